This is an optimization exercise on Yosys and OpenROAD, whose aim is small area, a short achievable clock period and few clock cycles, not a production implementation. RTL that was checked went through simulation tests only; none was proved equivalent to the original. The runs stand in the order in which they began. Some may have run side by side, so a run need not build on the results above it, and the first need not be the original design. Some runs may be left out. An edit can pass the tests and still lose a function that they never use. Function not checked in runs 2, 5 and 6: the RTL went through the layout flow alone.

==> flow/design.v <==
package slpm_pkg;
    typedef enum logic [2:0] {
        REQ_CLEAR   = 3'd0,
        REQ_ELEMENT = 3'd1,
        REQ_RANGE   = 3'd2,
        REQ_BYTE    = 3'd3,
        REQ_END     = 3'd4
    } req_code_t;
    typedef struct packed {
        logic [2:0] req_type;
        logic       is_percent;
        logic       negate;
        logic [7:0] range_low;
        logic [7:0] range_high;
        logic [7:0] value_byte;
    } item_t;
    typedef struct packed {
        logic matched;
        logic pattern_error;
    } result_t;
    typedef struct packed {
        logic       new_elem;
        logic       add_range;
        logic       is_percent;
        logic       negate;
        logic [7:0] range_low;
        logic [7:0] range_high;
    } cell_wr_t;
endpackage
module slpm_cell #(
    parameter int MAX_RANGES = 4
) (
    input  logic              clk,
    input  slpm_pkg::cell_wr_t wr,
    input  logic              sel_new,
    input  logic              sel_range,
    input  logic [7:0]        value_byte,
    output logic              pct,
    output logic              hit,
    output logic              full
);
    localparam int RCW = $clog2(MAX_RANGES + 1);
    localparam int RIW = (MAX_RANGES > 1) ? $clog2(MAX_RANGES) : 1;
    logic           pct_reg;
    logic           neg_reg;
    logic [RCW-1:0] rcnt_reg;
    logic [7:0]     lo_reg [MAX_RANGES];
    logic [7:0]     hi_reg [MAX_RANGES];
    logic           any_hit;
    always_ff @(posedge clk)
    begin
        if (wr.new_elem && sel_new)
        begin
            pct_reg  <= wr.is_percent;
            neg_reg  <= wr.negate;
            rcnt_reg <= '0;
        end
        else if (wr.add_range && sel_range && !full)
        begin
            lo_reg[rcnt_reg[RIW-1:0]] <= wr.range_low;
            hi_reg[rcnt_reg[RIW-1:0]] <= wr.range_high;
            rcnt_reg                  <= rcnt_reg + RCW'(1);
        end
    end
    always_comb
    begin
        any_hit = 1'b0;
        for (int r = 0; r < MAX_RANGES; r++)
        begin
            if (RCW'(r) < rcnt_reg && lo_reg[r] <= value_byte && value_byte <= hi_reg[r])
                any_hit = 1'b1;
        end
    end
    assign full = (rcnt_reg >= RCW'(MAX_RANGES));
    assign pct  = pct_reg;
    assign hit  = any_hit ^ neg_reg;
endmodule
module sql_like_pattern_matcher #(
    parameter int MAX_ELEMENTS = 32,
    parameter int MAX_RANGES   = 4
) (
    input  logic        clk,
    input  logic        rst_n,
    input  logic        item_valid,
    output logic        item_ready,
    input  logic [2:0]  item_req_type,
    input  logic        item_is_percent,
    input  logic        item_negate,
    input  logic [7:0]  item_range_low,
    input  logic [7:0]  item_range_high,
    input  logic [7:0]  item_value_byte,
    output logic        result_valid,
    input  logic        result_ready,
    output logic        result_matched,
    output logic        result_pattern_error
);
    localparam int NP = MAX_ELEMENTS + 1;
    localparam int CW = $clog2(MAX_ELEMENTS + 1);
    localparam int LV = $clog2(NP);
    logic    s1_valid_reg, s1_valid_next;
    slpm_pkg::item_t   s1_item_reg;
    logic    s1_go;
    logic    is_clear, is_elem, is_range, is_byte, is_end;
    logic [CW-1:0] count_reg, count_next;
    logic          ovf_reg, ovf_next;
    logic [NP-1:0] act_reg, act_next;
    logic    out_valid_reg, out_valid_next;
    slpm_pkg::result_t out_data_reg;
    logic    out_free;
    slpm_pkg::cell_wr_t                cell_wr;
    logic [MAX_ELEMENTS-1:0] cell_pct, cell_hit, cell_full;
    logic [MAX_ELEMENTS-1:0] sel_new, sel_range, elem_valid;
    logic                    elem_full, last_full, range_ok;
    logic [NP-1:0] kg [LV+1];
    logic [NP-1:0] kp [LV+1];
    logic [NP-1:0] closed;
    logic [NP-1:0] step_next;
    logic          matched;
    always_comb
    begin
        is_clear = 1'b0;
        is_elem  = 1'b0;
        is_range = 1'b0;
        is_byte  = 1'b0;
        is_end   = 1'b0;
        unique case (s1_item_reg.req_type)
            slpm_pkg::REQ_CLEAR:   is_clear = 1'b1;
            slpm_pkg::REQ_ELEMENT: is_elem  = 1'b1;
            slpm_pkg::REQ_RANGE:   is_range = 1'b1;
            slpm_pkg::REQ_BYTE:    is_byte  = 1'b1;
            slpm_pkg::REQ_END:     is_end   = 1'b1;
            default:     ;                  
        endcase
    end
    slpm_pkg::item_t item_data;
    assign item_data = {item_req_type, item_is_percent, item_negate,
                        item_range_low, item_range_high, item_value_byte};
    assign out_free      = !out_valid_reg || result_ready;
    assign s1_go         = s1_valid_reg && (!is_end || out_free);
    assign item_ready    = !s1_valid_reg || s1_go;
    assign s1_valid_next = item_valid ? 1'b1 : (s1_go ? 1'b0 : s1_valid_reg);
    always_ff @(posedge clk or negedge rst_n)
    begin
        if (!rst_n)
            s1_valid_reg <= 1'b0;
        else
            s1_valid_reg <= s1_valid_next;
    end
    always_ff @(posedge clk)
    begin
        if (item_valid && item_ready)
            s1_item_reg <= item_data;
    end
    assign elem_full = (count_reg >= CW'(MAX_ELEMENTS));
    assign last_full = |(sel_range & cell_full);
    assign range_ok  = (count_reg != '0) && !last_full;
    always_comb
    begin
        cell_wr.new_elem   = s1_go && is_elem && !elem_full;
        cell_wr.add_range  = s1_go && is_range && range_ok;
        cell_wr.is_percent = s1_item_reg.is_percent;
        cell_wr.negate     = s1_item_reg.negate;
        cell_wr.range_low  = s1_item_reg.range_low;
        cell_wr.range_high = s1_item_reg.range_high;
    end
    for (genvar g = 0; g < MAX_ELEMENTS; g++)
    begin : g_cell
        assign sel_new[g]    = (count_reg == CW'(g));
        assign sel_range[g]  = (count_reg == CW'(g + 1));
        assign elem_valid[g] = (count_reg > CW'(g));
        slpm_cell #(
            .MAX_RANGES (MAX_RANGES)
        ) u_cell (
            .clk        (clk),
            .wr         (cell_wr),
            .sel_new    (sel_new[g]),
            .sel_range  (sel_range[g]),
            .value_byte (s1_item_reg.value_byte),
            .pct        (cell_pct[g]),
            .hit        (cell_hit[g]),
            .full       (cell_full[g])
        );
    end
    always_comb
    begin
        kg[0]    = act_reg;
        kp[0]    = '0;
        for (int j = 1; j < NP; j++)
            kp[0][j] = elem_valid[j-1] && cell_pct[j-1];
        for (int k = 0; k < LV; k++)
        begin
            for (int j = 0; j < NP; j++)
            begin
                if (j >= (1 << k))
                begin
                    kg[k+1][j] = kg[k][j] || (kp[k][j] && kg[k][j-(1<<k)]);
                    kp[k+1][j] = kp[k][j] && kp[k][j-(1<<k)];
                end
                else
                begin
                    kg[k+1][j] = kg[k][j];
                    kp[k+1][j] = kp[k][j];
                end
            end
        end
    end
    assign closed = kg[LV];
    always_comb
    begin
        step_next = '0;
        for (int j = 0; j < NP; j++)
        begin
            if (j < MAX_ELEMENTS)
            begin
                if (closed[j] && elem_valid[j] && cell_pct[j])
                    step_next[j] = 1'b1;
            end
            if (j > 0)
            begin
                if (closed[j-1] && elem_valid[j-1] && !cell_pct[j-1] && cell_hit[j-1])
                    step_next[j] = 1'b1;
            end
        end
    end
    always_comb
    begin
        matched = 1'b0;
        for (int j = 0; j < NP; j++)
        begin
            if (count_reg == CW'(j))
                matched = closed[j];
        end
    end
    always_comb
    begin
        count_next = count_reg;
        ovf_next   = ovf_reg;
        act_next   = act_reg;
        if (s1_go)
        begin
            if (is_clear)
            begin
                count_next = '0;
                ovf_next   = 1'b0;
                act_next   = NP'(1);
            end
            if (is_elem)
            begin
                if (elem_full)
                    ovf_next = 1'b1;
                else
                    count_next = count_reg + CW'(1);
            end
            if (is_range && !range_ok)
                ovf_next = 1'b1;
            if (is_byte)
                act_next = step_next;
            if (is_end)
                act_next = NP'(1);
        end
    end
    always_ff @(posedge clk or negedge rst_n)
    begin
        if (!rst_n)
        begin
            count_reg <= '0;
            ovf_reg   <= 1'b0;
            act_reg   <= NP'(1);
        end
        else
        begin
            count_reg <= count_next;
            ovf_reg   <= ovf_next;
            act_reg   <= act_next;
        end
    end
    assign out_valid_next = (s1_go && is_end) ? 1'b1 :
                            (result_ready ? 1'b0 : out_valid_reg);
    always_ff @(posedge clk or negedge rst_n)
    begin
        if (!rst_n)
            out_valid_reg <= 1'b0;
        else
            out_valid_reg <= out_valid_next;
    end
    always_ff @(posedge clk)
    begin
        if (s1_go && is_end)
        begin
            out_data_reg.matched       <= matched;
            out_data_reg.pattern_error <= ovf_reg;
        end
    end
    assign result_valid         = out_valid_reg;
    assign result_matched       = out_data_reg.matched;
    assign result_pattern_error = out_data_reg.pattern_error;
endmodule
==> flow/run.sh <==
#!/bin/bash
# synth_recipe.tcl (not shown) runs the flow's synth.tcl, then flattens the netlist and writes it again
# the make line also repeats each setting of config.mk as NAME=value (left out here)
make -C /OpenROAD-flow-scripts/flow DESIGN_CONFIG=/design/flow/config.mk WORK_HOME=/design/flow/orfs CLKGATE_MAP_FILE= SYNTH_SCRIPT=/design/flow/synth_recipe.tcl finish
==> flow/config.mk <==
export PLATFORM = sky130hd
export DESIGN_NAME = sql_like_pattern_matcher
export DESIGN_NICKNAME = sql_like_pattern_matcher
export VERILOG_FILES = /design/flow/design.v
export SDC_FILE = /design/flow/constraint.sdc
export NUM_CORES = 4
export LEC_CHECK = 0
export CAP_MARGIN = 20
export CORE_MARGIN = 2
export CORE_UTILIZATION = 40
export SLEW_MARGIN = 20
==> flow/constraint.sdc <==
create_clock -name core_clock -period 7.0 [get_ports {clk}]
set_input_delay 1.4000 -clock core_clock [delete_from_list [all_inputs] [get_ports {clk}]]
set_output_delay 1.4000 -clock core_clock [all_outputs]
set_load 0.01 [all_outputs]
==> results.sh, run 1 <==
export IMPL_run_status="complete, no violations"
export IMPL_gr_total_overflow=0
export IMPL_post_layout_nonfiller_instances=14562
export IMPL_die_width_um=561
export IMPL_busiest_layer="met2"
export IMPL_synthesis_area_per_instance_um2=12.6
export IMPL_grt_pass1_vias=81980
export IMPL_hold_wc_path_type="reg2reg"
export IMPL_whs_path_depth=0
export IMPL_chipHeight_um=561
export IMPL_net_count_after_synthesis=12058
export IMPL_use_met1_pct=29.0
export IMPL_cell_count_after_synthesis=9845
export IMPL_worst_skew_pair_late_latency_ns=0.94
export IMPL_grt_setup_unrepaired="false"
export IMPL_final_antenna_net_count=0
export IMPL_max_slew_margin_rel_pct=19.6
export IMPL_ys_types=88
export IMPL_regToRegSetupSlack_ns=1.62
export IMPL_async_flop_share_pct=1.84
export IMPL_synth_main_ff_cell="sky130_fd_sc_hd__edfxtp_1"
export IMPL_area_growth_syn_to_layout_pct=12.4
export IMPL_clock_path_buffers=4
export IMPL_design_die_area_um2=314000
export IMPL_cts_made_buffers=276
export IMPL_detailedRoute_firstPassIterationCount=8
export IMPL_ioPinCount=37
export IMPL_cts_post_setup_buffers_inserted=0
export IMPL_clk_pin_slew_ns=0.06
export IMPL_worst_slew_pin_slew_ns=1.20
export IMPL_port_buffers=36
export IMPL_cp_max_fo=32
export IMPL_dp_cells=14086
export IMPL_use_met2_pct=37.2
export IMPL_number_of_antenna_violations_at_the_first_check_in_global_routing=21
export IMPL_ys_warnings_count=4
export IMPL_yosys_register_bits=2281
export IMPL_drtIter0Drc=7344
export IMPL_route_vias_total=81029
export IMPL_maxCapViolCount=0
export IMPL_timing_hold_violations_final=0
export IMPL_postLayoutSetupSlackWorst_ns=1.62
export IMPL_groute_usage_overall_pct=22.1
export IMPL_grt_pass1_wl_um=518000
export IMPL_r2r_start="count_reg[2]$_DFFE_PN0P_"
export IMPL_placeableCoreArea_um2=309000
export IMPL_critical_path_arrival_ns=6.17
export IMPL_wl_um=353000
export IMPL_cts_root_buf="sky130_fd_sc_hd__clkbuf_16"
export IMPL_layout_min_cycle_time_ns=5.38
export IMPL_ff2ff_path_depth=11
export IMPL_worst_hold_slack_across_all_endpoints_ns=0.487
export IMPL_finClkSkew_ns=0.0527
export IMPL_timing_max_transition_violations_final=0
export IMPL_timing_worst_setup_path_type="reg2reg"
export IMPL_timing_rr_end="g_cell[14].u_cell.rcnt_reg[2]$_SDFFE_PP0P_"
export IMPL_holdPathEnd="out_data_reg[0]$_DFFE_PP_"
export IMPL_cts_tree="done"
export IMPL_drc_errors=0
export IMPL_synth_seq_area_share_pct=54.3
export IMPL_critPathLaunchType="flip-flop"
export IMPL_routed_length_per_instance_um=24.3
export IMPL_dp_slack_ns=1.77
export IMPL_grt_start_max_net_pins=102
export IMPL_worst_setup_path_end_kind="flip-flop"
export IMPL_vias_per_cell=5.56
export IMPL_beginning_of_the_worst_hold_path="ovf_reg$_DFFE_PN0P_"
export IMPL_worstPathRequired_ns=7.79
export IMPL_cts_repair_resize_count=0
export IMPL_summed_instance_area_of_the_synthesized_netlist_um2=124000
export IMPL_fmaxAchievable_mhz=186
export IMPL_cts_hold_buf=0
export IMPL_grt_util_met3_pct=2.99
export IMPL_placement_rows=204
export IMPL_setup_violations=0
export IMPL_htree_levels=5
export IMPL_layout_drive_gt1_share_pct=5.37
export IMPL_hpwlAfterDp_um=202000
export IMPL_design_final_nets=12457
export IMPL_clock_sinks=2281
export IMPL_start_util_pct=40.2
export IMPL_fillCellCount=27245
export IMPL_edff_count_synth=2143
export IMPL_finalWeightedCongestion=0.917
export IMPL_final_period_utilization_pct=76.8
critical path: stages (launching register included):
cell and delay (ns):
sky130_fd_sc_hd__dfrtp_1 1.07, sky130_fd_sc_hd__nand2b_1 0.38, sky130_fd_sc_hd__nor3b_2 0.79, sky130_fd_sc_hd__a32oi_1 0.28, sky130_fd_sc_hd__nand4_1 0.16, sky130_fd_sc_hd__nor3_1 0.06
sky130_fd_sc_hd__nand2_1 0.11, sky130_fd_sc_hd__or2_4 0.55, sky130_fd_sc_hd__buf_4 0.74, sky130_fd_sc_hd__nor3_2 0.23, sky130_fd_sc_hd__and2_1 0.47, sky130_fd_sc_hd__nand2b_1 0.25
synth_stat cells, drive strengths merged, types with 12 or more instances:
master     n  area (um2)
a221oi    15         131
a221o     12         120
a31oi     18         113
dfxtp     96        1920
xnor2     46         403
o21a     253        1900
inv     1141        4280
nor2b    269        1680
ha      2180       27300
dfrtp     41        1030
nand4    183        1140
buf       17         110
a211oi    13         103
o21bai    22         165
nand3    376        1880
or3       17         106
clkbuf    32         120
o22ai     14        87.6
o21ai    719        3600
a32oi     18         158
and3     146         913
xor2      19         166
nor2     224         841
nand2b   270        1690
a21o     312        2340
a22oi     33         253
and2     138         863
edfxtp  2143       64400
nand2    189         709
o311ai    15         131
a22o      13         114
nor3      75         588
a21oi    613        3070
mux2i     34         340
o211ai    23         178
logic make-up after synthesis:
| kind of cell | share of synthesized area (%) |
|---|---|
| buffers and inverters | 3.64 |
| muxes | 0.293 |
| adders and majority gates | 22.0 |
| xor gates and xnor gates | 0.459 |
| and+or+nand+nor | 8.71 |
| AOI/OAI and AO/OA | 10.5 |
| DFF | 54.3 |
metrics by stage:
| step | cell area (um2) | setup TNS, ns | util, % |
|---|---|---|---|
| floorplan | 124000 | -40.99 | - |
| global placement | 131000 | 0 | 42.4 |
| detailed placement | 131000 | 0 | 42.4 |
| CTS | 139000 | 0 | 45.2 |
| global route | 139000 | 0 | 45.2 |
| finish | 139000 | 0 | 45.2 |
final cells by class:
| cell class | count | area (um2) | area share [%] |
|---|---|---|---|
| clock buffer | 373 | 7690 | 5.52 |
| inverter | 1141 | 4340 | 3.12 |
| antenna | 3 | 7.51 | 0.00539 |
| sequential | 2281 | 67300 | 48.3 |
| clock inverter | 100 | 866 | 0.621 |
| multi-input combinational | 6374 | 52100 | 37.4 |
| timing repair buffer | 170 | 1830 | 1.31 |
| tap | 4120 | 5150 | 3.70 |
layout by cell type, fill, tap and decap left out, types with 22 or more instances in the layout:
master / netlist / layout
sky130_fd_sc_hd__o21ai_1: 11 / 88
sky130_fd_sc_hd__a21o_1: 312 / 312
sky130_fd_sc_hd__edfxtp_1: 2143 / 2143
sky130_fd_sc_hd__and3_1: 146 / 146
sky130_fd_sc_hd__nor2_1: 224 / 224
sky130_fd_sc_hd__nor3_1: 45 / 45
sky130_fd_sc_hd__ha_1: 2180 / 2180
sky130_fd_sc_hd__o21ai_0: 707 / 630
sky130_fd_sc_hd__nand4_1: 183 / 183
sky130_fd_sc_hd__clkinv_2: 0 / 27
sky130_fd_sc_hd__clkinv_1: 0 / 45
sky130_fd_sc_hd__buf_12: 0 / 37
sky130_fd_sc_hd__a21oi_1: 612 / 611
sky130_fd_sc_hd__o21a_1: 253 / 253
sky130_fd_sc_hd__buf_4: 4 / 96
sky130_fd_sc_hd__mux2i_1: 34 / 34
sky130_fd_sc_hd__and2_1: 138 / 137
sky130_fd_sc_hd__a22oi_1: 32 / 32
sky130_fd_sc_hd__o211ai_1: 22 / 22
sky130_fd_sc_hd__nand2b_1: 270 / 270
sky130_fd_sc_hd__inv_1: 1141 / 1133
sky130_fd_sc_hd__xnor2_1: 46 / 46
sky130_fd_sc_hd__clkdlybuf4s50_1: 0 / 35
sky130_fd_sc_hd__nand2_1: 189 / 188
sky130_fd_sc_hd__dfxtp_1: 96 / 96
sky130_fd_sc_hd__nand3_1: 376 / 376
sky130_fd_sc_hd__o21bai_1: 22 / 22
sky130_fd_sc_hd__clkbuf_1: 32 / 66
sky130_fd_sc_hd__nor2b_1: 269 / 269
sky130_fd_sc_hd__dfrtp_1: 41 / 41
sky130_fd_sc_hd__clkbuf_16: 0 / 286
worst max path at each step:
stage / start / end / slack [ns] / cells after the start
3_3_place_gp: count_reg[4]$_DFFE_PN0P_ / g_cell[14].u_cell.lo_reg[1][0]$_DFFE_PP_ / 1.83 / 11
4_1_cts: count_reg[2]$_DFFE_PN0P_ / g_cell[14].u_cell.hi_reg[1][5]$_DFFE_PP_ / 1.76 / 10
6_report: count_reg[2]$_DFFE_PN0P_ / g_cell[14].u_cell.rcnt_reg[2]$_SDFFE_PP0P_ / 1.62 / 11
2_1_floorplan: s1_item_reg[1]$_DFFE_PP_ / act_reg[23]$_DFFE_PN0P_ / -1.64 / 14
5_1_grt: count_reg[1]$_DFFE_PN0P_ / g_cell[14].u_cell.hi_reg[1][5]$_DFFE_PP_ / 1.44 / 12
3_5_place_dp: count_reg[2]$_DFFE_PN0P_ / g_cell[14].u_cell.rcnt_reg[2]$_SDFFE_PP0P_ / 1.77 / 11
layer usage:
metal	vias to the layer above	share of wire [%]
li1	37450	-
met1	40351	43
met2	2528	47
met3	700	6.3
met4	0	3.6
met5	-	0
Testbench counts, summed over its fixed seeds: cycles 53,294.
Power of run 1 is not shown: the default activity estimate is doubtful for this run.
==> inputs of run 2 (changes only) <==
==> flow/design.v (replaced) <==
package slpm_pkg;
    typedef enum logic [2:0] {
        REQ_CLEAR   = 3'd0,
        REQ_ELEMENT = 3'd1,
        REQ_RANGE   = 3'd2,
        REQ_BYTE    = 3'd3,
        REQ_END     = 3'd4
    } req_code_t;
    typedef struct packed {
        logic [2:0] req_type;
        logic       is_percent;
        logic       negate;
        logic [7:0] range_low;
        logic [7:0] range_high;
        logic [7:0] value_byte;
    } item_t;
    typedef struct packed {
        logic matched;
        logic pattern_error;
    } result_t;
    typedef struct packed {
        logic       new_elem;
        logic       add_range;
        logic       is_percent;
        logic       negate;
        logic [7:0] range_low;
        logic [7:0] range_high;
    } cell_wr_t;
endpackage
module slpm_cell #(
    parameter int MAX_RANGES = 4
) (
    input  logic                  clk,
    input  logic                  new_elem,      
    input  logic [MAX_RANGES-1:0] wr_range,      
    input  logic                  is_percent,
    input  logic                  negate,
    input  logic [7:0]            range_low,     
    input  logic [7:0]            range_high,
    input  logic [7:0]            value_byte,
    output logic                  pct,
    output logic                  hit
);
    logic       pct_reg;
    logic       neg_reg;
    logic [7:0] lo_reg [MAX_RANGES];
    logic [7:0] hi_reg [MAX_RANGES];
    logic [MAX_RANGES-1:0] in_rng;
    function automatic logic le8(input logic [7:0] a, input logic [7:0] b);
        logic c;
        c = 1'b1;
        for (int i = 0; i < 8; i++)
            c = (b[i] & ~a[i]) | (c & (b[i] | ~a[i]));
        le8 = c;
    endfunction
    always_ff @(posedge clk)
    begin
        if (new_elem)
        begin
            pct_reg <= is_percent;
            neg_reg <= negate;
        end
    end
    for (genvar r = 0; r < MAX_RANGES; r++)
    begin : g_rng
        always_ff @(posedge clk)
        begin
            if (new_elem || wr_range[r])
            begin
                lo_reg[r] <= range_low;
                hi_reg[r] <= range_high;
            end
        end
        assign in_rng[r] = le8(lo_reg[r], value_byte) && le8(value_byte, hi_reg[r]);
    end
    assign pct = pct_reg;
    assign hit = (|in_rng) ^ neg_reg;
endmodule
module sql_like_pattern_matcher #(
    parameter int MAX_ELEMENTS = 32,
    parameter int MAX_RANGES   = 4
) (
    input  logic        clk,
    input  logic        rst_n,
    input  logic        item_valid,
    output logic        item_ready,
    input  logic [2:0]  item_req_type,
    input  logic        item_is_percent,
    input  logic        item_negate,
    input  logic [7:0]  item_range_low,
    input  logic [7:0]  item_range_high,
    input  logic [7:0]  item_value_byte,
    output logic        result_valid,
    input  logic        result_ready,
    output logic        result_matched,
    output logic        result_pattern_error
);
    localparam int ME = MAX_ELEMENTS;
    localparam int MR = MAX_RANGES;
    localparam int NP = ME + 1;
    localparam int LV = $clog2(NP);
    localparam int RQ_DEPTH = 4;
    localparam int TW = $clog2(RQ_DEPTH + 1);
    logic       s1_valid;
    logic [2:0] s1_type;
    logic       s1_pct, s1_neg;
    logic [7:0] s1_lo, s1_hi, s1_byte;
    logic       s1_clear, s1_elem, s1_range, s1_byte_req, s1_end;
    logic       take;
    assign take = item_valid && item_ready;
    always_ff @(posedge clk or negedge rst_n)
    begin
        if (!rst_n)
            s1_valid <= 1'b0;
        else
            s1_valid <= take;
    end
    always_ff @(posedge clk)
    begin
        s1_type <= item_req_type;
        s1_pct  <= item_is_percent;
        s1_neg  <= item_negate;
        s1_lo   <= item_range_low;
        s1_hi   <= item_range_high;
        s1_byte <= item_value_byte;
    end
    assign s1_clear    = s1_valid && (s1_type == slpm_pkg::REQ_CLEAR);
    assign s1_elem     = s1_valid && (s1_type == slpm_pkg::REQ_ELEMENT);
    assign s1_range    = s1_valid && (s1_type == slpm_pkg::REQ_RANGE);
    assign s1_byte_req = s1_valid && (s1_type == slpm_pkg::REQ_BYTE);
    assign s1_end      = s1_valid && (s1_type == slpm_pkg::REQ_END);
    logic [ME-1:0] elem_mask;
    logic [MR-1:0] rng_mask;
    logic          ovf_reg;
    logic          elem_full, range_ok;
    logic [ME-1:0] sel_new, sel_last;
    logic [MR-1:0] sel_slot;
    assign elem_full = elem_mask[ME-1];
    assign range_ok  = elem_mask[0] && !rng_mask[MR-1];
    for (genvar e = 0; e < ME; e++)
    begin : g_sel
        if (e == 0)
            assign sel_new[e] = !elem_mask[0];
        else
            assign sel_new[e] = elem_mask[e-1] && !elem_mask[e];
        if (e == ME - 1)
            assign sel_last[e] = elem_mask[e];
        else
            assign sel_last[e] = elem_mask[e] && !elem_mask[e+1];
    end
    for (genvar r = 0; r < MR; r++)
    begin : g_slot
        if (r == 0)
            assign sel_slot[r] = !rng_mask[0];
        else
            assign sel_slot[r] = rng_mask[r-1] && !rng_mask[r];
    end
    always_ff @(posedge clk or negedge rst_n)
    begin
        if (!rst_n)
        begin
            elem_mask <= '0;
            ovf_reg   <= 1'b0;
        end
        else
        begin
            if (s1_clear)
            begin
                elem_mask <= '0;
                ovf_reg   <= 1'b0;
            end
            if (s1_elem)
            begin
                if (elem_full)
                    ovf_reg <= 1'b1;
                else
                    elem_mask <= {elem_mask[ME-2:0], 1'b1};
            end
            if (s1_range && !range_ok)
                ovf_reg <= 1'b1;
        end
    end
    always_ff @(posedge clk)
    begin
        if (s1_elem && !elem_full)
            rng_mask <= '0;
        else if (s1_range && range_ok)
            rng_mask <= {rng_mask[MR-2:0], 1'b1};
    end
    logic          new_elem;
    logic          wr_range;
    logic [7:0]    wr_lo, wr_hi;
    logic [ME-1:0] cell_pct, cell_hit;
    assign new_elem = s1_elem && !elem_full;
    assign wr_range = s1_range && range_ok;
    assign wr_lo    = {s1_lo[7] | s1_elem, s1_lo[6:0]};
    assign wr_hi    = {s1_hi[7] & !s1_elem, s1_hi[6:0]};
    for (genvar e = 0; e < ME; e++)
    begin : g_cell
        slpm_cell #(
            .MAX_RANGES (MR)
        ) u_cell (
            .clk        (clk),
            .new_elem   (new_elem && sel_new[e]),
            .wr_range   ({MR{wr_range && sel_last[e]}} & sel_slot),
            .is_percent (s1_pct),
            .negate     (s1_neg),
            .range_low  (wr_lo),
            .range_high (wr_hi),
            .value_byte (s1_byte),
            .pct        (cell_pct[e]),
            .hit        (cell_hit[e])
        );
    end
    logic          s2_byte, s2_end, s2_clear;
    logic [ME-1:0] s2_hit;
    always_ff @(posedge clk or negedge rst_n)
    begin
        if (!rst_n)
        begin
            s2_byte  <= 1'b0;
            s2_end   <= 1'b0;
            s2_clear <= 1'b0;
        end
        else
        begin
            s2_byte  <= s1_byte_req;
            s2_end   <= s1_end;
            s2_clear <= s1_clear;
        end
    end
    always_ff @(posedge clk)
        s2_hit <= cell_hit;
    logic [NP-1:0] act_reg;
    logic [NP-1:0] kg [LV+1];
    logic [NP-1:0] kp [LV+1];
    logic [NP-1:0] closed, step_next, end_pos;
    logic [ME-1:0] lpct;
    logic          matched;
    assign lpct = cell_pct & elem_mask;
    always_comb
    begin
        kg[0] = act_reg;
        kp[0] = {lpct, 1'b0};
        for (int k = 0; k < LV; k++)
        begin
            for (int j = 0; j < NP; j++)
            begin
                if (j >= (1 << k))
                begin
                    kg[k+1][j] = kg[k][j] || (kp[k][j] && kg[k][j-(1<<k)]);
                    kp[k+1][j] = kp[k][j] && kp[k][j-(1<<k)];
                end
                else
                begin
                    kg[k+1][j] = kg[k][j];
                    kp[k+1][j] = kp[k][j];
                end
            end
        end
    end
    assign closed = kg[LV];
    always_comb
    begin
        for (int j = 0; j < NP; j++)
        begin
            step_next[j] = 1'b0;
            if (j < ME)
                step_next[j] = closed[j] && lpct[j];
            if (j > 0)
                step_next[j] = step_next[j] ||
                               (closed[j-1] && elem_mask[j-1] && !cell_pct[j-1] && s2_hit[j-1]);
        end
    end
    assign end_pos = {elem_mask, 1'b1} & ~{1'b0, elem_mask};
    assign matched = |(closed & end_pos);
    always_ff @(posedge clk or negedge rst_n)
    begin
        if (!rst_n)
            act_reg <= NP'(1);
        else if (s2_end || s2_clear)
            act_reg <= NP'(1);
        else if (s2_byte)
            act_reg <= step_next;
    end
    logic [RQ_DEPTH-1:0] rq_valid;
    logic [1:0]          rq_data [RQ_DEPTH];
    logic [RQ_DEPTH-1:0] rq_valid_sh;
    logic [1:0]          rq_data_sh [RQ_DEPTH];
    logic                pop;
    logic [TW-1:0]       ends_reg;      
    assign pop = rq_valid[0] && result_ready;
    always_comb
    begin
        for (int k = 0; k < RQ_DEPTH; k++)
        begin
            if (pop)
            begin
                rq_valid_sh[k] = (k + 1 < RQ_DEPTH) ? rq_valid[(k+1) % RQ_DEPTH] : 1'b0;
                rq_data_sh[k]  = (k + 1 < RQ_DEPTH) ? rq_data[(k+1) % RQ_DEPTH] : rq_data[k];
            end
            else
            begin
                rq_valid_sh[k] = rq_valid[k];
                rq_data_sh[k]  = rq_data[k];
            end
        end
    end
    always_ff @(posedge clk or negedge rst_n)
    begin
        if (!rst_n)
            rq_valid <= '0;
        else
        begin
            for (int k = 0; k < RQ_DEPTH; k++)
                rq_valid[k] <= rq_valid_sh[k] ||
                               (s2_end && (k == 0 || rq_valid_sh[(k+RQ_DEPTH-1) % RQ_DEPTH]));
        end
    end
    always_ff @(posedge clk)
    begin
        for (int k = 0; k < RQ_DEPTH; k++)
        begin
            if (s2_end && !rq_valid_sh[k] && (k == 0 || rq_valid_sh[(k+RQ_DEPTH-1) % RQ_DEPTH]))
                rq_data[k] <= {matched, ovf_reg};
            else
                rq_data[k] <= rq_data_sh[k];
        end
    end
    always_ff @(posedge clk or negedge rst_n)
    begin
        if (!rst_n)
            ends_reg <= '0;
        else
            ends_reg <= ends_reg + TW'(take && item_req_type == slpm_pkg::REQ_END) - TW'(pop);
    end
    assign item_ready           = (ends_reg < TW'(RQ_DEPTH));
    assign result_valid         = rq_valid[0];
    assign result_matched       = rq_data[0][1];
    assign result_pattern_error = rq_data[0][0];
endmodule
==> results.sh, run 2 <==
export IMPL_run_status="complete, no violations"
export IMPL_synthesis_area_per_instance_um2=13.7
export IMPL_layout_drive_gt1_share_pct=10.9
export IMPL_r2r_start="s1_byte[1]$_DFF_P_"
export IMPL_drc_errors=0
export IMPL_cts_tree="done"
export IMPL_ff2ff_path_depth=11
export IMPL_cts_made_buffers=231
export IMPL_ioPinCount=37
export IMPL_yosys_register_bits=2262
export IMPL_worst_setup_path_end_kind="flip-flop"
export IMPL_critPathLaunchType="flip-flop"
export IMPL_final_period_utilization_pct=64.5
export IMPL_layout_min_cycle_time_ns=4.52
export IMPL_design_final_nets=7414
export IMPL_placement_rows=183
export IMPL_synth_most_common_cell="sky130_fd_sc_hd__edfxtp_1"
export IMPL_routed_length_per_instance_um=26.1
export IMPL_grt_pass1_wl_um=415000
export IMPL_most_common_layout_cells="2,120 x sky130_fd_sc_hd__edfxtp_1, 708 x sky130_fd_sc_hd__maj3_1, 415 x sky130_fd_sc_hd__nand2_1, 367 x sky130_fd_sc_hd__nand2b_1, 338 x sky130_fd_sc_hd__inv_1"
export IMPL_cts_hold_buf=0
export IMPL_setup_violations=0
export IMPL_regToRegSetupSlack_ns=2.48
export IMPL_cts_root_buf="sky130_fd_sc_hd__clkbuf_16"
export IMPL_yosysTopAreaCellShare_pct=64.0
export IMPL_worst_skew_pair_late_latency_ns=0.89
export IMPL_hpwlAfterDp_um=149000
export IMPL_port_buffers=36
export IMPL_max_slew_margin_rel_pct=25.4
export IMPL_area_growth_syn_to_layout_pct=12.6
export IMPL_maxCapViolCount=0
export IMPL_design_die_area_um2=253000
export IMPL_vias_per_cell=5.82
export IMPL_grt_start_max_net_pins=129
export IMPL_synth_main_ff_cell="sky130_fd_sc_hd__edfxtp_1"
export IMPL_clk_pin_slew_ns=0.06
export IMPL_timing_hold_violations_final=0
export IMPL_ys_types=100
export IMPL_gr_total_overflow=0
export IMPL_cts_repair_resize_count=0
export IMPL_timing_rr_end="s2_hit[27]$_DFF_P_"
export IMPL_fmaxAchievable_mhz=221
export IMPL_timing_max_transition_violations_final=0
export IMPL_net_count_after_synthesis=7308
export IMPL_synthTopCellsByCount="2,120 x sky130_fd_sc_hd__edfxtp_1, 708 x sky130_fd_sc_hd__maj3_1, 416 x sky130_fd_sc_hd__o21ai_0"
export IMPL_worst_slew_pin_slew_ns=1.12
export IMPL_ys_warnings_count=8
export IMPL_synth_top_cells_by_area="sky130_fd_sc_hd__edfxtp_1 64%, sky130_fd_sc_hd__maj3_1 7.1%, sky130_fd_sc_hd__nand2b_1 2.3%, sky130_fd_sc_hd__o21ai_0 2.1%, sky130_fd_sc_hd__nor2b_1 1.9%"
export IMPL_htree_levels=4
export IMPL_finalWeightedCongestion=0.945
export IMPL_clock_path_buffers=3
export IMPL_most_common_library_cell_in_the_layout_ignoring_fill_and_taps="sky130_fd_sc_hd__edfxtp_1"
export IMPL_grt_setup_unrepaired="false"
export IMPL_summed_instance_area_of_the_synthesized_netlist_um2=99400
export IMPL_die_width_um=503
export IMPL_finClkSkew_ns=0.0357
export IMPL_edff_count_synth=2120
export IMPL_route_vias_total=63479
export IMPL_clock_sinks=2262
export IMPL_async_flop_share_pct=3.40
export IMPL_number_of_antenna_violations_at_the_first_check_in_global_routing=10
export IMPL_netlist_top_cell_by_area="sky130_fd_sc_hd__edfxtp_1"
export IMPL_cts_post_setup_buffers_inserted=0
export IMPL_hold_wc_path_type="in2async"
export IMPL_start_util_pct=40.1
export IMPL_critical_path_max_stage_delay_ns=0.83
export IMPL_setup_tns_ns=0
export IMPL_wl_um=285000
export IMPL_grt_pass1_vias=62257
export IMPL_critical_path_arrival_ns=5.25
export IMPL_critical_path_slowest_cell="sky130_fd_sc_hd__dfxtp_4"
export IMPL_groute_usage_overall_pct=22.2
export IMPL_final_antenna_net_count=0
export IMPL_cp_max_fo=70
export IMPL_timing_worst_setup_path_type="reg2reg"
export IMPL_detailedRoute_firstPassIterationCount=6
export IMPL_cell_count_after_synthesis=7272
export IMPL_placeableCoreArea_um2=248000
export IMPL_path_cells="inv_8 -> buf_12 -> maj3_2 -> maj3_1 -> maj3_1 -> maj3_2 -> maj3_2 -> maj3_1 -> o21ai_1 -> nand3_1 -> xor2_1"
export IMPL_chipHeight_um=503
export IMPL_synth_seq_area_share_pct=67.3
export IMPL_drtIter0Drc=6548
export IMPL_worstPathRequired_ns=7.73
## run 2: layer usage
| layer | part of all wire [%] | vias to the layer above | track usage, % |
|---|---|---|---|
| met5 | 0.0025 | - | 0 |
| met1 | 43 | 32624 | 31.0 |
| met2 | 48 | 2346 | 36.5 |
| met3 | 6.6 | 455 | 2.75 |
| met4 | 2.4 | 2 | 5.81 |
| li1 | - | 28052 | - |
## run 2: area by class of cell
type | count | area (um2)
Multi-Input combinational cell | 4276 | 29600
Clock buffer | 310 | 6310
Tap cell | 3330 | 4170
Antenna cell | 1 | 2.50
Timing Repair Buffer | 262 | 2360
Fill cell | 21639 | 136000
Clock inverter | 121 | 1140
Sequential cell | 2262 | 67000
Inverter | 345 | 1350
## run 2: worst max-delay path: cells and delay by family, from the launching register on
family | cells | cell delay (ns)
adders and majority gates | 6 | 2.17
DFF | 1 | 0.83
xor gates and xnor gates | 1 | 0.18
AOI/OAI and AO/OA | 1 | 0.14
and+or+nand+nor | 1 | 0.12
buffers and inverters | 2 | 0.70
## run 2: worst max path at each step
| stage | to | cells after the start | slack (ns) | startpoint |
|---|---|---|---|---|
| after floorplan | g_cell[0].u_cell.hi_reg[0][7]$_DFFE_PP_ | 4 | 2.36 | s1_valid$_DFF_PN0_ |
| after global placement | s2_hit[22]$_DFF_P_ | 10 | 2.56 | s1_byte[1]$_DFF_P_ |
| after detailed placement | s2_hit[22]$_DFF_P_ | 10 | 2.49 | s1_byte[1]$_DFF_P_ |
| after CTS | s2_hit[22]$_DFF_P_ | 10 | 2.49 | s1_byte[1]$_DFF_P_ |
| after global routing | s2_hit[22]$_DFF_P_ | 11 | 2.35 | s1_byte[2]$_DFF_P_ |
| final | s2_hit[27]$_DFF_P_ | 11 | 2.48 | s1_byte[1]$_DFF_P_ |
## run 2: logic make-up (layout without fill, tap and decap cells)
family | Yosys count | after routing | synth area share, %
DFF | 2262 | 2262 | 67.3
and+or+nand+nor | 1777 | 1777 | 9.48
AOI/OAI and AO/OA | 1586 | 1586 | 10.9
adders and majority gates | 869 | 869 | 8.96
buffers and inverters | 734 | 1038 | 2.98
xor gates and xnor gates | 34 | 34 | 0.300
muxes | 10 | 10 | 0.109
other | 0 | 1 | 0
## run 2: per-stage QoR
stage / hold slack [ns] / std cells / setup WS (ns) / util (%) / instance area, um2
after floorplan: 0.424 / 7272 / 2.36 / - / 99400
after global placement: 0.438 / 10474 / 2.56 / 42.1 / 104000
after detailed placement: 0.439 / 10474 / 2.49 / 42.1 / 104000
after CTS: 0.346 / 10905 / 2.49 / 45.1 / 112000
after global routing: 0.368 / 10907 / 2.35 / 45.1 / 112000
final: 0.400 / 10907 / 2.48 / 45.1 / 112000
Power of run 2 is not shown: the default activity estimate is doubtful for this run.
==> inputs of run 3 (changes only) <==
--- a/flow/design.v
+++ b/flow/design.v
@@ -32,12 +32,13 @@
 ) (
-    input  logic                  clk,
-    input  logic                  new_elem,      
-    input  logic [MAX_RANGES-1:0] wr_range,      
-    input  logic                  is_percent,
-    input  logic                  negate,
-    input  logic [7:0]            range_low,     
-    input  logic [7:0]            range_high,
-    input  logic [7:0]            value_byte,
-    output logic                  pct,
-    output logic                  hit
+    input  logic       clk,
+    input  logic       create,        
+    input  logic       wr_slot,       
+    input  logic       is_percent,
+    input  logic       negate,
+    input  logic [7:0] range_low,     
+    input  logic [7:0] range_high,
+    input  logic [7:0] value_byte,
+    output logic       pct,
+    output logic       neg,
+    output logic       any_hit        
 );
@@ -49,7 +50,14 @@
     function automatic logic le8(input logic [7:0] a, input logic [7:0] b);
-        logic c;
-        c = 1'b1;
-        for (int i = 0; i < 8; i++)
-            c = (b[i] & ~a[i]) | (c & (b[i] | ~a[i]));
-        le8 = c;
+        logic c_lo, c_h0, c_h1;
+        c_lo = 1'b1;
+        for (int i = 0; i < 4; i++)
+            c_lo = (b[i] & ~a[i]) | (c_lo & (b[i] | ~a[i]));
+        c_h0 = 1'b0;
+        c_h1 = 1'b1;
+        for (int i = 4; i < 8; i++)
+        begin
+            c_h0 = (b[i] & ~a[i]) | (c_h0 & (b[i] | ~a[i]));
+            c_h1 = (b[i] & ~a[i]) | (c_h1 & (b[i] | ~a[i]));
+        end
+        le8 = c_h0 | (c_lo & c_h1);
     endfunction
@@ -57,3 +65,3 @@
     begin
-        if (new_elem)
+        if (create)
         begin
@@ -63,16 +71,27 @@
     end
-    for (genvar r = 0; r < MAX_RANGES; r++)
-    begin : g_rng
-        always_ff @(posedge clk)
+    always_ff @(posedge clk)
+    begin
+        if (wr_slot)
         begin
-            if (new_elem || wr_range[r])
-            begin
-                lo_reg[r] <= range_low;
-                hi_reg[r] <= range_high;
-            end
+            lo_reg[0] <= range_low;
+            hi_reg[0] <= range_high;
+        end
+        else
+        begin
+            lo_reg[0] <= lo_reg[MAX_RANGES-1];
+            hi_reg[0] <= hi_reg[MAX_RANGES-1];
+        end
+        for (int k = 1; k < MAX_RANGES; k++)
+        begin
+            lo_reg[k] <= {lo_reg[k-1][7] | create, lo_reg[k-1][6:0]};
+            hi_reg[k] <= {hi_reg[k-1][7] & !create, hi_reg[k-1][6:0]};
         end
+    end
+    for (genvar r = 0; r < MAX_RANGES; r++)
+    begin : g_rng
         assign in_rng[r] = le8(lo_reg[r], value_byte) && le8(value_byte, hi_reg[r]);
     end
-    assign pct = pct_reg;
-    assign hit = (|in_rng) ^ neg_reg;
+    assign pct     = pct_reg;
+    assign neg     = neg_reg;
+    assign any_hit = |in_rng;
 endmodule
@@ -103,2 +122,3 @@
     localparam int TW = $clog2(RQ_DEPTH + 1);
+    logic       ready_reg;
     logic       s1_valid;
@@ -108,4 +128,5 @@
     logic       s1_clear, s1_elem, s1_range, s1_byte_req, s1_end;
+    logic       s1_stall;
     logic       take;
-    assign take = item_valid && item_ready;
+    assign take = item_valid && ready_reg;
     always_ff @(posedge clk or negedge rst_n)
@@ -115,3 +136,3 @@
         else
-            s1_valid <= take;
+            s1_valid <= ready_reg ? item_valid : s1_stall;
     end
@@ -119,8 +140,11 @@
     begin
-        s1_type <= item_req_type;
-        s1_pct  <= item_is_percent;
-        s1_neg  <= item_negate;
-        s1_lo   <= item_range_low;
-        s1_hi   <= item_range_high;
-        s1_byte <= item_value_byte;
+        if (ready_reg)
+        begin
+            s1_type <= item_req_type;
+            s1_pct  <= item_is_percent;
+            s1_neg  <= item_negate;
+            s1_lo   <= item_range_low;
+            s1_hi   <= item_range_high;
+            s1_byte <= item_value_byte;
+        end
     end
@@ -131,10 +155,14 @@
     assign s1_end      = s1_valid && (s1_type == slpm_pkg::REQ_END);
-    logic [ME-1:0] elem_mask;
-    logic [MR-1:0] rng_mask;
+    logic [ME-1:0] elem_mask, elem_mask_d;
+    logic [MR-1:0] slot_used, slot_used_d;
     logic          ovf_reg;
-    logic          elem_full, range_ok;
+    logic          elem_full, rng_full, range_ok;
+    logic          new_elem, wr_range;
     logic [ME-1:0] sel_new, sel_last;
-    logic [MR-1:0] sel_slot;
     assign elem_full = elem_mask[ME-1];
-    assign range_ok  = elem_mask[0] && !rng_mask[MR-1];
+    assign rng_full  = &slot_used;
+    assign range_ok  = elem_mask[0] && !rng_full;
+    assign s1_stall  = s1_range && range_ok && slot_used[MR-1];
+    assign new_elem  = s1_elem && !elem_full;
+    assign wr_range  = s1_range && range_ok && !slot_used[MR-1];
     for (genvar e = 0; e < ME; e++)
@@ -150,8 +178,13 @@
     end
-    for (genvar r = 0; r < MR; r++)
-    begin : g_slot
-        if (r == 0)
-            assign sel_slot[r] = !rng_mask[0];
+    always_comb
+    begin
+        elem_mask_d = elem_mask;
+        if (s1_clear)
+            elem_mask_d = '0;
+        else if (new_elem)
+            elem_mask_d = {elem_mask[ME-2:0], 1'b1};
+        if (new_elem)
+            slot_used_d = '0;
         else
-            assign sel_slot[r] = rng_mask[r-1] && !rng_mask[r];
+            slot_used_d = {slot_used[MR-2:0], slot_used[MR-1] | wr_range};
     end
@@ -166,15 +199,6 @@
         begin
+            elem_mask <= elem_mask_d;
             if (s1_clear)
-            begin
-                elem_mask <= '0;
-                ovf_reg   <= 1'b0;
-            end
-            if (s1_elem)
-            begin
-                if (elem_full)
-                    ovf_reg <= 1'b1;
-                else
-                    elem_mask <= {elem_mask[ME-2:0], 1'b1};
-            end
-            if (s1_range && !range_ok)
+                ovf_reg <= 1'b0;
+            else if ((s1_elem && elem_full) || (s1_range && !range_ok))
                 ovf_reg <= 1'b1;
@@ -183,16 +207,7 @@
     always_ff @(posedge clk)
-    begin
-        if (s1_elem && !elem_full)
-            rng_mask <= '0;
-        else if (s1_range && range_ok)
-            rng_mask <= {rng_mask[MR-2:0], 1'b1};
-    end
-    logic          new_elem;
-    logic          wr_range;
+        slot_used <= slot_used_d;
     logic [7:0]    wr_lo, wr_hi;
-    logic [ME-1:0] cell_pct, cell_hit;
-    assign new_elem = s1_elem && !elem_full;
-    assign wr_range = s1_range && range_ok;
-    assign wr_lo    = {s1_lo[7] | s1_elem, s1_lo[6:0]};
-    assign wr_hi    = {s1_hi[7] & !s1_elem, s1_hi[6:0]};
+    logic [ME-1:0] cell_pct, cell_neg, cell_any;
+    assign wr_lo = {s1_lo[7] | s1_elem, s1_lo[6:0]};
+    assign wr_hi = {s1_hi[7] & !s1_elem, s1_hi[6:0]};
     for (genvar e = 0; e < ME; e++)
@@ -203,4 +218,4 @@
             .clk        (clk),
-            .new_elem   (new_elem && sel_new[e]),
-            .wr_range   ({MR{wr_range && sel_last[e]}} & sel_slot),
+            .create     (new_elem && sel_new[e]),
+            .wr_slot    ((new_elem && sel_new[e]) || (wr_range && sel_last[e])),
             .is_percent (s1_pct),
@@ -211,7 +226,30 @@
             .pct        (cell_pct[e]),
-            .hit        (cell_hit[e])
+            .neg        (cell_neg[e]),
+            .any_hit    (cell_any[e])
         );
     end
+    logic          s1_range_d, stall_d, pop;
+    logic [TW-1:0] ends_reg, ends_d;    
+    logic          rq_head_valid;
+    assign pop        = rq_head_valid && result_ready;
+    assign ends_d     = ends_reg + TW'(take && item_req_type == slpm_pkg::REQ_END) - TW'(pop);
+    assign s1_range_d = ready_reg ? (item_valid && item_req_type == slpm_pkg::REQ_RANGE) : s1_stall;
+    assign stall_d    = s1_range_d && !(&slot_used_d) && slot_used_d[MR-1] &&
+                        !s1_clear && (elem_mask[0] || new_elem);
+    always_ff @(posedge clk or negedge rst_n)
+    begin
+        if (!rst_n)
+        begin
+            ends_reg  <= '0;
+            ready_reg <= 1'b1;
+        end
+        else
+        begin
+            ends_reg  <= ends_d;
+            ready_reg <= !stall_d && (ends_d < TW'(RQ_DEPTH));
+        end
+    end
+    assign item_ready = ready_reg;
     logic          s2_byte, s2_end, s2_clear;
-    logic [ME-1:0] s2_hit;
+    logic [ME-1:0] s2_any;
     always_ff @(posedge clk or negedge rst_n)
@@ -232,3 +270,3 @@
     always_ff @(posedge clk)
-        s2_hit <= cell_hit;
+        s2_any <= cell_any;
     logic [NP-1:0] act_reg;
@@ -237,5 +275,6 @@
     logic [NP-1:0] closed, step_next, end_pos;
-    logic [ME-1:0] lpct;
+    logic [ME-1:0] lpct, adv;
     logic          matched;
     assign lpct = cell_pct & elem_mask;
+    assign adv  = elem_mask & ~cell_pct & (s2_any ^ cell_neg);
     always_comb
@@ -262,14 +301,3 @@
     assign closed = kg[LV];
-    always_comb
-    begin
-        for (int j = 0; j < NP; j++)
-        begin
-            step_next[j] = 1'b0;
-            if (j < ME)
-                step_next[j] = closed[j] && lpct[j];
-            if (j > 0)
-                step_next[j] = step_next[j] ||
-                               (closed[j-1] && elem_mask[j-1] && !cell_pct[j-1] && s2_hit[j-1]);
-        end
-    end
+    assign step_next = ({1'b0, closed[ME-1:0] & lpct}) | ({closed[ME-1:0] & adv, 1'b0});
     assign end_pos = {elem_mask, 1'b1} & ~{1'b0, elem_mask};
@@ -285,2 +313,16 @@
     end
+    logic s3_end;
+    logic s3_matched, s3_error;
+    always_ff @(posedge clk or negedge rst_n)
+    begin
+        if (!rst_n)
+            s3_end <= 1'b0;
+        else
+            s3_end <= s2_end;
+    end
+    always_ff @(posedge clk)
+    begin
+        s3_matched <= matched;
+        s3_error   <= ovf_reg;
+    end
     logic [RQ_DEPTH-1:0] rq_valid;
@@ -289,5 +331,3 @@
     logic [1:0]          rq_data_sh [RQ_DEPTH];
-    logic                pop;
-    logic [TW-1:0]       ends_reg;      
-    assign pop = rq_valid[0] && result_ready;
+    assign rq_head_valid = rq_valid[0];
     always_comb
@@ -316,3 +356,3 @@
                 rq_valid[k] <= rq_valid_sh[k] ||
-                               (s2_end && (k == 0 || rq_valid_sh[(k+RQ_DEPTH-1) % RQ_DEPTH]));
+                               (s3_end && (k == 0 || rq_valid_sh[(k+RQ_DEPTH-1) % RQ_DEPTH]));
         end
@@ -323,4 +363,4 @@
         begin
-            if (s2_end && !rq_valid_sh[k] && (k == 0 || rq_valid_sh[(k+RQ_DEPTH-1) % RQ_DEPTH]))
-                rq_data[k] <= {matched, ovf_reg};
+            if (s3_end && !rq_valid_sh[k] && (k == 0 || rq_valid_sh[(k+RQ_DEPTH-1) % RQ_DEPTH]))
+                rq_data[k] <= {s3_matched, s3_error};
             else
@@ -329,10 +369,2 @@
     end
-    always_ff @(posedge clk or negedge rst_n)
-    begin
-        if (!rst_n)
-            ends_reg <= '0;
-        else
-            ends_reg <= ends_reg + TW'(take && item_req_type == slpm_pkg::REQ_END) - TW'(pop);
-    end
-    assign item_ready           = (ends_reg < TW'(RQ_DEPTH));
     assign result_valid         = rq_valid[0];
==> results.sh, run 3 <==
export IMPL_run_status="complete, no violations"
export IMPL_netlist_top_cell_by_area="sky130_fd_sc_hd__dfxtp_1"
export IMPL_grt_util_met3_pct=2.90
export IMPL_most_common_library_cell_in_the_layout_ignoring_fill_and_taps="sky130_fd_sc_hd__dfxtp_1"
export IMPL_cts_tree="done"
export IMPL_setup_violations=0
export IMPL_hold_wc_path_type="reg2reg"
export IMPL_hpwlAfterDp_um=153000
export IMPL_cts_made_buffers=221
export IMPL_route_vias_total=62151
export IMPL_die_width_um=468
export IMPL_maxCapViolCount=0
export IMPL_cpMostUsedCell="sky130_fd_sc_hd__buf_4"
export IMPL_dp_slack_ns=2.61
export IMPL_synthTopCellsByCount="2,086 x sky130_fd_sc_hd__dfxtp_1, 668 x sky130_fd_sc_hd__maj3_1, 492 x sky130_fd_sc_hd__nand2_1"
export IMPL_grt_pass1_wl_um=378000
export IMPL_groute_usage_overall_pct=22.4
export IMPL_worstSetupStartpoint="s1_byte[1]$_DFFE_PP_"
export IMPL_synthesis_area_per_instance_um2=10.4
export IMPL_grt_setup_unrepaired="false"
export IMPL_drtIter0Drc=5462
export IMPL_cts_repair_resize_count=0
export IMPL_edff_count_synth=101
export IMPL_most_common_layout_cells="2,086 x sky130_fd_sc_hd__dfxtp_1, 668 x sky130_fd_sc_hd__maj3_1, 492 x sky130_fd_sc_hd__nand2_1, 407 x sky130_fd_sc_hd__nor2b_1, 402 x sky130_fd_sc_hd__mux2_2"
export IMPL_clk_pin_slew_ns=0.07
export IMPL_synth_main_ff_cell="sky130_fd_sc_hd__dfxtp_1"
export IMPL_fillCellCount=19762
export IMPL_timing_hold_violations_final=0
export IMPL_critPathLaunchType="flip-flop"
export IMPL_summed_instance_area_of_the_synthesized_netlist_um2=86000
export IMPL_layout_min_cycle_time_ns=4.47
export IMPL_cp_max_fo=24
export IMPL_use_met2_pct=36.4
export IMPL_clock_sinks=2266
export IMPL_wl_um=251000
export IMPL_setup_tns_ns=0
export IMPL_worst_slew_pin_slew_ns=1.16
export IMPL_detailedRoute_firstPassIterationCount=6
export IMPL_fmaxAchievable_mhz=224
export IMPL_cts_hold_buf=0
export IMPL_number_of_antenna_violations_at_the_first_check_in_global_routing=19
export IMPL_placeableCoreArea_um2=214000
export IMPL_layout_drive_gt1_share_pct=12.7
export IMPL_yosys_register_bits=2266
export IMPL_vias_per_cell=5.56
export IMPL_worst_hold_slack_across_all_endpoints_ns=0.332
export IMPL_finClkSkew_ns=0.0272
export IMPL_use_met1_pct=31.2
export IMPL_placement_rows=170
export IMPL_design_die_area_um2=219000
export IMPL_gr_total_overflow=0
export IMPL_r2r_start="s1_byte[1]$_DFFE_PP_"
export IMPL_net_count_after_synthesis=8323
export IMPL_area_occupied_by_multi_input_gates_um2=36000
export IMPL_beginning_of_the_worst_hold_path="g_cell[15].u_cell.lo_reg[2][4]$_DFF_P_"
export IMPL_final_antenna_net_count=0
export IMPL_design_final_nets=8175
export IMPL_grt_pass1_vias=61305
export IMPL_routed_length_per_instance_um=22.4
export IMPL_critical_path_max_stage_delay_ns=0.56
export IMPL_chipHeight_um=468
export IMPL_drc_errors=0
export IMPL_synth_seq_area_share_pct=54.4
export IMPL_path_cells="buf_4 -> buf_4 -> nand2_2 -> buf_4 -> o21ai_1 -> o21ai_1 -> maj3_1 -> maj3_2 -> maj3_2 -> o21a_1 -> a221o_1 -> or4_1"
export IMPL_worst_skew_pair_late_latency_ns=0.87
export IMPL_area_growth_syn_to_layout_pct=12.4
export IMPL_cts_post_setup_buffers_inserted=0
export IMPL_clock_path_buffers=3
export IMPL_grt_start_max_net_pins=111
export IMPL_max_slew_margin_rel_pct=22.6
export IMPL_postLayoutSetupSlackWorst_ns=2.53
export IMPL_start_util_pct=40.2
export IMPL_final_period_utilization_pct=63.8
export IMPL_critical_path_arrival_ns=5.21
export IMPL_worstPathRequired_ns=7.74
export IMPL_ys_warnings_count=8
export IMPL_cell_count_after_synthesis=8287
export IMPL_critical_path_n_buffers_inverters=3
export IMPL_yosysTopAreaCellShare_pct=48.5
export IMPL_finish_utilization_pct=45.1
export IMPL_cp_top_family="buffers and inverters"
export IMPL_async_flop_share_pct=3.49
export IMPL_timing_max_transition_violations_final=0
export IMPL_timing_worst_setup_path_type="reg2reg"
export IMPL_busiest_layer="met2"
export IMPL_ys_types=97
export IMPL_htree_levels=4
export IMPL_ioPinCount=37
export IMPL_cts_root_buf="sky130_fd_sc_hd__clkbuf_16"
export IMPL_critical_path_slowest_cell="sky130_fd_sc_hd__buf_4"
export IMPL_finalWeightedCongestion=0.953
export IMPL_area_sequential_um2=46800
export IMPL_port_buffers=36
export IMPL_synth_top_cells_by_area="sky130_fd_sc_hd__dfxtp_1 49%, sky130_fd_sc_hd__maj3_1 7.8%, sky130_fd_sc_hd__mux2_2 5.3%, sky130_fd_sc_hd__edfxtp_1 3.5%, sky130_fd_sc_hd__nor2b_1 3.0%"
export IMPL_synth_most_common_cell="sky130_fd_sc_hd__dfxtp_1"
export IMPL_worst_setup_path_end_kind="flip-flop"
## run 3: per-layer routing
layer / share of wire [%] / vias to the layer above / routed length (um)
li1: - / 29279 / -
met1: 46 / 30613 / 115000
met2: 46 / 1885 / 114000
met3: 5.8 / 374 / 14500
met4: 2.5 / 0 / 6230
met5: 0 / - / 0
## run 3: final timing paths
kind | end | slack (ns) | depth (start not counted)
max | s2_any[1]$_DFF_P_ | 2.53 | 12
min | g_cell[15].u_cell.lo_reg[3][4]$_DFF_P_ | 0.33 | 0
max reg2reg | s2_any[1]$_DFF_P_ | 2.53 | 12
min reg2reg | g_cell[15].u_cell.lo_reg[3][4]$_DFF_P_ | 0.33 | 0
max in group asynchronous | elem_mask[15]$_DFFE_PN0P_ | 5.41 | 2
min in group asynchronous | elem_mask[31]$_DFFE_PN0P_ | 0.38 | 1
## run 3: layout make-up
type,count,share of cell area (%)
multi-input combinational,5166,37.2
clock inverter,79,0.977
timing repair buffer,141,1.44
antenna,8,0.0207
clock buffer,337,6.88
inverter,343,1.39
tap,2838,3.67
sequential,2266,48.4
## run 3: logic make-up (layout without fill, tap and decap cells)
group / after synthesis / count (layout) / share of synthesized area (%)
adders and majority gates: 709 / 709 / 8.32
and+or+nand+nor: 2208 / 2208 / 13.4
buffers and inverters: 855 / 900 / 3.95
other: 0 / 8 / 0
xor gates and xnor gates: 32 / 32 / 0.326
muxes: 407 / 407 / 5.32
DFF: 2266 / 2266 / 54.4
AOI/OAI and AO/OA: 1810 / 1810 / 14.3
## run 3: worst register-to-register path, cell delays in order (launching register included)
cell	delay [ns]
sky130_fd_sc_hd__edfxtp_1	0.46
sky130_fd_sc_hd__buf_4	0.56
sky130_fd_sc_hd__buf_4	0.56
sky130_fd_sc_hd__nand2_2	0.10
sky130_fd_sc_hd__buf_4	0.30
sky130_fd_sc_hd__o21ai_1	0.24
sky130_fd_sc_hd__o21ai_1	0.09
sky130_fd_sc_hd__maj3_1	0.38
sky130_fd_sc_hd__maj3_2	0.31
sky130_fd_sc_hd__maj3_2	0.31
sky130_fd_sc_hd__o21a_1	0.19
sky130_fd_sc_hd__a221o_1	0.33
sky130_fd_sc_hd__or4_1	0.52
## run 3: stage by stage
step           instance area [um2]  cells
6_report                     96700  11178
5_1_grt                      96700  11170
4_1_cts                      96600  11169
3_5_place_dp                 89100  10753
3_3_place_gp                 89000  10748
2_1_floorplan                86000   8287
Testbench counts for the RTL of run 3, summed over its fixed seeds: cycles 53,310.
Power of run 3 is not shown: the default activity estimate is doubtful for this run.
==> inputs of run 4 (changes only) <==
--- a/flow/config.mk
+++ b/flow/config.mk
@@ -9,3 +9,5 @@
 export CORE_MARGIN = 2
-export CORE_UTILIZATION = 40
+export CORE_UTILIZATION = 55
+export PLACE_DENSITY = 0.65
+export SETUP_SLACK_MARGIN = 3.8
 export SLEW_MARGIN = 20
==> results.sh, run 4 <==
export IMPL_ys_types=97
export IMPL_ioPinCount=37
export IMPL_cts_hold_buf=0
export IMPL_layout_drive_gt1_share_pct=16.8
export IMPL_synth_most_common_cell="sky130_fd_sc_hd__dfxtp_1"
export IMPL_ff2ff_path_depth=12
export IMPL_setup_tns_ns=0
export IMPL_route_vias_total=64406
export IMPL_finClkSkew_ns=0.0396
export IMPL_summed_instance_area_of_the_synthesized_netlist_um2=86000
export IMPL_clock_path_buffers=3
export IMPL_hpwlAfterDp_um=148000
export IMPL_placed_instance_area_um2=88000
export IMPL_async_flop_share_pct=3.49
export IMPL_whs_path_depth=0
export IMPL_yosysTopAreaCellShare_pct=48.5
export IMPL_chipHeight_um=399
export IMPL_critical_path_max_stage_delay_ns=0.42
export IMPL_design_final_nets=8318
export IMPL_timing_rr_end="s2_any[23]$_DFF_P_"
export IMPL_timing_max_transition_violations_final=0
export IMPL_final_period_utilization_pct=49.7
export IMPL_worstPathRequired_ns=7.76
export IMPL_grt_setup_unrepaired="true"
export IMPL_netlist_top_cell_by_area="sky130_fd_sc_hd__dfxtp_1"
export IMPL_placeableCoreArea_um2=156000
export IMPL_cts_root_buf="sky130_fd_sc_hd__clkbuf_16"
export IMPL_htree_levels=4
export IMPL_gr_total_overflow=0
export IMPL_maxCapViolCount=0
export IMPL_timing_worst_setup_path_type="reg2reg"
export IMPL_cts_tree="done"
export IMPL_final_design_area_no_fill_um2=99400
export IMPL_synth_main_ff_cell="sky130_fd_sc_hd__dfxtp_1"
export IMPL_synthesis_area_per_instance_um2=10.4
export IMPL_critical_path_arrival_ns=4.24
export IMPL_path_cells="buf_12 -> buf_12 -> buf_8 -> inv_12 -> maj3_1 -> maj3_1 -> maj3_1 -> maj3_1 -> maj3_1 -> maj3_2 -> a31oi_1 -> or4_1"
export IMPL_design_die_area_um2=160000
export IMPL_net_count_after_synthesis=8323
export IMPL_drtIter0Drc=6139
export IMPL_edff_count_synth=101
export IMPL_regToRegSetupSlack_ns=3.52
export IMPL_vias_per_cell=6.12
export IMPL_worst_slew_pin_slew_ns=1.17
export IMPL_detailedRoute_firstPassIterationCount=6
export IMPL_number_of_antenna_violations_at_the_first_check_in_global_routing=12
export IMPL_grt_pass1_vias=62601
export IMPL_synth_top_cells_by_area="sky130_fd_sc_hd__dfxtp_1 49%, sky130_fd_sc_hd__maj3_1 7.8%, sky130_fd_sc_hd__mux2_2 5.3%, sky130_fd_sc_hd__edfxtp_1 3.5%, sky130_fd_sc_hd__nor2b_1 3.0%"
export IMPL_clock_sinks=2266
export IMPL_cp_max_fo=11
export IMPL_setup_violations=0
export IMPL_r2r_start="s1_byte[1]$_DFFE_PP_"
export IMPL_clk_pin_slew_ns=0.06
export IMPL_beginning_of_the_worst_hold_path="g_cell[23].u_cell.hi_reg[0][6]$_DFF_P_"
export IMPL_worst_setup_path_end_kind="flip-flop"
export IMPL_critPathLaunchType="flip-flop"
export IMPL_cell_count_after_synthesis=8287
export IMPL_drc_errors=0
export IMPL_most_common_library_cell_in_the_layout_ignoring_fill_and_taps="sky130_fd_sc_hd__dfxtp_1"
export IMPL_timing_hold_violations_final=0
export IMPL_synth_seq_area_share_pct=54.4
export IMPL_area_growth_syn_to_layout_pct=15.6
export IMPL_hold_wc_path_type="reg2reg"
export IMPL_final_antenna_net_count=0
export IMPL_groute_usage_overall_pct=32.8
export IMPL_cts_made_buffers=221
export IMPL_synthTopCellsByCount="2,086 x sky130_fd_sc_hd__dfxtp_1, 668 x sky130_fd_sc_hd__maj3_1, 492 x sky130_fd_sc_hd__nand2_1"
export IMPL_holdPathEnd="g_cell[23].u_cell.hi_reg[1][6]$_DFF_P_"
export IMPL_most_common_layout_cells="2,086 x sky130_fd_sc_hd__dfxtp_1, 592 x sky130_fd_sc_hd__maj3_1, 491 x sky130_fd_sc_hd__nand2_1, 406 x sky130_fd_sc_hd__nor2b_1, 402 x sky130_fd_sc_hd__mux2_2"
export IMPL_critical_path_slowest_cell="sky130_fd_sc_hd__edfxtp_1"
export IMPL_port_buffers=36
export IMPL_wl_um=272000
export IMPL_yosys_register_bits=2266
export IMPL_grt_start_max_net_pins=154
export IMPL_max_slew_margin_rel_pct=22.2
export IMPL_start_util_pct=55.2
export IMPL_routed_length_per_instance_um=25.8
export IMPL_die_width_um=399
export IMPL_cpMostUsedCell="sky130_fd_sc_hd__maj3_1"
export IMPL_ys_warnings_count=8
export IMPL_layout_min_cycle_time_ns=3.48
export IMPL_fmaxAchievable_mhz=287
export IMPL_placement_rows=145
export IMPL_run_status="complete, no violations"
export IMPL_worst_skew_pair_late_latency_ns=0.85
export IMPL_finalWeightedCongestion=0.965
export IMPL_grt_pass1_wl_um=394000
## run 4: cell types whose count changed in the layout (fill, tap and decap cells not counted), moves of 22 or more
cell / change
sky130_fd_sc_hd__maj3_1: -76
sky130_fd_sc_hd__buf_16: +24
sky130_fd_sc_hd__maj3_2: +76
sky130_fd_sc_hd__buf_4: +34
sky130_fd_sc_hd__buf_12: +26
sky130_fd_sc_hd__buf_6: +22
sky130_fd_sc_hd__a221oi_1: -23
sky130_fd_sc_hd__a221oi_2: +23
## run 4: cell type report
class	count	area [um2]
flip-flops and latches	2266	46800
repair inverters	6	82.6
clock inverters	81	1070
diodes	1	2.50
clock buffers	329	6590
multi-input cells	5167	37000
inverters	343	1400
well taps	2058	2570
fillers	12314	56400
repair buffers	277	3960
## run 4: worst max-delay path, delay by kind of cell, from the launching register on
family / cells / cell delay (ns)
adders and majority gates: 6 / 2.18
buffers and inverters: 4 / 0.52
DFF: 1 / 0.42
AOI/OAI and AO/OA: 1 / 0.13
and+or+nand+nor: 1 / 0.12
## run 4: timing repair
item,CTS,global route
setup buffers,75,28
pin swaps,57,81
hold endpoints to repair,0,0
cloned,33,10
endpoints found under the setup margin,365,153
gates resized for setup,216,207
## run 4: kinds of logic (layout without fill, tap and decap cells)
family                   Yosys count  in the layout  share of synthesized area (%)
adder cells (fa/ha/maj)          709            709                           8.32
AND/OR/NAND/NOR                 2208           2208                           13.4
other                              0              1                              0
flip-flops                      2266           2266                           54.4
multiplexers                     407            407                           5.32
XOR/XNOR                          32             32                          0.326
buffers and inverters            855           1036                           3.95
AO/OA/AOI/OAI                   1810           1811                           14.3
## run 4: worst max-delay path by stage
stage,to,slack (ns),from
after detailed placement,s2_any[11]$_DFF_P_,3.03,s1_byte[1]$_DFFE_PP_
final,s2_any[23]$_DFF_P_,3.52,s1_byte[1]$_DFFE_PP_
after CTS,s2_any[23]$_DFF_P_,3.56,s1_byte[1]$_DFFE_PP_
after global placement,s2_any[23]$_DFF_P_,2.87,s1_byte[1]$_DFFE_PP_
after global routing,s2_any[19]$_DFF_P_,3.44,s1_byte[0]$_DFFE_PP_
after floorplan,s2_any[11]$_DFF_P_,3.88,s1_byte[1]$_DFFE_PP_
## run 4: through the flow
step | hold WS [ns] | cells | utilization (%) | setup slack [ns]
after global placement | 0.324 | 9969 | 56.5 | 2.87
after detailed placement | 0.327 | 9971 | 56.5 | 3.03
final | 0.324 | 10528 | 63.8 | 3.52
after floorplan | 0.323 | 8287 | - | 3.88
after CTS | 0.318 | 10489 | 63.0 | 3.56
after global routing | 0.327 | 10527 | 63.8 | 3.44
## run 4: layer usage
| layer | vias up | wire length (um) | GRT usage [%] |
|---|---|---|---|
| li1 | 29609 | - | - |
| met1 | 31615 | 116000 | 44.0 |
| met2 | 2530 | 122000 | 52.6 |
| met3 | 646 | 20600 | 5.30 |
| met4 | 6 | 13000 | 13.7 |
| met5 | - | 46 | 0 |
Power of run 4 is not shown: the default activity estimate is doubtful for this run.
==> inputs of run 5 (changes only) <==
--- a/flow/design.v
+++ b/flow/design.v
@@ -39,3 +39,6 @@
     input  logic [7:0] range_high,
-    input  logic [7:0] value_byte,
+    input  logic [3:0] byte_lo,       
+    input  logic [3:0] byte_lo_n,     
+    input  logic [3:0] byte_hi,       
+    input  logic [3:0] byte_hi_n,     
     output logic       pct,
@@ -44,20 +47,17 @@
 );
+    localparam int MR = MAX_RANGES;
     logic       pct_reg;
     logic       neg_reg;
-    logic [7:0] lo_reg [MAX_RANGES];
-    logic [7:0] hi_reg [MAX_RANGES];
-    logic [MAX_RANGES-1:0] in_rng;
-    function automatic logic le8(input logic [7:0] a, input logic [7:0] b);
-        logic c_lo, c_h0, c_h1;
-        c_lo = 1'b1;
+    logic [7:0] lo_reg [MR];
+    logic [7:0] hi_reg [MR];
+    logic [MR-1:0] c_lo, c_hi;            
+    logic [MR-1:0] c_lo_reg, c_hi_reg;    
+    logic [MR-1:0] in_rng;
+    function automatic logic le4(input logic [3:0] a_n, input logic [3:0] b,
+                                 input logic c_in);
+        logic c;
+        c = c_in;
         for (int i = 0; i < 4; i++)
-            c_lo = (b[i] & ~a[i]) | (c_lo & (b[i] | ~a[i]));
-        c_h0 = 1'b0;
-        c_h1 = 1'b1;
-        for (int i = 4; i < 8; i++)
-        begin
-            c_h0 = (b[i] & ~a[i]) | (c_h0 & (b[i] | ~a[i]));
-            c_h1 = (b[i] & ~a[i]) | (c_h1 & (b[i] | ~a[i]));
-        end
-        le8 = c_h0 | (c_lo & c_h1);
+            c = (b[i] & a_n[i]) | (c & (b[i] | a_n[i]));
+        le4 = c;
     endfunction
@@ -80,6 +80,6 @@
         begin
-            lo_reg[0] <= lo_reg[MAX_RANGES-1];
-            hi_reg[0] <= hi_reg[MAX_RANGES-1];
+            lo_reg[0] <= lo_reg[MR-1];
+            hi_reg[0] <= hi_reg[MR-1];
         end
-        for (int k = 1; k < MAX_RANGES; k++)
+        for (int k = 1; k < MR; k++)
         begin
@@ -89,5 +89,16 @@
     end
-    for (genvar r = 0; r < MAX_RANGES; r++)
-    begin : g_rng
-        assign in_rng[r] = le8(lo_reg[r], value_byte) && le8(value_byte, hi_reg[r]);
+    for (genvar r = 0; r < MR; r++)
+    begin : g_lo
+        assign c_lo[r] = le4(~lo_reg[r][3:0], byte_lo, 1'b1);
+        assign c_hi[r] = le4(byte_lo_n, hi_reg[r][3:0], 1'b1);
+    end
+    always_ff @(posedge clk)
+    begin
+        c_lo_reg <= {c_lo[MR-2:0], c_lo[MR-1]};
+        c_hi_reg <= {c_hi[MR-2:0], c_hi[MR-1]};
+    end
+    for (genvar r = 0; r < MR; r++)
+    begin : g_hi
+        assign in_rng[r] = le4(~lo_reg[r][7:4], byte_hi, c_lo_reg[r]) &&
+                           le4(byte_hi_n, hi_reg[r][7:4], c_hi_reg[r]);
     end
@@ -120,3 +131,3 @@
     localparam int LV = $clog2(NP);
-    localparam int RQ_DEPTH = 4;
+    localparam int RQ_DEPTH = 5;
     localparam int TW = $clog2(RQ_DEPTH + 1);
@@ -126,3 +137,4 @@
     logic       s1_pct, s1_neg;
-    logic [7:0] s1_lo, s1_hi, s1_byte;
+    logic [7:0] s1_lo, s1_hi;
+    logic [3:0] s1_blo, s1_blo_n, s1_bhi;
     logic       s1_clear, s1_elem, s1_range, s1_byte_req, s1_end;
@@ -147,3 +159,5 @@
             s1_hi   <= item_range_high;
-            s1_byte <= item_value_byte;
+            s1_blo   <= item_value_byte[3:0];
+            s1_blo_n <= ~item_value_byte[3:0];
+            s1_bhi   <= item_value_byte[7:4];
         end
@@ -210,2 +224,3 @@
     logic [ME-1:0] cell_pct, cell_neg, cell_any;
+    logic [3:0]    s2_bhi, s2_bhi_n;
     assign wr_lo = {s1_lo[7] | s1_elem, s1_lo[6:0]};
@@ -224,3 +239,6 @@
             .range_high (wr_hi),
-            .value_byte (s1_byte),
+            .byte_lo    (s1_blo),
+            .byte_lo_n  (s1_blo_n),
+            .byte_hi    (s2_bhi),
+            .byte_hi_n  (s2_bhi_n),
             .pct        (cell_pct[e]),
@@ -253,3 +271,6 @@
     logic          s2_byte, s2_end, s2_clear;
-    logic [ME-1:0] s2_any;
+    logic          s3_byte, s3_end, s3_clear;
+    logic [ME-1:0] s3_any;
+    logic [ME-1:0] elem_mask_p;     
+    logic          ovf_p;           
     always_ff @(posedge clk or negedge rst_n)
@@ -261,2 +282,5 @@
             s2_clear <= 1'b0;
+            s3_byte  <= 1'b0;
+            s3_end   <= 1'b0;
+            s3_clear <= 1'b0;
         end
@@ -267,2 +291,5 @@
             s2_clear <= s1_clear;
+            s3_byte  <= s2_byte;
+            s3_end   <= s2_end;
+            s3_clear <= s2_clear;
         end
@@ -270,3 +297,9 @@
     always_ff @(posedge clk)
-        s2_any <= cell_any;
+    begin
+        s2_bhi      <= s1_bhi;
+        s2_bhi_n    <= ~s1_bhi;
+        s3_any      <= cell_any;
+        elem_mask_p <= elem_mask;
+        ovf_p       <= ovf_reg;
+    end
     logic [NP-1:0] act_reg;
@@ -277,4 +310,4 @@
     logic          matched;
-    assign lpct = cell_pct & elem_mask;
-    assign adv  = elem_mask & ~cell_pct & (s2_any ^ cell_neg);
+    assign lpct = cell_pct & elem_mask_p;
+    assign adv  = elem_mask_p & ~cell_pct & (s3_any ^ cell_neg);
     always_comb
@@ -302,3 +335,3 @@
     assign step_next = ({1'b0, closed[ME-1:0] & lpct}) | ({closed[ME-1:0] & adv, 1'b0});
-    assign end_pos = {elem_mask, 1'b1} & ~{1'b0, elem_mask};
+    assign end_pos = {elem_mask_p, 1'b1} & ~{1'b0, elem_mask_p};
     assign matched = |(closed & end_pos);
@@ -308,9 +341,9 @@
             act_reg <= NP'(1);
-        else if (s2_end || s2_clear)
+        else if (s3_end || s3_clear)
             act_reg <= NP'(1);
-        else if (s2_byte)
+        else if (s3_byte)
             act_reg <= step_next;
     end
-    logic s3_end;
-    logic s3_matched, s3_error;
+    logic s4_end;
+    logic s4_matched, s4_error;
     always_ff @(posedge clk or negedge rst_n)
@@ -318,5 +351,5 @@
         if (!rst_n)
-            s3_end <= 1'b0;
+            s4_end <= 1'b0;
         else
-            s3_end <= s2_end;
+            s4_end <= s3_end;
     end
@@ -324,4 +357,4 @@
     begin
-        s3_matched <= matched;
-        s3_error   <= ovf_reg;
+        s4_matched <= matched;
+        s4_error   <= ovf_p;
     end
@@ -356,3 +389,3 @@
                 rq_valid[k] <= rq_valid_sh[k] ||
-                               (s3_end && (k == 0 || rq_valid_sh[(k+RQ_DEPTH-1) % RQ_DEPTH]));
+                               (s4_end && (k == 0 || rq_valid_sh[(k+RQ_DEPTH-1) % RQ_DEPTH]));
         end
@@ -363,4 +396,4 @@
         begin
-            if (s3_end && !rq_valid_sh[k] && (k == 0 || rq_valid_sh[(k+RQ_DEPTH-1) % RQ_DEPTH]))
-                rq_data[k] <= {s3_matched, s3_error};
+            if (s4_end && !rq_valid_sh[k] && (k == 0 || rq_valid_sh[(k+RQ_DEPTH-1) % RQ_DEPTH]))
+                rq_data[k] <= {s4_matched, s4_error};
             else
--- a/flow/config.mk
+++ b/flow/config.mk
@@ -11,3 +11,3 @@
 export PLACE_DENSITY = 0.65
-export SETUP_SLACK_MARGIN = 3.8
+export SETUP_SLACK_MARGIN = 4.5
 export SLEW_MARGIN = 20
==> results.sh, run 5 <==
export IMPL_final_design_area_no_fill_um2=103000
export IMPL_yosys_register_bits=2573
export IMPL_finClkSkew_ns=0.0494
export IMPL_drtIter0Drc=4492
export IMPL_timing_max_transition_violations_final=0
export IMPL_grt_start_max_net_pins=101
export IMPL_setup_tns_ns=0
export IMPL_worstPathRequired_ns=5.60
export IMPL_drc_errors=0
export IMPL_worst_slew_pin_slew_ns=1.10
export IMPL_grt_pass1_wl_um=347000
export IMPL_edff_count_synth=107
export IMPL_most_common_layout_cells="2,364 x sky130_fd_sc_hd__dfxtp_1, 770 x sky130_fd_sc_hd__maj3_1, 484 x sky130_fd_sc_hd__mux2_2, 410 x sky130_fd_sc_hd__maj3_2, 406 x sky130_fd_sc_hd__nand2_1"
export IMPL_final_period_utilization_pct=45.1
export IMPL_groute_usage_overall_pct=28.2
export IMPL_netlist_top_cell_by_area="sky130_fd_sc_hd__dfxtp_1"
export IMPL_placed_instance_area_um2=89500
export IMPL_synth_main_ff_cell="sky130_fd_sc_hd__dfxtp_1"
export IMPL_cts_root_buf="sky130_fd_sc_hd__clkbuf_16"
export IMPL_setup_violations=0
export IMPL_cell_count_after_synthesis=7467
export IMPL_path_cells="buf_6"
export IMPL_detailedRoute_firstPassIterationCount=6
export IMPL_maxCapViolCount=0
export IMPL_wl_um=233000
export IMPL_final_antenna_net_count=0
export IMPL_critical_path_max_stage_delay_ns=0.71
export IMPL_route_vias_total=56336
export IMPL_max_slew_margin_rel_pct=25.7
export IMPL_synthTopCellsByCount="2,383 x sky130_fd_sc_hd__dfxtp_1, 1,087 x sky130_fd_sc_hd__maj3_1, 484 x sky130_fd_sc_hd__mux2_2"
export IMPL_ioPinCount=37
export IMPL_placeableCoreArea_um2=158000
export IMPL_cts_tree="done"
export IMPL_layout_drive_gt1_share_pct=25.3
export IMPL_worst_setup_path_end_kind="primary output"
export IMPL_timing_hold_violations_final=0
export IMPL_worst_skew_pair_late_latency_ns=0.91
export IMPL_most_common_library_cell_in_the_layout_ignoring_fill_and_taps="sky130_fd_sc_hd__dfxtp_1"
export IMPL_cts_made_buffers=274
export IMPL_net_count_after_synthesis=7503
export IMPL_routed_length_per_instance_um=23.4
export IMPL_grt_setup_unrepaired="true"
export IMPL_yosysTopAreaCellShare_pct=54.7
export IMPL_critPathLaunchType="flip-flop"
export IMPL_die_width_um=402
export IMPL_cp_max_fo=2
export IMPL_area_growth_syn_to_layout_pct=18.5
export IMPL_fmaxAchievable_mhz=317
export IMPL_design_die_area_um2=162000
export IMPL_cp_top_family="flip-flops"
export IMPL_ys_types=92
export IMPL_critical_path_slowest_cell="sky130_fd_sc_hd__dfstp_4"
export IMPL_synthesis_area_per_instance_um2=11.7
export IMPL_design_final_nets=7702
export IMPL_port_buffers=36
export IMPL_critical_path_n_buffers_inverters=1
export IMPL_grt_pass1_vias=56217
export IMPL_summed_instance_area_of_the_synthesized_netlist_um2=87200
export IMPL_number_of_antenna_violations_at_the_first_check_in_global_routing=12
export IMPL_clock_sinks=2573
export IMPL_timing_worst_setup_path_type="reg2out"
export IMPL_clk_pin_slew_ns=0.06
export IMPL_synth_seq_area_share_pct=60.8
export IMPL_finalWeightedCongestion=0.961
export IMPL_hpwlAfterDp_um=129000
export IMPL_gr_total_overflow=0
export IMPL_hold_wc_path_type="reg2reg"
export IMPL_vias_per_cell=5.67
export IMPL_start_util_pct=55.2
export IMPL_clock_path_buffers=4
export IMPL_async_flop_share_pct=3.23
export IMPL_chipHeight_um=402
export IMPL_synth_most_common_cell="sky130_fd_sc_hd__dfxtp_1"
export IMPL_ys_warnings_count=8
export IMPL_htree_levels=5
export IMPL_synth_top_cells_by_area="sky130_fd_sc_hd__dfxtp_1 55%, sky130_fd_sc_hd__maj3_1 12%, sky130_fd_sc_hd__mux2_2 6.2%, sky130_fd_sc_hd__edfxtp_1 3.7%, sky130_fd_sc_hd__dfrtp_1 2.3%"
export IMPL_run_status="complete, no violations"
export IMPL_critical_path_arrival_ns=1.76
export IMPL_layout_min_cycle_time_ns=3.16
export IMPL_placement_rows=146
## run 5: changes by cell type after synthesis, sizes merged, moves of 74 or more
cell / change
a221oi: -85
buf: -100
dfxtp: +297
inv: -191
maj3: +474
mux2: +82
nand2: -78
nand2b: -258
nor2b: -198
nor3: -93
o22ai: -74
## run 5: final cells by class
| type | count | area (um2) |
|---|---|---|
| Antenna cell | 7 | 17.5 |
| Clock buffer | 417 | 8340 |
| Clock inverter | 47 | 444 |
| Fill cell | 11918 | 54700 |
| Inverter | 152 | 633 |
| Multi-Input combinational cell | 4364 | 34100 |
| Sequential cell | 2573 | 53000 |
| Tap cell | 2072 | 2590 |
| Timing Repair Buffer | 300 | 4130 |
| Timing Repair inverter | 1 | 8.76 |
## run 5: path summary, 6_finish.rpt
path | from | to | slack [ns] | cells after the start
max in group asynchronous | rst_n | act_reg[11]$_DFFE_PN0P_ | 5.29 | 2
min in group asynchronous | rst_n | ends_reg[2]$_DFF_PN0_ | 0.40 | 1
setup reg to reg | act_reg[0]$_DFFE_PN1P_ | act_reg[27]$_DFFE_PN0P_ | 4.30 | 12
setup / recovery | ready_reg$_DFF_PN1_ | item_ready | 3.84 | 1
hold / removal | g_cell[6].u_cell.lo_reg[2][0]$_DFF_P_ | g_cell[6].u_cell.lo_reg[3][0]$_DFF_P_ | 0.32 | 0
hold reg to reg | g_cell[6].u_cell.lo_reg[2][0]$_DFF_P_ | g_cell[6].u_cell.lo_reg[3][0]$_DFF_P_ | 0.32 | 0
## run 5: cells by family after synthesis
kind of cell | count (synthesis) | synth area share (%)
and+or+nand+nor | 1404 | 7.63
muxes | 487 | 6.28
DFF | 2573 | 60.8
xor gates and xnor gates | 33 | 0.331
AOI/OAI and AO/OA | 1255 | 8.86
buffers and inverters | 532 | 2.40
adders and majority gates | 1183 | 13.7
## run 5: repair_timing
item / 4_1_cts / 5_1_grt
hold endpoints to repair: 0 / 0
endpoints found under the setup margin: 853 / 439
setup buffers: 124 / 39
resized for setup: 540 / 316
pin swaps: 240 / 193
gates cloned: 26 / 4
hold buffers: 0 / 0
## run 5: per-layer routing
metal	vias up	GRT usage, %	wire [um]
met5	-	0	0
met4	0	9.39	7640
met3	423	3.80	11800
met2	1507	47.6	110000
met1	27786	37.4	103000
li1	26620	-	-
## run 5: metrics by stage
stage | worst slack [ns] | hold slack (ns) | cells | utilization, %
floorplan | 4.21 | 0.310 | 7467 | -
global placement | 3.43 | 0.325 | 9269 | 56.6
detailed placement | 3.42 | 0.327 | 9269 | 56.6
CTS | 3.78 | 0.316 | 9883 | 64.6
global route | 3.80 | 0.321 | 9926 | 65.4
finish | 3.84 | 0.315 | 9933 | 65.4
Power of run 5 is not shown: the default activity estimate is doubtful for this run.
==> inputs of run 6 (changes only) <==
--- a/flow/config.mk
+++ b/flow/config.mk
@@ -10,2 +10,3 @@
 export CORE_UTILIZATION = 55
+export CTS_BUF_LIST = sky130_fd_sc_hd__clkbuf_4 sky130_fd_sc_hd__clkbuf_8
 export PLACE_DENSITY = 0.65
==> results.sh, run 6 <==
export IMPL_critical_path_n_buffers_inverters=1
export IMPL_chipHeight_um=402
export IMPL_clock_sinks=2573
export IMPL_design_final_nets=7863
export IMPL_use_met2_pct=48.4
export IMPL_hold_wc_path_type="in2async"
export IMPL_timing_hold_violations_final=0
export IMPL_cp_top_family="flip-flops"
export IMPL_area_growth_syn_to_layout_pct=18.6
export IMPL_synth_compound_area_share_pct=8.86
export IMPL_ioPinCount=37
export IMPL_yosysTopAreaCellShare_pct=54.7
export IMPL_layout_min_cycle_time_ns=3.23
export IMPL_clk_pin_slew_ns=0.06
export IMPL_gr_total_overflow=0
export IMPL_placement_rows=146
export IMPL_timing_worst_setup_path_type="reg2out"
export IMPL_die_width_um=402
export IMPL_critPathLaunchType="flip-flop"
export IMPL_vias_per_cell=5.61
export IMPL_yosys_register_bits=2573
export IMPL_cp_max_fo=2
export IMPL_worst_skew_pair_late_latency_ns=1.08
export IMPL_synth_comb_area_leader="adder cells"
export IMPL_grt_pass1_vias=57569
export IMPL_final_period_utilization_pct=46.2
export IMPL_start_util_pct=55.2
export IMPL_detailedRoute_firstPassIterationCount=6
export IMPL_critical_path_arrival_ns=1.83
export IMPL_worst_hold_slack_across_all_endpoints_ns=0.227
export IMPL_use_met1_pct=37.1
export IMPL_summed_instance_area_of_the_synthesized_netlist_um2=87200
export IMPL_drtIter0Drc=4455
export IMPL_drc_errors=0
export IMPL_run_status="complete, no violations"
export IMPL_critical_path_max_stage_delay_ns=0.70
export IMPL_synth_area_mux_share_pct=6.28
export IMPL_grt_setup_unrepaired="true"
export IMPL_fmaxAchievable_mhz=309
export IMPL_grt_pass1_wl_um=351000
export IMPL_design_die_area_um2=162000
export IMPL_synth_xor_area_share_pct=0.331
export IMPL_edff_count_synth=107
export IMPL_async_flop_share_pct=3.23
export IMPL_cts_hold_buf=0
export IMPL_grt_util_met3_pct=4.20
export IMPL_busiest_layer="met2"
export IMPL_net_count_after_synthesis=7503
export IMPL_clock_path_buffers=4
export IMPL_synthesis_area_per_instance_um2=11.7
export IMPL_netlist_top_cell_by_area="sky130_fd_sc_hd__dfxtp_1"
export IMPL_final_antenna_net_count=0
export IMPL_timing_max_transition_violations_final=0
export IMPL_wl_um=236000
export IMPL_grt_start_max_net_pins=101
export IMPL_synthTopCellsByCount="2,383 x sky130_fd_sc_hd__dfxtp_1, 1,087 x sky130_fd_sc_hd__maj3_1, 484 x sky130_fd_sc_hd__mux2_2"
export IMPL_ys_warnings_count=8
export IMPL_synth_seq_area_share_pct=60.8
export IMPL_groute_usage_overall_pct=28.5
export IMPL_maxCapViolCount=0
export IMPL_worstPathRequired_ns=5.60
export IMPL_htree_levels=5
export IMPL_finalWeightedCongestion=0.961
export IMPL_worst_setup_path_end_kind="primary output"
export IMPL_route_vias_total=57234
export IMPL_finClkSkew_ns=0.103
export IMPL_cts_made_buffers=411
export IMPL_number_of_antenna_violations_at_the_first_check_in_global_routing=15
export IMPL_ys_types=92
export IMPL_placeableCoreArea_um2=158000
export IMPL_setup_violations=0
export IMPL_worst_slew_pin_slew_ns=1.04
export IMPL_critical_path_slowest_cell="sky130_fd_sc_hd__dfstp_4"
export IMPL_path_cells="buf_6"
export IMPL_synth_most_common_cell="sky130_fd_sc_hd__dfxtp_1"
export IMPL_most_common_library_cell_in_the_layout_ignoring_fill_and_taps="sky130_fd_sc_hd__dfxtp_1"
export IMPL_synth_top_cells_by_area="sky130_fd_sc_hd__dfxtp_1 55%, sky130_fd_sc_hd__maj3_1 12%, sky130_fd_sc_hd__mux2_2 6.2%, sky130_fd_sc_hd__edfxtp_1 3.7%, sky130_fd_sc_hd__dfrtp_1 2.3%"
export IMPL_hpwlAfterDp_um=129000
export IMPL_layout_drive_gt1_share_pct=28.4
export IMPL_cts_root_buf="sky130_fd_sc_hd__clkbuf_8"
export IMPL_synthAdderAreaFrac_pct=13.7
export IMPL_cts_tree="done"
export IMPL_synth_simple_gate_area_share_pct=7.63
export IMPL_setup_tns_ns=0
export IMPL_cell_count_after_synthesis=7467
export IMPL_max_slew_margin_rel_pct=30.5
export IMPL_routed_length_per_instance_um=23.1
export IMPL_port_buffers=36
export IMPL_synth_main_ff_cell="sky130_fd_sc_hd__dfxtp_1"
export IMPL_most_common_layout_cells="2,366 x sky130_fd_sc_hd__dfxtp_1, 794 x sky130_fd_sc_hd__maj3_1, 513 x sky130_fd_sc_hd__clkbuf_8, 484 x sky130_fd_sc_hd__mux2_2, 403 x sky130_fd_sc_hd__nand2_1"
## run 6: final cells by class
type                            instances  area, um2
Timing Repair Buffer                  324       4320
Inverter                              152        627
Clock buffer                          664       8190
Multi-Input combinational cell       4364      34200
Fill cell                           11965      54600
Sequential cell                      2573      53000
Tap cell                             2072       2590
Clock inverter                         49        384
Antenna cell                            8       20.0
Timing Repair inverter                  1       8.76
## run 6: routing by layer
metal  share of wire, %  wire length (um)
met1                 44            103000
met2                 47            112000
met3                5.4             12600
met4                3.6              8500
met5                  0                 0
## run 6: cell families after synthesis
| kind of cell | count (synthesis) |
|---|---|
| compound gates | 1255 |
| xor+xnor | 33 |
| fa+ha+maj | 1183 |
| buf+inv | 532 |
| flops | 2573 |
| mux | 487 |
| simple gates | 1404 |
## run 6: path summary, 6_finish.rpt
| check | startpoint | to | slack [ns] | cells past startpoint |
|---|---|---|---|---|
| min in group core_clock | g_cell[5].u_cell.lo_reg[2][5]$_DFF_P_ | g_cell[5].u_cell.lo_reg[3][5]$_DFF_P_ | 0.27 | 0 |
| hold / removal | rst_n | ends_reg[2]$_DFF_PN0_ | 0.23 | 1 |
| setup / recovery | ready_reg$_DFF_PN1_ | item_ready | 3.77 | 1 |
| max in group asynchronous | rst_n | act_reg[11]$_DFFE_PN0P_ | 5.41 | 2 |
| hold reg to reg | g_cell[5].u_cell.lo_reg[2][5]$_DFF_P_ | g_cell[5].u_cell.lo_reg[3][5]$_DFF_P_ | 0.27 | 0 |
| setup reg to reg | s2_bhi[0]$_DFF_P_ | s3_any[8]$_DFF_P_ | 4.26 | 12 |
## run 6: worst register-to-register path, delay by kind of cell (launching register included)
kind	cells	cell delay (ns)
buffers and inverters	6	0.78
flip-flops	1	0.36
AND/OR/NAND/NOR	2	0.37
adder cells (fa/ha/maj)	4	1.21
## run 6: per-stage QoR
stage | instance area [um2] | utilization (%) | instances | worst slack, ns
floorplan | 87300 | - | 7467 | 4.21
global placement | 89400 | 56.6 | 9269 | 3.43
detailed placement | 89500 | 56.6 | 9269 | 3.42
CTS | 102000 | 64.4 | 10142 | 3.64
global route | 103000 | 65.4 | 10201 | 3.68
finish | 103000 | 65.4 | 10207 | 3.77
## run 6: what timing repair did
action,CTS,global route
endpoints found under the setup margin,866,320
gates resized for setup,493,382
pin swaps,180,224
gates cloned,26,3
setup buffers,134,54
Power of run 6 is not shown: the default activity estimate is doubtful for this run.
==> inputs of run 7 (changes only) <==
--- a/flow/design.v
+++ b/flow/design.v
@@ -133,3 +133,4 @@
     localparam int TW = $clog2(RQ_DEPTH + 1);
-    logic       ready_reg;
+    logic       ready_reg;      
+    logic       stall_reg;      
     logic       s1_valid;
@@ -148,3 +149,3 @@
         else
-            s1_valid <= ready_reg ? item_valid : s1_stall;
+            s1_valid <= stall_reg || take;
     end
@@ -152,3 +153,3 @@
     begin
-        if (ready_reg)
+        if (!stall_reg)
         begin
@@ -253,3 +254,3 @@
     assign ends_d     = ends_reg + TW'(take && item_req_type == slpm_pkg::REQ_END) - TW'(pop);
-    assign s1_range_d = ready_reg ? (item_valid && item_req_type == slpm_pkg::REQ_RANGE) : s1_stall;
+    assign s1_range_d = stall_reg || (take && item_req_type == slpm_pkg::REQ_RANGE);
     assign stall_d    = s1_range_d && !(&slot_used_d) && slot_used_d[MR-1] &&
@@ -262,2 +263,3 @@
             ready_reg <= 1'b1;
+            stall_reg <= 1'b0;
         end
@@ -267,2 +269,3 @@
             ready_reg <= !stall_d && (ends_d < TW'(RQ_DEPTH));
+            stall_reg <= stall_d;
         end
--- a/flow/config.mk
+++ b/flow/config.mk
@@ -10,3 +10,2 @@
 export CORE_UTILIZATION = 55
-export CTS_BUF_LIST = sky130_fd_sc_hd__clkbuf_4 sky130_fd_sc_hd__clkbuf_8
 export PLACE_DENSITY = 0.65
==> results.sh, run 7 <==
export IMPL_run_status="complete, no violations"
export IMPL_synth_area_mux_share_pct=6.28
export IMPL_chipHeight_um=402
export IMPL_timing_max_transition_violations_final=0
export IMPL_clock_sinks=2574
export IMPL_final_period_utilization_pct=42.5
export IMPL_most_common_layout_cells="2,374 x sky130_fd_sc_hd__dfxtp_1, 704 x sky130_fd_sc_hd__maj3_1, 484 x sky130_fd_sc_hd__mux2_2, 468 x sky130_fd_sc_hd__maj3_2, 406 x sky130_fd_sc_hd__nand2_1"
export IMPL_vias_per_cell=5.67
export IMPL_endpoint="item_ready"
export IMPL_grt_pass1_wl_um=346000
export IMPL_synth_top_cells_by_area="sky130_fd_sc_hd__dfxtp_1 55%, sky130_fd_sc_hd__maj3_1 13%, sky130_fd_sc_hd__mux2_2 6.3%, sky130_fd_sc_hd__edfxtp_1 3.7%, sky130_fd_sc_hd__o21ai_0 2.4%"
export IMPL_drc_errors=0
export IMPL_fmaxAchievable_mhz=336
export IMPL_final_antenna_net_count=0
export IMPL_synth_main_ff_cell="sky130_fd_sc_hd__dfxtp_1"
export IMPL_synth_xor_area_share_pct=0.342
export IMPL_synthesis_area_per_instance_um2=11.7
export IMPL_route_vias_total=56237
export IMPL_worst_slew_pin_slew_ns=1.20
export IMPL_synth_simple_gate_area_share_pct=7.65
export IMPL_htree_levels=4
export IMPL_yosys_register_bits=2574
export IMPL_area_sequential_um2=53000
export IMPL_setup_tns_ns=0
export IMPL_cts_root_buf="sky130_fd_sc_hd__clkbuf_16"
export IMPL_ys_warnings_count=8
export IMPL_regToRegSetupSlack_ns=4.12
export IMPL_max_slew_margin_rel_pct=20.2
export IMPL_edff_count_synth=107
export IMPL_critPathLaunchType="flip-flop"
export IMPL_critical_path_arrival_ns=1.58
export IMPL_design_die_area_um2=162000
export IMPL_net_count_after_synthesis=7516
export IMPL_number_of_antenna_violations_at_the_first_check_in_global_routing=13
export IMPL_synth_seq_area_share_pct=60.8
export IMPL_die_width_um=402
export IMPL_ys_types=85
export IMPL_area_occupied_by_multi_input_gates_um2=34200
export IMPL_summed_instance_area_of_the_synthesized_netlist_um2=87200
export IMPL_critical_path_slowest_cell="sky130_fd_sc_hd__dfstp_2"
export IMPL_routed_length_per_instance_um=23.8
export IMPL_gr_total_overflow=0
export IMPL_clk_pin_slew_ns=0.06
export IMPL_cts_tree="done"
export IMPL_placed_instance_area_um2=89400
export IMPL_detailedRoute_firstPassIterationCount=6
export IMPL_drtIter0Drc=4445
export IMPL_cts_hold_buf=0
export IMPL_start_util_pct=55.2
export IMPL_hpwlAfterDp_um=129000
export IMPL_placement_rows=146
export IMPL_most_common_library_cell_in_the_layout_ignoring_fill_and_taps="sky130_fd_sc_hd__dfxtp_1"
export IMPL_worstPathRequired_ns=5.60
export IMPL_fillCellCount=12064
export IMPL_finalWeightedCongestion=0.917
export IMPL_cell_count_after_synthesis=7480
export IMPL_critical_path_n_buffers_inverters=1
export IMPL_timing_worst_setup_path_type="reg2out"
export IMPL_netlist_top_cell_by_area="sky130_fd_sc_hd__dfxtp_1"
export IMPL_synth_comb_area_leader="adder cells"
export IMPL_r2r_start="g_cell[17].u_cell.pct_reg$_DFFE_PP_"
export IMPL_port_buffers=36
export IMPL_layout_drive_gt1_share_pct=25.9
export IMPL_worst_skew_pair_late_latency_ns=0.89
export IMPL_async_flop_share_pct=3.26
export IMPL_timing_rr_end="s4_matched$_DFF_P_"
export IMPL_worstSetupStartpoint="ready_reg$_DFF_PN1_"
export IMPL_cp_top_family="flip-flops"
export IMPL_ff2ff_path_depth=9
export IMPL_synth_most_common_cell="sky130_fd_sc_hd__dfxtp_1"
export IMPL_grt_pass1_vias=56267
export IMPL_placeableCoreArea_um2=158000
export IMPL_clock_path_buffers=3
export IMPL_timing_hold_violations_final=0
export IMPL_layout_min_cycle_time_ns=2.98
export IMPL_finClkSkew_ns=0.0708
export IMPL_path_cells="buf_6"
export IMPL_grt_setup_unrepaired="true"
export IMPL_synth_compound_area_share_pct=8.81
export IMPL_synthTopCellsByCount="2,383 x sky130_fd_sc_hd__dfxtp_1, 1,100 x sky130_fd_sc_hd__maj3_1, 484 x sky130_fd_sc_hd__mux2_2"
export IMPL_cts_made_buffers=241
export IMPL_design_final_nets=7675
export IMPL_cp_max_fo=2
export IMPL_timing_critical_path_depth=1
export IMPL_grt_start_max_net_pins=177
export IMPL_hold_wc_path_type="reg2reg"
export IMPL_maxCapViolCount=0
export IMPL_groute_usage_overall_pct=28.1
export IMPL_ioPinCount=37
export IMPL_worst_setup_path_end_kind="primary output"
export IMPL_setup_violations=0
export IMPL_wl_um=236000
export IMPL_area_growth_syn_to_layout_pct=18.5
export IMPL_critical_path_max_stage_delay_ns=0.60
export IMPL_final_design_area_no_fill_um2=103000
export IMPL_synthAdderAreaFrac_pct=13.6
export IMPL_yosysTopAreaCellShare_pct=54.7
[run 7: cell count changes in the layout (fill, tap and decap cells not counted), sizes merged, moves of 8 or more]
cell and change:
buf -34, clkinv +31, a21boi +10, a31oi +12, nor2b -10, maj3 -8, or3 -8, nand2b +11
clkbuf -307, o21ai +14, nor2 -16, a21oi -21, bufinv +24
[run 7: cells by family (layout without fill, tap and decap cells)]
kind of cell	count (synthesis)	after routing
buf+inv	542	913
xor+xnor	34	34
mux	486	486
other cells	0	1
simple gates	1401	1403
fa+ha+maj	1175	1175
flops	2574	2574
compound gates	1268	1268
[run 7: cell type report]
class	instances	share of cell area [%]
Antenna cell	1	0.00242
Clock buffer	346	6.75
Clock inverter	111	1.54
Inverter	151	0.612
Multi-Input combinational cell	4366	33.1
Sequential cell	2574	51.4
Tap cell	2072	2.51
Timing Repair Buffer	299	3.98
Timing Repair inverter	6	0.110
[run 7: through the flow]
stage / setup WS (ns) / hold slack (ns) / instances / utilization (%)
3_3_place_gp: 2.78 / 0.314 / 9269 / 56.7
2_1_floorplan: 4.14 / 0.310 / 7480 / -
5_1_grt: 3.97 / 0.312 / 9925 / 65.4
4_1_cts: 3.96 / 0.306 / 9879 / 64.6
3_5_place_dp: 2.75 / 0.319 / 9269 / 56.7
6_report: 4.02 / 0.308 / 9926 / 65.4
[run 7: per-layer routing]
metal | global-route usage (%) | share of wire, %
met1 | 38.0 | 45
met2 | 46.2 | 47
met3 | 4.17 | 5.2
met4 | 9.27 | 3.2
met5 | 0 | 0
[run 7: worst reg2reg max path, stage by stage (launching register included)]
cell,delay [ns]
sky130_fd_sc_hd__edfxtp_1,0.55
sky130_fd_sc_hd__a31oi_1,0.25
sky130_fd_sc_hd__o21ai_1,0.17
sky130_fd_sc_hd__a222oi_1,0.26
sky130_fd_sc_hd__o21ai_0,0.13
sky130_fd_sc_hd__a2111o_1,0.29
sky130_fd_sc_hd__nor4_1,0.27
sky130_fd_sc_hd__nand4_1,0.18
sky130_fd_sc_hd__nor4bb_4,0.34
sky130_fd_sc_hd__nand4_1,0.23
[run 7: how the worst min path moves through the flow]
stage	cells past startpoint	end	startpoint
finish	0	g_cell[8].u_cell.hi_reg[3][5]$_DFF_P_	g_cell[8].u_cell.hi_reg[2][5]$_DFF_P_
global route	0	g_cell[26].u_cell.hi_reg[3][2]$_DFF_P_	g_cell[26].u_cell.hi_reg[2][2]$_DFF_P_
CTS	0	g_cell[8].u_cell.hi_reg[3][5]$_DFF_P_	g_cell[8].u_cell.hi_reg[2][5]$_DFF_P_
detailed placement	0	s4_error$_DFF_P_	ovf_p$_DFF_P_
global placement	0	s4_error$_DFF_P_	ovf_p$_DFF_P_
floorplan	0	s4_error$_DFF_P_	ovf_p$_DFF_P_
[run 7: what timing repair did]
item                                    in CTS  in global routing
pin swaps                                  204                268
setup buffers                              130                 30
endpoints found under the setup margin     964                308
cloned                                      23                 16
gates resized for setup                    636                310
Testbench counts for the RTL of run 7, summed over its fixed seeds: cycles 53,318.
Power of run 7 is not shown: the default activity estimate is doubtful for this run.
==> inputs of run 8 (changes only) <==
--- a/flow/config.mk
+++ b/flow/config.mk
@@ -9,5 +9,5 @@
 export CORE_MARGIN = 2
-export CORE_UTILIZATION = 55
-export PLACE_DENSITY = 0.65
-export SETUP_SLACK_MARGIN = 4.5
+export CORE_UTILIZATION = 65
+export PLACE_DENSITY = 0.72
+export SETUP_SLACK_MARGIN = 4.8
 export SLEW_MARGIN = 20
==> results.sh, run 8 <==
export IMPL_clock_sinks=2574
export IMPL_synth_top_cells_by_area="sky130_fd_sc_hd__dfxtp_1 55%, sky130_fd_sc_hd__maj3_1 13%, sky130_fd_sc_hd__mux2_2 6.3%, sky130_fd_sc_hd__edfxtp_1 3.7%, sky130_fd_sc_hd__o21ai_0 2.4%"
export IMPL_setup_violations=0
export IMPL_design_die_area_um2=137000
export IMPL_finClkSkew_ns=0.0440
export IMPL_synthesis_area_per_instance_um2=11.7
export IMPL_drtIter0Drc=6101
export IMPL_hold_wc_path_type="reg2reg"
export IMPL_grt_pass1_vias=59470
export IMPL_top_layer_used="met5"
export IMPL_net_count_after_synthesis=7516
export IMPL_area_growth_syn_to_layout_pct=26.0
export IMPL_synth_most_common_cell="sky130_fd_sc_hd__dfxtp_1"
export IMPL_cts_made_buffers=238
export IMPL_detailedRoute_firstPassIterationCount=5
export IMPL_fmaxAchievable_mhz=338
export IMPL_drc_errors=0
export IMPL_yosysTopAreaCellShare_pct=54.7
export IMPL_vias_per_cell=6.21
export IMPL_most_common_layout_cells="2,374 x sky130_fd_sc_hd__dfxtp_1, 635 x sky130_fd_sc_hd__maj3_2, 537 x sky130_fd_sc_hd__maj3_1, 403 x sky130_fd_sc_hd__nand2_1, 328 x sky130_fd_sc_hd__nor2_1"
export IMPL_yosys_register_bits=2574
export IMPL_chipHeight_um=370
export IMPL_port_buffers=36
export IMPL_placement_rows=134
export IMPL_final_antenna_net_count=0
export IMPL_edff_count_synth=107
export IMPL_cp_max_fo=8
export IMPL_hpwlAfterDp_um=126000
export IMPL_async_flop_share_pct=3.26
export IMPL_number_of_antenna_violations_at_the_first_check_in_global_routing=23
export IMPL_grt_pass1_wl_um=385000
export IMPL_dp_cells=8953
export IMPL_wl_um=282000
export IMPL_cts_tree="done"
export IMPL_run_status="complete, no violations"
export IMPL_timing_hold_violations_final=0
export IMPL_dr_wl_met3_um=27700
export IMPL_max_slew_margin_rel_pct=17.9
export IMPL_route_met2_wl_um=124000
export IMPL_final_period_utilization_pct=42.2
export IMPL_design_final_nets=7935
export IMPL_timing_worst_setup_path_type="reg2reg"
export IMPL_ys_types=85
export IMPL_routed_length_per_instance_um=28.5
export IMPL_gr_total_overflow=0
export IMPL_cell_count_after_synthesis=7480
export IMPL_grt_setup_unrepaired="true"
export IMPL_finalWeightedCongestion=0.988
export IMPL_summed_instance_area_of_the_synthesized_netlist_um2=87200
export IMPL_worst_slew_pin_slew_ns=1.23
export IMPL_groute_usage_overall_pct=38.0
export IMPL_drt_met1_wl_um=113000
export IMPL_route_vias_total=61450
export IMPL_cts_root_buf="sky130_fd_sc_hd__clkbuf_16"
export IMPL_layout_min_cycle_time_ns=2.96
export IMPL_maxCapViolCount=0
export IMPL_timing_max_transition_violations_final=0
export IMPL_start_util_pct=65.4
export IMPL_critical_path_arrival_ns=3.68
export IMPL_placeableCoreArea_um2=133000
export IMPL_setup_tns_ns=0
export IMPL_post_layout_nonfiller_instances=9897
export IMPL_netlist_top_cell_by_area="sky130_fd_sc_hd__dfxtp_1"
export IMPL_grt_start_max_net_pins=177
export IMPL_htree_levels=4
export IMPL_most_common_library_cell_in_the_layout_ignoring_fill_and_taps="sky130_fd_sc_hd__dfxtp_1"
export IMPL_worst_skew_pair_late_latency_ns=0.87
export IMPL_clk_pin_slew_ns=0.06
export IMPL_synth_main_ff_cell="sky130_fd_sc_hd__dfxtp_1"
export IMPL_ys_warnings_count=8
export IMPL_worst_setup_path_end_kind="flip-flop"
export IMPL_cts_hold_buf=0
export IMPL_synth_seq_area_share_pct=60.8
export IMPL_critPathLaunchType="flip-flop"
export IMPL_clock_path_buffers=3
export IMPL_ioPinCount=37
export IMPL_layout_drive_gt1_share_pct=32.9
export IMPL_synthTopCellsByCount="2,383 x sky130_fd_sc_hd__dfxtp_1, 1,100 x sky130_fd_sc_hd__maj3_1, 484 x sky130_fd_sc_hd__mux2_2"
export IMPL_die_width_um=370
export IMPL_worstPathRequired_ns=7.73
## run 8: final timing paths
kind                                                        start                                     end  slack (ns)  cells after the start
hold reg to reg            g_cell[15].u_cell.lo_reg[2][0]$_DFF_P_  g_cell[15].u_cell.lo_reg[3][0]$_DFF_P_        0.33                      0
setup / recovery                             s1_type[2]$_DFFE_PN_  g_cell[26].u_cell.hi_reg[0][5]$_DFF_P_        4.04                     17
max in group asynchronous                                   rst_n                  act_reg[9]$_DFFE_PN0P_        5.27                      2
hold / removal             g_cell[15].u_cell.lo_reg[2][0]$_DFF_P_  g_cell[15].u_cell.lo_reg[3][0]$_DFF_P_        0.33                      0
min in group asynchronous                                   rst_n                elem_mask[0]$_DFFE_PN0P_        0.44                      1
setup reg to reg                             s1_type[2]$_DFFE_PN_  g_cell[26].u_cell.hi_reg[0][5]$_DFF_P_        4.04                     17
## run 8: timing repair
item | CTS | global route
endpoints found under the hold margin | 0 | 0
resized for setup | 1092 | 721
cloned | 85 | 31
pin swaps | 343 | 350
endpoints found under the setup margin | 1054 | 895
setup buffers | 244 | 114
## run 8: per-stage QoR
step | setup WS, ns | area, um2 | hold WS [ns] | util (%)
after global placement | 3.02 | 89600 | 0.313 | 67.2
after floorplan | 4.14 | 88100 | 0.310 | -
after CTS | 4.07 | 106000 | 0.326 | 79.3
after detailed placement | 3.02 | 89600 | 0.324 | 67.2
final | 4.04 | 110000 | 0.332 | 82.4
after global routing | 3.99 | 110000 | 0.333 | 82.4
## run 8: worst max-delay path, stage by stage (launching register included)
cell                       delay, ns
sky130_fd_sc_hd__edfxtp_1       0.44
sky130_fd_sc_hd__nor2b_4        0.17
sky130_fd_sc_hd__buf_6          0.12
sky130_fd_sc_hd__nand2_4        0.05
sky130_fd_sc_hd__nor2_4         0.13
sky130_fd_sc_hd__nand3b_1       0.10
sky130_fd_sc_hd__buf_6          0.16
sky130_fd_sc_hd__buf_6          0.12
sky130_fd_sc_hd__buf_8          0.13
sky130_fd_sc_hd__buf_16         0.13
sky130_fd_sc_hd__buf_6          0.11
sky130_fd_sc_hd__buf_12         0.11
sky130_fd_sc_hd__buf_12         0.12
sky130_fd_sc_hd__buf_6          0.11
sky130_fd_sc_hd__o22ai_4        0.19
sky130_fd_sc_hd__buf_12         0.15
sky130_fd_sc_hd__buf_12         0.15
sky130_fd_sc_hd__mux2_4         0.31
## run 8: per-layer routing
layer  track usage, %  up-vias
li1                 -    27155
met5                0        -
met2             58.7     3067
met3             6.63      796
met1             51.9    30428
met4             18.5        4
## run 8: cells by family after synthesis
kind of cell    Yosys count  share of synthesized area [%]
buf+inv                 542                           2.46
fa+ha+maj              1175                           13.6
compound gates         1268                           8.82
flops                  2574                           60.8
xor+xnor                 34                          0.342
simple gates           1401                           7.65
mux                     486                           6.28
## run 8: cell type report
cell class | instances | area, um2
sequential | 2574 | 53100
multi-input combinational | 4366 | 36700
fill | 7269 | 23500
timing repair buffer | 551 | 8560
clock buffer | 365 | 7350
tap | 1768 | 2210
clock inverter | 86 | 921
inverter | 151 | 646
timing repair inverter | 17 | 357
antenna | 19 | 47.5
Power of run 8 is not shown: the default activity estimate is doubtful for this run.
==> inputs of run 9 (changes only) <==
--- a/flow/design.v
+++ b/flow/design.v
@@ -262,3 +262,3 @@
             ends_reg  <= '0;
-            ready_reg <= 1'b1;
+            ready_reg <= 1'b0;      
             stall_reg <= 1'b0;
--- a/flow/config.mk
+++ b/flow/config.mk
@@ -9,5 +9,5 @@
 export CORE_MARGIN = 2
-export CORE_UTILIZATION = 65
-export PLACE_DENSITY = 0.72
-export SETUP_SLACK_MARGIN = 4.8
+export CORE_UTILIZATION = 55
+export PLACE_DENSITY = 0.65
+export SETUP_SLACK_MARGIN = 4.5
 export SLEW_MARGIN = 20
==> results.sh, run 9 <==
export IMPL_synthesis_area_per_instance_um2=11.7
export IMPL_groute_usage_overall_pct=27.6
export IMPL_post_layout_nonfiller_instances=9915
export IMPL_grt_setup_unrepaired="true"
export IMPL_cts_made_buffers=276
export IMPL_synthTopCellsByCount="2,383 x sky130_fd_sc_hd__dfxtp_1, 1,100 x sky130_fd_sc_hd__maj3_1, 484 x sky130_fd_sc_hd__mux2_2"
export IMPL_summed_instance_area_of_the_synthesized_netlist_um2=87100
export IMPL_worst_hold_slack_across_all_endpoints_ns=0.323
export IMPL_synth_top_cells_by_area="sky130_fd_sc_hd__dfxtp_1 55%, sky130_fd_sc_hd__maj3_1 13%, sky130_fd_sc_hd__mux2_2 6.3%, sky130_fd_sc_hd__edfxtp_1 3.7%, sky130_fd_sc_hd__dfrtp_1 2.4%"
export IMPL_critical_path_slowest_cell="sky130_fd_sc_hd__edfxtp_1"
export IMPL_finClkSkew_ns=0.0407
export IMPL_net_count_after_synthesis=7516
export IMPL_use_met2_pct=45.8
export IMPL_max_slew_margin_rel_pct=31.6
export IMPL_area_occupied_by_multi_input_gates_um2=34000
export IMPL_async_flop_share_pct=3.26
export IMPL_worst_setup_path_end_kind="flip-flop"
export IMPL_run_status="complete, no violations"
export IMPL_routed_length_per_instance_um=23.1
export IMPL_grt_start_max_net_pins=132
export IMPL_die_width_um=402
export IMPL_synth_main_ff_cell="sky130_fd_sc_hd__dfxtp_1"
export IMPL_cts_root_buf="sky130_fd_sc_hd__clkbuf_16"
export IMPL_grt_pass1_vias=55253
export IMPL_area_sequential_um2=53000
export IMPL_path_cells="a311oi_2 -> o31a_1 -> and3_4 -> o22a_1 -> nand3_2 -> nor4_2 -> nand4_1 -> nor4bb_4 -> nand4_1"
export IMPL_number_of_antenna_violations_at_the_first_check_in_global_routing=13
export IMPL_critical_path_max_stage_delay_ns=0.54
export IMPL_setup_tns_ns=0
export IMPL_design_final_nets=7682
export IMPL_fillCellCount=12116
export IMPL_clock_sinks=2574
export IMPL_setup_violations=0
export IMPL_critPathLaunchType="flip-flop"
export IMPL_r2r_start="g_cell[16].u_cell.pct_reg$_DFFE_PP_"
export IMPL_cp_top_family="simple AND/OR/NAND/NOR gates"
export IMPL_grt_util_met3_pct=3.33
export IMPL_worstPathRequired_ns=7.70
export IMPL_htree_levels=5
export IMPL_synth_most_common_cell="sky130_fd_sc_hd__dfxtp_1"
export IMPL_worstSetupStartpoint="g_cell[16].u_cell.pct_reg$_DFFE_PP_"
export IMPL_placeableCoreArea_um2=158000
export IMPL_final_period_utilization_pct=41.0
export IMPL_layout_drive_gt1_share_pct=23.9
export IMPL_cts_tree="done"
export IMPL_drtIter0Drc=4490
export IMPL_hold_wc_path_type="reg2reg"
export IMPL_yosys_register_bits=2574
export IMPL_clock_path_buffers=4
export IMPL_port_buffers=36
export IMPL_worst_slew_pin_slew_ns=1.03
export IMPL_timing_hold_violations_final=0
export IMPL_start_util_pct=55.2
export IMPL_final_antenna_net_count=0
export IMPL_area_growth_syn_to_layout_pct=17.7
export IMPL_drc_errors=0
export IMPL_gr_total_overflow=0
export IMPL_use_met1_pct=37.3
export IMPL_cp_max_fo=6
export IMPL_ys_warnings_count=8
export IMPL_netlist_top_cell_by_area="sky130_fd_sc_hd__dfxtp_1"
export IMPL_finalWeightedCongestion=0.936
export IMPL_yosysTopAreaCellShare_pct=54.7
export IMPL_cpMostUsedCell="sky130_fd_sc_hd__nand4_1"
export IMPL_hpwlAfterDp_um=127000
export IMPL_layout_min_cycle_time_ns=2.87
export IMPL_placed_instance_area_um2=89400
export IMPL_dp_cells=9267
export IMPL_fmaxAchievable_mhz=349
export IMPL_critical_path_n_buffers_inverters=0
export IMPL_cts_hold_buf=0
export IMPL_final_design_area_no_fill_um2=103000
export IMPL_route_vias_total=55957
export IMPL_detailedRoute_firstPassIterationCount=6
export IMPL_timing_worst_setup_path_type="reg2reg"
export IMPL_timing_max_transition_violations_final=0
export IMPL_maxCapViolCount=0
export IMPL_synth_seq_area_share_pct=60.8
export IMPL_clk_pin_slew_ns=0.06
export IMPL_worst_skew_pair_late_latency_ns=0.88
export IMPL_most_common_layout_cells="2,374 x sky130_fd_sc_hd__dfxtp_1, 813 x sky130_fd_sc_hd__maj3_1, 484 x sky130_fd_sc_hd__mux2_2, 405 x sky130_fd_sc_hd__nand2_1, 386 x sky130_fd_sc_hd__nor2_1"
export IMPL_wl_um=229000
export IMPL_cell_count_after_synthesis=7480
export IMPL_ys_types=85
export IMPL_placement_rows=146
export IMPL_vias_per_cell=5.64
export IMPL_most_common_library_cell_in_the_layout_ignoring_fill_and_taps="sky130_fd_sc_hd__dfxtp_1"
export IMPL_ioPinCount=37
export IMPL_chipHeight_um=402
export IMPL_beginning_of_the_worst_hold_path="g_cell[8].u_cell.lo_reg[0][5]$_DFF_P_"
export IMPL_edff_count_synth=107
export IMPL_grt_pass1_wl_um=341000
export IMPL_critical_path_arrival_ns=3.57
export IMPL_busiest_layer="met2"
export IMPL_design_die_area_um2=162000
run 9: logic make-up after synthesis:
kind of cell / Yosys count / synth area share (%)
AO/OA/AOI/OAI: 1268 / 8.82
XOR/XNOR: 34 / 0.342
adder cells (fa/ha/maj): 1175 / 13.6
buffers and inverters: 542 / 2.46
flip-flops: 2574 / 60.8
multiplexers: 486 / 6.28
AND/OR/NAND/NOR: 1401 / 7.65
run 9: repair_timing:
action | 4_1_cts | 5_1_grt
setup buffers | 107 | 37
setup endpoints to repair | 1036 | 470
gates cloned | 23 | 6
pin swaps | 148 | 257
resized for setup | 447 | 334
run 9: worst paths after layout:
kind | to | slack [ns] | cells past startpoint
max | s4_matched$_DFF_P_ | 4.13 | 9
min | g_cell[8].u_cell.lo_reg[1][5]$_DFF_P_ | 0.32 | 0
max reg2reg | s4_matched$_DFF_P_ | 4.13 | 9
min reg2reg | g_cell[8].u_cell.lo_reg[1][5]$_DFF_P_ | 0.32 | 0
max in group asynchronous | elem_mask[14]$_DFFE_PN0P_ | 5.27 | 2
min in group asynchronous | rq_valid[4]$_DFF_PN0_ | 0.41 | 1
run 9: worst reg2reg max path, delay by kind of cell, from the launching register on:
family             cells  cell delay [ns]
AOI/OAI and AO/OA      3             0.84
DFF                    1             0.54
and+or+nand+nor        6             1.34
run 9: final cells by class:
type | instances | area share [%]
inverter | 151 | 0.600
multi-input combinational | 4366 | 33.1
antenna | 8 | 0.0195
sequential | 2574 | 51.7
timing repair inverter | 3 | 0.0512
tap | 2072 | 2.53
clock inverter | 49 | 0.438
clock buffer | 418 | 8.02
timing repair buffer | 274 | 3.51
run 9: routing by layer:
layer	up-vias	part of all wire (%)
met5	-	0.0087
met4	4	3.9
met3	447	4.7
met2	1482	46
met1	27394	45
li1	26630	-
run 9: per-stage QoR:
step | util (%) | setup slack, ns
2_1_floorplan | - | 4.09
3_3_place_gp | 56.6 | 3.27
3_5_place_dp | 56.6 | 3.25
4_1_cts | 64.2 | 4.12
5_1_grt | 65.0 | 4.10
6_report | 65.0 | 4.13
Testbench counts for the RTL of run 9, summed over its fixed seeds: cycles 53,318.
Power of run 9 is not shown: the default activity estimate is doubtful for this run.
==> inputs of run 10 (changes only) <==
--- a/flow/config.mk
+++ b/flow/config.mk
@@ -10,2 +10,4 @@
 export CORE_UTILIZATION = 55
+export CTS_CLUSTER_DIAMETER = 100
+export CTS_CLUSTER_SIZE = 30
 export PLACE_DENSITY = 0.65
==> results.sh, run 10 <==
export IMPL_run_status="complete, no violations"
export IMPL_clk_pin_slew_ns=0.12
export IMPL_htree_levels=3
export IMPL_final_period_utilization_pct=40.4
export IMPL_design_final_nets=7505
export IMPL_clock_path_buffers=3
export IMPL_critPathLaunchType="flip-flop"
export IMPL_timing_worst_setup_path_type="reg2reg"
export IMPL_start_util_pct=55.2
export IMPL_use_met1_pct=36.8
export IMPL_worst_skew_pair_late_latency_ns=0.78
export IMPL_async_flop_share_pct=3.26
export IMPL_ys_warnings_count=8
export IMPL_busiest_layer="met2"
export IMPL_synth_most_common_cell="sky130_fd_sc_hd__dfxtp_1"
export IMPL_die_width_um=402
export IMPL_netlist_top_cell_by_area="sky130_fd_sc_hd__dfxtp_1"
export IMPL_synthesis_area_per_instance_um2=11.7
export IMPL_maxCapViolCount=0
export IMPL_timing_max_transition_violations_final=0
export IMPL_placeableCoreArea_um2=158000
export IMPL_yosysTopAreaCellShare_pct=54.7
export IMPL_edff_count_synth=107
export IMPL_fillCellCount=12730
export IMPL_routed_length_per_instance_um=23.4
export IMPL_worstPathRequired_ns=7.63
export IMPL_clock_sinks=2574
export IMPL_most_common_library_cell_in_the_layout_ignoring_fill_and_taps="sky130_fd_sc_hd__dfxtp_1"
export IMPL_grt_pass1_wl_um=331000
export IMPL_timing_hold_violations_final=0
export IMPL_groute_usage_overall_pct=26.8
export IMPL_synth_main_ff_cell="sky130_fd_sc_hd__dfxtp_1"
export IMPL_hold_wc_path_type="reg2reg"
export IMPL_beginning_of_the_worst_hold_path="g_cell[5].u_cell.hi_reg[1][6]$_DFF_P_"
export IMPL_drc_errors=0
export IMPL_finClkSkew_ns=0.0401
export IMPL_chipHeight_um=402
export IMPL_summed_instance_area_of_the_synthesized_netlist_um2=87100
export IMPL_route_vias_total=54504
export IMPL_layout_min_cycle_time_ns=2.83
export IMPL_grt_start_max_net_pins=132
export IMPL_worst_setup_path_end_kind="flip-flop"
export IMPL_whs_path_depth=0
export IMPL_vias_per_cell=5.68
export IMPL_use_met2_pct=44.8
export IMPL_ys_types=85
export IMPL_drtIter0Drc=4432
export IMPL_area_sequential_um2=53000
export IMPL_area_occupied_by_multi_input_gates_um2=33900
export IMPL_grt_util_met3_pct=2.65
export IMPL_finalWeightedCongestion=0.936
export IMPL_wl_um=225000
export IMPL_regToRegSetupSlack_ns=4.17
export IMPL_cp_max_fo=4
export IMPL_net_count_after_synthesis=7516
export IMPL_grt_setup_unrepaired="true"
export IMPL_port_buffers=36
export IMPL_fmaxAchievable_mhz=353
export IMPL_gr_total_overflow=0
export IMPL_layout_drive_gt1_share_pct=21.2
export IMPL_worst_slew_pin_slew_ns=1.09
export IMPL_cts_root_buf="sky130_fd_sc_hd__clkbuf_16"
export IMPL_placement_rows=146
export IMPL_ff2ff_path_depth=9
export IMPL_ioPinCount=37
export IMPL_grt_pass1_vias=52963
export IMPL_hpwlAfterDp_um=127000
export IMPL_detailedRoute_firstPassIterationCount=5
export IMPL_r2r_start="g_cell[16].u_cell.pct_reg$_DFFE_PP_"
export IMPL_synth_top_cells_by_area="sky130_fd_sc_hd__dfxtp_1 55%, sky130_fd_sc_hd__maj3_1 13%, sky130_fd_sc_hd__mux2_2 6.3%, sky130_fd_sc_hd__edfxtp_1 3.7%, sky130_fd_sc_hd__dfrtp_1 2.4%"
export IMPL_cts_tree="done"
export IMPL_cell_count_after_synthesis=7480
export IMPL_critical_path_arrival_ns=3.46
export IMPL_most_common_layout_cells="2,374 x sky130_fd_sc_hd__dfxtp_1, 821 x sky130_fd_sc_hd__maj3_1, 484 x sky130_fd_sc_hd__mux2_2, 406 x sky130_fd_sc_hd__nand2_1, 377 x sky130_fd_sc_hd__nor2_1"
export IMPL_setup_tns_ns=0
export IMPL_synth_seq_area_share_pct=60.8
export IMPL_setup_violations=0
export IMPL_cts_hold_buf=0
export IMPL_max_slew_margin_rel_pct=27.4
export IMPL_area_growth_syn_to_layout_pct=10.9
export IMPL_synthTopCellsByCount="2,383 x sky130_fd_sc_hd__dfxtp_1, 1,100 x sky130_fd_sc_hd__maj3_1, 484 x sky130_fd_sc_hd__mux2_2"
export IMPL_design_die_area_um2=162000
export IMPL_yosys_register_bits=2574
export IMPL_number_of_antenna_violations_at_the_first_check_in_global_routing=14
export IMPL_holdPathEnd="g_cell[5].u_cell.hi_reg[2][6]$_DFF_P_"
export IMPL_timing_rr_end="s4_matched$_DFF_P_"
export IMPL_cts_made_buffers=97
export IMPL_final_antenna_net_count=0
## run 10: cell counts after synthesis
Identical to the previous run, type by type.
## run 10: worst max path at each step
stage	end	cells past startpoint	slack [ns]	startpoint
3_3_place_gp	ready_reg$_DFF_PN0_	12	3.27	result_ready
6_report	s4_matched$_DFF_P_	9	4.17	g_cell[16].u_cell.pct_reg$_DFFE_PP_
3_5_place_dp	ready_reg$_DFF_PN0_	10	3.25	item_valid
4_1_cts	s4_matched$_DFF_P_	9	4.20	g_cell[23].u_cell.pct_reg$_DFFE_PP_
2_1_floorplan	ready_reg$_DFF_PN0_	9	4.09	item_valid
5_1_grt	s4_matched$_DFF_P_	10	4.12	g_cell[10].u_cell.pct_reg$_DFFE_PP_
## run 10: logic make-up after synthesis
group,Yosys count,synth area share (%)
compound gates,1268,8.82
xor+xnor,34,0.342
fa+ha+maj,1175,13.6
buf+inv,542,2.46
flops,2574,60.8
mux,486,6.28
simple gates,1401,7.65
## run 10: through the flow
step / std cells / worst slack [ns] / hold slack (ns) / utilization [%] / instance area, um2
3_3_place_gp: 9267 / 3.27 / 0.325 / 56.6 / 89400
4_1_cts: 9539 / 4.20 / 0.337 / 60.3 / 95200
2_1_floorplan: 7480 / 4.09 / 0.310 / - / 87200
6_report: 9593 / 4.17 / 0.340 / 61.3 / 96700
3_5_place_dp: 9267 / 3.25 / 0.328 / 56.6 / 89400
5_1_grt: 9584 / 4.12 / 0.333 / 61.2 / 96700
## run 10: layout make-up
cell class	count	share of cell area, %
clock inverter	11	0.167
clock buffer	131	2.64
timing repair buffer	275	3.81
tap	2072	2.68
inverter	151	0.639
multi-input combinational	4367	35.1
antenna	9	0.0233
timing repair inverter	3	0.0505
sequential	2574	54.9
## run 10: critical path, cell delays in order (launching register included)
cell                       delay [ns]
sky130_fd_sc_hd__edfxtp_1        0.53
sky130_fd_sc_hd__a311oi_2        0.35
sky130_fd_sc_hd__o31a_1          0.26
sky130_fd_sc_hd__and3_4          0.24
sky130_fd_sc_hd__o22a_1          0.20
sky130_fd_sc_hd__nand3_2         0.12
sky130_fd_sc_hd__nor4_2          0.27
sky130_fd_sc_hd__nand4_1         0.16
sky130_fd_sc_hd__nor4bb_2        0.38
sky130_fd_sc_hd__nand4_1         0.17
## run 10: timing repair
action,4_1_cts,5_1_grt
setup buffers,109,35
pin swaps,137,235
cloned,21,10
setup endpoints to repair,1036,429
endpoints found under the hold margin,0,0
gates resized for setup,411,359
## run 10: per-layer routing
metal / routed length [um] / up-vias
met5: 43 / -
met4: 8690 / 6
met3: 9590 / 338
met2: 105000 / 1244
met1: 102000 / 26816
li1: - / 26100
Power of run 10 is not shown: the default activity estimate is doubtful for this run.
==> inputs of run 11 (changes only) <==
--- a/flow/design.v
+++ b/flow/design.v
@@ -308,2 +308,4 @@
     logic [NP-1:0] act_reg;
+    logic [NP-1:1] act_hi_reg;
+    logic          act0_n_reg;      
     logic [NP-1:0] kg [LV+1];
@@ -312,3 +314,3 @@
     logic [ME-1:0] lpct, adv;
-    logic          matched;
+    logic [3:0]    matched_part;    
     assign lpct = cell_pct & elem_mask_p;
@@ -339,3 +341,9 @@
     assign end_pos = {elem_mask_p, 1'b1} & ~{1'b0, elem_mask_p};
-    assign matched = |(closed & end_pos);
+    always_comb
+    begin
+        matched_part = '0;
+        for (int j = 0; j < NP; j++)
+            matched_part[j * 4 / NP] = matched_part[j * 4 / NP] | (closed[j] & end_pos[j]);
+    end
+    assign act_reg = {act_hi_reg, !act0_n_reg};
     always_ff @(posedge clk or negedge rst_n)
@@ -343,9 +351,19 @@
         if (!rst_n)
-            act_reg <= NP'(1);
+        begin
+            act_hi_reg <= '0;
+            act0_n_reg <= 1'b0;
+        end
         else if (s3_end || s3_clear)
-            act_reg <= NP'(1);
+        begin
+            act_hi_reg <= '0;
+            act0_n_reg <= 1'b0;
+        end
         else if (s3_byte)
-            act_reg <= step_next;
+        begin
+            act_hi_reg <= step_next[NP-1:1];
+            act0_n_reg <= !step_next[0];
+        end
     end
     logic s4_end;
+    logic [3:0] s4_matched_part;
     logic s4_matched, s4_error;
@@ -360,5 +378,6 @@
     begin
-        s4_matched <= matched;
+        s4_matched_part <= matched_part;
         s4_error   <= ovf_p;
     end
+    assign s4_matched = |s4_matched_part;
     logic [RQ_DEPTH-1:0] rq_valid;
==> results.sh, run 11 <==
export IMPL_run_status="complete, no violations"
export IMPL_worstPathRequired_ns=5.60
export IMPL_drtIter0Drc=4065
export IMPL_r2r_start="s2_bhi[0]$_DFF_P_"
export IMPL_clk_pin_slew_ns=0.12
export IMPL_grt_pass1_vias=52941
export IMPL_critical_path_max_stage_delay_ns=0.43
export IMPL_critical_path_n_buffers_inverters=1
export IMPL_synth_top_cells_by_area="sky130_fd_sc_hd__dfxtp_1 55%, sky130_fd_sc_hd__maj3_1 12%, sky130_fd_sc_hd__mux2_2 6.2%, sky130_fd_sc_hd__edfxtp_1 3.7%, sky130_fd_sc_hd__dfrtp_1 2.4%"
export IMPL_yosysTopAreaCellShare_pct=54.9
export IMPL_worst_skew_pair_late_latency_ns=0.76
export IMPL_final_antenna_net_count=0
export IMPL_whs_path_depth=0
export IMPL_async_flop_share_pct=3.26
export IMPL_grt_setup_unrepaired="true"
export IMPL_setup_tns_ns=0
export IMPL_final_design_area_no_fill_um2=96500
export IMPL_finish_utilization_pct=61.6
export IMPL_most_common_library_cell_in_the_layout_ignoring_fill_and_taps="sky130_fd_sc_hd__dfxtp_1"
export IMPL_htree_levels=3
export IMPL_timing_max_transition_violations_final=0
export IMPL_synthTopCellsByCount="2,386 x sky130_fd_sc_hd__dfxtp_1, 1,078 x sky130_fd_sc_hd__maj3_1, 477 x sky130_fd_sc_hd__mux2_2"
export IMPL_cell_count_after_synthesis=7379
export IMPL_chipHeight_um=402
export IMPL_cp_max_fo=2
export IMPL_timing_rr_end="s3_any[22]$_DFF_P_"
export IMPL_grt_start_max_net_pins=137
export IMPL_ioPinCount=37
export IMPL_clock_sinks=2577
export IMPL_critical_path_slowest_cell="sky130_fd_sc_hd__dfrtp_2"
export IMPL_routed_length_per_instance_um=23.6
export IMPL_yosys_register_bits=2577
export IMPL_timing_hold_violations_final=0
export IMPL_worst_slew_pin_slew_ns=1.04
export IMPL_number_of_antenna_violations_at_the_first_check_in_global_routing=8
export IMPL_cts_tree="done"
export IMPL_finalWeightedCongestion=0.884
export IMPL_worst_hold_slack_across_all_endpoints_ns=0.337
export IMPL_layout_min_cycle_time_ns=2.70
export IMPL_finClkSkew_ns=0.0286
export IMPL_clock_path_buffers=3
export IMPL_groute_usage_overall_pct=26.7
export IMPL_worstSetupStartpoint="rq_valid[0]$_DFF_PN0_"
export IMPL_grt_pass1_wl_um=329000
export IMPL_detailedRoute_firstPassIterationCount=7
export IMPL_worst_setup_path_end_kind="primary output"
export IMPL_fmaxAchievable_mhz=371
export IMPL_timing_worst_setup_path_type="reg2out"
export IMPL_cts_root_buf="sky130_fd_sc_hd__clkbuf_16"
export IMPL_placeableCoreArea_um2=157000
export IMPL_design_die_area_um2=161000
export IMPL_hpwlAfterDp_um=125000
export IMPL_cp_top_family="flip-flops"
export IMPL_drc_errors=0
export IMPL_layout_drive_gt1_share_pct=22.6
export IMPL_ys_warnings_count=8
export IMPL_max_slew_margin_rel_pct=30.2
export IMPL_synth_most_common_cell="sky130_fd_sc_hd__dfxtp_1"
export IMPL_route_vias_total=53945
export IMPL_ys_types=82
export IMPL_path_cells="buf_6"
export IMPL_edff_count_synth=107
export IMPL_holdPathEnd="g_cell[26].u_cell.lo_reg[1][0]$_DFF_P_"
export IMPL_die_width_um=402
export IMPL_setup_violations=0
export IMPL_net_count_after_synthesis=7415
export IMPL_maxCapViolCount=0
export IMPL_synth_seq_area_share_pct=61.1
export IMPL_summed_instance_area_of_the_synthesized_netlist_um2=86900
export IMPL_regToRegSetupSlack_ns=4.35
export IMPL_critical_path_arrival_ns=1.30
export IMPL_port_buffers=36
export IMPL_most_common_layout_cells="2,378 x sky130_fd_sc_hd__dfxtp_1, 736 x sky130_fd_sc_hd__maj3_1, 477 x sky130_fd_sc_hd__mux2_2, 458 x sky130_fd_sc_hd__maj3_2, 403 x sky130_fd_sc_hd__nand2_1"
export IMPL_hold_wc_path_type="reg2reg"
export IMPL_placement_rows=145
export IMPL_vias_per_cell=5.69
export IMPL_netlist_top_cell_by_area="sky130_fd_sc_hd__dfxtp_1"
export IMPL_start_util_pct=55.5
export IMPL_cts_made_buffers=95
export IMPL_synth_main_ff_cell="sky130_fd_sc_hd__dfxtp_1"
export IMPL_ff2ff_path_depth=10
export IMPL_synthesis_area_per_instance_um2=11.8
export IMPL_critPathLaunchType="flip-flop"
export IMPL_gr_total_overflow=0
export IMPL_beginning_of_the_worst_hold_path="g_cell[26].u_cell.lo_reg[0][0]$_DFF_P_"
export IMPL_final_period_utilization_pct=38.5
export IMPL_design_final_nets=7415
export IMPL_placed_instance_area_um2=89100
export IMPL_wl_um=224000
export IMPL_area_growth_syn_to_layout_pct=11.0
[run 11: cell types whose count changed after synthesis, moves of 10 or more]
cell,before,now
sky130_fd_sc_hd__a211oi_1,63,47
sky130_fd_sc_hd__a21oi_1,311,287
sky130_fd_sc_hd__maj3_1,1100,1078
sky130_fd_sc_hd__maj3_2,72,116
sky130_fd_sc_hd__nor2_1,415,376
sky130_fd_sc_hd__nor4_1,11,1
sky130_fd_sc_hd__o22ai_1,39,13
sky130_fd_sc_hd__o22ai_2,1,20
[run 11: per-layer routing]
layer | global-route usage [%] | wire length (um) | vias up
li1 | - | - | 25705
met1 | 36.6 | 102000 | 26759
met2 | 44.9 | 105000 | 1189
met3 | 2.89 | 11000 | 290
met4 | 7.52 | 6290 | 2
met5 | 0 | 13 | -
[run 11: stage by stage]
stage / instances / setup slack, ns
after global placement: 9165 / 3.21
final: 9488 / 4.30
after detailed placement: 9165 / 3.13
after CTS: 9425 / 4.25
after floorplan: 7379 / 4.09
after global routing: 9486 / 4.25
[run 11: how the worst max path moves through the flow]
stage	end	slack, ns	cells past startpoint
2_1_floorplan	ready_reg$_DFF_PN0_	4.09	9
3_3_place_gp	ready_reg$_DFF_PN0_	3.21	12
3_5_place_dp	g_cell[17].u_cell.lo_reg[0][0]$_DFF_P_	3.13	7
4_1_cts	item_ready	4.25	1
5_1_grt	item_ready	4.25	1
6_report	result_valid	4.30	1
[run 11: logic make-up after synthesis]
kind of cell | count (synthesis) | synth area share (%)
buf+inv | 523 | 2.39
fa+ha+maj | 1197 | 14.0
mux | 484 | 6.27
simple gates | 1350 | 7.43
flops | 2577 | 61.1
compound gates | 1214 | 8.54
xor+xnor | 34 | 0.343
[run 11: final cells by class]
type	instances	area (um2)
Timing Repair Buffer	275	3780
Fill cell	12499	60100
Clock inverter	5	40.0
Tap cell	2058	2570
Clock buffer	141	2590
Antenna cell	2	5.00
Timing Repair inverter	3	48.8
Inverter	145	612
Sequential cell	2577	53100
Multi-Input combinational cell	4282	33700
[run 11: timing repair]
action,in CTS,in global routing
setup buffers,87,52
cloned,27,8
gates resized for setup,415,428
hold buffers,0,0
pin swaps,146,242
setup endpoints to repair,990,547
Testbench counts for the RTL of run 11, summed over its fixed seeds: cycles 53,318.
Power of run 11 is not shown: the default activity estimate is doubtful for this run.
==> inputs of run 12 (changes only) <==
--- a/flow/config.mk
+++ b/flow/config.mk
@@ -10,6 +10,6 @@
 export CORE_UTILIZATION = 55
-export CTS_CLUSTER_DIAMETER = 100
-export CTS_CLUSTER_SIZE = 30
+export CTS_CLUSTER_DIAMETER = 80
+export CTS_CLUSTER_SIZE = 24
 export PLACE_DENSITY = 0.65
-export SETUP_SLACK_MARGIN = 4.5
+export SETUP_SLACK_MARGIN = 4.2
 export SLEW_MARGIN = 20
==> results.sh, run 12 <==
export IMPL_whs_path_depth=0
export IMPL_finalWeightedCongestion=0.895
export IMPL_fmaxAchievable_mhz=357
export IMPL_area_growth_syn_to_layout_pct=8.32
export IMPL_maxCapViolCount=0
export IMPL_cell_count_after_synthesis=7379
export IMPL_finClkSkew_ns=0.0323
export IMPL_detailedRoute_firstPassIterationCount=5
export IMPL_placeableCoreArea_um2=157000
export IMPL_setup_violations=0
export IMPL_edff_count_synth=107
export IMPL_cts_root_buf="sky130_fd_sc_hd__clkbuf_16"
export IMPL_run_status="complete, no violations"
export IMPL_ioPinCount=37
export IMPL_synthAdderAreaFrac_pct=14.0
export IMPL_max_slew_margin_rel_pct=24.5
export IMPL_gr_total_overflow=0
export IMPL_placement_rows=145
export IMPL_grt_pass1_vias=51627
export IMPL_cp_max_fo=7
export IMPL_layout_drive_gt1_share_pct=14.8
export IMPL_drc_errors=0
export IMPL_number_of_antenna_violations_at_the_first_check_in_global_routing=12
export IMPL_dp_slack_ns=3.23
export IMPL_critical_path_arrival_ns=3.50
export IMPL_synth_area_mux_share_pct=6.27
export IMPL_drtIter0Drc=3796
export IMPL_final_period_utilization_pct=40.0
export IMPL_grt_pass1_wl_um=316000
export IMPL_yosysTopAreaCellShare_pct=54.9
export IMPL_synthTopCellsByCount="2,386 x sky130_fd_sc_hd__dfxtp_1, 1,078 x sky130_fd_sc_hd__maj3_1, 477 x sky130_fd_sc_hd__mux2_2"
export IMPL_synth_compound_area_share_pct=8.54
export IMPL_hold_wc_path_type="reg2reg"
export IMPL_cts_tree="done"
export IMPL_setup_tns_ns=0
export IMPL_clk_pin_slew_ns=0.10
export IMPL_post_layout_nonfiller_instances=9411
export IMPL_synth_simple_gate_area_share_pct=7.43
export IMPL_die_width_um=402
export IMPL_grt_setup_unrepaired="true"
export IMPL_timing_rr_end="s3_any[16]$_DFF_P_"
export IMPL_synth_xor_area_share_pct=0.343
export IMPL_synth_seq_area_share_pct=61.1
export IMPL_layout_min_cycle_time_ns=2.80
export IMPL_most_common_library_cell_in_the_layout_ignoring_fill_and_taps="sky130_fd_sc_hd__dfxtp_1"
export IMPL_finish_utilization_pct=60.1
export IMPL_start_util_pct=55.5
export IMPL_design_final_nets=7331
export IMPL_ys_warnings_count=8
export IMPL_chipHeight_um=402
export IMPL_htree_levels=3
export IMPL_holdPathEnd="g_cell[17].u_cell.lo_reg[3][0]$_DFF_P_"
export IMPL_synth_comb_area_leader="adder cells"
export IMPL_synth_main_ff_cell="sky130_fd_sc_hd__dfxtp_1"
export IMPL_cts_made_buffers=121
export IMPL_ff2ff_path_depth=8
export IMPL_wl_um=214000
export IMPL_async_flop_share_pct=3.26
export IMPL_ys_types=82
export IMPL_timing_worst_setup_path_type="reg2reg"
export IMPL_synth_top_cells_by_area="sky130_fd_sc_hd__dfxtp_1 55%, sky130_fd_sc_hd__maj3_1 12%, sky130_fd_sc_hd__mux2_2 6.2%, sky130_fd_sc_hd__edfxtp_1 3.7%, sky130_fd_sc_hd__dfrtp_1 2.4%"
export IMPL_regToRegSetupSlack_ns=4.20
export IMPL_critPathLaunchType="flip-flop"
export IMPL_synthesis_area_per_instance_um2=11.8
export IMPL_r2r_start="s2_bhi[0]$_DFF_P_"
export IMPL_port_buffers=36
export IMPL_synth_most_common_cell="sky130_fd_sc_hd__dfxtp_1"
export IMPL_summed_instance_area_of_the_synthesized_netlist_um2=86900
export IMPL_clock_sinks=2577
export IMPL_vias_per_cell=5.63
export IMPL_worst_skew_pair_late_latency_ns=0.78
export IMPL_worstPathRequired_ns=7.70
export IMPL_hpwlAfterDp_um=124000
export IMPL_postLayoutSetupSlackWorst_ns=4.20
export IMPL_timing_max_transition_violations_final=0
export IMPL_worst_setup_path_end_kind="flip-flop"
export IMPL_dp_cells=9164
export IMPL_route_vias_total=52991
export IMPL_yosys_register_bits=2577
export IMPL_clock_path_buffers=3
export IMPL_final_antenna_net_count=0
export IMPL_most_common_layout_cells="2,380 x sky130_fd_sc_hd__dfxtp_1, 1,074 x sky130_fd_sc_hd__maj3_1, 477 x sky130_fd_sc_hd__mux2_2, 417 x sky130_fd_sc_hd__o21ai_0, 411 x sky130_fd_sc_hd__nand2_1"
export IMPL_worst_slew_pin_slew_ns=1.13
export IMPL_net_count_after_synthesis=7415
export IMPL_timing_hold_violations_final=0
export IMPL_grt_start_max_net_pins=134
export IMPL_design_die_area_um2=161000
export IMPL_routed_length_per_instance_um=22.7
export IMPL_beginning_of_the_worst_hold_path="g_cell[17].u_cell.lo_reg[2][0]$_DFF_P_"
export IMPL_groute_usage_overall_pct=25.5
export IMPL_netlist_top_cell_by_area="sky130_fd_sc_hd__dfxtp_1"
## run 12: cell count changes in the layout (fill, tap and decap cells not counted), sizes merged
cell / delta
clkbuf: +14
nand3: -2
bufinv: +4
diode: +1
clkdlybuf4s50: +2
inv: +4
bufbuf: -1
dlymetal6s2s: +1
buf: -103
clkinv: +3
## run 12: how the worst max path moves through the flow
| stage | start | slack (ns) | end |
|---|---|---|---|
| floorplan | item_valid | 4.09 | ready_reg$_DFF_PN0_ |
| global placement | result_ready | 3.21 | ready_reg$_DFF_PN0_ |
| detailed placement | result_ready | 3.23 | ready_reg$_DFF_PN0_ |
| CTS | s1_type[0]$_DFFE_PN_ | 4.04 | g_cell[28].u_cell.hi_reg[0][5]$_DFF_P_ |
| global route | s2_bhi[0]$_DFF_P_ | 4.10 | s3_any[3]$_DFF_P_ |
| finish | s2_bhi[0]$_DFF_P_ | 4.20 | s3_any[16]$_DFF_P_ |
## run 12: logic make-up (layout without fill, tap and decap cells)
| logic type | Yosys count | count (layout) |
|---|---|---|
| other cells | 0 | 3 |
| compound gates | 1214 | 1214 |
| buf+inv | 523 | 493 |
| fa+ha+maj | 1197 | 1197 |
| simple gates | 1350 | 1351 |
| xor+xnor | 34 | 34 |
| flops | 2577 | 2577 |
| mux | 484 | 484 |
## run 12: worst max-delay path, cell delays in order (launching register included)
cell and delay [ns]:
sky130_fd_sc_hd__dfxtp_4 0.53, sky130_fd_sc_hd__clkinv_16 0.15, sky130_fd_sc_hd__buf_12 0.18, sky130_fd_sc_hd__maj3_2 0.32
sky130_fd_sc_hd__maj3_2 0.32, sky130_fd_sc_hd__maj3_2 0.31, sky130_fd_sc_hd__maj3_1 0.36, sky130_fd_sc_hd__o32ai_1 0.28
sky130_fd_sc_hd__nand3b_1 0.23
## run 12: final cells by class
class / count / area (um2)
sequential: 2577 / 53100
fill: 12711 / 62400
timing repair buffer: 167 / 1900
multi-input combinational: 4280 / 32400
clock buffer: 162 / 3330
timing repair inverter: 3 / 33.8
antenna: 3 / 7.51
clock inverter: 16 / 211
tap: 2058 / 2570
inverter: 145 / 607
## run 12: timing repair
item | 4_1_cts | 5_1_grt
setup buffers | 31 | 24
setup endpoints to repair | 751 | 307
hold buffers | 0 | 0
pin swaps | 18 | 14
gates resized for setup | 68 | 73
gates cloned | 3 | 8
## run 12: through the flow
stage	hold WS, ns	instance area [um2]
2_1_floorplan	0.310	87000
3_3_place_gp	0.325	89100
3_5_place_dp	0.326	89100
4_1_cts	0.336	93400
5_1_grt	0.344	94200
6_report	0.338	94200
## run 12: layer usage
layer,global-route usage [%],vias to the layer above,wire length [um]
li1,-,25583,-
met1,36.1,26076,102000
met2,41.5,1067,97200
met3,2.83,265,8720
met4,6.49,0,5800
met5,0,-,0
Power of run 12 is not shown: the default activity estimate is doubtful for this run.
==> inputs of run 13 (changes only) <==
--- a/flow/design.v
+++ b/flow/design.v
@@ -135,4 +135,2 @@
     logic       stall_reg;      
-    logic       s1_valid;
-    logic [2:0] s1_type;
     logic       s1_pct, s1_neg;
@@ -144,9 +142,2 @@
     assign take = item_valid && ready_reg;
-    always_ff @(posedge clk or negedge rst_n)
-    begin
-        if (!rst_n)
-            s1_valid <= 1'b0;
-        else
-            s1_valid <= stall_reg || take;
-    end
     always_ff @(posedge clk)
@@ -155,3 +146,2 @@
         begin
-            s1_type <= item_req_type;
             s1_pct  <= item_is_percent;
@@ -165,7 +155,21 @@
     end
-    assign s1_clear    = s1_valid && (s1_type == slpm_pkg::REQ_CLEAR);
-    assign s1_elem     = s1_valid && (s1_type == slpm_pkg::REQ_ELEMENT);
-    assign s1_range    = s1_valid && (s1_type == slpm_pkg::REQ_RANGE);
-    assign s1_byte_req = s1_valid && (s1_type == slpm_pkg::REQ_BYTE);
-    assign s1_end      = s1_valid && (s1_type == slpm_pkg::REQ_END);
+    always_ff @(posedge clk or negedge rst_n)
+    begin
+        if (!rst_n)
+        begin
+            s1_clear    <= 1'b0;
+            s1_elem     <= 1'b0;
+            s1_range    <= 1'b0;
+            s1_byte_req <= 1'b0;
+            s1_end      <= 1'b0;
+        end
+        else if (!stall_reg)
+        begin
+            s1_clear    <= take && (item_req_type == slpm_pkg::REQ_CLEAR);
+            s1_elem     <= take && (item_req_type == slpm_pkg::REQ_ELEMENT);
+            s1_range    <= take && (item_req_type == slpm_pkg::REQ_RANGE);
+            s1_byte_req <= take && (item_req_type == slpm_pkg::REQ_BYTE);
+            s1_end      <= take && (item_req_type == slpm_pkg::REQ_END);
+        end
+    end
     logic [ME-1:0] elem_mask, elem_mask_d;
--- a/flow/config.mk
+++ b/flow/config.mk
@@ -10,6 +10,6 @@
 export CORE_UTILIZATION = 55
-export CTS_CLUSTER_DIAMETER = 80
-export CTS_CLUSTER_SIZE = 24
+export CTS_CLUSTER_DIAMETER = 100
+export CTS_CLUSTER_SIZE = 30
 export PLACE_DENSITY = 0.65
-export SETUP_SLACK_MARGIN = 4.2
+export SETUP_SLACK_MARGIN = 4.5
 export SLEW_MARGIN = 20
==> results.sh, run 13 <==
export IMPL_run_status="complete, no violations"
export IMPL_critical_path_slowest_cell="sky130_fd_sc_hd__dfrtp_2"
export IMPL_hpwlAfterDp_um=127000
export IMPL_setup_tns_ns=0
export IMPL_timing_hold_violations_final=0
export IMPL_clk_pin_slew_ns=0.11
export IMPL_maxCapViolCount=0
export IMPL_route_vias_total=53845
export IMPL_cp_top_family="flip-flops"
export IMPL_wl_um=216000
export IMPL_worstPathRequired_ns=5.60
export IMPL_timing_rr_end="s3_any[10]$_DFF_P_"
export IMPL_area_growth_syn_to_layout_pct=9.55
export IMPL_detailedRoute_firstPassIterationCount=6
export IMPL_synth_most_common_cell="sky130_fd_sc_hd__dfxtp_1"
export IMPL_edff_count_synth=104
export IMPL_hold_wc_path_type="reg2reg"
export IMPL_port_buffers=36
export IMPL_netlist_top_cell_by_area="sky130_fd_sc_hd__dfxtp_1"
export IMPL_cell_count_after_synthesis=7419
export IMPL_worst_setup_path_end_kind="primary output"
export IMPL_htree_levels=3
export IMPL_critical_path_max_stage_delay_ns=0.43
export IMPL_layout_min_cycle_time_ns=2.71
export IMPL_most_common_layout_cells="2,374 x sky130_fd_sc_hd__dfxtp_1, 834 x sky130_fd_sc_hd__maj3_1, 489 x sky130_fd_sc_hd__mux2_2, 435 x sky130_fd_sc_hd__nand2_1, 398 x sky130_fd_sc_hd__o21ai_0"
export IMPL_whs_path_depth=0
export IMPL_cts_hold_buf=0
export IMPL_placeableCoreArea_um2=157000
export IMPL_critical_path_arrival_ns=1.31
export IMPL_design_die_area_um2=161000
export IMPL_design_final_nets=7435
export IMPL_grt_pass1_wl_um=324000
export IMPL_dp_slack_ns=3.40
export IMPL_gr_total_overflow=0
export IMPL_final_period_utilization_pct=38.7
export IMPL_yosys_register_bits=2578
export IMPL_clock_sinks=2578
export IMPL_holdPathEnd="s4_error$_DFF_P_"
export IMPL_most_common_library_cell_in_the_layout_ignoring_fill_and_taps="sky130_fd_sc_hd__dfxtp_1"
export IMPL_ys_warnings_count=8
export IMPL_worst_slew_pin_slew_ns=1.06
export IMPL_finalWeightedCongestion=0.931
export IMPL_fmaxAchievable_mhz=370
export IMPL_critPathLaunchType="flip-flop"
export IMPL_finish_utilization_pct=60.8
export IMPL_clock_path_buffers=3
export IMPL_chipHeight_um=401
export IMPL_final_antenna_net_count=0
export IMPL_ff2ff_path_depth=10
export IMPL_synthTopCellsByCount="2,386 x sky130_fd_sc_hd__dfxtp_1, 1,046 x sky130_fd_sc_hd__maj3_1, 489 x sky130_fd_sc_hd__mux2_2"
export IMPL_setup_violations=0
export IMPL_yosysTopAreaCellShare_pct=55.0
export IMPL_grt_pass1_vias=52901
export IMPL_start_util_pct=55.5
export IMPL_cts_tree="done"
export IMPL_worst_hold_slack_across_all_endpoints_ns=0.339
export IMPL_groute_usage_overall_pct=26.0
export IMPL_finClkSkew_ns=0.0283
export IMPL_drc_errors=0
export IMPL_drtIter0Drc=4021
export IMPL_ys_types=76
export IMPL_synth_seq_area_share_pct=61.1
export IMPL_critical_path_n_buffers_inverters=1
export IMPL_synth_main_ff_cell="sky130_fd_sc_hd__dfxtp_1"
export IMPL_synthesis_area_per_instance_um2=11.7
export IMPL_r2r_start="s2_bhi[0]$_DFF_P_"
export IMPL_layout_drive_gt1_share_pct=20.0
export IMPL_number_of_antenna_violations_at_the_first_check_in_global_routing=6
export IMPL_net_count_after_synthesis=7455
export IMPL_vias_per_cell=5.67
export IMPL_die_width_um=401
export IMPL_cts_made_buffers=95
export IMPL_beginning_of_the_worst_hold_path="ovf_p$_DFF_P_"
export IMPL_timing_worst_setup_path_type="reg2out"
export IMPL_summed_instance_area_of_the_synthesized_netlist_um2=86900
export IMPL_regToRegSetupSlack_ns=4.39
export IMPL_postLayoutSetupSlackWorst_ns=4.29
export IMPL_grt_start_max_net_pins=114
export IMPL_timing_max_transition_violations_final=0
export IMPL_path_cells="buf_6"
export IMPL_placement_rows=145
export IMPL_cp_max_fo=2
export IMPL_routed_length_per_instance_um=22.8
export IMPL_worst_skew_pair_late_latency_ns=0.76
export IMPL_async_flop_share_pct=3.41
export IMPL_synth_top_cells_by_area="sky130_fd_sc_hd__dfxtp_1 55%, sky130_fd_sc_hd__maj3_1 12%, sky130_fd_sc_hd__mux2_2 6.3%, sky130_fd_sc_hd__edfxtp_1 3.6%, sky130_fd_sc_hd__o21ai_0 2.6%"
export IMPL_cts_root_buf="sky130_fd_sc_hd__clkbuf_16"
export IMPL_max_slew_margin_rel_pct=29.6
export IMPL_ioPinCount=37
export IMPL_grt_setup_unrepaired="true"
==> run 13: logic make-up (layout without fill, tap and decap cells) <==
logic type | Yosys count | count (layout) | share of synthesized area [%]
DFF | 2578 | 2578 | 61.1
and+or+nand+nor | 1317 | 1317 | 7.17
AOI/OAI and AO/OA | 1266 | 1268 | 8.75
adders and majority gates | 1176 | 1176 | 13.7
buffers and inverters | 559 | 575 | 2.54
muxes | 489 | 489 | 6.34
xor gates and xnor gates | 34 | 34 | 0.343
other | 0 | 2 | 0
==> run 13: how the worst max path moves through the flow <==
stage | startpoint | to | slack, ns | cells after the start
6_report | rq_valid[0]$_DFF_PN0_ | result_valid | 4.29 | 1
5_1_grt | rq_data[0][0]$_DFFE_PP_ | result_pattern_error | 4.23 | 1
4_1_cts | rq_valid[0]$_DFF_PN0_ | result_valid | 4.23 | 1
3_5_place_dp | result_ready | ready_reg$_DFF_PN0_ | 3.40 | 11
3_3_place_gp | result_ready | ready_reg$_DFF_PN0_ | 3.40 | 11
2_1_floorplan | result_ready | ready_reg$_DFF_PN0_ | 4.14 | 10
==> run 13: timing repair <==
action / in CTS / in global routing
cloned: 19 / 6
resized for setup: 213 / 366
setup endpoints to repair: 660 / 286
setup buffers: 42 / 47
pin swaps: 52 / 191
==> run 13: final cells by class <==
type	instances	area, um2
repair buffers	259	3040
fillers	12673	61400
inverters	178	734
clock buffers	135	2580
diodes	2	5.00
multi-input cells	4284	33100
flip-flops and latches	2578	53100
repair inverters	3	61.3
well taps	2058	2570
==> run 13: layer usage <==
metal | up-vias | share of wire [%] | wire length, um | GRT usage [%]
li1 | 25874 | - | - | -
met1 | 26690 | 47 | 101000 | 36.3
met2 | 997 | 47 | 101000 | 43.7
met3 | 284 | 3.7 | 8100 | 2.31
met4 | 0 | 3.0 | 6490 | 6.51
met5 | - | 0 | 0 | 0
==> run 13: through the flow <==
| step | instance area [um2] | instances |
|---|---|---|
| detailed placement | 89500 | 9246 |
| floorplan | 86900 | 7419 |
| global route | 95200 | 9495 |
| finish | 95200 | 9497 |
| global placement | 89500 | 9246 |
| CTS | 93700 | 9442 |
Testbench counts for the RTL of run 13, summed over its fixed seeds: cycles 53,318.
Power of run 13 is not shown: the default activity estimate is doubtful for this run.
==> inputs of run 14 (changes only) <==
--- a/flow/config.mk
+++ b/flow/config.mk
@@ -13,3 +13,3 @@
 export PLACE_DENSITY = 0.65
-export SETUP_SLACK_MARGIN = 4.5
+export SETUP_SLACK_MARGIN = 4.35
 export SLEW_MARGIN = 20
==> results.sh, run 14 <==
export IMPL_drc_errors=0
export IMPL_placeableCoreArea_um2=157000
export IMPL_net_count_after_synthesis=7455
export IMPL_placement_rows=145
export IMPL_critical_path_max_stage_delay_ns=0.43
export IMPL_timing_rr_end="s3_any[3]$_DFF_P_"
export IMPL_cell_count_after_synthesis=7419
export IMPL_timing_worst_setup_path_type="reg2out"
export IMPL_cp_max_fo=2
export IMPL_cts_tree="done"
export IMPL_async_flop_share_pct=3.41
export IMPL_critical_path_slowest_cell="sky130_fd_sc_hd__dfrtp_2"
export IMPL_chipHeight_um=401
export IMPL_worst_setup_path_end_kind="primary output"
export IMPL_ys_types=76
export IMPL_die_width_um=401
export IMPL_gr_total_overflow=0
export IMPL_most_common_layout_cells="2,377 x sky130_fd_sc_hd__dfxtp_1, 1,020 x sky130_fd_sc_hd__maj3_1, 489 x sky130_fd_sc_hd__mux2_2, 443 x sky130_fd_sc_hd__o21ai_0, 437 x sky130_fd_sc_hd__nand2_1"
export IMPL_drtIter0Drc=3871
export IMPL_design_die_area_um2=161000
export IMPL_yosysTopAreaCellShare_pct=55.0
export IMPL_timing_critical_path_depth=1
export IMPL_groute_usage_overall_pct=25.0
export IMPL_finClkSkew_ns=0.0279
export IMPL_max_slew_margin_rel_pct=28.0
export IMPL_summed_instance_area_of_the_synthesized_netlist_um2=86900
export IMPL_hold_wc_path_type="reg2reg"
export IMPL_number_of_antenna_violations_at_the_first_check_in_global_routing=10
export IMPL_yosys_register_bits=2578
export IMPL_critical_path_arrival_ns=1.30
export IMPL_ys_warnings_count=8
export IMPL_synthesis_area_per_instance_um2=11.7
export IMPL_run_status="complete, no violations"
export IMPL_cts_hold_buf=0
export IMPL_routed_length_per_instance_um=22.1
export IMPL_setup_tns_ns=0
export IMPL_critical_path_n_buffers_inverters=1
export IMPL_wl_um=209000
export IMPL_htree_levels=3
export IMPL_finalWeightedCongestion=0.931
export IMPL_ioPinCount=37
export IMPL_ff2ff_path_depth=9
export IMPL_route_vias_total=53237
export IMPL_r2r_start="s2_bhi[0]$_DFF_P_"
export IMPL_detailedRoute_firstPassIterationCount=6
export IMPL_start_util_pct=55.5
export IMPL_clock_path_buffers=3
export IMPL_vias_per_cell=5.64
export IMPL_cts_root_buf="sky130_fd_sc_hd__clkbuf_16"
export IMPL_whs_path_depth=0
export IMPL_clock_sinks=2578
export IMPL_grt_pass1_vias=52417
export IMPL_edff_count_synth=104
export IMPL_synthTopCellsByCount="2,386 x sky130_fd_sc_hd__dfxtp_1, 1,046 x sky130_fd_sc_hd__maj3_1, 489 x sky130_fd_sc_hd__mux2_2"
export IMPL_timing_max_transition_violations_final=0
export IMPL_synth_seq_area_share_pct=61.1
export IMPL_setup_violations=0
export IMPL_synth_most_common_cell="sky130_fd_sc_hd__dfxtp_1"
export IMPL_path_cells="buf_6"
export IMPL_grt_start_max_net_pins=129
export IMPL_layout_min_cycle_time_ns=2.70
export IMPL_final_period_utilization_pct=38.6
export IMPL_timing_hold_violations_final=0
export IMPL_final_antenna_net_count=0
export IMPL_worstPathRequired_ns=5.60
export IMPL_design_final_nets=7379
export IMPL_critPathLaunchType="flip-flop"
export IMPL_cts_made_buffers=95
export IMPL_cp_top_family="flip-flops"
export IMPL_beginning_of_the_worst_hold_path="ovf_p$_DFF_P_"
export IMPL_maxCapViolCount=0
export IMPL_area_growth_syn_to_layout_pct=7.50
export IMPL_fmaxAchievable_mhz=370
export IMPL_regToRegSetupSlack_ns=4.36
export IMPL_most_common_library_cell_in_the_layout_ignoring_fill_and_taps="sky130_fd_sc_hd__dfxtp_1"
export IMPL_worst_skew_pair_late_latency_ns=0.75
export IMPL_grt_pass1_wl_um=313000
export IMPL_worst_slew_pin_slew_ns=1.08
export IMPL_clk_pin_slew_ns=0.11
export IMPL_synth_main_ff_cell="sky130_fd_sc_hd__dfxtp_1"
export IMPL_port_buffers=36
export IMPL_hpwlAfterDp_um=127000
export IMPL_synth_top_cells_by_area="sky130_fd_sc_hd__dfxtp_1 55%, sky130_fd_sc_hd__maj3_1 12%, sky130_fd_sc_hd__mux2_2 6.3%, sky130_fd_sc_hd__edfxtp_1 3.6%, sky130_fd_sc_hd__o21ai_0 2.6%"
export IMPL_netlist_top_cell_by_area="sky130_fd_sc_hd__dfxtp_1"
export IMPL_layout_drive_gt1_share_pct=15.2
export IMPL_holdPathEnd="s4_error$_DFF_P_"
export IMPL_grt_setup_unrepaired="true"
run 14: cell counts after synthesis:
Identical to the previous run, type by type.
run 14: repair_timing:
action | CTS | global route
gates resized for setup | 86 | 74
setup endpoints to repair | 522 | 249
pin swaps | 7 | 19
cloned | 5 | 8
setup buffers | 25 | 20
run 14: per-stage QoR:
stage | setup slack (ns) | util [%] | hold WS [ns] | instances | cell area (um2)
4_1_cts | 4.23 | 59.3 | 0.339 | 9411 | 92800
6_report | 4.30 | 59.7 | 0.337 | 9443 | 93400
3_3_place_gp | 3.40 | 57.2 | 0.315 | 9246 | 89500
3_5_place_dp | 3.40 | 57.2 | 0.315 | 9246 | 89500
5_1_grt | 4.23 | 59.6 | 0.341 | 9439 | 93400
2_1_floorplan | 4.14 | - | 0.310 | 7419 | 86900
run 14: how the worst max path moves through the flow:
| stage | startpoint | endpoint | slack (ns) |
|---|---|---|---|
| floorplan | result_ready | ready_reg$_DFF_PN0_ | 4.14 |
| global placement | result_ready | ready_reg$_DFF_PN0_ | 3.40 |
| detailed placement | result_ready | ready_reg$_DFF_PN0_ | 3.40 |
| CTS | rq_valid[0]$_DFF_PN0_ | result_valid | 4.23 |
| global route | rq_data[0][0]$_DFFE_PP_ | result_pattern_error | 4.23 |
| finish | rq_valid[0]$_DFF_PN0_ | result_valid | 4.30 |
run 14: routing by layer:
layer,vias up,part of all wire (%),track usage (%)
li1,25753,-,-
met4,0,2.7,6.24
met5,-,0,0
met3,264,3.6,2.29
met2,983,46,41.5
met1,26237,47,35.1
run 14: logic make-up after synthesis:
family,Yosys count,share of synthesized area [%]
flip-flops,2578,61.1
AO/OA/AOI/OAI,1266,8.75
XOR/XNOR,34,0.343
buffers and inverters,559,2.54
AND/OR/NAND/NOR,1317,7.17
multiplexers,489,6.34
adder cells (fa/ha/maj),1176,13.7
run 14: layout make-up:
type | count | area, um2
antenna | 4 | 10.0
inverter | 178 | 736
clock buffer | 135 | 2580
sequential | 2578 | 53100
fill | 12854 | 63200
multi-input combinational | 4284 | 32200
tap | 2058 | 2570
timing repair buffer | 203 | 2130
timing repair inverter | 3 | 33.8
Power of run 14 is not shown: the default activity estimate is doubtful for this run.
==> inputs of run 15 (changes only) <==
--- a/flow/config.mk
+++ b/flow/config.mk
@@ -9,6 +9,6 @@
 export CORE_MARGIN = 2
-export CORE_UTILIZATION = 55
+export CORE_UTILIZATION = 48
 export CTS_CLUSTER_DIAMETER = 100
 export CTS_CLUSTER_SIZE = 30
-export PLACE_DENSITY = 0.65
+export PLACE_DENSITY = 0.6
 export SETUP_SLACK_MARGIN = 4.35
==> results.sh, run 15 <==
export IMPL_layout_min_cycle_time_ns=2.71
export IMPL_design_final_nets=7385
export IMPL_cp_max_fo=3
export IMPL_timing_max_transition_violations_final=0
export IMPL_setup_violations=0
export IMPL_synthTopCellsByCount="2,386 x sky130_fd_sc_hd__dfxtp_1, 1,046 x sky130_fd_sc_hd__maj3_1, 489 x sky130_fd_sc_hd__mux2_2"
export IMPL_chipHeight_um=429
export IMPL_critical_path_n_buffers_inverters=1
export IMPL_area_growth_syn_to_layout_pct=8.46
export IMPL_summed_instance_area_of_the_synthesized_netlist_um2=86900
export IMPL_vias_per_cell=5.43
export IMPL_cts_tree="done"
export IMPL_yosysTopAreaCellShare_pct=55.0
export IMPL_path_cells="buf_2"
export IMPL_layout_drive_gt1_share_pct=15.5
export IMPL_routed_length_per_instance_um=23.1
export IMPL_run_status="complete, no violations"
export IMPL_synth_most_common_cell="sky130_fd_sc_hd__dfxtp_1"
export IMPL_hpwlAfterDp_um=130000
export IMPL_port_buffers=36
export IMPL_beginning_of_the_worst_hold_path="g_cell[25].u_cell.lo_reg[1][0]$_DFF_P_"
export IMPL_drtIter0Drc=3631
export IMPL_grt_pass1_vias=52204
export IMPL_finClkSkew_ns=0.0411
export IMPL_most_common_layout_cells="2,378 x sky130_fd_sc_hd__dfxtp_1, 1,027 x sky130_fd_sc_hd__maj3_1, 489 x sky130_fd_sc_hd__mux2_2, 441 x sky130_fd_sc_hd__o21ai_0, 438 x sky130_fd_sc_hd__nand2_1"
export IMPL_grt_setup_unrepaired="true"
export IMPL_max_slew_margin_rel_pct=30.9
export IMPL_setup_tns_ns=0
export IMPL_number_of_antenna_violations_at_the_first_check_in_global_routing=11
export IMPL_ys_warnings_count=8
export IMPL_timing_worst_setup_path_type="reg2out"
export IMPL_critical_path_arrival_ns=1.31
export IMPL_htree_levels=3
export IMPL_grt_start_max_net_pins=145
export IMPL_synthesis_area_per_instance_um2=11.7
export IMPL_grt_pass1_wl_um=329000
export IMPL_maxCapViolCount=0
export IMPL_most_common_library_cell_in_the_layout_ignoring_fill_and_taps="sky130_fd_sc_hd__dfxtp_1"
export IMPL_die_width_um=429
export IMPL_detailedRoute_firstPassIterationCount=7
export IMPL_design_die_area_um2=184000
export IMPL_ys_types=76
export IMPL_cts_root_buf="sky130_fd_sc_hd__clkbuf_16"
export IMPL_critical_path_max_stage_delay_ns=0.41
export IMPL_fmaxAchievable_mhz=369
export IMPL_yosys_register_bits=2578
export IMPL_gr_total_overflow=0
export IMPL_placement_rows=156
export IMPL_worst_slew_pin_slew_ns=1.04
export IMPL_timing_hold_violations_final=0
export IMPL_placeableCoreArea_um2=180000
export IMPL_cts_made_buffers=97
export IMPL_finalWeightedCongestion=0.913
export IMPL_cp_top_family="flip-flops"
export IMPL_r2r_start="s2_bhi[0]$_DFF_P_"
export IMPL_netlist_top_cell_by_area="sky130_fd_sc_hd__dfxtp_1"
export IMPL_route_vias_total=53113
export IMPL_worstPathRequired_ns=5.60
export IMPL_critPathLaunchType="flip-flop"
export IMPL_cell_count_after_synthesis=7419
export IMPL_async_flop_share_pct=3.41
export IMPL_final_antenna_net_count=0
export IMPL_groute_usage_overall_pct=23.4
export IMPL_critical_path_slowest_cell="sky130_fd_sc_hd__dfrtp_1"
export IMPL_clock_path_buffers=3
export IMPL_worstSetupStartpoint="ready_reg$_DFF_PN0_"
export IMPL_worst_setup_path_end_kind="primary output"
export IMPL_start_util_pct=48.2
export IMPL_wl_um=226000
export IMPL_worst_skew_pair_late_latency_ns=0.79
export IMPL_synth_seq_area_share_pct=61.1
export IMPL_hold_wc_path_type="reg2reg"
export IMPL_final_period_utilization_pct=38.7
export IMPL_edff_count_synth=104
export IMPL_drc_errors=0
export IMPL_synth_top_cells_by_area="sky130_fd_sc_hd__dfxtp_1 55%, sky130_fd_sc_hd__maj3_1 12%, sky130_fd_sc_hd__mux2_2 6.3%, sky130_fd_sc_hd__edfxtp_1 3.6%, sky130_fd_sc_hd__o21ai_0 2.6%"
export IMPL_ioPinCount=37
export IMPL_clock_sinks=2578
export IMPL_synth_main_ff_cell="sky130_fd_sc_hd__dfxtp_1"
export IMPL_net_count_after_synthesis=7455
export IMPL_clk_pin_slew_ns=0.11
run 15: cell counts after synthesis:
Identical to the previous run, type by type.
run 15: path summary, 6_finish.rpt:
check                      slack (ns)  cells past startpoint                                endpoint
min in group asynchronous        0.58                      1                elem_mask[1]$_DFFE_PN0P_
max in group asynchronous        5.17                      2              act_hi_reg[10]$_DFFE_PN0P_
hold reg to reg                  0.32                      0  g_cell[25].u_cell.lo_reg[2][0]$_DFF_P_
setup reg to reg                 4.34                      9                      s3_any[25]$_DFF_P_
setup / recovery                 4.29                      1                              item_ready
hold / removal                   0.32                      0  g_cell[25].u_cell.lo_reg[2][0]$_DFF_P_
run 15: cells by family after synthesis:
kind of cell / count (synthesis) / share of synthesized area, %
AND/OR/NAND/NOR: 1317 / 7.17
multiplexers: 489 / 6.34
AO/OA/AOI/OAI: 1266 / 8.75
XOR/XNOR: 34 / 0.343
flip-flops: 2578 / 61.1
buffers and inverters: 559 / 2.54
adder cells (fa/ha/maj): 1176 / 13.7
run 15: cell type report:
type | count | area [um2]
Clock buffer | 140 | 2690
Sequential cell | 2578 | 53100
Multi-Input combinational cell | 4282 | 32300
Clock inverter | 10 | 116
Inverter | 178 | 729
Timing Repair Buffer | 209 | 2270
Timing Repair inverter | 3 | 33.8
Antenna cell | 5 | 12.5
Tap cell | 2370 | 2970
Fill cell | 15870 | 86100
run 15: routing by layer:
layer	vias to the layer above	track usage, %	wire length (um)
met5	-	0	0
met4	0	6.52	6410
met3	255	2.27	7780
met2	938	39.7	107000
met1	26147	31.7	105000
li1	25773	-	-
run 15: timing repair:
| item | 4_1_cts | 5_1_grt |
|---|---|---|
| hold buffers | 0 | 0 |
| pin swaps | 4 | 28 |
| resized for setup | 74 | 97 |
| setup endpoints to repair | 524 | 249 |
| cloned | 7 | 11 |
| setup buffers | 23 | 21 |
run 15: metrics by stage:
stage	util, %	hold slack [ns]	setup slack (ns)	std cells	area (um2)
after detailed placement	49.9	0.327	3.36	9558	90000
after global placement	49.9	0.325	3.41	9558	89900
final	52.3	0.325	4.29	9775	94200
after global routing	52.2	0.350	4.24	9771	94200
after CTS	51.8	0.335	4.23	9738	93500
after floorplan	-	0.310	4.14	7419	86900
Power of run 15 is not shown: the default activity estimate is doubtful for this run.
==> inputs of run 16 (changes only) <==
--- a/flow/config.mk
+++ b/flow/config.mk
@@ -10,4 +10,4 @@
 export CORE_UTILIZATION = 48
-export CTS_CLUSTER_DIAMETER = 100
-export CTS_CLUSTER_SIZE = 30
+export CTS_CLUSTER_DIAMETER = 90
+export CTS_CLUSTER_SIZE = 26
 export PLACE_DENSITY = 0.6
==> results.sh, run 16 <==
export IMPL_yosys_register_bits=2578
export IMPL_run_status="complete, no violations"
export IMPL_summed_instance_area_of_the_synthesized_netlist_um2=86900
export IMPL_worst_setup_path_end_kind="primary output"
export IMPL_holdPathEnd="g_cell[3].u_cell.lo_reg[1][5]$_DFF_P_"
export IMPL_worstPathRequired_ns=5.60
export IMPL_whs_path_depth=0
export IMPL_cp_top_family="flip-flops"
export IMPL_cts_hold_buf=0
export IMPL_synth_main_ff_cell="sky130_fd_sc_hd__dfxtp_1"
export IMPL_grt_pass1_wl_um=329000
export IMPL_drc_errors=0
export IMPL_setup_tns_ns=0
export IMPL_clk_pin_slew_ns=0.10
export IMPL_htree_levels=3
export IMPL_chipHeight_um=429
export IMPL_critical_path_arrival_ns=1.32
export IMPL_layout_min_cycle_time_ns=2.72
export IMPL_cts_made_buffers=112
export IMPL_hold_wc_path_type="reg2reg"
export IMPL_grt_setup_unrepaired="true"
export IMPL_max_slew_margin_rel_pct=29.6
export IMPL_netlist_top_cell_by_area="sky130_fd_sc_hd__dfxtp_1"
export IMPL_synth_seq_area_share_pct=61.1
export IMPL_timing_rr_end="s3_any[8]$_DFF_P_"
export IMPL_finalWeightedCongestion=0.913
export IMPL_port_buffers=36
export IMPL_number_of_antenna_violations_at_the_first_check_in_global_routing=15
export IMPL_net_count_after_synthesis=7455
export IMPL_placeableCoreArea_um2=180000
export IMPL_clock_path_buffers=3
export IMPL_groute_usage_overall_pct=23.4
export IMPL_fillCellCount=15858
export IMPL_most_common_layout_cells="2,379 x sky130_fd_sc_hd__dfxtp_1, 1,023 x sky130_fd_sc_hd__maj3_1, 489 x sky130_fd_sc_hd__mux2_2, 438 x sky130_fd_sc_hd__nand2_1, 437 x sky130_fd_sc_hd__o21ai_0"
export IMPL_path_cells="buf_2"
export IMPL_ff2ff_path_depth=9
export IMPL_die_width_um=429
export IMPL_beginning_of_the_worst_hold_path="g_cell[3].u_cell.lo_reg[0][5]$_DFF_P_"
export IMPL_critical_path_slowest_cell="sky130_fd_sc_hd__dfrtp_1"
export IMPL_route_vias_total=53297
export IMPL_gr_total_overflow=0
export IMPL_start_util_pct=48.2
export IMPL_finish_utilization_pct=52.5
export IMPL_yosysTopAreaCellShare_pct=55.0
export IMPL_timing_worst_setup_path_type="reg2out"
export IMPL_design_die_area_um2=184000
export IMPL_timing_max_transition_violations_final=0
export IMPL_worst_skew_pair_late_latency_ns=0.80
export IMPL_critPathLaunchType="flip-flop"
export IMPL_ys_warnings_count=8
export IMPL_final_period_utilization_pct=38.9
export IMPL_setup_violations=0
export IMPL_ys_types=76
export IMPL_grt_start_max_net_pins=145
export IMPL_synth_most_common_cell="sky130_fd_sc_hd__dfxtp_1"
export IMPL_synthTopCellsByCount="2,386 x sky130_fd_sc_hd__dfxtp_1, 1,046 x sky130_fd_sc_hd__maj3_1, 489 x sky130_fd_sc_hd__mux2_2"
export IMPL_wl_um=226000
export IMPL_cts_tree="done"
export IMPL_grt_pass1_vias=52322
export IMPL_regToRegSetupSlack_ns=4.29
export IMPL_timing_hold_violations_final=0
export IMPL_final_antenna_net_count=0
export IMPL_clock_sinks=2578
export IMPL_edff_count_synth=104
export IMPL_routed_length_per_instance_um=23.1
export IMPL_cts_root_buf="sky130_fd_sc_hd__clkbuf_16"
export IMPL_r2r_start="s2_bhi[0]$_DFF_P_"
export IMPL_maxCapViolCount=0
export IMPL_synthesis_area_per_instance_um2=11.7
export IMPL_vias_per_cell=5.44
export IMPL_async_flop_share_pct=3.41
export IMPL_most_common_library_cell_in_the_layout_ignoring_fill_and_taps="sky130_fd_sc_hd__dfxtp_1"
export IMPL_finClkSkew_ns=0.0431
export IMPL_cp_max_fo=3
export IMPL_layout_drive_gt1_share_pct=15.8
export IMPL_critical_path_max_stage_delay_ns=0.41
export IMPL_area_growth_syn_to_layout_pct=9.05
export IMPL_worst_slew_pin_slew_ns=1.06
export IMPL_critical_path_n_buffers_inverters=1
export IMPL_placement_rows=156
export IMPL_ioPinCount=37
export IMPL_synth_top_cells_by_area="sky130_fd_sc_hd__dfxtp_1 55%, sky130_fd_sc_hd__maj3_1 12%, sky130_fd_sc_hd__mux2_2 6.3%, sky130_fd_sc_hd__edfxtp_1 3.6%, sky130_fd_sc_hd__o21ai_0 2.6%"
export IMPL_design_final_nets=7398
export IMPL_detailedRoute_firstPassIterationCount=6
export IMPL_fmaxAchievable_mhz=368
export IMPL_drtIter0Drc=3809
export IMPL_hpwlAfterDp_um=130000
export IMPL_cell_count_after_synthesis=7419
[run 16: kinds of logic (layout without fill, tap and decap cells)]
group	Yosys count	in the layout	synth area share (%)
flops	2578	2578	61.1
simple gates	1317	1317	7.17
compound gates	1266	1266	8.75
fa+ha+maj	1176	1176	13.7
buf+inv	559	562	2.54
mux	489	489	6.34
xor+xnor	34	34	0.343
other cells	0	2	0
[run 16: area by class of cell]
| type | count | area [um2] | area share (%) |
|---|---|---|---|
| repair inverters | 3 | 33.8 | 0.0357 |
| clock inverters | 14 | 184 | 0.194 |
| well taps | 2370 | 2970 | 3.13 |
| inverters | 178 | 729 | 0.770 |
| multi-input cells | 4282 | 32300 | 34.1 |
| repair buffers | 207 | 2290 | 2.42 |
| clock buffers | 160 | 3120 | 3.29 |
| flip-flops and latches | 2578 | 53100 | 56.1 |
| diodes | 2 | 5.00 | 0.00528 |
[run 16: layer usage]
layer  global-route usage, %  vias up  part of all wire [%]
met4                    6.58        0                   2.9
met5                       0        -                     0
met1                    31.8    26171                    46
met2                    39.5     1058                    47
li1                        -    25805                     -
met3                    2.44      263                   3.7
[run 16: through the flow]
| stage | hold slack, ns | std cells | area (um2) | setup slack, ns |
|---|---|---|---|---|
| floorplan | 0.310 | 7419 | 86900 | 4.14 |
| global placement | 0.325 | 9558 | 89900 | 3.41 |
| detailed placement | 0.327 | 9558 | 90000 | 3.36 |
| CTS | 0.339 | 9759 | 93900 | 4.21 |
| global route | 0.349 | 9792 | 94700 | 4.21 |
| finish | 0.335 | 9794 | 94700 | 4.28 |
[run 16: worst max-delay path by stage]
stage,start,depth (start not counted),endpoint,slack [ns]
final,ready_reg$_DFF_PN0_,1,item_ready,4.28
after floorplan,result_ready,10,ready_reg$_DFF_PN0_,4.14
after CTS,ready_reg$_DFF_PN0_,1,item_ready,4.21
after detailed placement,s2_bhi[0]$_DFF_P_,8,s3_any[23]$_DFF_P_,3.36
after global placement,s2_bhi[0]$_DFF_P_,8,s3_any[20]$_DFF_P_,3.41
after global routing,ready_reg$_DFF_PN0_,1,item_ready,4.21
[run 16: repair_timing]
item | 4_1_cts | 5_1_grt
endpoints found under the setup margin | 521 | 242
resized for setup | 74 | 108
gates cloned | 7 | 11
setup buffers | 20 | 22
pin swaps | 4 | 22
endpoints found under the hold margin | 0 | 0
Power of run 16 is not shown: the default activity estimate is doubtful for this run.

[static timing again, ports no longer ideal]
The results above use ideal ports. As a check the final layouts listed here were re-extracted and re-timed, cells and wires unchanged. Step 1: set_driving_cell puts a clkbuf_16 on clk and a buf_2 on each other input, an assumption about the parent block. Step 2 adds t to the input delays and takes it off the output delays; t is the mean of the earliest and latest rising clock arrival at the registers after step 1. Input paths then give back, and output paths get back, about the clock's delay inside the block. a / b / c = ideal / step 1 / step 2; a / b = the first two.
| run | t (ns) | setup slack, ns | worst hold slack (ns) | latest minus earliest clock arrival (ns) | pins driven straight from the clock port |
|---|---|---|---|---|---|
| run 1 | 1.008 | 1.622 / 1.622 / 1.622 | 0.487 / 0.487 / 0.487 | 0.054 / 0.055 | 1 |
| run 2 | 0.964 | 2.483 / 2.483 / 2.483 | 0.400 / 0.361 / 0.451 | 0.047 / 0.047 | 1 |
| run 3 | 0.954 | 2.532 / 2.532 / 2.532 | 0.332 / 0.313 / 0.332 | 0.032 / 0.032 | 1 |
| run 4 | 0.917 | 3.522 / 3.522 / 3.343 | 0.324 / 0.324 / 0.324 | 0.042 / 0.042 | 1 |
| run 5 | 0.974 | 3.842 / 3.758 / 3.705 | 0.315 / 0.315 / 0.315 | 0.051 / 0.051 | 1 |
| run 6 | 1.113 | 3.767 / 3.682 / 3.491 | 0.227 / 0.174 / 0.271 | 0.104 / 0.105 | 1 |
| run 7 | 0.939 | 4.025 / 3.936 / 3.746 | 0.308 / 0.308 / 0.308 | 0.072 / 0.071 | 1 |
| run 8 | 0.929 | 4.043 / 4.016 / 3.772 | 0.332 / 0.332 / 0.332 | 0.046 / 0.046 | 1 |
| run 9 | 0.942 | 4.131 / 4.103 / 3.710 | 0.323 / 0.323 / 0.323 | 0.047 / 0.046 | 1 |
| run 10 | 0.847 | 4.170 / 4.170 / 3.785 | 0.340 / 0.340 / 0.340 | 0.047 / 0.046 | 1 |
| run 11 | 0.839 | 4.302 / 4.212 / 3.781 | 0.337 / 0.337 / 0.337 | 0.037 / 0.037 | 1 |
| run 12 | 0.841 | 4.199 / 4.199 / 3.494 | 0.338 / 0.338 / 0.338 | 0.034 / 0.034 | 1 |
| run 13 | 0.830 | 4.294 / 4.208 / 3.803 | 0.339 / 0.339 / 0.339 | 0.036 / 0.035 | 1 |
| run 14 | 0.826 | 4.298 / 4.214 / 3.657 | 0.337 / 0.337 / 0.337 | 0.033 / 0.033 | 1 |
| run 15 | 0.859 | 4.289 / 4.198 / 3.647 | 0.325 / 0.325 / 0.325 | 0.045 / 0.045 | 1 |
| run 16 | 0.873 | 4.280 / 4.190 / 3.635 | 0.335 / 0.335 / 0.335 | 0.045 / 0.045 | 1 |
After both steps setup and hold are still met in every run listed. For run 12, which loses most, drivers alone change the setup slack by 0.000 ns; drivers and shift together by -0.705 ns.
